Background: an optimization exercise with open tools, aiming at small area. Do not read the settings as production practice. Function was checked by simulation only, so behaviour that the tests miss may differ from the original. The runs stand in the order in which they began. Some may have run side by side, so a run need not build on the results above it, and the first need not be the original design. The series may have gaps, and a smaller design here may also do less where the tests do not look. The clock port is modelled as an ideal driver; clocking choices that lean on that would not hold on a real chip. Power and IR drop assume default switching activity.

==> design/flow/design.v <==
module dmem_responder #(
    parameter int ADDR_WIDTH  = 6,
    parameter int WAIT_CYCLES = 1
) (
    input  logic        clk,
    input  logic        reset_n,
    input  logic        req_valid,
    output logic        req_ready,
    input  logic        req_write,
    input  logic [1:0]  req_size,
    input  logic        req_signed,
    input  logic [31:0] req_addr,
    input  logic [31:0] req_wdata,
    output logic        resp_valid,
    output logic [31:0] resp_rdata,
    output logic        resp_error
);
    typedef enum logic [1:0] {IDLE, WAIT, RESP} state_t;
    localparam int         DEPTH = 2 ** ADDR_WIDTH;
    localparam logic [3:0] LAST  = 4'(WAIT_CYCLES - 1);
    logic [7:0] bytes [DEPTH];
    state_t      state_q, state_d;
    logic [3:0]  cnt_q, cnt_d;
    logic        write_q, write_d;
    logic [1:0]  size_q, size_d;
    logic        signed_q, signed_d;
    logic [31:0] addr_q, addr_d;
    logic [31:0] wdata_q, wdata_d;
    logic [31:0] rdata_q, rdata_d;
    logic        error_q, error_d;
    logic                  go_resp;
    logic                  acc_write, acc_signed, acc_err;
    logic [1:0]            acc_size;
    logic [31:0]           acc_addr, acc_wdata, ld_data;
    logic [ADDR_WIDTH-1:0] idx;
    logic [7:0]            b0, b1, b2, b3;
    logic                  mem_we;
    always_comb begin
        if (state_q == IDLE) begin
            acc_write  = req_write;
            acc_size   = req_size;
            acc_signed = req_signed;
            acc_addr   = req_addr;
            acc_wdata  = req_wdata;
        end else begin
            acc_write  = write_q;
            acc_size   = size_q;
            acc_signed = signed_q;
            acc_addr   = addr_q;
            acc_wdata  = wdata_q;
        end
    end
    always_comb begin
        idx     = acc_addr[ADDR_WIDTH-1:0];
        acc_err = (acc_size == 2'b11)
               || (acc_size == 2'b01 && acc_addr[0])
               || (acc_size == 2'b10 && acc_addr[1:0] != 2'b00)
               || ((acc_addr >> ADDR_WIDTH) != 32'd0);
        b0 = bytes[idx];
        b1 = bytes[idx + ADDR_WIDTH'(1)];
        b2 = bytes[idx + ADDR_WIDTH'(2)];
        b3 = bytes[idx + ADDR_WIDTH'(3)];
        case (acc_size)
            2'b00:   ld_data = {{24{acc_signed & b0[7]}}, b0};
            2'b01:   ld_data = {{16{acc_signed & b1[7]}}, b1, b0};
            default: ld_data = {b3, b2, b1, b0};
        endcase
    end
    always_comb begin
        state_d  = state_q;
        cnt_d    = cnt_q;
        write_d  = write_q;
        size_d   = size_q;
        signed_d = signed_q;
        addr_d   = addr_q;
        wdata_d  = wdata_q;
        rdata_d  = rdata_q;
        error_d  = error_q;
        go_resp  = 1'b0;
        case (state_q)
            IDLE: if (req_valid) begin
                write_d  = req_write;
                size_d   = req_size;
                signed_d = req_signed;
                addr_d   = req_addr;
                wdata_d  = req_wdata;
                cnt_d    = 4'd0;
                if (WAIT_CYCLES == 0) begin
                    state_d = RESP;
                    go_resp = 1'b1;
                end else begin
                    state_d = WAIT;
                end
            end
            WAIT: if (cnt_q == LAST) begin
                state_d = RESP;
                go_resp = 1'b1;
                cnt_d   = 4'd0;
            end else begin
                cnt_d = cnt_q + 4'd1;
            end
            RESP:    state_d = IDLE;
            default: state_d = IDLE;
        endcase
        if (go_resp) begin
            error_d = acc_err;
            rdata_d = (acc_err || acc_write) ? 32'd0 : ld_data;
        end
    end
    assign mem_we = go_resp && acc_write && !acc_err && reset_n;
    always_ff @(posedge clk) begin
        if (mem_we) begin
            bytes[idx] <= acc_wdata[7:0];
            if (acc_size != 2'b00)
                bytes[idx + ADDR_WIDTH'(1)] <= acc_wdata[15:8];
            if (acc_size == 2'b10) begin
                bytes[idx + ADDR_WIDTH'(2)] <= acc_wdata[23:16];
                bytes[idx + ADDR_WIDTH'(3)] <= acc_wdata[31:24];
            end
        end
    end
    always_ff @(posedge clk or negedge reset_n) begin
        if (!reset_n) begin
            state_q  <= IDLE;
            cnt_q    <= 4'd0;
            write_q  <= 1'b0;
            size_q   <= 2'b00;
            signed_q <= 1'b0;
            addr_q   <= 32'd0;
            wdata_q  <= 32'd0;
            rdata_q  <= 32'd0;
            error_q  <= 1'b0;
        end else begin
            state_q  <= state_d;
            cnt_q    <= cnt_d;
            write_q  <= write_d;
            size_q   <= size_d;
            signed_q <= signed_d;
            addr_q   <= addr_d;
            wdata_q  <= wdata_d;
            rdata_q  <= rdata_d;
            error_q  <= error_d;
        end
    end
    assign req_ready  = (state_q == IDLE);
    assign resp_valid = (state_q == RESP);
    assign resp_rdata = rdata_q;
    assign resp_error = error_q;
endmodule
==> design/flow/run.sh <==
#!/bin/bash
# synth_recipe.tcl (not shown) runs the flow's synth.tcl, then flattens the netlist and writes it again
# the make line also repeats each setting of config.mk as NAME=value (left out here)
make -C /OpenROAD-flow-scripts/flow DESIGN_CONFIG=/design/flow/config.mk WORK_HOME=/design/flow/orfs CLKGATE_MAP_FILE= SYNTH_SCRIPT=/design/flow/synth_recipe.tcl finish
==> design/flow/config.mk <==
export PLATFORM = sky130hd
export DESIGN_NAME = dmem_responder
export DESIGN_NICKNAME = dmem_responder
export VERILOG_FILES = /design/flow/design.v
export SDC_FILE = /design/flow/constraint.sdc
export NUM_CORES = 4
export LEC_CHECK = 0
export CAP_MARGIN = 20
export CORE_MARGIN = 2
export CORE_UTILIZATION = 30
export PLACE_DENSITY = 0.45
export SLEW_MARGIN = 20
==> design/flow/constraint.sdc <==
create_clock -name core_clock -period 10.0 [get_ports {clk}]
set_input_delay 2.0000 -clock core_clock [delete_from_list [all_inputs] [get_ports {clk}]]
set_output_delay 2.0000 -clock core_clock [all_outputs]
set_load 0.01 [all_outputs]
==> notes.md, run 1 <==
ys flop type=edfxtp_1; Worst-path clk slew=~0.060 ns; register area share after synthesis=between 30% and 40%; Crit. End Element=register; worst relative slew slack=12.8%; asr flop ratio synth=17.3%; post-synthesis cell type count=102; Clk Latency, worst-skew pair=0.79 ns; crit path kind=input pin to register; post-synthesis cell count=7047; synthesized area=between 50000 and 60000 sq um; initial drt markers=12.7k; flop-to-flop setup slack=3.16 ns; first-pass GRT wire length=516 mm; FMAX=135 MHz; Mean Syn Cell Area=7.88 sq um; #FFs+latches synth=619; Routed WL=391 mm; share of layout cells above drive strength 1=10.7%; Layout Skew=approximately 0.054 ns; post-route cell area=62200 sq um; layout overhead on the synthesized area=12.0%; Routed Antenna Nets=0; Initial Utilization=30.3%; reg2reg end=bytes[57][1]$_DFFE_PP_; largest net degree at the start of global routing=between 150 and 200; Setup crit start=req_addr[1]; initial antenna violation count=51; core area=183000 sq um; grt ovf=0; boundary pin count=106; RSZ-0062 raised after global routing=no; drt pass-1 iters=7; routed vias=64.5k; pre-CTS WS=around 2.1 ns; PnR Total Power=14.9 mW; Residual DRC=0; Hold Fails Final Rpt=0; hold buffers post-CTS=0; Req. time, crit path=10.58 ns; Max Slew Vio Count=0; PD cells=239 nW/um^2; Cell Rows=157; CP Capture Point=bytes[62][6]$_DFFE_PP_; GPL Wtd Cong=1.07; clock sinks=between 600 and 700; Die Area=189000 sq um; post-route non-filler standard cell count=9332; Max-cap violations=0; leakage=roughly 22 nW; CTS tree=done; Total GRT Usage=40.2%; commonest non-fill, non-tap cells in the layout=nand2_1 (1750), nor2_1 (555), edfxtp_1 (512), a21oi_1 (507), a211oi_1 (429); vias in the first global route=56.3k; startpoint types=input pin; Root Driver=clkbuf_16; vias per cell=6.91; Die H=434 um; area leader, netlist=edfxtp_1; CP arrival=8.00 ns; Post-CTS Setup Repair Bufs=0; EDFF count, synth=512; DIE WIDTH=434 um; leading post-synthesis cells by cell area=edfxtp_1 (28%), nand2_1 (12%), a211oi_1 (5.8%), mux2i_1 (5.7%), dfrtp_1 (4.8%); setup TNS=0 ns; reg2reg start=state_q[0]$_DFFE_PN0P_; VDD IR max=166 uV; worst-margin pin slew=1.30 ns; cells resized by post-CTS repair=0; final setup fails=0; Crit Path Max Fanout=72; Min-Delay Path Class=register to register; Placed Cells=9145; Synth top area share=~28%; DP HPWL=263 mm; CTS H-tree depth=3; placed inst area=just under 60000 sq um; WL/cell=41.9 um; fin crit share=about three quarters; worst r2r path cells=12; most common cell after layout, fill and taps aside=nand2_1; Port Buf Inserts=105; CTS Buf Count=between 80 and 90; Max clock buf depth=3; syn nets=approximately 7.1k; fin nets=6853; final worst slack=2.58 ns; Ys Warns=1; status=timing/DRC/antenna clean; min Tclk post-route=around 7.4 ns
-- layout make-up --
type | instances | area (sq um)
fillers | 19200 | 121000
multi-input cells | 5676 | 34800
flip-flops and latches | 619 | 18100
repair buffers | 370 | 3210
well taps | 2464 | 3080
clock buffers | 117 | 2400
clock inverters | 42 | 485
inverters | 20 | 95.1
diodes | 24 | 60.1
-- through the flow --
stage | hold WS, ns | util (%)
after floorplan | 0.439 | -
after global placement | 0.450 | 32.2
after detailed placement | 0.456 | 32.2
after CTS | 0.469 | 33.8
after global routing | 0.499 | 33.9
final | 0.464 | 33.9
-- synth_stat cells, types with 8 or more instances --
| library cell | count |
|---|---|
| nand2_1 | 1777 |
| nor2_1 | 563 |
| edfxtp_1 | 512 |
| a21oi_1 | 507 |
| clkbuf_1 | 431 |
| a211oi_1 | 430 |
| nand3_1 | 423 |
| mux2i_1 | 314 |
| buf_2 | 214 |
| o21ai_0 | 204 |
| o211ai_1 | 181 |
| o221ai_1 | 176 |
| and3_1 | 135 |
| a311oi_1 | 131 |
| dfrtp_1 | 107 |
| mux4_2 | 106 |
| a22oi_1 | 89 |
| o22a_1 | 82 |
| a31oi_1 | 80 |
| buf_4 | 46 |
| nor3_1 | 44 |
| nand4_1 | 39 |
| buf_1 | 28 |
| nor3_2 | 28 |
| and2_1 | 21 |
| o2111ai_1 | 17 |
| a32oi_1 | 16 |
| inv_1 | 16 |
| nor4_1 | 16 |
| o22ai_1 | 16 |
| buf_6 | 13 |
| or3_1 | 13 |
| a22o_1 | 12 |
| nor2_2 | 11 |
| a221oi_1 | 10 |
| nand2b_1 | 10 |
| nand3b_1 | 10 |
| xnor2_1 | 10 |
| nor3_4 | 9 |
| ha_1 | 8 |
| nor4_4 | 8 |
| o311ai_0 | 8 |
| or2_2 | 8 |
| or4_1 | 8 |
-- routing by layer --
metal  track usage [%]  wire (um)  up-vias
met3              16.3      59200     1302
met5                 0        212        -
li1                  -          -    25900
met4              26.7      31200       30
met1              52.2     149000    31600
met2              54.1     152000     5675
-- power breakdown --
| part | switching [mW] | internal [mW] | total [mW] |
|---|---|---|---|
| clock network | 1.42 | 1.90 | 3.32 |
| logic | 6.36 | 2.16 | 8.52 |
| registers | 0.0622 | 2.98 | 3.04 |
| total | 7.84 | 7.04 | 14.9 |
-- registers in the layout, indices dropped and copies added, names as in the netlist --
register / flops
signed_q: 1
cnt_q: 4
write_q: 1
error_q: 1
state_q: 2
rdata_q: 32
addr_q: 32
bytes: 512
size_q: 2
wdata_q: 32
-- worst min path at each step --
| stage | startpoint | depth (start not counted) | to |
|---|---|---|---|
| floorplan | addr_q[1]$_DFFE_PN0P_ | 2 | addr_q[1]$_DFFE_PN0P_ |
| global placement | rdata_q[2]$_DFFE_PN0N_ | 2 | rdata_q[2]$_DFFE_PN0N_ |
| detailed placement | rdata_q[4]$_DFFE_PN0N_ | 2 | rdata_q[4]$_DFFE_PN0N_ |
| CTS | rdata_q[4]$_DFFE_PN0N_ | 2 | rdata_q[4]$_DFFE_PN0N_ |
| global route | addr_q[8]$_DFFE_PN0P_ | 2 | addr_q[8]$_DFFE_PN0P_ |
| finish | rdata_q[4]$_DFFE_PN0N_ | 2 | rdata_q[4]$_DFFE_PN0N_ |
-- critical path, stage by stage --
cell and delay (ns):
clkdlybuf4s50_1 0.57, or3b_4 0.41, and2_4 0.31, inv_8 0.40, ha_1 0.31, or3_1 0.30, and2_4 0.70, buf_4 0.45
nand2_1 0.67, a2111oi_4 1.14, nor2_1 0.08, a211oi_1 0.28, a21oi_1 0.07, a21oi_1 0.20
-- cells by family after synthesis --
family | count (synthesis) | share of synthesized area [%]
muxes | 425 | 10.1
DFF | 619 | 32.5
xor gates and xnor gates | 17 | 0.349
buffers and inverters | 752 | 6.05
and+or+nand+nor | 3176 | 25.2
AOI/OAI and AO/OA | 2050 | 25.7
adders and majority gates | 8 | 0.180
==> inputs of run 2 (changes only) <==
==> design/flow/design.v (replaced) <==
module dmem_responder #(
    parameter int ADDR_WIDTH  = 6,
    parameter int WAIT_CYCLES = 1
) (
    input  logic        clk,
    input  logic        reset_n,
    input  logic        req_valid,
    output logic        req_ready,
    input  logic        req_write,
    input  logic [1:0]  req_size,
    input  logic        req_signed,
    input  logic [31:0] req_addr,
    input  logic [31:0] req_wdata,
    output logic        resp_valid,
    output logic [31:0] resp_rdata,
    output logic        resp_error
);
    logic wait_q, resp_q;
    logic idle;
    assign idle = ~(wait_q | resp_q);
    always_ff @(posedge clk or negedge reset_n) begin
        if (!reset_n) begin
            wait_q <= 1'b0;
            resp_q <= 1'b0;
        end else begin
            wait_q <= idle & req_valid;
            resp_q <= wait_q;
        end
    end
    assign req_ready  = idle;
    assign resp_valid = resp_q;
    logic req_err;
    assign req_err = (req_size == 2'b11)
                  || (req_size == 2'b01 && req_addr[0])
                  || (req_size == 2'b10 && req_addr[1:0] != 2'b00)
                  || (req_addr[31:6] != 26'd0);
    logic [5:0] addr_q;
    logic       err_q, rdok_q, byte_q, word_q, sx_q;
    always_ff @(posedge clk) begin
        if (idle) begin
            addr_q <= req_addr[5:0];
            err_q  <= req_err;
            rdok_q <= ~req_write & ~req_err;
            byte_q <= (req_size == 2'b00);
            word_q <= (req_size == 2'b10);
            sx_q   <= req_signed;
        end
    end
    assign resp_error = err_q;
    logic [511:0] mem_q;
    logic         wen;
    logic [3:0]   lane_en;
    logic [7:0]   lane_wd [4];
    assign wen = idle & req_valid & reset_n & req_write & ~req_err;
    always_comb begin
        case (req_size)
            2'b00:   lane_en = 4'b0001 << req_addr[1:0];
            2'b01:   lane_en = req_addr[1] ? 4'b1100 : 4'b0011;
            default: lane_en = 4'b1111;
        endcase
        lane_wd[0] = req_wdata[7:0];
        lane_wd[1] = (req_size == 2'b00) ? req_wdata[7:0] : req_wdata[15:8];
        lane_wd[2] = req_size[1] ? req_wdata[23:16] : req_wdata[7:0];
        lane_wd[3] = req_size[1] ? req_wdata[31:24]
                   : req_size[0] ? req_wdata[15:8] : req_wdata[7:0];
    end
    always_ff @(posedge clk) begin
        for (int k = 0; k < 16; k++)
            for (int l = 0; l < 4; l++)
                if (wen && req_addr[5:2] == 4'(k) && lane_en[l])
                    mem_q[32*k + 8*l +: 8] <= lane_wd[l];
    end
    logic [31:0] word;
    logic [7:0]  lo, hi;
    logic        ext;
    always_comb begin
        word = 32'd0;
        for (int k = 0; k < 16; k++)
            word = word | (mem_q[32*k +: 32] & {32{rdok_q && addr_q[5:2] == 4'(k)}});
        case (addr_q[1:0])
            2'b00: lo = word[7:0];
            2'b01: lo = word[15:8];
            2'b10: lo = word[23:16];
            2'b11: lo = word[31:24];
        endcase
        hi  = addr_q[1] ? word[31:24] : word[15:8];
        ext = sx_q & (byte_q ? lo[7] : hi[7]);
        resp_rdata[7:0]   = lo;
        resp_rdata[15:8]  = byte_q ? {8{ext}} : hi;
        resp_rdata[31:16] = word_q ? word[31:16] : {16{ext}};
    end
endmodule
==> notes.md, run 2 <==
status=timing/DRC/antenna clean; pre-CTS WS=3.73 ns; Ys Warns=2; vias in the first global route=13.4k; worst-margin pin slew=approximately 1.1 ns; initial drt markers=1631; Max clock buf depth=3; setup TNS=0 ns; post-synthesis cell count=1435; Max Slew Vio Count=0; ys flop type=edfxtp_1; worst-path cell chain=and3b_2, buf_4, and3_1, a2111oi_0, nand4_1, o22ai_1, o22ai_1, clkdlybuf4s50_1; CTS H-tree depth=2; #FFs+latches synth=~530; Post-CTS Setup Repair Bufs=0; Synth top area share=74.0%; synthesized area=approximately 21000 sq um; CTS Buf Count=57; flop-to-flop setup slack=6.47 ns; CP Buf/Inv Count=2; RSZ-0062 raised after global routing=no; most frequent cell after synthesis=edfxtp_1; CP arrival=4.96 ns; Die H=roughly 270 um; VDD IR max=between 100 and 150 uV; final worst slack=approximately 3.0 ns; GPL Wtd Cong=0.844; Logic pwr share=8.6%; DIE WIDTH=270 um; largest reg by FF count=mem_q; Largest register FFs=512; Internal Power=3.84 mW; Cell Rows=97; initial antenna violation count=2; Crit. End Element=output port; Placed Cells=2448; first-pass GRT wire length=approximately 100 mm; syn nets=1506; sw power=1.17 mW; sequential share of power=49.1%; largest net degree at the start of global routing=61; Min-Delay Path Class=register to register; startpoint types=register; fin nets=1643; CTS tree=done; Routed WL=73.9 mm; Routed Antenna Nets=0; layout overhead on the synthesized area=20.2%; Worst-path clk slew=0.06 ns; register area share after synthesis=74.2%; final setup fails=0; Clock Power Share=42.3%; Crit-path slowest cell=edfxtp_1; core area=70000 sq um; antenna diode instance count=0; Port Buf Inserts=105; leading post-synthesis cells by cell area=edfxtp_1 (74%), and3_1 (5.1%), nand3_1 (3.1%), a2111oi_0 (2.2%), a22oi_1 (1.8%); drt pass-1 iters=7; Mean Syn Cell Area=14.8 sq um; routed vias=13.9k; most common cell after layout, fill and taps aside=edfxtp_1; EDFF count, synth=between 500 and 600; Total GRT Usage=between 10% and 20%; Synth top cells by count=edfxtp_1 (523), and3_1 (172), nand3_1 (130), nor2_1 (96), clkbuf_1 (71); boundary pin count=106; hold buffers post-CTS=0; PD cells=196 nW/um^2; CP delay by family, top=compound AO/OA/AOI/OAI gates; CP max stage delay=0.85 ns; leakage=8.80 nW; Clk Latency, worst-skew pair=between 0.6 and 0.7 ns; vias per cell=around 5.4; WL/cell=roughly 29 um; Top Registers=mem_q (512), addr_q (6); Crit Path Max Fanout=57; Layout Skew=0.0156 ns; crit-path most repeated cell=o22ai_1; worst relative slew slack=23.3%; fin crit share=a little over two thirds; Req. time, crit path=approximately 8.0 ns; Max-cap violations=0; post-route non-filler standard cell count=2556; cells resized by post-CTS repair=0; DP HPWL=approximately 47 mm; post-synthesis cell type count=59; clock sinks=between 500 and 600; share of layout cells above drive strength 1=13.9%; Root Driver=clkbuf_16; Switching Share=23.3%; Residual DRC=0; grt ovf=0; Hold Fails Final Rpt=0; area leader, netlist=edfxtp_1; Die Area=around 73000 sq um; crit path kind=register to output port; FMAX=144 MHz; commonest non-fill, non-tap cells in the layout=edfxtp_1 (523), and3_1 (171), nand3_1 (130), clkdlybuf4s50_1 (105), nor2_1 (73); asr flop ratio synth=less than 1%; Initial Utilization=30.3%; min Tclk post-route=approximately 7.0 ns
[run 2: changes by cell type after synthesis, sizes merged, moves of 193 or more]
cell,change
clkbuf,-360
o21ai,-193
mux2i,-294
nor2,-484
a211oi,-424
buf,-273
nand2,-1723
a21oi,-503
nand3,-295
[run 2: final timing paths]
kind / startpoint / end / cells past startpoint
worst max register to register: resp_q$_DFF_PN0_ / mem_q[379]$_DFFE_PP_ / 6
worst min-delay path: wait_q$_DFF_PN0_ / resp_q$_DFF_PN0_ / 0
min in group asynchronous: reset_n / wait_q$_DFF_PN0_ / 1
worst min register to register: wait_q$_DFF_PN0_ / resp_q$_DFF_PN0_ / 0
max in group asynchronous: reset_n / resp_q$_DFF_PN0_ / 1
worst max-delay path: addr_q[5]$_DFFE_PP_ / resp_rdata[10] / 8
[run 2: kinds of logic after synthesis]
group / count (synthesis) / synth area share, %
and+or+nand+nor: 580 / 14.6
AOI/OAI and AO/OA: 182 / 6.76
muxes: 43 / 2.21
buffers and inverters: 105 / 2.18
DFF: 525 / 74.2
[run 2: area by class of cell]
type | instances | area, sq um
clock buffer | 75 | 1580
clock inverter | 28 | 285
fill | 6669 | 44500
inverter | 6 | 22.5
multi-input combinational | 805 | 5110
sequential | 525 | 15800
tap | 940 | 1180
timing repair buffer | 177 | 1590
[run 2: power groups by stage]
stage | sequential, mW | combinational (mW) | clock, mW
floorplan | 2.49 | 0.203 | 0
global placement | 2.50 | 0.423 | 0
detailed placement | 2.50 | 0.426 | 0
CTS | 2.46 | 0.427 | 2.15
global route | 2.46 | 0.453 | 2.23
finish | 2.46 | 0.430 | 2.12
[run 2: routing by layer]
| metal | GRT usage [%] | vias up | share of wire, % |
|---|---|---|---|
| met1 | 29.5 | 7161 | 46 |
| met5 | 0 | - | 0 |
| met2 | 30.0 | 653 | 44 |
| met4 | 4.88 | 0 | 2.1 |
| met3 | 3.57 | 98 | 7.8 |
| li1 | - | 6010 | - |
[run 2: stage by stage]
stage	instance area, sq um	power [mW]	hold WS [ns]	utilization, %
2_1_floorplan	21200	2.69	0.376	-
3_3_place_gp	23600	2.93	0.388	33.6
3_5_place_dp	23600	2.93	0.400	33.7
4_1_cts	25500	5.03	0.412	36.4
5_1_grt	25500	5.14	0.428	36.4
6_report	25500	5.00	0.411	36.4
==> inputs of run 3 (changes only) <==
--- a/design/flow/design.v
+++ b/design/flow/design.v
@@ -64,11 +64,26 @@
         lane_wd[3] = req_size[1] ? req_wdata[31:24]
                    : req_size[0] ? req_wdata[15:8] : req_wdata[7:0];
     end
+    logic       idle_b;
+    logic [3:0] lane_set;
+    logic [3:0] lane_keep;
+    logic [63:0] set_b, keep_b;
+    assign idle_b = ~(wait_q ^ resp_q);
+    always_comb begin
+        for (int l = 0; l < 4; l++) begin
+            lane_set[l]  = wen & lane_en[l];
+            lane_keep[l] = ~(idle_b & req_valid & reset_n & req_write & ~req_err & lane_en[l]);
+        end
+        for (int k = 0; k < 16; k++)
+            for (int l = 0; l < 4; l++) begin
+                set_b[4*k + l]  = lane_set[l] & (req_addr[5:2] == 4'(k));
+                keep_b[4*k + l] = lane_keep[l] | (req_addr[5:2] != 4'(k));
+            end
+    end
     always_ff @(posedge clk) begin
-        for (int k = 0; k < 16; k++)
-            for (int l = 0; l < 4; l++)
-                if (wen && req_addr[5:2] == 4'(k) && lane_en[l])
-                    mem_q[32*k + 8*l +: 8] <= lane_wd[l];
+        for (int b = 0; b < 64; b++)
+            mem_q[8*b +: 8] <= (mem_q[8*b +: 8] & {8{keep_b[b]}})
+                             | (lane_wd[b % 4] & {8{set_b[b]}});
     end
     logic [31:0] word;
     logic [7:0]  lo, hi;
==> design/flow/flow/run.sh (new file) <==
#!/bin/bash
# Layout flow: the standard ORFS flow (standard.sh) run on flow/mapped.v, a
# hand-mapped form of the RTL with the same registers, with small port
# buffers and a clock tree of small buffers.
set -euo pipefail
M=$PWD/flow/mapped.v
CTS="-sink_clustering_enable -repair_clock_nets -dont_use_dummy_load -buf_list {sky130_fd_sc_hd__clkbuf_4 sky130_fd_sc_hd__clkbuf_8} -sink_clustering_size 20 -sink_clustering_max_diameter 50"
bash standard.sh VERILOG_FILES="$M" \
  BUFFER_PORTS_ARGS="-buffer_cell sky130_fd_sc_hd__buf_1" \
  CTS_ARGS="$CTS" \
  finish > flow_make.log 2>&1
==> design/flow/flow/mapped.v (new file) <==
// Hand-mapped version of rtl/dmem_responder.sv for the layout flow: the
// storage update gates and the load word multiplexer are placed as library
// cells; the small control and alignment logic is left to synthesis.
// Register names and kinds match the standard synthesis of the RTL.
module dmem_responder #(
    parameter int ADDR_WIDTH  = 6,
    parameter int WAIT_CYCLES = 1
) (
    input  logic        clk,
    input  logic        reset_n,
    input  logic        req_valid,
    output logic        req_ready,
    input  logic        req_write,
    input  logic [1:0]  req_size,
    input  logic        req_signed,
    input  logic [31:0] req_addr,
    input  logic [31:0] req_wdata,
    output logic        resp_valid,
    output logic [31:0] resp_rdata,
    output logic        resp_error
);

    logic wait_q, resp_q;
    logic idle, idle_b;

    assign idle   = ~(wait_q | resp_q);
    assign idle_b = ~(wait_q ^ resp_q);

    always_ff @(posedge clk or negedge reset_n) begin
        if (!reset_n) begin
            wait_q <= 1'b0;
            resp_q <= 1'b0;
        end else begin
            wait_q <= idle & req_valid;
            resp_q <= wait_q;
        end
    end

    assign req_ready  = idle;
    assign resp_valid = resp_q;

    logic req_err;
    assign req_err = (req_size == 2'b11)
                  || (req_size == 2'b01 && req_addr[0])
                  || (req_size == 2'b10 && req_addr[1:0] != 2'b00)
                  || (req_addr[31:6] != 26'd0);

    logic [5:0] addr_q;
    logic       err_q, rdok_q, byte_q, word_q, sx_q;

    always_ff @(posedge clk) begin
        if (idle) begin
            addr_q <= req_addr[5:0];
            err_q  <= req_err;
            rdok_q <= ~req_write & ~req_err;
            byte_q <= (req_size == 2'b00);
            word_q <= (req_size == 2'b10);
            sx_q   <= req_signed;
        end
    end

    assign resp_error = err_q;

    // ---------------- store path ----------------
    logic [3:0]  lane_en;
    logic [31:0] lane_wd;
    logic        vw;
    logic [3:0]  lset_n, lkeep;
    logic [15:0] row_p, row_n;

    always_comb begin
        case (req_size)
            2'b00:   lane_en = 4'b0001 << req_addr[1:0];
            2'b01:   lane_en = req_addr[1] ? 4'b1100 : 4'b0011;
            default: lane_en = 4'b1111;
        endcase
        lane_wd[7:0]   = req_wdata[7:0];
        lane_wd[15:8]  = (req_size == 2'b00) ? req_wdata[7:0] : req_wdata[15:8];
        lane_wd[23:16] = req_size[1] ? req_wdata[23:16] : req_wdata[7:0];
        lane_wd[31:24] = req_size[1] ? req_wdata[31:24]
                       : req_size[0] ? req_wdata[15:8] : req_wdata[7:0];
        vw = req_valid & reset_n & req_write & ~req_err;
        for (int l = 0; l < 4; l++) begin
            lset_n[l] = ~(idle & vw & lane_en[l]);
            lkeep[l]  = idle_b & vw & lane_en[l];
        end
        for (int k = 0; k < 16; k++) begin
            row_p[k] = (req_addr[5:2] == 4'(k));
            row_n[k] = ~(req_addr[5:2] == 4'(k));
        end
    end

    logic [511:0] mem_q, mem_d;
    logic [63:0]  set_b, keep_b;

    for (genvar k = 0; k < 16; k++) begin : g_w
        for (genvar l = 0; l < 4; l++) begin : g_l
            sky130_fd_sc_hd__nor2_1  u_set  (.A(row_n[k]), .B(lset_n[l]), .Y(set_b[4*k+l]));
            sky130_fd_sc_hd__nand2_1 u_keep (.A(row_p[k]), .B(lkeep[l]),  .Y(keep_b[4*k+l]));
            for (genvar j = 0; j < 8; j++) begin : g_b
                sky130_fd_sc_hd__a22o_1 u_upd (
                    .A1(mem_q[32*k+8*l+j]), .A2(keep_b[4*k+l]),
                    .B1(lane_wd[8*l+j]),    .B2(set_b[4*k+l]),
                    .X(mem_d[32*k+8*l+j]));
            end
        end
    end

    always_ff @(posedge clk)
        mem_q <= mem_d;

    // ---------------- load path ----------------
    logic [15:0] rsel;
    always_comb
        for (int k = 0; k < 16; k++)
            rsel[k] = rdok_q & (addr_q[5:2] == 4'(k));

    logic [31:0] word_n;
    for (genvar b = 0; b < 32; b++) begin : g_rd
        logic [5:0] y;
        logic [1:0] z;
        for (genvar g = 0; g < 5; g++) begin : g_g
            sky130_fd_sc_hd__a222oi_1 u_aoi (
                .A1(mem_q[32*(3*g)+b]),   .A2(rsel[3*g]),
                .B1(mem_q[32*(3*g+1)+b]), .B2(rsel[3*g+1]),
                .C1(mem_q[32*(3*g+2)+b]), .C2(rsel[3*g+2]),
                .Y(y[g]));
        end
        sky130_fd_sc_hd__nand2_1 u_n15 (.A(mem_q[32*15+b]), .B(rsel[15]), .Y(y[5]));
        sky130_fd_sc_hd__nand3_1 u_z0 (.A(y[0]), .B(y[1]), .C(y[2]), .Y(z[0]));
        sky130_fd_sc_hd__nand3_1 u_z1 (.A(y[3]), .B(y[4]), .C(y[5]), .Y(z[1]));
        sky130_fd_sc_hd__nor2_1  u_w  (.A(z[0]), .B(z[1]), .Y(word_n[b]));
    end

    logic [31:0] word;
    logic [7:0]  lo, hi;
    logic        ext;

    always_comb begin
        word = ~word_n;
        case (addr_q[1:0])
            2'b00: lo = word[7:0];
            2'b01: lo = word[15:8];
            2'b10: lo = word[23:16];
            2'b11: lo = word[31:24];
        endcase
        hi  = addr_q[1] ? word[31:24] : word[15:8];
        ext = sx_q & (byte_q ? lo[7] : hi[7]);
        resp_rdata[7:0]   = lo;
        resp_rdata[15:8]  = byte_q ? {8{ext}} : hi;
        resp_rdata[31:16] = word_q ? word[31:16] : {16{ext}};
    end

endmodule
==> design/flow/standard.sh (new file) <==
#!/bin/bash
# synth_recipe.tcl (not shown) runs the flow's synth.tcl, then flattens the netlist and writes it again
# the make line also repeats each setting of config.mk as NAME=value (left out here)
make -C /OpenROAD-flow-scripts/flow DESIGN_CONFIG=/design/flow/config.mk WORK_HOME=/design/flow/orfs CLKGATE_MAP_FILE= SYNTH_SCRIPT=/design/flow/synth_recipe.tcl "${@:-finish}"
--- a/design/flow/config.mk
+++ b/design/flow/config.mk
@@ -7,6 +7,7 @@
 export LEC_CHECK = 0
 export CAP_MARGIN = 20
 export CORE_MARGIN = 2
-export CORE_UTILIZATION = 30
-export PLACE_DENSITY = 0.45
+export CORE_UTILIZATION = 65
+export GPL_TIMING_DRIVEN = 0
+export PLACE_DENSITY = 0.75
 export SLEW_MARGIN = 20
removed: design/flow/run.sh
==> notes.md, run 3 <==
syn nets=1741; Die Area=30900 sq um; RSZ-0062 raised after global routing=no; hold buffers post-CTS=0; Crit. End Element=output port; Layout Skew=0.0351 ns; area leader, netlist=dfxtp_1; final core utilization=73.7%; Residual DRC=0; DIE WIDTH=176 um; asr flop ratio synth=less than 1%; fin crit share=about two thirds; Min-Delay Path Class=register to register; EDFF count, synth=11; DP HPWL=44.3 mm; post-route cell area=21300 sq um; Total GRT Usage=42.0%; met1 Use GR=57.0%; FF/Latch Area=10600 sq um; commonest non-fill, non-tap cells in the layout=a22o_1 (512), dfxtp_1 (512), a222oi_1 (160), nand2_1 (116), nor2_1 (106); crit path kind=register to output port; setup TNS=0 ns; register area share after synthesis=between 50% and 60%; Internal Power=between 2 and 3 mW; cells resized by post-CTS repair=0; number of fill cells=2137; Max clock buf depth=3; grt ovf=0; M2 GR Usage=approximately three fifths; worst-margin pin slew=1.20 ns; Synth top area share=53.5%; VDD IR max=103 uV; CTS H-tree depth=2; post-synthesis cell count=1669; post-synthesis cell type count=43; worst relative slew slack=20.2%; hold path depth=0; status=timing/DRC/antenna clean; largest net degree at the start of global routing=21; initial antenna violation count=3; boundary pin count=106; leakage=7.84 nW; placed inst area=20700 sq um; WL/cell=30.0 um; beginning of the worst hold path=wait_q$_DFF_PN0_; first-pass GRT wire length=between 90 and 100 mm; vias in the first global route=16.3k; #FFs+latches synth=around 530; Clk Latency, worst-skew pair=0.57 ns; Post-CTS Setup Repair Bufs=0; Max-cap violations=0; clock sinks=525; startpoint types=register; flop-to-flop setup slack=around 6.2 ns; share of layout cells above drive strength 1=7.69%; GPL Wtd Cong=about 1; drt pass-1 iters=8; CTS tree=done; Switching Share=24.1%; largest reg by FF count=mem_q; Logic pwr share=5.7%; FMAX=153 MHz; Ys Warns=1; Initial Utilization=66.4%; PD cells=156 nW/um^2; Worst Hold End=resp_q$_DFF_PN0_; CTS Buf Count=between 40 and 50; Routed Antenna Nets=0; reg2reg start=resp_q$_DFF_PN0_; Largest register FFs=512; global routing's busiest layer=met2; vias per cell=7.74; Synth top cells by count=a22o_1 (512), dfxtp_1 (512), a222oi_1 (160), nor2_1 (118), nand2_1 (116); initial drt markers=2958; Die H=176 um; Cell Rows=62; sequential share of power=63.5%; core area=28900 sq um; routed vias=17.3k; min Tclk post-route=6.54 ns; worst r2r path cells=7; Routed WL=between 60 and 70 mm; Hold Fails Final Rpt=0; leading post-synthesis cells by cell area=dfxtp_1 (53%), a22o_1 (23%), a222oi_1 (8.4%), nor2_1 (2.3%), nand2_1 (2.3%); reg2reg end=mem_q[341]$_DFF_P_; Multi-input gate area=approximately 8600 sq um; sw power=0.799 mW; met3 Resource Use GR=12.3%; Crit Path Max Fanout=10; CP arrival=around 4.5 ns; Worst-path clk slew=0.11 ns; layout overhead on the synthesized area=10.9%; Root Driver=clkbuf_8; final setup fails=0; Top Registers=mem_q (512), addr_q (6); synthesized area=around 19000 sq um; Req. time, crit path=8.00 ns; Port Buf Inserts=105; Max Slew Vio Count=0; Clock Power Share=a little under a third; ys flop type=dfxtp_1; fin nets=approximately 1.9k; Mean Syn Cell Area=11.5 sq um
run 3: stage by stage:
stage	instances	power [mW]	hold WS [ns]	setup slack, ns
2_1_floorplan	1669	2.23	0.354	4.17
3_3_place_gp	2158	2.31	0.360	1.42
3_5_place_dp	2188	2.34	0.372	4.46
4_1_cts	2230	3.30	0.390	3.82
5_1_grt	2230	3.40	0.407	3.49
6_report	2232	3.32	0.391	3.46
run 3: worst max path at each step:
stage                     cells after the start        endpoint           startpoint
after floorplan                               8  resp_rdata[10]  addr_q[5]$_DFFE_PP_
after global routing                         12  resp_rdata[23]  addr_q[5]$_DFFE_PP_
after detailed placement                     12  resp_rdata[23]  addr_q[5]$_DFFE_PP_
final                                        12  resp_rdata[23]     rdok_q$_DFFE_PP_
after CTS                                    12  resp_rdata[23]  addr_q[5]$_DFFE_PP_
after global placement                       10  resp_rdata[23]  addr_q[5]$_DFFE_PP_
run 3: worst max-delay path: stages (launching register included):
cell and delay (ns):
edfxtp_1 0.46, or3b_2 0.59, nor3_2 0.50, buf_6 0.23, buf_4 0.21, a222oi_1 0.14, nand3_1 0.14, nor2_1 0.12
mux2i_1 0.43, mux2i_4 0.22, buf_6 0.21, o22ai_1 0.45, buf_1 0.23
run 3: kinds of logic after synthesis:
kind of cell    synth area share [%]
compound gates                  33.1
flops                           55.5
simple gates                    8.12
mux                             2.47
buf+inv                        0.790
fa+ha+maj                     0.0653
run 3: area by class of cell:
| class | instances | share of cell area [%] |
|---|---|---|
| Timing Repair Buffer | 135 | 4.08 |
| Buffer | 12 | 0.324 |
| Inverter | 22 | 0.388 |
| Tap cell | 384 | 2.26 |
| Antenna cell | 2 | 0.0235 |
| Multi-Input combinational cell | 1110 | 40.2 |
| Clock buffer | 42 | 2.72 |
| Sequential cell | 525 | 50.0 |
run 3: power groups by stage:
stage                     sequential, mW  combinational [mW]  clock (mW)
after global placement              2.16               0.158           0
after detailed placement            2.16               0.179           0
final                               2.11               0.191        1.02
after CTS                           2.11               0.179        1.02
after floorplan                     2.15              0.0804           0
after global routing                2.11               0.193        1.10
run 3: routing by layer:
metal | vias to the layer above | wire length, um
met5 | - | 45
li1 | 7282 | -
met3 | 280 | 9420
met1 | 8314 | 25400
met2 | 1386 | 27800
met4 | 4 | 4230
==> inputs of run 4 (changes only) <==
--- a/design/flow/config.mk
+++ b/design/flow/config.mk
@@ -7,7 +7,7 @@
 export LEC_CHECK = 0
 export CAP_MARGIN = 20
 export CORE_MARGIN = 2
-export CORE_UTILIZATION = 65
+export CORE_UTILIZATION = 50
 export GPL_TIMING_DRIVEN = 0
-export PLACE_DENSITY = 0.75
+export PLACE_DENSITY = 0.6
 export SLEW_MARGIN = 20
==> notes.md, run 4 <==
share of layout cells above drive strength 1=8.61%; Synth top cells by count=a22o_1 (512), dfxtp_1 (512), a222oi_1 (160), nor2_1 (118), nand2_1 (116); GPL Wtd Cong=0.942; WL/cell=~30 um; Total GRT Usage=34.9%; fin crit share=between 60% and 70%; asr flop ratio synth=0.381%; DP HPWL=46.7 mm; hold buffers post-CTS=0; startpoint types=register; Crit-path slowest cell=nor3_2; min Tclk post-route=about 6.4 ns; Req. time, crit path=8.00 ns; worst-path cell chain=or3b_2, nor3_2, buf_4, buf_6, a222oi_1, nand3_1, nor2_1, mux4_2, nand3b_4, o21ai_0, buf_1; met3 Resource Use GR=10.5%; Top Registers=mem_q (512), addr_q (6); Synth top area share=53.5%; syn nets=1741; grt ovf=0; synthesized area=19200 sq um; worst-margin pin slew=1.19 ns; status=timing/DRC/antenna clean; vias in the first global route=15.4k; setup TNS=0 ns; cells resized by post-CTS repair=0; largest net degree at the start of global routing=20; Die H=between 150 and 200 um; worst relative slew slack=20.2%; Crit. End Element=output port; post-synthesis cell count=1669; boundary pin count=between 100 and 150; fin nets=about 1.9k; EDFF count, synth=11; Port Buf Inserts=105; Residual DRC=0; Layout Skew=0.0327 ns; Root Driver=clkbuf_8; M2 GR Usage=between 40% and 50%; leakage=between 7 and 8 nW; met1 Use GR=50.3%; CTS tree=done; layout overhead on the synthesized area=12.7%; initial antenna violation count=3; global routing's busiest layer=met1; vias per cell=roughly 7; Post-CTS Setup Repair Bufs=0; Cell Rows=71; FMAX=between 150 and 200 MHz; Crit Path Max Fanout=10; sequential share of power=61.7%; hold slack=between 0.3 and 0.4 ns; routed vias=16.7k; Switching Share=around a quarter; CP arrival=approximately 4.4 ns; largest reg by FF count=mem_q; Routed WL=70.5 mm; crit path kind=register to output port; VDD IR max=112 uV; CTS H-tree depth=2; post-synthesis cell type count=43; #FFs+latches synth=~530; Largest register FFs=roughly 510; clock sinks=around 530; register area share after synthesis=approximately 55%; leading post-synthesis cells by cell area=dfxtp_1 (53%), a22o_1 (23%), a222oi_1 (8.4%), nor2_1 (2.3%), nand2_1 (2.3%); PD cells=158 nW/um^2; sw power=0.844 mW; CP max stage delay=roughly 0.67 ns; commonest non-fill, non-tap cells in the layout=a22o_1 (512), dfxtp_1 (512), a222oi_1 (160), nand2_1 (116), nor2_1 (106); Max Slew Vio Count=0; core area=37700 sq um; initial drt markers=2473; Worst-path clk slew=0.08 ns; ys flop type=dfxtp_1; final setup fails=0; Max-cap violations=0; Hold Fails Final Rpt=0; Clock Power Share=32.4%; Internal Power=2.57 mW; Logic pwr share=5.9%; Initial Utilization=50.9%; drt pass-1 iters=8; Ys Warns=1; Min-Delay Path Class=register to register; Mean Syn Cell Area=11.5 sq um; Die Area=39900 sq um; post-route cell area=around 22000 sq um; Max clock buf depth=3; CTS Buf Count=47; DIE WIDTH=200 um; placed inst area=21000 sq um; area leader, netlist=dfxtp_1; Clk Latency, worst-skew pair=0.65 ns; Routed Antenna Nets=0; first-pass GRT wire length=102 mm; RSZ-0062 raised after global routing=no
-- run 4: cell counts after synthesis --
Identical to the previous run, type by type.
-- run 4: path summary, 6_finish.rpt --
path / startpoint / endpoint / slack [ns] / depth (start not counted)
max: addr_q[5]$_DFFE_PP_ / resp_rdata[15] / 3.58 / 11
min: wait_q$_DFF_PN0_ / resp_q$_DFF_PN0_ / 0.38 / 0
max reg2reg: resp_q$_DFF_PN0_ / mem_q[12]$_DFF_P_ / 6.33 / 7
min reg2reg: wait_q$_DFF_PN0_ / resp_q$_DFF_PN0_ / 0.38 / 0
max in group asynchronous: reset_n / wait_q$_DFF_PN0_ / 8.70 / 1
min in group asynchronous: reset_n / resp_q$_DFF_PN0_ / 1.14 / 1
-- run 4: through the flow --
| stage | worst slack [ns] | instances | power, mW | util (%) |
|---|---|---|---|---|
| floorplan | 4.17 | 1669 | 2.23 | - |
| global placement | 1.01 | 2285 | 2.32 | 53.6 |
| detailed placement | 4.36 | 2323 | 2.35 | 55.6 |
| CTS | 3.65 | 2370 | 3.42 | 57.4 |
| global route | 3.52 | 2372 | 3.51 | 57.4 |
| finish | 3.58 | 2373 | 3.41 | 57.4 |
-- run 4: power by group through the flow --
stage                     registers, mW  logic [mW]  clock network (mW)
after floorplan                    2.15      0.0804                   0
after global placement             2.15       0.167                   0
after detailed placement           2.16       0.193                   0
after CTS                          2.11       0.193                1.12
after global routing               2.11       0.206                1.19
final                              2.11       0.200                1.11
-- run 4: layout make-up --
class	instances	area, sq um
buffer	12	68.8
timing repair buffer	143	983
inverter	22	82.6
clock buffer	47	647
tap	511	639
sequential	525	10600
antenna	3	7.51
fill	3339	16100
multi-input combinational	1110	8550
-- run 4: logic make-up (layout without fill, tap and decap cells) --
group,count (synthesis),after routing,share of synthesized area [%]
simple gates,349,349,8.12
flops,525,525,55.5
fa+ha+maj,1,1,0.0653
compound gates,718,718,33.1
buf+inv,34,224,0.790
other cells,0,3,0
mux,42,42,2.47
-- run 4: layer usage --
layer / vias to the layer above / wire, um / part of all wire, %
met5: - / 12 / 0.017
met2: 1053 / 28800 / 41
met3: 156 / 8640 / 12
met1: 8135 / 30200 / 43
met4: 2 / 2920 / 4.1
li1: 7322 / - / -
-- run 4: critical path: cells and delay by family, from the launching register on --
kind            cells  cell delay [ns]
buf+inv             3             0.72
simple gates        5             1.71
compound gates      2             0.38
flops               1             0.42
mux                 1             0.52
==> inputs of run 5 (changes only) <==
--- a/design/flow/flow/mapped.v
+++ b/design/flow/flow/mapped.v
@@ -110,10 +110,20 @@
         mem_q <= mem_d;
 
     // ---------------- load path ----------------
-    logic [15:0] rsel;
+    // Row selects, one copy per output byte lane: rsel_c[c][k] drives the
+    // load multiplexer of bits 8c..8c+7.
+    logic [3:0]  rhi_n, rlo_n;
+    logic [15:0] rsel_c [4];
     always_comb
-        for (int k = 0; k < 16; k++)
-            rsel[k] = rdok_q & (addr_q[5:2] == 4'(k));
+        for (int i = 0; i < 4; i++) begin
+            rhi_n[i] = ~(rdok_q & (addr_q[5:4] == 2'(i)));
+            rlo_n[i] = ~(addr_q[3:2] == 2'(i));
+        end
+    for (genvar c = 0; c < 4; c++) begin : g_rc
+        for (genvar k = 0; k < 16; k++) begin : g_rk
+            sky130_fd_sc_hd__nor2_1 u_rs (.A(rhi_n[k/4]), .B(rlo_n[k%4]), .Y(rsel_c[c][k]));
+        end
+    end
 
     logic [31:0] word_n;
     for (genvar b = 0; b < 32; b++) begin : g_rd
@@ -121,12 +131,12 @@
         logic [1:0] z;
         for (genvar g = 0; g < 5; g++) begin : g_g
             sky130_fd_sc_hd__a222oi_1 u_aoi (
-                .A1(mem_q[32*(3*g)+b]),   .A2(rsel[3*g]),
-                .B1(mem_q[32*(3*g+1)+b]), .B2(rsel[3*g+1]),
-                .C1(mem_q[32*(3*g+2)+b]), .C2(rsel[3*g+2]),
+                .A1(mem_q[32*(3*g)+b]),   .A2(rsel_c[b/8][3*g]),
+                .B1(mem_q[32*(3*g+1)+b]), .B2(rsel_c[b/8][3*g+1]),
+                .C1(mem_q[32*(3*g+2)+b]), .C2(rsel_c[b/8][3*g+2]),
                 .Y(y[g]));
         end
-        sky130_fd_sc_hd__nand2_1 u_n15 (.A(mem_q[32*15+b]), .B(rsel[15]), .Y(y[5]));
+        sky130_fd_sc_hd__nand2_1 u_n15 (.A(mem_q[32*15+b]), .B(rsel_c[b/8][15]), .Y(y[5]));
         sky130_fd_sc_hd__nand3_1 u_z0 (.A(y[0]), .B(y[1]), .C(y[2]), .Y(z[0]));
         sky130_fd_sc_hd__nand3_1 u_z1 (.A(y[3]), .B(y[4]), .C(y[5]), .Y(z[1]));
         sky130_fd_sc_hd__nor2_1  u_w  (.A(z[0]), .B(z[1]), .Y(word_n[b]));
==> notes.md, run 5 <==
largest reg by FF count=mem_q; area leader, netlist=dfxtp_1; Routed Antenna Nets=0; CTS Buf Count=45; sw power=0.820 mW; RSZ-0062 raised after global routing=no; Largest register FFs=a little over 500; met3 Resource Use GR=8.00%; Synth top area share=53.0%; asr flop ratio synth=0.381%; Die H=about 200 um; vias in the first global route=15.6k; leading post-synthesis cells by cell area=dfxtp_1 (53%), a22o_1 (23%), a222oi_1 (8.3%), nor2_1 (3.3%), nand2_1 (2.3%); Cell Rows=72; CP arrival=4.63 ns; commonest non-fill, non-tap cells in the layout=a22o_1 (512), dfxtp_1 (512), nor2_1 (170), a222oi_1 (160), nand2_1 (116); boundary pin count=106; WL/cell=27.7 um; Residual DRC=0; Total GRT Usage=32.0%; FMAX=around 150 MHz; fin nets=between 1.5k and 2k; Port Buf Inserts=roughly 110; Internal Power=2.55 mW; initial drt markers=2165; worst relative slew slack=roughly 16%; syn nets=1790; Crit. End Element=output port; Layout Skew=between 0.03 and 0.04 ns; Req. time, crit path=8.00 ns; leakage=between 7 and 8 nW; final setup fails=0; clock sinks=525; Top Registers=mem_q (512), addr_q (6); final core utilization=55.2%; Synth top cells by count=a22o_1 (512), dfxtp_1 (512), nor2_1 (170), a222oi_1 (160), nand2_1 (116); layout overhead on the synthesized area=9.74%; grt ovf=0; Max-cap violations=0; VDD IR max=98.8 uV; setup TNS=0 ns; #FFs+latches synth=525; Crit Path Max Fanout=16; routed vias=~16k; Die Area=between 40000 and 50000 sq um; Worst-path clk slew=around 0.090 ns; Post-CTS Setup Repair Bufs=0; synthesized area=19300 sq um; M2 GR Usage=49.6%; global routing's busiest layer=met2; post-synthesis cell type count=43; sequential share of power=between 60 and 70%; status=timing/DRC/antenna clean; drt pass-1 iters=6; Mean Syn Cell Area=11.3 sq um; Max clock buf depth=3; register area share after synthesis=54.9%; Logic pwr share=6.0%; initial antenna violation count=6; core area=38500 sq um; crit path kind=register to output port; EDFF count, synth=11; hold buffers post-CTS=0; GPL Wtd Cong=just over 0.9; share of layout cells above drive strength 1=6.58%; CTS H-tree depth=2; Initial Utilization=50.3%; ys flop type=dfxtp_1; Clk Latency, worst-skew pair=between 0.6 and 0.7 ns; fin crit share=66.3%; PD cells=approximately 160 nW/um^2; largest net degree at the start of global routing=21; Ys Warns=2; startpoint types=register; post-synthesis cell count=approximately 1.7k; hold slack=0.384 ns; worst-margin pin slew=1.26 ns; Switching Share=24.4%; Routed WL=~67 mm; Clock Power Share=a little under a third; Hold Fails Final Rpt=0; cells resized by post-CTS repair=0; Min-Delay Path Class=register to register; DIE WIDTH=201 um; Max Slew Vio Count=0; met1 Use GR=43.5%; DP HPWL=between 40 and 50 mm; vias per cell=6.80; Root Driver=clkbuf_8; CTS tree=done; min Tclk post-route=between 6 and 7 ns; first-pass GRT wire length=98.7 mm
-- run 5: path summary, 6_finish.rpt --
check                      depth (start not counted)                start  slack (ns)                 to
setup reg to reg                                   7     resp_q$_DFF_PN0_        6.03  mem_q[85]$_DFF_P_
max in group asynchronous                          1              reset_n        8.44   resp_q$_DFF_PN0_
hold reg to reg                                    0     wait_q$_DFF_PN0_        0.38   resp_q$_DFF_PN0_
setup / recovery                                  10  addr_q[3]$_DFFE_PP_        3.37     resp_rdata[30]
min in group asynchronous                          1              reset_n        1.28   wait_q$_DFF_PN0_
hold / removal                                     0     wait_q$_DFF_PN0_        0.38   resp_q$_DFF_PN0_
-- run 5: cell type report --
type	instances	area (sq um)
antenna	3	7.51
buffer	12	68.8
clock buffer	45	619
fill	3483	17200
inverter	22	82.6
multi-input combinational	1159	8630
sequential	525	10600
tap	518	648
timing repair buffer	121	549
-- run 5: cell families after synthesis --
logic type,Yosys count,synth area share [%]
AOI/OAI and AO/OA,718,32.8
DFF,525,54.9
and+or+nand+nor,398,8.98
muxes,42,2.45
buffers and inverters,34,0.782
adders and majority gates,1,0.0647
-- run 5: metal layers --
layer / vias up / wire (um)
li1: 7408 / -
met5: - / 39
met2: 769 / 29400
met3: 163 / 6190
met1: 8006 / 28500
met4: 6 / 2580
-- run 5: through the flow --
step / cell area, sq um / cells / power (mW) / setup slack (ns)
after global routing: 21200 / 2402 / 3.47 / 3.37
after floorplan: 19300 / 1718 / 2.24 / 5.38
final: 21200 / 2405 / 3.37 / 3.37
after CTS: 21200 / 2402 / 3.38 / 3.52
after global placement: 20400 / 2341 / 2.34 / 3.07
after detailed placement: 20600 / 2357 / 2.35 / 4.15
-- run 5: worst max-delay path: stages, from the launching register on --
cell	delay (ns)
edfxtp_1	0.44
nand2_1	0.94
nor2_1	0.41
a222oi_1	0.52
nand3_1	0.19
nor2_1	0.54
mux2i_1	0.26
mux2i_4	0.31
buf_6	0.19
o22ai_1	0.08
buf_1	0.15
-- run 5: power groups by stage --
stage          registers, mW  logic, mW  clock network [mW]
2_1_floorplan           2.15     0.0882                   0
3_3_place_gp            2.16      0.181                   0
3_5_place_dp            2.16      0.193                   0
4_1_cts                 2.11      0.194                1.08
5_1_grt                 2.11      0.208                1.16
6_report                2.11      0.201                1.06
==> inputs of run 6 (changes only) <==
==> design/flow/flow/run.sh (replaced) <==
#!/bin/bash
# Layout flow: the standard ORFS flow (standard.sh) run on flow/mapped.v, a
# hand-mapped form of the RTL with the same registers, with small port
# buffers and a clock tree of small buffers.
set -euo pipefail
M=$PWD/flow/mapped.v
CTS="-sink_clustering_enable -repair_clock_nets -dont_use_dummy_load -buf_list {sky130_fd_sc_hd__clkbuf_8} -sink_clustering_size 22 -sink_clustering_max_diameter 60"
bash standard.sh VERILOG_FILES="$M" \
  BUFFER_PORTS_ARGS="-buffer_cell sky130_fd_sc_hd__buf_1" \
  CTS_ARGS="$CTS" \
  finish > flow_make.log 2>&1
--- a/design/flow/config.mk
+++ b/design/flow/config.mk
@@ -5,9 +5,9 @@
 export SDC_FILE = /design/flow/constraint.sdc
 export NUM_CORES = 4
 export LEC_CHECK = 0
-export CAP_MARGIN = 20
+export CAP_MARGIN = 10
 export CORE_MARGIN = 2
 export CORE_UTILIZATION = 50
 export GPL_TIMING_DRIVEN = 0
 export PLACE_DENSITY = 0.6
-export SLEW_MARGIN = 20
+export SLEW_MARGIN = 10
==> notes.md, run 6 <==
status=timing/DRC/antenna clean; Top Registers=mem_q (512), addr_q (6); WL/cell=27.9 um; crit path kind=register to output port; layout overhead on the synthesized area=8.70%; initial drt markers=2055; Hold Fails Final Rpt=0; PD cells=156 nW/um^2; Synth top area share=53.0%; final core utilization=a little over half; drt pass-1 iters=7; leakage=roughly 7.7 nW; min Tclk post-route=6.63 ns; Max Slew Vio Count=0; vias per cell=slightly below 7; Crit. End Element=output port; Die H=between 200 and 250 um; largest reg by FF count=mem_q; Worst-path clk slew=0.11 ns; Synth top cells by count=a22o_1 (512), dfxtp_1 (512), nor2_1 (170), a222oi_1 (160), nand2_1 (116); first-pass GRT wire length=98.8 mm; hold buffers post-CTS=0; core area=38500 sq um; PnR Total Power=about 3.3 mW; Initial Utilization=about 50%; area leader, netlist=dfxtp_1; pre-CTS WS=4.05 ns; final setup fails=0; synthesized area=19300 sq um; reg2reg end=mem_q[86]$_DFF_P_; RSZ-0062 raised after global routing=no; Clk Latency, worst-skew pair=0.59 ns; commonest non-fill, non-tap cells in the layout=a22o_1 (512), dfxtp_1 (512), nor2_1 (170), a222oi_1 (160), nand2_1 (116); Mean Syn Cell Area=approximately 11 sq um; leading post-synthesis cells by cell area=dfxtp_1 (53%), a22o_1 (23%), a222oi_1 (8.3%), nor2_1 (3.3%), nand2_1 (2.3%); hold path depth=0; CTS tree=done; post-synthesis cell count=roughly 1.7k; Largest register FFs=512; post-route non-filler standard cell count=approximately 2.4k; startpoint types=register; register area share after synthesis=a little over half; Port Buf Inserts=105; Crit Path Max Fanout=16; Max-cap violations=0; Layout Skew=0.0318 ns; ys flop type=dfxtp_1; asr flop ratio synth=less than 1%; initial antenna violation count=6; CTS Buf Count=37; FMAX=151 MHz; DIE WIDTH=201 um; setup TNS=0 ns; fin nets=1941; largest net degree at the start of global routing=23; GPL Wtd Cong=0.907; Routed WL=66.7 mm; Ys Warns=2; worst relative slew slack=11.6%; #FFs+latches synth=525; Req. time, crit path=roughly 8.0 ns; Post-CTS Setup Repair Bufs=0; boundary pin count=106; clock sinks=525; beginning of the worst hold path=wait_q$_DFF_PN0_; Routed Antenna Nets=0; Cell Rows=72; reg2reg start=resp_q$_DFF_PN0_; CP arrival=4.63 ns; Residual DRC=0; final worst slack=3.37 ns; post-route cell area=~21000 sq um; Max clock buf depth=3; Root Driver=clkbuf_8; Die Area=slightly above 40000 sq um; placed inst area=20500 sq um; flop-to-flop setup slack=6.08 ns; CTS H-tree depth=2; worst r2r path cells=7; post-synthesis cell type count=43; syn nets=about 1.8k; Min-Delay Path Class=register to register; Worst Hold End=resp_q$_DFF_PN0_; Total GRT Usage=between 30% and 40%; grt ovf=0; EDFF count, synth=11; DP HPWL=45.2 mm; vias in the first global route=15.5k; VDD IR max=102 uV; fin crit share=66.3%; routed vias=between 15k and 20k; worst-margin pin slew=1.33 ns; Placed Cells=2348; share of layout cells above drive strength 1=~5.6%; cells resized by post-CTS repair=0; number of fill cells=about 3.5k; hold slack=0.401 ns
run 6: cell counts after synthesis:
No cell type changed its count.
run 6: cell families (layout without fill, tap and decap cells):
kind of cell    Yosys count  in the layout  share of synthesized area (%)
compound gates          718            718                           32.8
fa+ha+maj                 1              1                         0.0647
buf+inv                  34            183                          0.782
flops                   525            525                           54.9
mux                      42             42                           2.45
other cells               0              3                              0
simple gates            398            398                           8.98
run 6: how the worst max path moves through the flow:
stage | from | endpoint | slack (ns) | depth (start not counted)
6_report | addr_q[5]$_DFFE_PP_ | resp_rdata[30] | 3.37 | 10
5_1_grt | addr_q[5]$_DFFE_PP_ | resp_rdata[23] | 3.17 | 10
4_1_cts | addr_q[5]$_DFFE_PP_ | resp_rdata[23] | 3.39 | 10
3_5_place_dp | addr_q[5]$_DFFE_PP_ | resp_rdata[23] | 4.05 | 10
3_3_place_gp | req_addr[11] | mem_q[83]$_DFF_P_ | 3.07 | 6
2_1_floorplan | req_addr[7] | mem_q[120]$_DFF_P_ | 5.38 | 5
run 6: final cells by class:
| type | instances | area [sq um] | area share, % |
|---|---|---|---|
| Clock buffer | 37 | 509 | 2.42 |
| Multi-Input combinational cell | 1159 | 8630 | 41.0 |
| Tap cell | 518 | 648 | 3.08 |
| Inverter | 22 | 82.6 | 0.393 |
| Timing Repair Buffer | 112 | 459 | 2.18 |
| Antenna cell | 3 | 7.51 | 0.0357 |
| Buffer | 12 | 68.8 | 0.327 |
| Sequential cell | 525 | 10600 | 50.5 |
run 6: power breakdown:
group | switching, mW | internal, mW
clock | 0.644 | 0.335
combinational | 0.159 | 0.0360
sequential | 0.00459 | 2.10
run 6: critical path, cell delays in order (launching register included):
cell,delay (ns)
edfxtp_1,0.44
nand3b_1,0.99
nor2_1,0.45
a222oi_1,0.47
nand3_1,0.18
nor2_1,0.53
mux2i_1,0.27
mux2i_4,0.30
buf_6,0.18
o22ai_1,0.08
buf_1,0.15
run 6: per-layer routing:
layer | global-route usage, % | share of wire [%] | wire length (um) | vias up
li1 | - | - | - | 7381
met1 | 43.3 | 42 | 28300 | 7961
met2 | 50.4 | 44 | 29500 | 733
met3 | 7.45 | 9.4 | 6290 | 158
met4 | 11.3 | 3.8 | 2540 | 8
met5 | 1.19 | 0.15 | 99 | -
==> inputs of run 7 (changes only) <==
==> design/flow/flow/run.sh (replaced) <==
#!/bin/bash
# Layout flow: the standard ORFS flow (standard.sh) run on flow/mapped.v, a
# hand-mapped form of the RTL with the same registers, with small port
# buffers and a clock tree of small buffers.
set -euo pipefail
M=$PWD/flow/mapped.v
CTS="-sink_clustering_enable -repair_clock_nets -dont_use_dummy_load -buf_list {sky130_fd_sc_hd__clkbuf_8} -sink_clustering_size 16 -sink_clustering_max_diameter 50"
bash standard.sh VERILOG_FILES="$M" \
  BUFFER_PORTS_ARGS="-buffer_cell sky130_fd_sc_hd__buf_1" \
  CTS_ARGS="$CTS" \
  finish > flow_make.log 2>&1
--- a/design/flow/flow/mapped.v
+++ b/design/flow/flow/mapped.v
@@ -62,11 +62,15 @@
     assign resp_error = err_q;
 
     // ---------------- store path ----------------
+    // Each stored bit takes (bit & keep) | (wdm & roww): wdm is the lane's
+    // store data already gated by the lane's write enable, roww the word
+    // decode, keep the byte's hold condition.
     logic [3:0]  lane_en;
-    logic [31:0] lane_wd;
     logic        vw;
-    logic [3:0]  lset_n, lkeep;
-    logic [15:0] row_p, row_n;
+    logic [3:0]  ls, lkeep;
+    logic [7:0]  wsel;
+    logic [3:0]  whi_n, wlo_n;
+    logic [15:0] row_c [2];
 
     always_comb begin
         case (req_size)
@@ -74,33 +78,53 @@
             2'b01:   lane_en = req_addr[1] ? 4'b1100 : 4'b0011;
             default: lane_en = 4'b1111;
         endcase
-        lane_wd[7:0]   = req_wdata[7:0];
-        lane_wd[15:8]  = (req_size == 2'b00) ? req_wdata[7:0] : req_wdata[15:8];
-        lane_wd[23:16] = req_size[1] ? req_wdata[23:16] : req_wdata[7:0];
-        lane_wd[31:24] = req_size[1] ? req_wdata[31:24]
-                       : req_size[0] ? req_wdata[15:8] : req_wdata[7:0];
         vw = req_valid & reset_n & req_write & ~req_err;
         for (int l = 0; l < 4; l++) begin
-            lset_n[l] = ~(idle & vw & lane_en[l]);
-            lkeep[l]  = idle_b & vw & lane_en[l];
+            ls[l]    = idle & vw & lane_en[l];
+            lkeep[l] = idle_b & vw & lane_en[l];
         end
-        for (int k = 0; k < 16; k++) begin
-            row_p[k] = (req_addr[5:2] == 4'(k));
-            row_n[k] = ~(req_addr[5:2] == 4'(k));
+        // data source selects per lane
+        wsel[0] = ls[0];
+        wsel[1] = ls[1] & (req_size == 2'b00);
+        wsel[2] = ls[1] & (req_size != 2'b00);
+        wsel[3] = ls[2] & ~req_size[1];
+        wsel[4] = ls[2] & req_size[1];
+        wsel[5] = ls[3] & (req_size == 2'b00);
+        wsel[6] = ls[3] & (req_size == 2'b01);
+        wsel[7] = ls[3] & req_size[1];
+        for (int i = 0; i < 4; i++) begin
+            whi_n[i] = ~(req_addr[5:4] == 2'(i));
+            wlo_n[i] = ~(req_addr[3:2] == 2'(i));
         end
     end
 
+    logic [31:0] wdm;
+    logic [7:0]  w3_n;
+    for (genvar j = 0; j < 8; j++) begin : g_wd
+        sky130_fd_sc_hd__and2_1 u_w0 (.A(req_wdata[j]), .B(wsel[0]), .X(wdm[j]));
+        sky130_fd_sc_hd__a22o_1 u_w1 (.A1(req_wdata[j]), .A2(wsel[1]),
+                                      .B1(req_wdata[8+j]), .B2(wsel[2]), .X(wdm[8+j]));
+        sky130_fd_sc_hd__a22o_1 u_w2 (.A1(req_wdata[j]), .A2(wsel[3]),
+                                      .B1(req_wdata[16+j]), .B2(wsel[4]), .X(wdm[16+j]));
+        sky130_fd_sc_hd__a222oi_1 u_w3n (.A1(req_wdata[j]), .A2(wsel[5]),
+                                         .B1(req_wdata[8+j]), .B2(wsel[6]),
+                                         .C1(req_wdata[24+j]), .C2(wsel[7]), .Y(w3_n[j]));
+        sky130_fd_sc_hd__inv_2 u_w3 (.A(w3_n[j]), .Y(wdm[24+j]));
+    end
+
     logic [511:0] mem_q, mem_d;
-    logic [63:0]  set_b, keep_b;
+    logic [63:0]  keep_b;
 
     for (genvar k = 0; k < 16; k++) begin : g_w
+        for (genvar h = 0; h < 2; h++) begin : g_h
+            sky130_fd_sc_hd__nor2_1 u_row (.A(whi_n[k/4]), .B(wlo_n[k%4]), .Y(row_c[h][k]));
+        end
         for (genvar l = 0; l < 4; l++) begin : g_l
-            sky130_fd_sc_hd__nor2_1  u_set  (.A(row_n[k]), .B(lset_n[l]), .Y(set_b[4*k+l]));
-            sky130_fd_sc_hd__nand2_1 u_keep (.A(row_p[k]), .B(lkeep[l]),  .Y(keep_b[4*k+l]));
+            sky130_fd_sc_hd__nand2_1 u_keep (.A(row_c[l/2][k]), .B(lkeep[l]), .Y(keep_b[4*k+l]));
             for (genvar j = 0; j < 8; j++) begin : g_b
                 sky130_fd_sc_hd__a22o_1 u_upd (
                     .A1(mem_q[32*k+8*l+j]), .A2(keep_b[4*k+l]),
-                    .B1(lane_wd[8*l+j]),    .B2(set_b[4*k+l]),
+                    .B1(wdm[8*l+j]),        .B2(row_c[l/2][k]),
                     .X(mem_d[32*k+8*l+j]));
             end
         end
@@ -142,23 +166,26 @@
         sky130_fd_sc_hd__nor2_1  u_w  (.A(z[0]), .B(z[1]), .Y(word_n[b]));
     end
 
-    logic [31:0] word;
-    logic [7:0]  lo, hi;
-    logic        ext;
-
+    // Alignment, on the inverted word: hi_n is the odd byte for a halfword
+    // or word, lo2_n the even byte, lo the addressed byte.
+    logic [7:0] hi_n, lo2_n, lo;
+    logic       byte_n, word_n_q, ext_n;
+    for (genvar j = 0; j < 8; j++) begin : g_al
+        sky130_fd_sc_hd__mux2_1  u_hi  (.A0(word_n[8+j]), .A1(word_n[24+j]), .S(addr_q[1]), .X(hi_n[j]));
+        sky130_fd_sc_hd__mux2_1  u_lo2 (.A0(word_n[j]),   .A1(word_n[16+j]), .S(addr_q[1]), .X(lo2_n[j]));
+        sky130_fd_sc_hd__mux2i_1 u_lo  (.A0(lo2_n[j]),    .A1(hi_n[j]),      .S(addr_q[0]), .Y(lo[j]));
+        sky130_fd_sc_hd__o22ai_1 u_o1  (.A1(hi_n[j]), .A2(byte_q), .B1(ext_n), .B2(byte_n),
+                                        .Y(resp_rdata[8+j]));
+    end
+    for (genvar j = 16; j < 32; j++) begin : g_up
+        sky130_fd_sc_hd__o22ai_1 u_o2 (.A1(word_n[j]), .A2(word_n_q), .B1(ext_n), .B2(word_q),
+                                       .Y(resp_rdata[j]));
+    end
     always_comb begin
-        word = ~word_n;
-        case (addr_q[1:0])
-            2'b00: lo = word[7:0];
-            2'b01: lo = word[15:8];
-            2'b10: lo = word[23:16];
-            2'b11: lo = word[31:24];
-        endcase
-        hi  = addr_q[1] ? word[31:24] : word[15:8];
-        ext = sx_q & (byte_q ? lo[7] : hi[7]);
-        resp_rdata[7:0]   = lo;
-        resp_rdata[15:8]  = byte_q ? {8{ext}} : hi;
-        resp_rdata[31:16] = word_q ? word[31:16] : {16{ext}};
+        byte_n   = ~byte_q;
+        word_n_q = ~word_q;
+        ext_n    = ~(sx_q & (byte_q ? lo[7] : ~hi_n[7]));
     end
+    assign resp_rdata[7:0] = lo;
 
 endmodule
--- a/design/flow/config.mk
+++ b/design/flow/config.mk
@@ -5,9 +5,9 @@
 export SDC_FILE = /design/flow/constraint.sdc
 export NUM_CORES = 4
 export LEC_CHECK = 0
-export CAP_MARGIN = 10
+export CAP_MARGIN = 20
 export CORE_MARGIN = 2
 export CORE_UTILIZATION = 50
 export GPL_TIMING_DRIVEN = 0
 export PLACE_DENSITY = 0.6
-export SLEW_MARGIN = 10
+export SLEW_MARGIN = 20
==> notes.md, run 7 <==
status=timing/DRC/antenna clean; leading post-synthesis cells by cell area=dfxtp_1 (54%), a22o_1 (24%), a222oi_1 (8.8%), nor2_1 (2.6%), nand2_1 (2.0%); worst-margin pin slew=1.21 ns; cells resized by post-CTS repair=0; RSZ-0062 raised after global routing=no; flop-to-flop setup slack=roughly 6.2 ns; post-route non-filler standard cell count=approximately 2.3k; Routed Antenna Nets=0; most common cell after layout, fill and taps aside=a22o_1; clock sinks=about 530; core area=37600 sq um; Cell Rows=71; syn nets=1719; Hold Fails Final Rpt=0; ys flop type=dfxtp_1; most frequent cell after synthesis=a22o_1; CP arrival=5.93 ns; first-pass GRT wire length=94.5 mm; commonest non-fill, non-tap cells in the layout=a22o_1 (528), dfxtp_1 (512), a222oi_1 (168), buf_1 (103); routed vias=16.2k; Max-cap violations=0; Root Driver=clkbuf_8; Post-CTS Setup Repair Bufs=0; GPL Wtd Cong=0.902; Layout Skew=0.0420 ns; layout overhead on the synthesized area=10.5%; grt ovf=0; VDD IR max=92.4 uV; share of layout cells above drive strength 1=6.99%; Total GRT Usage=a little under a third; hold buffers post-CTS=0; area leader, netlist=dfxtp_1; Ys Warns=3; beginning of the worst hold path=wait_q$_DFF_PN0_; synthesized area=19000 sq um; Initial Utilization=50.6%; Port Buf Inserts=103; worst relative slew slack=between 10% and 20%; asr flop ratio synth=less than 1%; CTS tree=done; reg2reg end=mem_q[282]$_DFF_P_; boundary pin count=106; largest net degree at the start of global routing=25; setup TNS=0 ns; Crit Path Max Fanout=24; CTS Buf Count=45; WL/cell=27.4 um; post-synthesis cell count=1647; antenna diode instance count=0; FMAX=126 MHz; Crit. End Element=output port; worst r2r path cells=9; Max Slew Vio Count=0; reg2reg start=resp_q$_DFF_PN0_; Die H=between 150 and 200 um; initial antenna violation count=1; fin nets=1891; final setup fails=0; Synth top cells by count=a22o_1 (528), dfxtp_1 (512), a222oi_1 (168), nor2_1 (134), nand2_1 (102); Req. time, crit path=8.00 ns; Placed Cells=2281; register area share after synthesis=55.9%; Max clock buf depth=3; Min-Delay Path Class=register to register; Top Registers=mem_q (512), addr_q (6); Routed WL=63.9 mm; crit path kind=register to output port; drt pass-1 iters=6; EDFF count, synth=11; vias per cell=6.98; startpoint types=register; #FFs+latches synth=between 500 and 600; largest reg by FF count=mem_q; Die Area=39600 sq um; PD cells=158 nW/um^2; Synth top area share=53.9%; DP HPWL=roughly 43 mm; Mean Syn Cell Area=11.6 sq um; Worst Hold End=resp_q$_DFF_PN0_; vias in the first global route=15.0k; leakage=~7.5 nW; DIE WIDTH=199 um; Largest register FFs=512; Clk Latency, worst-skew pair=~0.65 ns; CTS H-tree depth=2; hold path depth=0; min Tclk post-route=7.93 ns; post-synthesis cell type count=31; Residual DRC=0; fin crit share=79.3%; initial drt markers=2093; Worst-path clk slew=0.10 ns
run 7: layout make-up:
class,instances,area (sq um)
buffer,4,30.0
multi-input combinational,1104,8450
sequential,525,10600
fill,3300,16600
inverter,14,52.6
timing repair buffer,125,598
tap,511,639
clock buffer,45,619
run 7: cell families after synthesis:
kind of cell	Yosys count	share of synthesized area [%]
flops	525	55.9
compound gates	728	34.2
mux	24	1.37
fa+ha+maj	1	0.0658
simple gates	351	8.04
buf+inv	18	0.434
run 7: power by group:
group / total, mW / switching, mW / internal [mW] / leakage, nW
Sequential: 2.12 / 0.0126 / 2.10 / 4.25
Combinational: 0.121 / 0.0989 / 0.0222 / 2.93
Clock: 1.08 / 0.674 / 0.403 / 0.324
run 7: metal layers:
layer	track usage (%)	vias up	routed length, um
li1	-	7256	-
met1	47.7	7972	28700
met2	43.8	906	26100
met3	9.69	107	7440
met4	8.10	2	1590
met5	0	-	13
run 7: worst max-delay path by stage:
stage,from,to,slack [ns],cells after the start
6_report,addr_q[5]$_DFFE_PP_,resp_rdata[29],2.07,12
5_1_grt,addr_q[5]$_DFFE_PP_,resp_rdata[31],1.83,12
4_1_cts,addr_q[4]$_DFFE_PP_,resp_rdata[29],2.27,12
3_5_place_dp,addr_q[4]$_DFFE_PP_,resp_rdata[29],3.02,12
3_3_place_gp,addr_q[4]$_DFFE_PP_,resp_rdata[31],3.02,12
2_1_floorplan,addr_q[5]$_DFFE_PP_,resp_rdata[10],4.93,11
run 7: stage by stage:
| stage | hold WS [ns] | instance area [sq um] | total power, mW | utilization (%) | setup slack (ns) |
|---|---|---|---|---|---|
| global placement | 0.365 | 20100 | 2.27 | 53.4 | 3.02 |
| finish | 0.386 | 21000 | 3.31 | 55.9 | 2.07 |
| CTS | 0.389 | 21000 | 3.32 | 55.8 | 2.27 |
| detailed placement | 0.365 | 20400 | 2.28 | 54.2 | 3.02 |
| global route | 0.403 | 21000 | 3.42 | 55.9 | 1.83 |
| floorplan | 0.354 | 19000 | 2.21 | - | 4.93 |
run 7: critical path, stage by stage (launching register included):
cell and delay (ns):
edfxtp_1 0.43, nand3b_1 0.88, nor2_1 0.88, a222oi_1 0.25, nand3_1 0.18, nor2_1 0.09, mux2_1 0.40, mux2i_1 0.34
nand2_1 0.11, o21ai_0 0.09, nand2_1 0.61, o22ai_1 0.80, buf_1 0.22
==> inputs of run 8 (changes only) <==
==> design/flow/flow/run.sh (replaced) <==
#!/bin/bash
# Layout flow: the standard ORFS flow (standard.sh) run on flow/mapped.v, a
# hand-mapped form of the RTL with the same registers, with small port
# buffers and a clock tree of small buffers.
set -euo pipefail
M=$PWD/flow/mapped.v
CTS="-sink_clustering_enable -repair_clock_nets -dont_use_dummy_load -buf_list {sky130_fd_sc_hd__clkbuf_16} -sink_clustering_size 30 -sink_clustering_max_diameter 70"
bash standard.sh VERILOG_FILES="$M" \
  BUFFER_PORTS_ARGS="-buffer_cell sky130_fd_sc_hd__buf_1" \
  CTS_ARGS="$CTS" \
  finish > flow_make.log 2>&1
--- a/design/flow/config.mk
+++ b/design/flow/config.mk
@@ -7,7 +7,7 @@
 export LEC_CHECK = 0
 export CAP_MARGIN = 20
 export CORE_MARGIN = 2
-export CORE_UTILIZATION = 50
+export CORE_UTILIZATION = 65
 export GPL_TIMING_DRIVEN = 0
-export PLACE_DENSITY = 0.6
+export PLACE_DENSITY = 0.75
 export SLEW_MARGIN = 20
==> notes.md, run 8 <==
CP arrival=approximately 5.4 ns; clock sinks=525; post-synthesis cell count=1647; largest net degree at the start of global routing=31; Post-CTS Setup Repair Bufs=0; register area share after synthesis=55.9%; CTS tree=done; Mean Syn Cell Area=11.6 sq um; Synth top cells by count=a22o_1 (528), dfxtp_1 (512), a222oi_1 (168), nor2_1 (134), nand2_1 (102); GPL Wtd Cong=around 0.92; Min-Delay Path Class=register to register; Port Buf Inserts=103; Layout Skew=between 0.04 and 0.05 ns; initial antenna violation count=3; status=timing/DRC/antenna clean; asr flop ratio synth=0.381%; crit path kind=register to output port; syn nets=1719; worst-margin pin slew=between 1 and 1.5 ns; leakage=about 7.4 nW; cells resized by post-CTS repair=0; ys flop type=dfxtp_1; CP delay by family, top=simple AND/OR/NAND/NOR gates; Routed Antenna Nets=0; Root Driver=clkbuf_16; VDD IR max=approximately 170 uV; Cell Rows=62; setup TNS=0 ns; CTS Buf Count=26; drt pass-1 iters=7; number of fill cells=2107; most frequent cell after synthesis=a22o_1; worst relative slew slack=23.0%; Hold Fails Final Rpt=0; initial drt markers=2414; min Tclk post-route=7.35 ns; Largest register FFs=512; CP max stage delay=0.87 ns; startpoint types=register; synthesized area=19000 sq um; vias per cell=7.48; PD cells=160 nW/um^2; Total GRT Usage=36.9%; Clk Latency, worst-skew pair=0.57 ns; largest reg by FF count=mem_q; Worst-path clk slew=0.11 ns; Ys Warns=3; worst-path cell chain=nand3b_1, nor2_1, a222oi_1, nand3_1, nor2_1, mux2_1, mux2i_1, nand2_1, o21ai_0, nand2_1, o22ai_1, buf_1; Top Registers=mem_q (512), addr_q (6); final setup fails=0; Max Slew Vio Count=0; Residual DRC=0; fin nets=1860; area leader, netlist=dfxtp_1; CP Buf/Inv Count=1; most common cell after layout, fill and taps aside=a22o_1; boundary pin count=approximately 110; share of layout cells above drive strength 1=5.43%; fin crit share=between 70 and 80%; hold buffers post-CTS=0; Routed WL=58.3 mm; grt ovf=0; CTS H-tree depth=1; #FFs+latches synth=525; RSZ-0062 raised after global routing=no; post-synthesis cell type count=31; FMAX=136 MHz; vias in the first global route=15.1k; core area=28800 sq um; pre-CTS WS=3.49 ns; Die H=~180 um; routed vias=16.2k; Multi-input gate area=~8500 sq um; Die Area=between 30000 and 40000 sq um; final worst slack=2.65 ns; Req. time, crit path=8.00 ns; first-pass GRT wire length=around 89 mm; layout overhead on the synthesized area=9.23%; WL/cell=approximately 27 um; DP HPWL=39.7 mm; Crit. End Element=output port; commonest non-fill, non-tap cells in the layout=a22o_1 (528), dfxtp_1 (512), a222oi_1 (168), nor2_1 (103), buf_1 (103); Crit Path Max Fanout=24; DIE WIDTH=between 150 and 200 um; Synth top area share=53.9%; leading post-synthesis cells by cell area=dfxtp_1 (54%), a22o_1 (24%), a222oi_1 (8.8%), nor2_1 (2.6%), nand2_1 (2.0%); EDFF count, synth=11; Initial Utilization=66.1%; Crit-path slowest cell=nor2_1; Max clock buf depth=3; Max-cap violations=0; FF/Latch Area=10600 sq um
## run 8: cell counts after synthesis
Identical to the previous run, type by type.
## run 8: where the power goes
group          internal, mW  switching (mW)  total [mW]  leakage [nW]
clock network         0.464           0.629        1.09         0.320
logic                0.0214          0.0902       0.112          2.87
registers              2.10          0.0115        2.11          4.25
total                  2.59           0.731        3.32          7.44
## run 8: cell families (layout without fill, tap and decap cells)
kind of cell               after synthesis  count (layout)  synth area share (%)
adders and majority gates                1               1                0.0658
other                                    0               2                     0
and+or+nand+nor                        351             351                  8.04
AOI/OAI and AO/OA                      728             728                  34.2
DFF                                    525             525                  55.9
muxes                                   24              24                  1.37
buffers and inverters                   18             157                 0.434
## run 8: worst reg2reg max path, delay by kind of cell, from the launching register on
| family | cells | cell delay (ns) |
|---|---|---|
| and+or+nand+nor | 4 | 1.70 |
| buffers and inverters | 2 | 0.44 |
| adders and majority gates | 1 | 0.73 |
| DFF | 1 | 0.40 |
| AOI/OAI and AO/OA | 2 | 0.51 |
## run 8: through the flow
stage	hold WS (ns)	total power [mW]	instances	instance area [sq um]	util (%)
global placement	0.361	2.26	2134	19900	69.1
CTS	0.396	3.31	2169	20700	72.0
floorplan	0.354	2.21	1647	19000	-
global route	0.415	3.40	2170	20800	72.2
finish	0.393	3.32	2172	20800	72.2
detailed placement	0.364	2.27	2143	20100	69.7
## run 8: layout make-up
cell class,instances,area share (%)
plain buffers,4,0.144
inverters,14,0.253
well taps,384,2.31
multi-input cells,1104,40.7
repair buffers,113,2.29
clock buffers,26,3.13
diodes,2,0.0241
flip-flops and latches,525,51.2
## run 8: final timing paths
kind	endpoint	start	cells past startpoint	slack, ns
min reg2reg	resp_q$_DFF_PN0_	wait_q$_DFF_PN0_	0	0.39
max	resp_rdata[9]	rdok_q$_DFFE_PP_	12	2.65
min in group asynchronous	wait_q$_DFF_PN0_	reset_n	1	1.21
min	resp_q$_DFF_PN0_	wait_q$_DFF_PN0_	0	0.39
max in group asynchronous	resp_q$_DFF_PN0_	reset_n	1	8.63
max reg2reg	mem_q[378]$_DFF_P_	resp_q$_DFF_PN0_	9	6.15
## run 8: metal layers
metal	global-route usage, %	part of all wire (%)	vias up
met2	55.3	43	1040
li1	-	-	7219
met5	0	0.022	-
met3	6.42	12	149
met4	12.9	3.9	2
met1	53.8	42	7838
==> inputs of run 9 (changes only) <==
==> design/flow/flow/run.sh (replaced) <==
#!/bin/bash
# Layout flow: the standard ORFS flow (standard.sh) run on flow/mapped.v, a
# hand-mapped form of the RTL with the same registers, with small port
# buffers and a clock tree of small buffers.
set -euo pipefail
M=$PWD/flow/mapped.v
CTS="-sink_clustering_enable -repair_clock_nets -dont_use_dummy_load -buf_list {sky130_fd_sc_hd__clkbuf_8} -sink_clustering_size 16 -sink_clustering_max_diameter 50"
bash standard.sh VERILOG_FILES="$M" \
  BUFFER_PORTS_ARGS="-buffer_cell sky130_fd_sc_hd__buf_1" \
  CTS_ARGS="$CTS" \
  finish > flow_make.log 2>&1
--- a/design/flow/flow/mapped.v
+++ b/design/flow/flow/mapped.v
@@ -117,7 +117,7 @@
 
     for (genvar k = 0; k < 16; k++) begin : g_w
         for (genvar h = 0; h < 2; h++) begin : g_h
-            sky130_fd_sc_hd__nor2_1 u_row (.A(whi_n[k/4]), .B(wlo_n[k%4]), .Y(row_c[h][k]));
+            sky130_fd_sc_hd__nor2_2 u_row (.A(whi_n[k/4]), .B(wlo_n[k%4]), .Y(row_c[h][k]));
         end
         for (genvar l = 0; l < 4; l++) begin : g_l
             sky130_fd_sc_hd__nand2_1 u_keep (.A(row_c[l/2][k]), .B(lkeep[l]), .Y(keep_b[4*k+l]));
--- a/design/flow/config.mk
+++ b/design/flow/config.mk
@@ -7,7 +7,7 @@
 export LEC_CHECK = 0
 export CAP_MARGIN = 20
 export CORE_MARGIN = 2
-export CORE_UTILIZATION = 65
+export CORE_UTILIZATION = 50
 export GPL_TIMING_DRIVEN = 0
-export PLACE_DENSITY = 0.75
+export PLACE_DENSITY = 0.6
 export SLEW_MARGIN = 20
==> notes.md, run 9 <==
number of fill cells=between 3k and 4k; post-synthesis cell type count=32; Max-cap violations=0; asr flop ratio synth=0.381%; DIE WIDTH=between 150 and 200 um; status=timing/DRC/antenna clean; most common cell after layout, fill and taps aside=a22o_1; Die H=199 um; synthesized area=19100 sq um; Max clock buf depth=3; first-pass GRT wire length=96.3 mm; initial antenna violation count=3; Root Driver=clkbuf_8; Total GRT Usage=32.5%; area leader, netlist=dfxtp_1; grt ovf=0; DP HPWL=44.4 mm; Crit Path Max Fanout=24; crit path kind=register to output port; Port Buf Inserts=roughly 100; Placed Cells=2268; WL/cell=between 20 and 30 um; CTS Buf Count=47; most frequent cell after synthesis=a22o_1; Cell Rows=71; beginning of the worst hold path=wait_q$_DFF_PN0_; register area share after synthesis=between 50% and 60%; RSZ-0062 raised after global routing=no; Die Area=~40000 sq um; CP arrival=approximately 5.4 ns; syn nets=1719; cells resized by post-CTS repair=0; fin crit share=between 70% and 80%; Worst-path clk slew=0.09 ns; core area=37700 sq um; Setup crit start=addr_q[4]$_DFFE_PP_; Mean Syn Cell Area=11.6 sq um; clock sinks=525; vias per cell=6.96; #FFs+latches synth=around 530; Layout Skew=0.0514 ns; PD cells=159 nW/um^2; startpoint types=register; Post-CTS Setup Repair Bufs=0; ys flop type=dfxtp_1; boundary pin count=about 110; fin nets=1878; Top Registers=mem_q (512), addr_q (6); commonest non-fill, non-tap cells in the layout=a22o_1 (528), dfxtp_1 (512), a222oi_1 (168), buf_1 (103); Largest register FFs=512; min Tclk post-route=around 7.4 ns; Synth top cells by count=a22o_1 (528), dfxtp_1 (512), a222oi_1 (168), nand2_1 (102), nor2_1 (102); share of layout cells above drive strength 1=6.43%; largest reg by FF count=mem_q; leading post-synthesis cells by cell area=dfxtp_1 (54%), a22o_1 (24%), a222oi_1 (8.8%), nand2_1 (2.0%), nor2_1 (2.0%); VDD IR max=97.2 uV; leakage=7.43 nW; post-route non-filler standard cell count=2317; CTS tree=done; reg2reg start=wait_q$_DFF_PN0_; Ys Warns=3; GPL Wtd Cong=roughly 0.95; Residual DRC=0; worst relative slew slack=roughly 19%; Min-Delay Path Class=register to register; Synth top area share=53.6%; hold slack=0.439 ns; final setup fails=0; Routed WL=roughly 65 mm; worst-margin pin slew=approximately 1.2 ns; layout overhead on the synthesized area=9.36%; routed vias=16.1k; Hold Fails Final Rpt=0; CTS H-tree depth=2; vias in the first global route=15.0k; Initial Utilization=50.7%; Req. time, crit path=~8 ns; FMAX=between 100 and 150 MHz; largest net degree at the start of global routing=25; Max Slew Vio Count=0; EDFF count, synth=11; hold buffers post-CTS=0; setup TNS=0 ns; Routed Antenna Nets=0; Clk Latency, worst-skew pair=about 0.66 ns; drt pass-1 iters=10; initial drt markers=2049; Crit. End Element=output port; post-synthesis cell count=between 1.5k and 2k
run 9: logic make-up (layout without fill, tap and decap cells):
family | count (synthesis) | in the layout | share of synthesized area (%)
compound gates | 728 | 728 | 34.1
fa+ha+maj | 1 | 1 | 0.0655
buf+inv | 18 | 175 | 0.432
flops | 525 | 525 | 55.6
mux | 24 | 24 | 1.36
other cells | 0 | 2 | 0
simple gates | 351 | 351 | 8.42
run 9: worst paths after layout:
| check | endpoint | slack, ns | cells past startpoint |
|---|---|---|---|
| worst max-delay path | resp_rdata[9] | 2.65 | 12 |
| worst min-delay path | resp_q$_DFF_PN0_ | 0.44 | 0 |
| worst max register to register | mem_q[156]$_DFF_P_ | 5.87 | 9 |
| worst min register to register | resp_q$_DFF_PN0_ | 0.44 | 0 |
| max in group asynchronous | resp_q$_DFF_PN0_ | 8.66 | 1 |
| min in group asynchronous | wait_q$_DFF_PN0_ | 1.14 | 1 |
run 9: metal layers:
| metal | track usage [%] | routed length [um] | vias up |
|---|---|---|---|
| met2 | 47.3 | 27600 | 845 |
| met3 | 5.43 | 6030 | 146 |
| met5 | 0 | 23 | - |
| met1 | 47.7 | 28500 | 7878 |
| li1 | - | - | 7242 |
| met4 | 13.1 | 2650 | 4 |
run 9: final cells by class:
type,count,area (sq um),area share (%)
multi-input combinational,1104,8460,40.5
tap,511,639,3.06
buffer,4,30.0,0.144
antenna,2,5.00,0.0240
clock buffer,47,647,3.10
timing repair buffer,110,432,2.07
inverter,14,52.6,0.252
sequential,525,10600,50.9
run 9: worst max-delay path, stage by stage, from the launching register on:
cell	delay (ns)
edfxtp_1	0.42
nand3b_1	0.92
nor2_1	0.86
a222oi_1	0.16
nand3_1	0.19
nor2_1	0.18
mux2_1	0.33
mux2i_1	0.29
nand2_1	0.08
o21ai_0	0.08
nand2_1	0.51
o22ai_1	0.46
buf_1	0.19
run 9: stage by stage:
step | util, % | instance area (sq um) | power (mW) | worst slack [ns]
after floorplan | - | 19100 | 2.21 | 4.93
after global placement | 53.4 | 20100 | 2.27 | 3.10
after detailed placement | 53.7 | 20200 | 2.27 | 3.47
after CTS | 55.4 | 20900 | 3.34 | 2.76
after global routing | 55.5 | 20900 | 3.43 | 2.37
final | 55.5 | 20900 | 3.33 | 2.65
run 9: power by group:
group / leakage, nW / switching (mW) / internal (mW)
Combinational: 2.84 / 0.0975 / 0.0192
Clock: 0.338 / 0.675 / 0.419
Sequential: 4.25 / 0.0117 / 2.10
Total: 7.43 / 0.785 / 2.54
==> inputs of run 10 (changes only) <==
==> design/flow/flow/run.sh (replaced) <==
#!/bin/bash
# Layout flow: the standard ORFS flow (standard.sh) run on flow/mapped.v, a
# hand-mapped form of the RTL with the same registers, with small port
# buffers and a clock tree of small buffers.
set -euo pipefail
M=$PWD/flow/mapped.v
CTS="-sink_clustering_enable -repair_clock_nets -dont_use_dummy_load -buf_list {sky130_fd_sc_hd__clkbuf_16} -tree_buf sky130_fd_sc_hd__clkbuf_8 -root_buf sky130_fd_sc_hd__clkbuf_8 -sink_clustering_size 30 -sink_clustering_max_diameter 70"
bash standard.sh VERILOG_FILES="$M" \
  BUFFER_PORTS_ARGS="-buffer_cell sky130_fd_sc_hd__buf_1" \
  CTS_ARGS="$CTS" \
  finish > flow_make.log 2>&1
--- a/design/flow/config.mk
+++ b/design/flow/config.mk
@@ -7,7 +7,7 @@
 export LEC_CHECK = 0
 export CAP_MARGIN = 20
 export CORE_MARGIN = 2
-export CORE_UTILIZATION = 50
+export CORE_UTILIZATION = 65
 export GPL_TIMING_DRIVEN = 0
-export PLACE_DENSITY = 0.6
+export PLACE_DENSITY = 0.75
 export SLEW_MARGIN = 20
==> notes.md, run 10 <==
CTS H-tree depth=1; drt pass-1 iters=9; flop-to-flop setup slack=6.02 ns; Clk Latency, worst-skew pair=around 0.66 ns; VDD IR max=~140 uV; Cell Rows=62; final setup fails=0; Root Driver=clkbuf_8; vias in the first global route=around 15k; CP arrival=approximately 5.3 ns; most frequent cell after synthesis=a22o_1; post-synthesis cell count=1647; WL/cell=approximately 28 um; clock sinks=525; Levels on crit path=12; Layout Skew=roughly 0.045 ns; core area=between 20000 and 30000 sq um; hold path depth=0; register area share after synthesis=a little under three fifths; #FFs+latches synth=525; Top Layer Used=met5; DP HPWL=40.8 mm; Total GRT Usage=38.4%; Initial Utilization=66.2%; Residual DRC=0; fin crit share=73.2%; Port Buf Inserts=103; sw power=0.727 mW; Crit Path Max Fanout=24; Met2 Wirelength=25.8 mm; Synth top cells by count=a22o_1 (528), dfxtp_1 (512), a222oi_1 (168), nand2_1 (102), nor2_1 (102); status=timing/DRC/antenna clean; first-pass GRT wire length=slightly above 90 mm; leakage=7.41 nW; CP delay by family, top=simple AND/OR/NAND/NOR gates; CP max stage delay=around 0.9 ns; Worst-path clk slew=about 0.080 ns; Switching Share=22.4%; Routed WL=60.7 mm; layout overhead on the synthesized area=8.33%; commonest non-fill, non-tap cells in the layout=a22o_1 (528), dfxtp_1 (512), a222oi_1 (168), buf_1 (103); setup TNS=0 ns; area leader, netlist=dfxtp_1; Max clock buf depth=3; share of layout cells above drive strength 1=approximately 5.4%; FMAX=137 MHz; syn nets=~1.7k; Hold Fails Final Rpt=0; sequential share of power=65.1%; Ys Warns=3; GPL Wtd Cong=0.965; Req. time, crit path=8.00 ns; min Tclk post-route=7.32 ns; DIE WIDTH=175 um; Routed Antenna Nets=0; met3 WL post-DR=8.22 mm; synthesized area=19100 sq um; RSZ-0062 raised after global routing=no; startpoint types=register; CTS tree=done; Mean Syn Cell Area=about 12 sq um; worst-path cell chain=nand3b_1, nor2_1, a222oi_1, nand3_1, nor2_1, mux2_1, mux2i_1, nand2_1, o21ai_0, nand2_1, o22ai_1, buf_1; Synth top area share=between 50% and 60%; PD cells=~160 nW/um^2; post-synthesis cell type count=32; cells resized by post-CTS repair=0; asr flop ratio synth=less than 1%; Largest register FFs=approximately 510; final core utilization=a little under three quarters; grt ovf=0; leading post-synthesis cells by cell area=dfxtp_1 (54%), a22o_1 (24%), a222oi_1 (8.8%), nand2_1 (2.0%), nor2_1 (2.0%); met1 WL=24.2 mm; fin nets=1859; largest net degree at the start of global routing=31; routed vias=16.5k; CP Buf/Inv Count=1; initial antenna violation count=7; Top Registers=mem_q (512), addr_q (6); Die H=175 um; vias per cell=about 7.6; ys flop type=dfxtp_1; worst r2r path cells=9; Crit-path slowest cell=nand3b_1; Logic pwr share=3.5%; CTS Buf Count=24; Max-cap violations=0; EDFF count, synth=11; most common cell after layout, fill and taps aside=a22o_1; Die Area=30800 sq um; initial drt markers=between 2k and 3k; Post-CTS Setup Repair Bufs=0; worst-margin pin slew=1.15 ns; crit path kind=register to output port; worst relative slew slack=between 20% and 30%; Crit. End Element=output port; Min-Delay Path Class=register to register; boundary pin count=106; largest reg by FF count=mem_q; Internal Power=2.52 mW; Max Slew Vio Count=0; hold buffers post-CTS=0; Clock Power Share=between 30% and 40%
-- run 10: cell counts after synthesis --
No cell type changed its count.
-- run 10: layer usage --
layer	GRT usage (%)	up-vias
li1	-	7224
met1	54.8	7947
met2	56.0	1153
met3	9.65	155
met4	15.3	2
met5	0	-
-- run 10: layout make-up --
type	count	area [sq um]
diodes	6	15.0
plain buffers	4	30.0
clock buffers	24	567
fillers	2170	8160
inverters	14	52.6
multi-input cells	1104	8470
flip-flops and latches	525	10600
well taps	384	480
repair buffers	114	455
-- run 10: per-stage QoR --
stage	power (mW)	hold WS, ns	setup WS [ns]	area [sq um]	instances
floorplan	2.21	0.354	4.93	19100	1647
global placement	2.27	0.357	3.44	20000	2134
detailed placement	2.27	0.367	3.62	20100	2145
CTS	3.25	0.386	2.88	20700	2169
global route	3.33	0.409	2.52	20700	2172
finish	3.25	0.384	2.68	20700	2175
-- run 10: final timing paths --
check / to / startpoint
worst max-delay path: resp_rdata[11] / addr_q[5]$_DFFE_PP_
worst min-delay path: resp_q$_DFF_PN0_ / wait_q$_DFF_PN0_
worst max register to register: mem_q[191]$_DFF_P_ / resp_q$_DFF_PN0_
worst min register to register: resp_q$_DFF_PN0_ / wait_q$_DFF_PN0_
max in group asynchronous: resp_q$_DFF_PN0_ / reset_n
min in group asynchronous: wait_q$_DFF_PN0_ / reset_n
-- run 10: power by group through the flow --
stage | combinational [mW] | sequential [mW] | clock, mW
2_1_floorplan | 0.0526 | 2.16 | 0
3_5_place_dp | 0.108 | 2.16 | 0
5_1_grt | 0.117 | 2.12 | 1.10
3_3_place_gp | 0.105 | 2.16 | 0
4_1_cts | 0.109 | 2.11 | 1.03
6_report | 0.115 | 2.11 | 1.02
-- run 10: cell families (layout without fill, tap and decap cells) --
group,count (synthesis),in the layout,share of synthesized area [%]
and+or+nand+nor,351,351,8.42
buffers and inverters,18,156,0.432
muxes,24,24,1.36
adders and majority gates,1,1,0.0655
AOI/OAI and AO/OA,728,728,34.1
other,0,6,0
DFF,525,525,55.6
==> inputs of run 11 (changes only) <==
==> design/flow/flow/run.sh (replaced) <==
#!/bin/bash
# Layout flow: the standard ORFS flow (standard.sh) run on flow/mapped.v, a
# hand-mapped form of the RTL with the same registers, with small port
# buffers and a clock tree of small buffers.
set -euo pipefail
M=$PWD/flow/mapped.v
CTS="-sink_clustering_enable -repair_clock_nets -dont_use_dummy_load -buf_list {sky130_fd_sc_hd__clkbuf_16} -tree_buf sky130_fd_sc_hd__clkbuf_8 -root_buf sky130_fd_sc_hd__clkbuf_8 -sink_clustering_size 26 -sink_clustering_max_diameter 60"
bash standard.sh VERILOG_FILES="$M" \
  BUFFER_PORTS_ARGS="-buffer_cell sky130_fd_sc_hd__buf_1" \
  CTS_ARGS="$CTS" \
  finish > flow_make.log 2>&1
==> notes.md, run 11 <==
Max-cap violations=0; Port Buf Inserts=103; EDFF count, synth=11; Internal Power=2.64 mW; Initial Utilization=66.2%; Layout Skew=0.0406 ns; Logic pwr share=3.4%; PD cells=162 nW/um^2; Crit. End Element=output port; reg2reg end=mem_q[376]$_DFF_P_; drt pass-1 iters=8; Min-Delay Path Class=register to register; Clk Latency, worst-skew pair=0.73 ns; initial antenna violation count=5; status=timing/DRC/antenna clean; RSZ-0062 raised after global routing=no; Largest register FFs=512; worst r2r path cells=9; reg2reg start=resp_q$_DFF_PN0_; area leader, netlist=dfxtp_1; core area=between 20000 and 30000 sq um; Max clock buf depth=3; Routed WL=60.7 mm; Req. time, crit path=approximately 8.0 ns; sequential share of power=between 60 and 70%; beginning of the worst hold path=wait_q$_DFF_PN0_; Synth top cells by count=a22o_1 (528), dfxtp_1 (512), a222oi_1 (168), nand2_1 (102), nor2_1 (102); register area share after synthesis=55.6%; cells resized by post-CTS repair=0; leakage=7.49 nW; vias per cell=7.59; hold path depth=0; number of fill cells=2136; sw power=0.751 mW; startpoint types=register; DP HPWL=40.8 mm; final core utilization=just over 70%; hold buffers post-CTS=0; Root Driver=clkbuf_8; setup TNS=0 ns; fin crit share=between 70 and 80%; min Tclk post-route=7.37 ns; Switching Share=22.2%; WL/cell=27.8 um; Hold Fails Final Rpt=0; most common cell after layout, fill and taps aside=a22o_1; asr flop ratio synth=0.381%; layout overhead on the synthesized area=9.23%; fin nets=around 1.9k; CTS tree=done; grt ovf=0; Post-CTS Setup Repair Bufs=0; Worst-path clk slew=0.09 ns; commonest non-fill, non-tap cells in the layout=a22o_1 (528), dfxtp_1 (512), a222oi_1 (168), buf_1 (103); GPL Wtd Cong=0.965; syn nets=1719; ys flop type=dfxtp_1; share of layout cells above drive strength 1=5.80%; CP arrival=~5.4 ns; first-pass GRT wire length=91.8 mm; Top Registers=mem_q (512), addr_q (6); leading post-synthesis cells by cell area=dfxtp_1 (54%), a22o_1 (24%), a222oi_1 (8.8%), nand2_1 (2.0%), nor2_1 (2.0%); Ys Warns=3; CTS Buf Count=31; final setup fails=0; largest net degree at the start of global routing=27; clock sinks=around 530; boundary pin count=106; Max Slew Vio Count=0; DIE WIDTH=175 um; Mean Syn Cell Area=approximately 12 sq um; Synth top area share=a little over half; Routed Antenna Nets=0; FMAX=136 MHz; Worst Hold End=resp_q$_DFF_PN0_; post-synthesis cell count=1647; Clock Power Share=34.2%; Cell Rows=62; most frequent cell after synthesis=a22o_1; Crit Path Max Fanout=24; crit path kind=register to output port; CTS H-tree depth=1; Die Area=30800 sq um; Total GRT Usage=~38%; vias in the first global route=15.4k; largest reg by FF count=mem_q; Die H=175 um; post-synthesis cell type count=32; VDD IR max=137 uV; Residual DRC=0; #FFs+latches synth=525; synthesized area=19100 sq um; flop-to-flop setup slack=5.91 ns; worst-margin pin slew=1.16 ns; worst relative slew slack=22.5%; initial drt markers=2473; routed vias=between 15k and 20k
==> run 11: cell type report <==
class / instances / area [sq um] / area share (%)
sequential: 525 / 10600 / 50.9
multi-input combinational: 1104 / 8470 / 40.6
timing repair buffer: 114 / 455 / 2.18
tap: 384 / 480 / 2.30
clock buffer: 31 / 742 / 3.56
buffer: 4 / 30.0 / 0.144
inverter: 14 / 52.6 / 0.252
antenna: 5 / 12.5 / 0.0600
==> run 11: per-layer routing <==
layer	routed length [um]	track usage, %	vias up
li1	-	-	7229
met4	2550	14.5	0
met2	25600	56.3	1089
met3	7530	8.77	172
met1	25000	55.6	8068
met5	0	0	-
==> run 11: per-stage QoR <==
step | instance area (sq um) | power [mW] | setup slack [ns] | instances | hold slack [ns]
floorplan | 19100 | 2.21 | 4.93 | 1647 | 0.354
global placement | 20000 | 2.27 | 3.44 | 2134 | 0.357
detailed placement | 20100 | 2.27 | 3.62 | 2145 | 0.367
CTS | 20800 | 3.39 | 2.88 | 2176 | 0.387
global route | 20900 | 3.47 | 2.55 | 2179 | 0.410
finish | 20900 | 3.39 | 2.63 | 2181 | 0.385
==> run 11: cell families after synthesis <==
kind of cell	Yosys count	synth area share, %
simple gates	351	8.42
flops	525	55.6
mux	24	1.36
fa+ha+maj	1	0.0655
buf+inv	18	0.432
compound gates	728	34.1
==> run 11: how the worst max path moves through the flow <==
stage / start / to / slack (ns) / cells after the start
2_1_floorplan: addr_q[5]$_DFFE_PP_ / resp_rdata[10] / 4.93 / 11
3_3_place_gp: req_addr[1] / mem_q[49]$_DFF_P_ / 3.44 / 7
3_5_place_dp: addr_q[5]$_DFFE_PP_ / resp_rdata[11] / 3.62 / 12
4_1_cts: addr_q[5]$_DFFE_PP_ / resp_rdata[11] / 2.88 / 12
5_1_grt: addr_q[5]$_DFFE_PP_ / resp_rdata[11] / 2.55 / 12
6_report: addr_q[3]$_DFFE_PP_ / resp_rdata[11] / 2.63 / 12
==> run 11: power groups by stage <==
stage / Clock (mW) / Sequential [mW] / Combinational, mW
final: 1.16 / 2.11 / 0.115
after global placement: 0 / 2.16 / 0.105
after floorplan: 0 / 2.16 / 0.0526
after global routing: 1.24 / 2.11 / 0.117
after CTS: 1.17 / 2.11 / 0.108
after detailed placement: 0 / 2.16 / 0.108
==> run 11: critical path, stage by stage, from the launching register on <==
cell and delay (ns):
edfxtp_1 0.44, nand2_1 0.88, nor2_1 0.43, a222oi_1 0.58, nand3_1 0.19, nor2_1 0.57, mux2_1 0.32, mux2i_1 0.14
nand2_1 0.10, o21ai_0 0.08, nand2_1 0.54, o22ai_1 0.21, buf_1 0.18
==> inputs of run 12 (changes only) <==
==> design/flow/flow/run.sh (replaced) <==
#!/bin/bash
# Layout flow: the standard ORFS flow (standard.sh) run on flow/mapped.v, a
# hand-mapped form of the RTL with the same registers, with small port
# buffers and a clock tree of small buffers.
set -euo pipefail
M=$PWD/flow/mapped.v
CTS="-sink_clustering_enable -repair_clock_nets -dont_use_dummy_load -buf_list {sky130_fd_sc_hd__clkbuf_8} -tree_buf sky130_fd_sc_hd__clkbuf_8 -root_buf sky130_fd_sc_hd__clkbuf_8 -sink_clustering_size 18 -sink_clustering_max_diameter 45"
bash standard.sh VERILOG_FILES="$M" \
  BUFFER_PORTS_ARGS="-buffer_cell sky130_fd_sc_hd__buf_1" \
  CTS_ARGS="$CTS" \
  finish > flow_make.log 2>&1
==> notes.md, run 12 <==
GPL Wtd Cong=~0.97; routed vias=16.5k; most frequent cell after synthesis=a22o_1; startpoint types=register; CTS H-tree depth=2; core area=roughly 29000 sq um; cells resized by post-CTS repair=0; first-pass GRT wire length=91.9 mm; Routed WL=between 60 and 70 mm; Routed Antenna Nets=0; Top Registers=mem_q (512), addr_q (6); Residual DRC=0; drt pass-1 iters=6; EDFF count, synth=11; CP arrival=between 5 and 6 ns; worst-margin pin slew=1.15 ns; boundary pin count=106; ys flop type=dfxtp_1; Setup crit start=addr_q[2]$_DFFE_PP_; share of layout cells above drive strength 1=approximately 6.5%; worst relative slew slack=a little under a quarter; WL/cell=roughly 28 um; final setup fails=0; area leader, netlist=dfxtp_1; Clk Latency, worst-skew pair=0.60 ns; vias per cell=7.51; Crit Path Max Fanout=24; RSZ-0062 raised after global routing=no; setup TNS=0 ns; min Tclk post-route=7.23 ns; Largest register FFs=512; Root Driver=clkbuf_8; PD cells=158 nW/um^2; Port Buf Inserts=about 100; Min-Delay Path Class=register to register; Ys Warns=3; vias in the first global route=~16k; reg2reg start=resp_q$_DFF_PN0_; leading post-synthesis cells by cell area=dfxtp_1 (54%), a22o_1 (24%), a222oi_1 (8.8%), nand2_1 (2.0%), nor2_1 (2.0%); leakage=between 7 and 8 nW; Hold Fails Final Rpt=0; syn nets=1719; Die H=175 um; Cell Rows=62; CTS Buf Count=45; Mean Syn Cell Area=about 12 sq um; CTS tree=done; status=timing/DRC/antenna clean; Total GRT Usage=around two fifths; Max-cap violations=0; synthesized area=19100 sq um; asr flop ratio synth=less than 1%; crit path kind=register to output port; largest reg by FF count=mem_q; layout overhead on the synthesized area=8.59%; Worst-path clk slew=around 0.1 ns; DIE WIDTH=175 um; Crit. End Element=output port; register area share after synthesis=55.6%; Synth top area share=53.6%; Req. time, crit path=8.00 ns; largest net degree at the start of global routing=25; clock sinks=525; grt ovf=0; fin nets=1880; placed inst area=about 20000 sq um; Initial Utilization=66.2%; Max clock buf depth=3; Synth top cells by count=a22o_1 (528), dfxtp_1 (512), a222oi_1 (168), nand2_1 (102), nor2_1 (102); post-synthesis cell count=1647; FMAX=138 MHz; DP HPWL=40.8 mm; fin crit share=72.3%; Layout Skew=0.0352 ns; #FFs+latches synth=525; VDD IR max=125 uV; Die Area=30800 sq um; Max Slew Vio Count=0; hold buffers post-CTS=0; most common cell after layout, fill and taps aside=a22o_1; initial antenna violation count=6; commonest non-fill, non-tap cells in the layout=a22o_1 (528), dfxtp_1 (512), a222oi_1 (168), buf_1 (103); post-synthesis cell type count=32; final core utilization=between 70% and 80%; Post-CTS Setup Repair Bufs=0; initial drt markers=~2.6k; post-route cell area=20700 sq um; beginning of the worst hold path=wait_q$_DFF_PN0_
[run 12: path summary, 6_finish.rpt]
| kind | to | slack, ns | cells past startpoint |
|---|---|---|---|
| max reg2reg | mem_q[476]$_DFF_P_ | 6.01 | 9 |
| max in group asynchronous | wait_q$_DFF_PN0_ | 8.58 | 1 |
| max | resp_rdata[17] | 2.77 | 12 |
| min | resp_q$_DFF_PN0_ | 0.38 | 0 |
| min reg2reg | resp_q$_DFF_PN0_ | 0.38 | 0 |
| min in group asynchronous | resp_q$_DFF_PN0_ | 1.24 | 1 |
[run 12: final cells by class]
class / count / area, sq um
Tap cell: 384 / 480
Inverter: 14 / 52.6
Fill cell: 2173 / 8110
Buffer: 4 / 30.0
Antenna cell: 5 / 12.5
Multi-Input combinational cell: 1104 / 8470
Timing Repair Buffer: 114 / 455
Clock buffer: 45 / 619
Sequential cell: 525 / 10600
[run 12: cell families (layout without fill, tap and decap cells)]
family	after synthesis	count (layout)	synth area share (%)
muxes	24	24	1.36
buffers and inverters	18	177	0.432
and+or+nand+nor	351	351	8.42
AOI/OAI and AO/OA	728	728	34.1
other	0	5	0
DFF	525	525	55.6
adders and majority gates	1	1	0.0655
[run 12: metal layers]
metal / GRT usage, % / part of all wire (%) / vias up / routed length, um
li1: - / - / 7255 / -
met1: 54.5 / 40 / 7981 / 24500
met2: 55.8 / 42 / 1075 / 25300
met3: 10.4 / 13 / 178 / 7970
met4: 16.8 / 4.7 / 0 / 2830
met5: 0 / 0 / - / 0
[run 12: power by group]
| part | switching, mW | internal, mW |
|---|---|---|
| Sequential | 0.0102 | 2.10 |
| Combinational | 0.0956 | 0.0191 |
| Clock | 0.642 | 0.403 |
| Total | 0.748 | 2.52 |
[run 12: metrics by stage]
stage / worst slack [ns] / total power [mW] / cells / hold slack (ns)
global placement: 3.44 / 2.27 / 2134 / 0.357
floorplan: 4.93 / 2.21 / 1647 / 0.354
CTS: 2.96 / 3.27 / 2190 / 0.384
finish: 2.77 / 3.27 / 2195 / 0.380
global route: 2.58 / 3.36 / 2193 / 0.406
detailed placement: 3.62 / 2.27 / 2145 / 0.367
[run 12: worst max-delay path: stages (launching register included)]
cell and delay, ns:
edfxtp_1 0.44, nand2_1 0.87, nor2_1 0.42, a222oi_1 0.56, nand3_1 0.19, nor2_1 0.54, mux2_1 0.33, mux2i_1 0.14
nand2_1 0.10, o21ai_0 0.08, nand2_1 0.55, o22ai_1 0.22, buf_1 0.18
==> inputs of run 13 (changes only) <==
==> design/flow/flow/run.sh (replaced) <==
#!/bin/bash
# Layout flow: the standard ORFS flow (standard.sh) run on flow/mapped.v, a
# hand-mapped form of the RTL with the same registers, with small port
# buffers and a clock tree of small buffers.
set -euo pipefail
M=$PWD/flow/mapped.v
CTS="-sink_clustering_enable -repair_clock_nets -dont_use_dummy_load -buf_list {sky130_fd_sc_hd__clkbuf_16} -tree_buf sky130_fd_sc_hd__clkbuf_8 -root_buf sky130_fd_sc_hd__clkbuf_8 -sink_clustering_size 34 -sink_clustering_max_diameter 70"
bash standard.sh VERILOG_FILES="$M" \
  BUFFER_PORTS_ARGS="-buffer_cell sky130_fd_sc_hd__buf_1" \
  CTS_ARGS="$CTS" \
  finish > flow_make.log 2>&1
--- a/design/flow/flow/mapped.v
+++ b/design/flow/flow/mapped.v
@@ -67,7 +67,9 @@
     // decode, keep the byte's hold condition.
     logic [3:0]  lane_en;
     logic        vw;
-    logic [3:0]  ls, lkeep;
+    logic [3:0]  ls, len_n;
+    logic        nvw_b;
+    logic [3:0]  lkeep [2];
     logic [7:0]  wsel;
     logic [3:0]  whi_n, wlo_n;
     logic [15:0] row_c [2];
@@ -81,8 +83,9 @@
         vw = req_valid & reset_n & req_write & ~req_err;
         for (int l = 0; l < 4; l++) begin
             ls[l]    = idle & vw & lane_en[l];
-            lkeep[l] = idle_b & vw & lane_en[l];
-        end
+            len_n[l] = ~lane_en[l];
+        end
+        nvw_b = ~(idle_b & vw);
         // data source selects per lane
         wsel[0] = ls[0];
         wsel[1] = ls[1] & (req_size == 2'b00);
@@ -115,12 +118,19 @@
     logic [511:0] mem_q, mem_d;
     logic [63:0]  keep_b;
 
+    // Two copies of each lane's keep enable, one per half of the words.
+    for (genvar l = 0; l < 4; l++) begin : g_lk
+        for (genvar h = 0; h < 2; h++) begin : g_lkh
+            sky130_fd_sc_hd__nor2_1 u_lk (.A(nvw_b), .B(len_n[l]), .Y(lkeep[h][l]));
+        end
+    end
+
     for (genvar k = 0; k < 16; k++) begin : g_w
         for (genvar h = 0; h < 2; h++) begin : g_h
             sky130_fd_sc_hd__nor2_2 u_row (.A(whi_n[k/4]), .B(wlo_n[k%4]), .Y(row_c[h][k]));
         end
         for (genvar l = 0; l < 4; l++) begin : g_l
-            sky130_fd_sc_hd__nand2_1 u_keep (.A(row_c[l/2][k]), .B(lkeep[l]), .Y(keep_b[4*k+l]));
+            sky130_fd_sc_hd__nand2_1 u_keep (.A(row_c[l/2][k]), .B(lkeep[k/8][l]), .Y(keep_b[4*k+l]));
             for (genvar j = 0; j < 8; j++) begin : g_b
                 sky130_fd_sc_hd__a22o_1 u_upd (
                     .A1(mem_q[32*k+8*l+j]), .A2(keep_b[4*k+l]),
@@ -134,18 +144,18 @@
         mem_q <= mem_d;
 
     // ---------------- load path ----------------
-    // Row selects, one copy per output byte lane: rsel_c[c][k] drives the
-    // load multiplexer of bits 8c..8c+7.
+    // Row selects, one copy per output halfword: rsel_c[c][k] drives the
+    // load multiplexer of bits 16c..16c+15.
     logic [3:0]  rhi_n, rlo_n;
-    logic [15:0] rsel_c [4];
+    logic [15:0] rsel_c [2];
     always_comb
         for (int i = 0; i < 4; i++) begin
             rhi_n[i] = ~(rdok_q & (addr_q[5:4] == 2'(i)));
             rlo_n[i] = ~(addr_q[3:2] == 2'(i));
         end
-    for (genvar c = 0; c < 4; c++) begin : g_rc
+    for (genvar c = 0; c < 2; c++) begin : g_rc
         for (genvar k = 0; k < 16; k++) begin : g_rk
-            sky130_fd_sc_hd__nor2_1 u_rs (.A(rhi_n[k/4]), .B(rlo_n[k%4]), .Y(rsel_c[c][k]));
+            sky130_fd_sc_hd__nor2_2 u_rs (.A(rhi_n[k/4]), .B(rlo_n[k%4]), .Y(rsel_c[c][k]));
         end
     end
 
@@ -155,12 +165,12 @@
         logic [1:0] z;
         for (genvar g = 0; g < 5; g++) begin : g_g
             sky130_fd_sc_hd__a222oi_1 u_aoi (
-                .A1(mem_q[32*(3*g)+b]),   .A2(rsel_c[b/8][3*g]),
-                .B1(mem_q[32*(3*g+1)+b]), .B2(rsel_c[b/8][3*g+1]),
-                .C1(mem_q[32*(3*g+2)+b]), .C2(rsel_c[b/8][3*g+2]),
+                .A1(mem_q[32*(3*g)+b]),   .A2(rsel_c[b/16][3*g]),
+                .B1(mem_q[32*(3*g+1)+b]), .B2(rsel_c[b/16][3*g+1]),
+                .C1(mem_q[32*(3*g+2)+b]), .C2(rsel_c[b/16][3*g+2]),
                 .Y(y[g]));
         end
-        sky130_fd_sc_hd__nand2_1 u_n15 (.A(mem_q[32*15+b]), .B(rsel_c[b/8][15]), .Y(y[5]));
+        sky130_fd_sc_hd__nand2_1 u_n15 (.A(mem_q[32*15+b]), .B(rsel_c[b/16][15]), .Y(y[5]));
         sky130_fd_sc_hd__nand3_1 u_z0 (.A(y[0]), .B(y[1]), .C(y[2]), .Y(z[0]));
         sky130_fd_sc_hd__nand3_1 u_z1 (.A(y[3]), .B(y[4]), .C(y[5]), .Y(z[1]));
         sky130_fd_sc_hd__nor2_1  u_w  (.A(z[0]), .B(z[1]), .Y(word_n[b]));
--- a/design/flow/config.mk
+++ b/design/flow/config.mk
@@ -7,7 +7,7 @@
 export LEC_CHECK = 0
 export CAP_MARGIN = 20
 export CORE_MARGIN = 2
-export CORE_UTILIZATION = 65
+export CORE_UTILIZATION = 75
 export GPL_TIMING_DRIVEN = 0
-export PLACE_DENSITY = 0.75
+export PLACE_DENSITY = 0.85
 export SLEW_MARGIN = 20
==> notes.md, run 13 <==
status=timing/DRC/antenna clean; Hold Fails Final Rpt=0; drt pass-1 iters=10; CTS Buf Count=23; fin nets=1822; Max-cap violations=0; startpoint types=register; Total GRT Usage=approximately 40%; vias in the first global route=~15k; VDD IR max=161 uV; share of layout cells above drive strength 1=roughly 6.2%; post-synthesis cell count=~1.6k; most frequent cell after synthesis=a22o_1; Synth top area share=53.7%; core area=25000 sq um; final worst slack=2.89 ns; vias per cell=7.84; XOR/XNOR Fraction of Synth Area=0%; register area share after synthesis=55.7%; Clock Power Share=30.9%; CP max stage delay=about 0.64 ns; clock sinks=525; PnR Total Power=approximately 3.2 mW; Cell Rows=58; Crit-path slowest cell=or3b_2; Root Driver=clkbuf_8; Largest register FFs=approximately 500; leakage=approximately 7.3 nW; Logic pwr share=under 10%; Synth top cells by count=a22o_1 (528), dfxtp_1 (512), a222oi_1 (168), nand2_1 (103), nand3_1 (67); pre-CTS WS=3.80 ns; Post-CTS Setup Repair Bufs=0; cells resized by post-CTS repair=0; EDFF count, synth=11; area leader, netlist=dfxtp_1; Die Area=26700 sq um; grt ovf=0; worst-margin pin slew=1.15 ns; Switching Share=between 20% and 30%; layout overhead on the synthesized area=7.18%; post-synthesis cell type count=36; CTS H-tree depth=1; Min-Delay Path Class=register to register; Layout Skew=approximately 0.055 ns; combinational family with the most area after synthesis=compound AO/OA/AOI/OAI gates; hold slack=0.399 ns; syn nets=1694; CTS tree=done; fin crit share=71.1%; Routed Antenna Nets=0; initial antenna violation count=0; Residual DRC=0; CP arrival=5.11 ns; Clk Latency, worst-skew pair=0.63 ns; crit path kind=register to output port; Crit Path Max Fanout=24; leading post-synthesis cells by cell area=dfxtp_1 (54%), a22o_1 (24%), a222oi_1 (8.8%), nor2_2 (2.1%), nand2_1 (2.0%); multiplexer share of the synthesized area=1.36%; largest reg by FF count=mem_q; RSZ-0062 raised after global routing=no; Req. time, crit path=~8 ns; GPL Wtd Cong=slightly above 0.9; Routed WL=55.4 mm; routed vias=16.3k; #FFs+latches synth=525; adder-cell share of the synthesized area=0.0656%; setup TNS=0 ns; Compound-Gate Fraction of Synth Area=roughly a third; DIE WIDTH=163 um; ys flop type=dfxtp_1; Internal Power=2.50 mW; area share of and/or/nand/nor cells after synthesis=8.40%; Max clock buf depth=3; initial drt markers=about 3.1k; Mean Syn Cell Area=11.8 sq um; hold buffers post-CTS=0; Ys Warns=4; worst-path cell chain=or3b_2, nor2_2, a222oi_1, nand3_1, nor2_1, mux2_1, mux2i_1, nand2_1, o21ai_0, nand2_1, o22ai_1, buf_1; sequential share of power=~66%; Crit. End Element=output port; Die H=163 um; Initial Utilization=76.2%; commonest non-fill, non-tap cells in the layout=a22o_1 (528), dfxtp_1 (512), a222oi_1 (168), nand2_1 (103), buf_1 (103); synthesized area=between 15000 and 20000 sq um; Worst-path clk slew=between 0.1 and 0.15 ns; FMAX=approximately 140 MHz; largest net degree at the start of global routing=35; boundary pin count=106; worst relative slew slack=22.4%; Max Slew Vio Count=0; WL/cell=26.6 um; most common cell after layout, fill and taps aside=a22o_1; final setup fails=0; placed inst area=19900 sq um; DP HPWL=~39 mm; min Tclk post-route=approximately 7.1 ns; asr flop ratio synth=0.381%; Top Registers=mem_q (512), addr_q (6); crit-path most repeated cell=nand2_1; post-route cell area=20400 sq um; first-pass GRT wire length=84.9 mm; PD cells=156 nW/um^2; Port Buf Inserts=just over 100; sw power=0.694 mW
-- run 13: stage by stage --
step / cells / util (%)
after floorplan: 1622 / -
after global placement: 2055 / 79.4
after detailed placement: 2055 / 79.4
after CTS: 2078 / 81.6
after global routing: 2078 / 81.6
final: 2079 / 81.6
-- run 13: worst max-delay path, delay by kind of cell (launching register included) --
family / cells / cell delay [ns]
simple gates: 6 / 2.24
buf+inv: 1 / 0.21
flops: 1 / 0.44
mux: 2 / 0.54
compound gates: 3 / 1.00
-- run 13: power by group through the flow --
stage                     Combinational, mW  Sequential (mW)  Clock (mW)
after floorplan                      0.0519             2.16           0
after global placement               0.0895             2.16           0
after detailed placement             0.0917             2.16           0
after CTS                            0.0919             2.11       0.986
after global routing                 0.0996             2.12        1.06
final                                0.0961             2.11       0.988
-- run 13: final timing paths --
kind / start / end / slack, ns / cells past startpoint
worst min register to register: wait_q$_DFF_PN0_ / resp_q$_DFF_PN0_ / 0.40 / 0
worst max-delay path: addr_q[5]$_DFFE_PP_ / resp_rdata[13] / 2.89 / 12
worst max register to register: resp_q$_DFF_PN0_ / mem_q[375]$_DFF_P_ / 6.06 / 8
min in group asynchronous: reset_n / resp_q$_DFF_PN0_ / 1.18 / 1
max in group asynchronous: reset_n / wait_q$_DFF_PN0_ / 8.63 / 1
worst min-delay path: wait_q$_DFF_PN0_ / resp_q$_DFF_PN0_ / 0.40 / 0
-- run 13: kinds of logic after synthesis --
group / count (synthesis)
simple gates: 329
compound gates: 725
flops: 525
buf+inv: 18
fa+ha+maj: 1
mux: 24
-- run 13: routing by layer --
metal / GRT usage [%] / part of all wire [%] / vias up
met2: 61.4 / 44 / 1232
met3: 7.29 / 13 / 125
li1: - / - / 7094
met4: 10.5 / 3.0 / 0
met5: 0 / 0 / -
met1: 58.8 / 40 / 7847
-- run 13: cell type report --
cell class / instances / area [sq um]
Inverter: 14 / 52.6
Multi-Input combinational cell: 1079 / 8390
Tap cell: 330 / 413
Antenna cell: 1 / 2.50
Fill cell: 1523 / 4600
Clock buffer: 23 / 542
Timing Repair Buffer: 103 / 387
Sequential cell: 525 / 10600
Buffer: 4 / 23.8
==> inputs of run 14 (changes only) <==
==> design/flow/flow/run.sh (replaced) <==
#!/bin/bash
# Layout flow: the standard ORFS flow (standard.sh) run on flow/mapped.v, a
# hand-mapped form of the RTL with the same registers, with small port
# buffers and a clock tree of small buffers.
set -euo pipefail
M=$PWD/flow/mapped.v
CTS="-sink_clustering_enable -repair_clock_nets -dont_use_dummy_load -buf_list {sky130_fd_sc_hd__clkbuf_16} -tree_buf sky130_fd_sc_hd__clkbuf_8 -root_buf sky130_fd_sc_hd__clkbuf_8 -sink_clustering_size 30 -sink_clustering_max_diameter 70"
bash standard.sh VERILOG_FILES="$M" \
  BUFFER_PORTS_ARGS="-buffer_cell sky130_fd_sc_hd__buf_1" \
  CTS_ARGS="$CTS" \
  finish > flow_make.log 2>&1
--- a/design/flow/config.mk
+++ b/design/flow/config.mk
@@ -7,7 +7,7 @@
 export LEC_CHECK = 0
 export CAP_MARGIN = 20
 export CORE_MARGIN = 2
-export CORE_UTILIZATION = 75
+export CORE_UTILIZATION = 65
 export GPL_TIMING_DRIVEN = 0
-export PLACE_DENSITY = 0.85
+export PLACE_DENSITY = 0.75
 export SLEW_MARGIN = 20
==> notes.md, run 14 <==
status=timing/DRC/antenna clean; final setup fails=0; sw power=0.704 mW; routed vias=15.8k; crit-path most repeated cell=nand2_1; VDD IR max=around 110 uV; Crit Path Max Fanout=24; Max clock buf depth=3; most common cell after layout, fill and taps aside=a22o_1; CP arrival=5.33 ns; final core utilization=71.5%; CTS H-tree depth=1; leading post-synthesis cells by cell area=dfxtp_1 (54%), a22o_1 (24%), a222oi_1 (8.8%), nor2_2 (2.1%), nand2_1 (2.0%); share of layout cells above drive strength 1=6.45%; hold path depth=0; asr flop ratio synth=0.381%; cells resized by post-CTS repair=0; clock sinks=525; Routed WL=about 55 mm; Logic pwr share=2.9%; GPL Wtd Cong=0.962; CTS tree=done; initial antenna violation count=0; CP Buf/Inv Count=1; ys flop type=dfxtp_1; Clock Power Share=32.2%; register area share after synthesis=55.7%; core area=28800 sq um; Ys Warns=4; boundary pin count=106; Worst Hold End=resp_q$_DFF_PN0_; Switching Share=between 20% and 30%; largest net degree at the start of global routing=31; min Tclk post-route=7.33 ns; vias in the first global route=15.1k; most frequent cell after synthesis=a22o_1; EDFF count, synth=11; CP max stage delay=0.67 ns; final worst slack=between 2 and 3 ns; Initial Utilization=66.3%; RSZ-0062 raised after global routing=no; Top Registers=mem_q (512), addr_q (6); DIE WIDTH=between 150 and 200 um; sequential share of power=roughly 65%; Min-Delay Path Class=register to register; Layout Skew=0.0484 ns; CP delay by family, top=simple AND/OR/NAND/NOR gates; largest reg by FF count=mem_q; Worst-path clk slew=0.10 ns; Synth top area share=a little over half; beginning of the worst hold path=wait_q$_DFF_PN0_; Root Driver=clkbuf_8; Residual DRC=0; multiplexer share of the synthesized area=1.36%; vias per cell=7.42; worst-margin pin slew=slightly above 1 ns; XOR/XNOR Fraction of Synth Area=0%; Synth top cells by count=a22o_1 (528), dfxtp_1 (512), a222oi_1 (168), nand2_1 (103), nand3_1 (67); Req. time, crit path=8.00 ns; Clk Latency, worst-skew pair=0.68 ns; Die H=175 um; layout overhead on the synthesized area=7.94%; DP HPWL=approximately 40 mm; antenna diode instance count=0; pre-CTS WS=approximately 3.6 ns; area leader, netlist=dfxtp_1; drt pass-1 iters=6; Max-cap violations=0; synthesized area=around 19000 sq um; syn nets=1694; worst relative slew slack=roughly a third; crit path kind=register to output port; combinational family with the most area after synthesis=compound AO/OA/AOI/OAI gates; Crit-path slowest cell=nor2_2; Internal Power=2.55 mW; commonest non-fill, non-tap cells in the layout=a22o_1 (528), dfxtp_1 (512), a222oi_1 (168), nand2_1 (103), buf_1 (103); setup TNS=0 ns; startpoint types=register; CTS Buf Count=26; first-pass GRT wire length=84.8 mm; Post-CTS Setup Repair Bufs=0; flop-to-flop setup slack=6.27 ns; leakage=7.34 nW; Crit. End Element=output port; Largest register FFs=512; number of fill cells=2133; Compound-Gate Fraction of Synth Area=34.0%; PD cells=158 nW/um^2; reg2reg end=mem_q[370]$_DFF_P_; post-synthesis cell type count=36; Max Slew Vio Count=0; Port Buf Inserts=103; hold buffers post-CTS=0; reg2reg start=resp_q$_DFF_PN0_; adder-cell share of the synthesized area=0.0656%; Mean Syn Cell Area=~12 sq um; initial drt markers=2221; Hold Fails Final Rpt=0; #FFs+latches synth=around 530; Die Area=30700 sq um; FMAX=~140 MHz; fin nets=around 1.8k; worst-path cell chain=or3b_2, nor2_2, a222oi_1, nand3_1, nor2_1, mux2_1, mux2i_1, nand2_1, o21ai_0, nand2_1, o22ai_1, buf_1; PnR Total Power=3.26 mW; Total GRT Usage=34.7%; fin crit share=around three quarters; post-synthesis cell count=1622; grt ovf=0; worst r2r path cells=8; WL/cell=25.8 um; Routed Antenna Nets=0; Cell Rows=just over 60; area share of and/or/nand/nor cells after synthesis=under 10%
run 14: changes by cell type in the layout (fill, tap and decap cells not counted):
cell	before	now
diode_2	1	0
clkbuf_2	0	1
clkbuf_16	20	23
run 14: cells by family (layout without fill, tap and decap cells):
| logic type | count (synthesis) | in the layout |
|---|---|---|
| adders and majority gates | 1 | 1 |
| DFF | 525 | 525 |
| and+or+nand+nor | 329 | 329 |
| AOI/OAI and AO/OA | 725 | 725 |
| muxes | 24 | 24 |
| buffers and inverters | 18 | 148 |
run 14: per-layer routing:
layer / GRT usage [%] / vias to the layer above / part of all wire [%]
met4: 11.5 / 2 / 3.5
li1: - / 7099 / -
met2: 50.1 / 999 / 42
met5: 1.60 / - / 0.11
met1: 51.8 / 7649 / 43
met3: 7.25 / 99 / 12
run 14: power groups by stage:
| stage | clock network [mW] | registers (mW) | logic (mW) |
|---|---|---|---|
| floorplan | 0 | 2.16 | 0.0519 |
| global placement | 0 | 2.16 | 0.0905 |
| detailed placement | 0 | 2.16 | 0.0923 |
| CTS | 1.06 | 2.11 | 0.0923 |
| global route | 1.13 | 2.11 | 0.0998 |
| finish | 1.05 | 2.11 | 0.0955 |
run 14: worst max path at each step:
stage,start,end,cells after the start
2_1_floorplan,addr_q[5]$_DFFE_PP_,resp_rdata[10],11
3_3_place_gp,addr_q[5]$_DFFE_PP_,resp_rdata[8],12
3_5_place_dp,addr_q[5]$_DFFE_PP_,resp_rdata[8],12
4_1_cts,addr_q[5]$_DFFE_PP_,resp_rdata[8],12
5_1_grt,addr_q[5]$_DFFE_PP_,resp_rdata[8],12
6_report,addr_q[5]$_DFFE_PP_,resp_rdata[8],12
run 14: cell type report:
type                            instances  area (sq um)  share of cell area, %
Multi-Input combinational cell       1079          8390                   40.8
Timing Repair Buffer                  104           392                   1.90
Inverter                               14          52.6                  0.255
Clock buffer                           26           617                   3.00
Tap cell                              384           480                   2.33
Buffer                                  4          23.8                  0.115
Sequential cell                       525         10600                   51.6
run 14: through the flow:
stage               cell area (sq um)  hold WS, ns  std cells
global route                    20600        0.413       2136
finish                          20600        0.408       2136
floorplan                       19100        0.354       1622
detailed placement              19900        0.375       2109
global placement                19900        0.357       2109
CTS                             20600        0.400       2135
==> inputs of run 15 (changes only) <==
--- a/design/flow/flow/run.sh
+++ b/design/flow/flow/run.sh
@@ -8,4 +8,5 @@
 bash standard.sh VERILOG_FILES="$M" \
   BUFFER_PORTS_ARGS="-buffer_cell sky130_fd_sc_hd__buf_1" \
   CTS_ARGS="$CTS" \
+  POST_CTS_TCL="$PWD/flow/post_cts.tcl" \
   finish > flow_make.log 2>&1
==> design/flow/flow/post_cts.tcl (new file) <==
# After clock tree synthesis: a leaf clock buffer that drives few flip-flops
# does not need the largest buffer; use clkbuf_8 for leaves of 18 sinks or
# fewer, then legalise the placement again.
set n_down 0
foreach inst [get_cells clkbuf_leaf_*] {
  if { [get_property $inst ref_name] != "sky130_fd_sc_hd__clkbuf_16" } { continue }
  set out [get_pins -of_objects $inst -filter "direction==output"]
  set fanout [expr { [llength [get_pins -of_objects [get_nets -of_objects $out]]] - 1 }]
  if { $fanout <= 18 } {
    replace_cell $inst sky130_fd_sc_hd__clkbuf_8
    incr n_down
  }
}
puts "post_cts: $n_down leaf clock buffers resized to clkbuf_8"
detailed_placement
estimate_parasitics -placement
==> notes.md, run 15 <==
CP arrival=between 5 and 6 ns; Residual DRC=0; startpoint types=register; Port Buf Inserts=103; Crit-path slowest cell=or3b_2; worst relative slew slack=30.1%; worst-path cell chain=or3b_2, nor2_2, a222oi_1, nand3_1, nor2_1, mux2_1, mux2i_1, nand2_1, o21ai_0, nand2_1, o22ai_1, buf_1; RSZ-0062 raised after global routing=no; Clk Latency, worst-skew pair=0.67 ns; Ys Warns=4; WL/cell=25.8 um; PD cells=157 nW/um^2; met1 Use GR=51.7%; Routed Antenna Nets=0; post-synthesis cell type count=36; M2 GR Usage=around 50%; EDFF count, synth=11; CP Buf/Inv Count=1; Hold Fails Final Rpt=0; VDD IR max=98.9 uV; #FFs+latches synth=about 530; fin crit share=72.6%; Largest register FFs=about 510; multiplexer share of the synthesized area=1.36%; clock sinks=525; Total GRT Usage=34.7%; status=timing/DRC/antenna clean; FMAX=roughly 140 MHz; worst-margin pin slew=1.04 ns; most frequent cell after synthesis=a22o_1; Min-Delay Path Class=register to register; setup TNS=0 ns; CP max stage delay=0.65 ns; commonest non-fill, non-tap cells in the layout=a22o_1 (528), dfxtp_1 (512), a222oi_1 (168), nand2_1 (103), buf_1 (103); Crit. End Element=output port; DIE WIDTH=175 um; core area=28800 sq um; post-synthesis cell count=1622; leading post-synthesis cells by cell area=dfxtp_1 (54%), a22o_1 (24%), a222oi_1 (8.8%), nor2_2 (2.1%), nand2_1 (2.0%); adder-cell share of the synthesized area=0.0656%; initial drt markers=2212; ys flop type=dfxtp_1; first-pass GRT wire length=approximately 85 mm; vias per cell=7.47; leakage=7.32 nW; fin nets=1826; area leader, netlist=dfxtp_1; antenna diode instance count=0; CTS tree=done; share of layout cells above drive strength 1=6.45%; Max-cap violations=0; global routing's busiest layer=met1; Req. time, crit path=8.00 ns; combinational family with the most area after synthesis=compound AO/OA/AOI/OAI gates; Mean Syn Cell Area=between 10 and 15 sq um; min Tclk post-route=7.26 ns; largest reg by FF count=mem_q; final setup fails=0; grt ovf=0; synthesized area=roughly 19000 sq um; Layout Skew=0.0569 ns; Initial Utilization=66.3%; Cell Rows=62; initial antenna violation count=0; vias in the first global route=about 15k; Synth top area share=53.7%; crit path kind=register to output port; syn nets=1694; largest net degree at the start of global routing=31; most common cell after layout, fill and taps aside=a22o_1; Max Slew Vio Count=0; Routed WL=55.2 mm; Worst-path clk slew=roughly 0.1 ns; area share of and/or/nand/nor cells after synthesis=8.40%; XOR/XNOR Fraction of Synth Area=0%; asr flop ratio synth=0.381%; Compound-Gate Fraction of Synth Area=34.0%; Die H=~180 um; Crit Path Max Fanout=24; crit-path most repeated cell=nand2_1; drt pass-1 iters=10; Die Area=about 30000 sq um; register area share after synthesis=a little under three fifths; routed vias=about 16k; met3 Resource Use GR=between 7 and 8%; layout overhead on the synthesized area=7.70%; PnR Total Power=3.22 mW; number of fill cells=2138; Top Registers=mem_q (512), addr_q (6); boundary pin count=about 110; CP delay by family, top=simple AND/OR/NAND/NOR gates; Synth top cells by count=a22o_1 (528), dfxtp_1 (512), a222oi_1 (168), nand2_1 (103), nand3_1 (67); DP HPWL=about 39 mm; GPL Wtd Cong=0.962
==> run 15: cell counts after synthesis <==
No cell type changed its count.
==> run 15: area by class of cell <==
cell class	count	area [sq um]	area share (%)
inverters	14	52.6	0.256
multi-input cells	1079	8390	40.8
plain buffers	4	23.8	0.116
flip-flops and latches	525	10600	51.8
repair buffers	104	392	1.91
well taps	384	480	2.34
clock buffers	26	572	2.78
==> run 15: worst paths after layout <==
check                                         start            endpoint  slack (ns)  cells past startpoint
worst min register to register     wait_q$_DFF_PN0_    resp_q$_DFF_PN0_        0.41                      0
worst max-delay path            addr_q[5]$_DFFE_PP_       resp_rdata[8]        2.74                     12
worst max register to register     resp_q$_DFF_PN0_  mem_q[370]$_DFF_P_        6.26                      8
worst min-delay path               wait_q$_DFF_PN0_    resp_q$_DFF_PN0_        0.41                      0
max in group asynchronous                   reset_n    resp_q$_DFF_PN0_        8.62                      1
min in group asynchronous                   reset_n    wait_q$_DFF_PN0_        1.19                      1
==> run 15: logic make-up (layout without fill, tap and decap cells) <==
kind of cell | Yosys count | after routing
buffers and inverters | 18 | 148
and+or+nand+nor | 329 | 329
AOI/OAI and AO/OA | 725 | 725
adders and majority gates | 1 | 1
muxes | 24 | 24
DFF | 525 | 525
==> run 15: through the flow <==
stage          instance area [sq um]  setup slack, ns  hold slack (ns)  utilization (%)  std cells
6_report                       20500             2.74            0.408             71.4       2136
5_1_grt                        20500             2.68            0.413             71.4       2136
3_5_place_dp                   19900             3.64            0.375             69.3       2109
3_3_place_gp                   19900             3.64            0.357             69.3       2109
2_1_floorplan                  19100             4.86            0.354                -       1622
==> run 15: routing by layer <==
layer | part of all wire [%] | vias to the layer above
li1 | - | 7095
met3 | 12 | 114
met1 | 43 | 7747
met5 | 0.11 | -
met4 | 3.7 | 2
met2 | 42 | 990
==> run 15: power by group <==
group,internal [mW],switching (mW),leakage [nW]
logic,0.0185,0.0772,2.78
registers,2.10,0.0106,4.25
clock network,0.398,0.612,0.284
total,2.52,0.700,7.32
==> inputs of run 16 (changes only) <==
==> design/flow/flow/run.sh (replaced) <==
#!/bin/bash
# Layout flow: the standard ORFS flow (standard.sh) run on flow/mapped.v, a
# hand-mapped form of the RTL with the same registers, with small port
# buffers and a clock tree of small buffers.
set -euo pipefail
M=$PWD/flow/mapped.v
CTS="-sink_clustering_enable -repair_clock_nets -dont_use_dummy_load -buf_list {sky130_fd_sc_hd__clkbuf_16} -tree_buf sky130_fd_sc_hd__clkbuf_8 -root_buf sky130_fd_sc_hd__clkbuf_8 -sink_clustering_size 32 -sink_clustering_max_diameter 70"
bash standard.sh VERILOG_FILES="$M" \
  BUFFER_PORTS_ARGS="-buffer_cell sky130_fd_sc_hd__buf_1" \
  CTS_ARGS="$CTS" \
  POST_CTS_TCL="$PWD/flow/post_cts.tcl" \
  finish > flow_make.log 2>&1
--- a/design/flow/config.mk
+++ b/design/flow/config.mk
@@ -7,7 +7,7 @@
 export LEC_CHECK = 0
 export CAP_MARGIN = 20
 export CORE_MARGIN = 2
-export CORE_UTILIZATION = 65
+export CORE_UTILIZATION = 70
 export GPL_TIMING_DRIVEN = 0
-export PLACE_DENSITY = 0.75
+export PLACE_DENSITY = 0.8
 export SLEW_MARGIN = 20
==> notes.md, run 16 <==
status=timing/DRC/antenna clean; Worst-path clk slew=0.11 ns; post-synthesis cell count=1622; Clk Latency, worst-skew pair=0.65 ns; CP max stage delay=0.66 ns; sw power=0.685 mW; worst-margin pin slew=1.08 ns; worst relative slew slack=27.7%; Mean Syn Cell Area=between 10 and 15 sq um; Hold Fails Final Rpt=0; CTS tree=done; drt pass-1 iters=9; largest reg by FF count=mem_q; flop-to-flop setup slack=5.85 ns; final setup fails=0; Initial Utilization=71.0%; Logic pwr share=roughly 2.9%; crit path kind=register to output port; adder-cell share of the synthesized area=0.0656%; share of layout cells above drive strength 1=6.24%; Crit Path Max Fanout=24; Residual DRC=0; fin nets=~1.8k; area share of and/or/nand/nor cells after synthesis=8.40%; Max Slew Vio Count=0; GPL Wtd Cong=1.05; Crit-path slowest cell=nor2_2; commonest non-fill, non-tap cells in the layout=a22o_1 (528), dfxtp_1 (512), a222oi_1 (168), nand2_1 (103), buf_1 (103); PD cells=155 nW/um^2; #FFs+latches synth=525; post-synthesis cell type count=36; layout overhead on the synthesized area=7.15%; Ys Warns=4; min Tclk post-route=6.96 ns; leakage=between 7 and 8 nW; Largest register FFs=512; leading post-synthesis cells by cell area=dfxtp_1 (54%), a22o_1 (24%), a222oi_1 (8.8%), nor2_2 (2.1%), nand2_1 (2.0%); ys flop type=dfxtp_1; Switching Share=21.6%; synthesized area=19100 sq um; fin crit share=69.6%; RSZ-0062 raised after global routing=no; Min-Delay Path Class=register to register; pre-CTS WS=3.77 ns; grt ovf=0; CP arrival=4.96 ns; Die Area=28600 sq um; EDFF count, synth=11; final worst slack=3.04 ns; register area share after synthesis=55.7%; most common cell after layout, fill and taps aside=a22o_1; startpoint types=register; crit-path most repeated cell=nand2_1; Internal Power=2.49 mW; largest net degree at the start of global routing=33; XOR/XNOR Fraction of Synth Area=0%; Routed Antenna Nets=0; Cell Rows=60; DIE WIDTH=169 um; asr flop ratio synth=less than 1%; Compound-Gate Fraction of Synth Area=34.0%; Routed WL=about 54 mm; area leader, netlist=dfxtp_1; Total GRT Usage=36.1%; Layout Skew=between 0.02 and 0.03 ns; initial antenna violation count=4; routed vias=15.8k; Synth top area share=53.7%; WL/cell=approximately 26 um; most frequent cell after synthesis=a22o_1; boundary pin count=approximately 110; Crit. End Element=output port; Placed Cells=2066; Multi-input gate area=8390 sq um; post-route non-filler standard cell count=around 2.1k; multiplexer share of the synthesized area=1.36%; Port Buf Inserts=103; worst-path cell chain=or3b_2, nor2_2, a222oi_1, nand3_1, nor2_1, mux2_1, mux2i_1, nand2_1, o21ai_0, nand2_1, o22ai_1, buf_1; FF/Latch Area=10600 sq um; Synth top cells by count=a22o_1 (528), dfxtp_1 (512), a222oi_1 (168), nand2_1 (103), nand3_1 (67); setup TNS=0 ns; sequential share of power=between 60% and 70%; core area=roughly 27000 sq um; Die H=169 um; initial drt markers=2542; DP HPWL=39.1 mm; Clock Power Share=a little under a third; number of fill cells=1888; syn nets=1694; Top Registers=mem_q (512), addr_q (6); Max-cap violations=0; vias in the first global route=14.5k; combinational family with the most area after synthesis=compound AO/OA/AOI/OAI gates; first-pass GRT wire length=around 83 mm; vias per cell=7.55; clock sinks=525; VDD IR max=between 100 and 150 uV; FMAX=144 MHz; Req. time, crit path=8.00 ns
-- run 16: power by group through the flow --
stage | logic (mW) | registers (mW) | clock network [mW]
finish | 0.0931 | 2.11 | 0.967
global route | 0.0980 | 2.11 | 1.04
detailed placement | 0.0900 | 2.16 | 0
global placement | 0.0883 | 2.16 | 0
floorplan | 0.0519 | 2.16 | 0
-- run 16: kinds of logic after synthesis --
logic type      count (synthesis)
fa+ha+maj                       1
flops                         525
buf+inv                        18
simple gates                  329
compound gates                725
mux                            24
-- run 16: layout make-up --
type | count | share of cell area (%)
clock buffer | 23 | 2.54
timing repair buffer | 103 | 1.89
multi-input combinational | 1079 | 41.1
sequential | 525 | 52.0
inverter | 14 | 0.257
tap | 341 | 2.09
antenna | 2 | 0.0245
buffer | 4 | 0.116
-- run 16: path summary, 6_finish.rpt --
path,from,endpoint,cells past startpoint
setup reg to reg,resp_q$_DFF_PN0_,mem_q[178]$_DFF_P_,8
min in group asynchronous,reset_n,resp_q$_DFF_PN0_,1
hold reg to reg,wait_q$_DFF_PN0_,resp_q$_DFF_PN0_,0
setup / recovery,addr_q[5]$_DFFE_PP_,resp_rdata[8],12
hold / removal,wait_q$_DFF_PN0_,resp_q$_DFF_PN0_,0
max in group asynchronous,reset_n,wait_q$_DFF_PN0_,1
-- run 16: per-layer routing --
| layer | wire length (um) | global-route usage, % | vias up | share of wire [%] |
|---|---|---|---|---|
| li1 | - | - | 7079 | - |
| met5 | 13 | 0 | - | 0.024 |
| met1 | 23900 | 56.2 | 7735 | 45 |
| met3 | 5360 | 4.84 | 78 | 10 |
| met4 | 1180 | 7.99 | 2 | 2.2 |
| met2 | 23100 | 53.6 | 901 | 43 |
-- run 16: worst max-delay path: cells and delay by family, from the launching register on --
family	cells	cell delay, ns
AO/OA/AOI/OAI	3	0.86
buffers and inverters	1	0.20
flip-flops	1	0.44
multiplexers	2	0.60
AND/OR/NAND/NOR	6	2.24
-- run 16: metrics by stage --
step                util, %  hold slack [ns]  power [mW]  instance area, sq um
floorplan                 -            0.354        2.21                 19100
global placement       74.0            0.359        2.25                 19900
detailed placement     74.0            0.369        2.25                 19900
global route           76.0            0.393        3.26                 20400
finish                 76.0            0.393        3.17                 20400
==> inputs of run 17 (changes only) <==
==> design/flow/flow/run.sh (replaced) <==
#!/bin/bash
# Layout flow: the standard ORFS flow (standard.sh) run on flow/mapped.v, a
# hand-mapped form of the RTL with the same registers, with small port
# buffers and a clock tree of small buffers.
set -euo pipefail
M=$PWD/flow/mapped.v
CTS="-sink_clustering_enable -repair_clock_nets -dont_use_dummy_load -buf_list {sky130_fd_sc_hd__clkbuf_16} -tree_buf sky130_fd_sc_hd__clkbuf_8 -root_buf sky130_fd_sc_hd__clkbuf_8 -sink_clustering_size 30 -sink_clustering_max_diameter 70"
bash standard.sh VERILOG_FILES="$M" \
  BUFFER_PORTS_ARGS="-buffer_cell sky130_fd_sc_hd__buf_1" \
  CTS_ARGS="$CTS" \
  POST_CTS_TCL="$PWD/flow/post_cts.tcl" \
  finish > flow_make.log 2>&1
--- a/design/flow/config.mk
+++ b/design/flow/config.mk
@@ -7,7 +7,7 @@
 export LEC_CHECK = 0
 export CAP_MARGIN = 20
 export CORE_MARGIN = 2
-export CORE_UTILIZATION = 70
+export CORE_UTILIZATION = 75
 export GPL_TIMING_DRIVEN = 0
-export PLACE_DENSITY = 0.8
+export PLACE_DENSITY = 0.85
 export SLEW_MARGIN = 20
==> notes.md, run 17 <==
WL/cell=26.8 um; DP HPWL=39.3 mm; syn nets=1694; ys flop type=dfxtp_1; Clk Latency, worst-skew pair=0.70 ns; Min-Delay Path Class=register to register; Placed Cells=a little over 2k; Req. time, crit path=8.00 ns; vias per cell=7.89; DIE WIDTH=163 um; final setup fails=0; Port Buf Inserts=103; post-synthesis cell count=1622; EDFF count, synth=11; area leader, netlist=dfxtp_1; leading post-synthesis cells by cell area=dfxtp_1 (54%), a22o_1 (24%), a222oi_1 (8.8%), nor2_2 (2.1%), nand2_1 (2.0%); placed inst area=19900 sq um; CP arrival=5.16 ns; initial antenna violation count=1; Total GRT Usage=40.3%; worst relative slew slack=20.5%; CTS tree=done; worst-path cell chain=or3b_2, nor2_2, a222oi_1, nand3_1, nor2_1, mux2_1, mux2i_1, nand2_1, o21ai_0, nand2_1, o22ai_1, buf_1; fin nets=1823; antenna diode instance count=0; leakage=around 7.3 nW; min Tclk post-route=7.16 ns; Crit. End Element=output port; Synth top area share=53.7%; Max-cap violations=0; Top Registers=mem_q (512), addr_q (6); core area=around 25000 sq um; startpoint types=register; Initial Utilization=~76%; fin crit share=71.6%; Synth top cells by count=a22o_1 (528), dfxtp_1 (512), a222oi_1 (168), nand2_1 (103), nand3_1 (67); Mean Syn Cell Area=11.8 sq um; Multi-input gate area=8390 sq um; routed vias=around 16k; Die H=roughly 160 um; share of layout cells above drive strength 1=6.29%; FF/Latch Area=10600 sq um; CP Buf/Inv Count=1; vias in the first global route=15.1k; Crit Path Max Fanout=24; drt pass-1 iters=9; first-pass GRT wire length=85.1 mm; Die Area=26700 sq um; VDD IR max=160 uV; post-synthesis cell type count=36; FMAX=140 MHz; largest net degree at the start of global routing=31; most frequent cell after synthesis=a22o_1; Layout Skew=0.0881 ns; largest reg by FF count=mem_q; initial drt markers=2821; PD cells=roughly 160 nW/um^2; register area share after synthesis=55.7%; Cell Rows=58; Worst-path clk slew=approximately 0.11 ns; Routed WL=55.7 mm; CP max stage delay=0.65 ns; most common cell after layout, fill and taps aside=a22o_1; Ys Warns=4; boundary pin count=106; RSZ-0062 raised after global routing=no; hold slack=0.398 ns; crit-path most repeated cell=nand2_1; post-route cell area=20400 sq um; synthesized area=approximately 19000 sq um; clock sinks=525; grt ovf=0; Max Slew Vio Count=0; Hold Fails Final Rpt=0; Crit-path slowest cell=nor2_2; commonest non-fill, non-tap cells in the layout=a22o_1 (528), dfxtp_1 (512), a222oi_1 (168), nand2_1 (103), buf_1 (103); setup TNS=0 ns; Routed Antenna Nets=0; post-route non-filler standard cell count=slightly above 2k; GPL Wtd Cong=between 0.9 and 1; number of fill cells=1515; status=timing/DRC/antenna clean; asr flop ratio synth=less than 1%; Largest register FFs=between 500 and 600; layout overhead on the synthesized area=7.12%; #FFs+latches synth=525; Residual DRC=0; crit path kind=register to output port; worst-margin pin slew=1.18 ns; CP delay by family, top=simple AND/OR/NAND/NOR gates
[run 17: final timing paths]
check                      depth (start not counted)           startpoint            endpoint  slack [ns]
setup / recovery                                  12  addr_q[5]$_DFFE_PP_      resp_rdata[14]        2.84
hold / removal                                     0     wait_q$_DFF_PN0_    resp_q$_DFF_PN0_        0.40
setup reg to reg                                   8     resp_q$_DFF_PN0_  mem_q[370]$_DFF_P_        6.10
hold reg to reg                                    0     wait_q$_DFF_PN0_    resp_q$_DFF_PN0_        0.40
max in group asynchronous                          1              reset_n    wait_q$_DFF_PN0_        8.59
min in group asynchronous                          1              reset_n    resp_q$_DFF_PN0_        1.21
[run 17: power by group]
part | switching, mW | internal (mW) | total, mW | leakage [nW]
sequential | 0.0102 | 2.10 | 2.11 | 4.25
clock | 0.609 | 0.373 | 0.982 | 0.265
combinational | 0.0776 | 0.0185 | 0.0961 | 2.78
total | 0.697 | 2.50 | 3.19 | 7.30
[run 17: cell type report]
class	count	share of cell area, %
flip-flops and latches	525	52.0
inverters	14	0.257
clock buffers	24	2.61
multi-input cells	1079	41.1
well taps	330	2.02
plain buffers	4	0.116
repair buffers	103	1.89
[run 17: logic make-up (layout without fill, tap and decap cells)]
kind of cell             after synthesis  in the layout  synth area share (%)
AO/OA/AOI/OAI                        725            725                  34.0
adder cells (fa/ha/maj)                1              1                0.0656
buffers and inverters                 18            145                 0.400
flip-flops                           525            525                  55.7
multiplexers                          24             24                  1.36
AND/OR/NAND/NOR                      329            329                  8.40
[run 17: per-stage QoR]
stage	utilization (%)	total power [mW]	worst slack, ns
6_report	81.6	3.19	2.84
5_1_grt	81.6	3.28	2.67
3_3_place_gp	79.4	2.25	3.86
2_1_floorplan	-	2.21	4.86
3_5_place_dp	79.4	2.25	3.80
[run 17: worst register-to-register path, delay by kind of cell, from the launching register on]
kind | cells | cell delay, ns
AOI/OAI and AO/OA | 2 | 1.03
adders and majority gates | 1 | 0.69
buffers and inverters | 1 | 0.06
DFF | 1 | 0.40
and+or+nand+nor | 4 | 1.65
[run 17: per-layer routing]
layer / vias up / part of all wire [%] / track usage, %
li1: 7084 / - / -
met1: 7957 / 40 / 58.7
met2: 1227 / 44 / 61.4
met3: 140 / 13 / 8.23
met4: 2 / 3.5 / 11.0
met5: - / 0.020 / 0
==> inputs of run 18 (changes only) <==
--- a/design/flow/config.mk
+++ b/design/flow/config.mk
@@ -7,7 +7,7 @@
 export LEC_CHECK = 0
 export CAP_MARGIN = 20
 export CORE_MARGIN = 2
-export CORE_UTILIZATION = 75
+export CORE_UTILIZATION = 82
 export GPL_TIMING_DRIVEN = 0
-export PLACE_DENSITY = 0.85
+export PLACE_DENSITY = 0.9
 export SLEW_MARGIN = 20
==> notes.md, run 18 <==
#FFs+latches synth=525; worst-margin pin slew=1.08 ns; synthesized area=between 15000 and 20000 sq um; placed inst area=19800 sq um; leakage=7.27 nW; Synth top area share=53.7%; setup TNS=0 ns; CTS tree=done; FMAX=139 MHz; DP HPWL=40.0 mm; Cell Rows=55; PD cells=156 nW/um^2; initial drt markers=3731; largest net degree at the start of global routing=31; Top Registers=mem_q (512), addr_q (6); Req. time, crit path=8.00 ns; min Tclk post-route=7.20 ns; final setup fails=0; routed vias=17.1k; Crit Path Max Fanout=24; Worst-path clk slew=0.11 ns; Layout Skew=0.0347 ns; Largest register FFs=512; area share of and/or/nand/nor cells after synthesis=8.40%; Max-cap violations=0; boundary pin count=about 110; post-synthesis cell count=1622; Residual DRC=0; combinational family with the most area after synthesis=compound AO/OA/AOI/OAI gates; fin nets=roughly 1.8k; Mean Syn Cell Area=11.8 sq um; RSZ-0062 raised after global routing=no; Logic pwr share=under 10%; initial antenna violation count=3; GPL Wtd Cong=1.08; VDD IR max=124 uV; Routed Antenna Nets=0; Internal Power=around 2.5 mW; CP arrival=5.20 ns; multiplexer share of the synthesized area=1.36%; drt pass-1 iters=8; flop-to-flop setup slack=6.00 ns; register area share after synthesis=~56%; status=timing/DRC/antenna clean; leading post-synthesis cells by cell area=dfxtp_1 (54%), a22o_1 (24%), a222oi_1 (8.8%), nor2_2 (2.1%), nand2_1 (2.0%); DIE WIDTH=156 um; Compound-Gate Fraction of Synth Area=34.0%; vias in the first global route=16.1k; XOR/XNOR Fraction of Synth Area=0%; WL/cell=29.3 um; layout overhead on the synthesized area=6.60%; clock sinks=525; Die H=156 um; post-route cell area=20300 sq um; largest reg by FF count=mem_q; Clock Power Share=30.3%; worst r2r path cells=8; met3 Resource Use GR=10.8%; startpoint types=register; Setup crit start=addr_q[5]$_DFFE_PP_; most frequent cell after synthesis=a22o_1; sequential share of power=66.7%; Max Slew Vio Count=0; commonest non-fill, non-tap cells in the layout=a22o_1 (528), dfxtp_1 (512), a222oi_1 (168), nand2_1 (103), buf_1 (103); worst relative slew slack=around 27%; asr flop ratio synth=less than 1%; Routed WL=59.5 mm; syn nets=1694; EDFF count, synth=11; Clk Latency, worst-skew pair=0.65 ns; Hold Fails Final Rpt=0; vias per cell=8.41; M2 GR Usage=72.1%; Die Area=between 20000 and 25000 sq um; reg2reg start=wait_q$_DFF_PN0_; Switching Share=22.1%; grt ovf=0; crit path kind=register to output port; first-pass GRT wire length=90.9 mm; Crit. End Element=output port; Ys Warns=4; area leader, netlist=dfxtp_1; met1 Use GR=64.7%; global routing's busiest layer=met2; sw power=roughly 0.7 mW; most common cell after layout, fill and taps aside=a22o_1; ys flop type=dfxtp_1; core area=22700 sq um; CP Capture Point=resp_rdata[13]; Total GRT Usage=47.0%; adder-cell share of the synthesized area=0.0656%; Port Buf Inserts=approximately 100; share of layout cells above drive strength 1=6.07%; Initial Utilization=~84%; fin crit share=72.0%; Min-Delay Path Class=register to register; reg2reg end=mem_q[274]$_DFF_P_; Synth top cells by count=a22o_1 (528), dfxtp_1 (512), a222oi_1 (168), nand2_1 (103), nand3_1 (67); post-synthesis cell type count=36
-- run 18: area by class of cell --
| cell class | instances | area, sq um |
|---|---|---|
| antenna | 2 | 5.00 |
| fill | 1008 | 2380 |
| multi-input combinational | 1079 | 8380 |
| inverter | 14 | 52.6 |
| tap | 285 | 357 |
| sequential | 525 | 10600 |
| buffer | 4 | 23.8 |
| clock buffer | 21 | 492 |
| timing repair buffer | 103 | 387 |
-- run 18: metrics by stage --
| step | power (mW) | setup WS [ns] | hold slack (ns) | util [%] | instances |
|---|---|---|---|---|---|
| after global routing | 3.23 | 2.76 | 0.411 | 89.5 | 2033 |
| after floorplan | 2.21 | 4.86 | 0.354 | - | 1622 |
| after global placement | 2.25 | 4.00 | 0.364 | 87.2 | 2010 |
| after detailed placement | 2.25 | 3.90 | 0.375 | 87.2 | 2010 |
| final | 3.17 | 2.80 | 0.418 | 89.5 | 2033 |
-- run 18: critical path, stage by stage, from the launching register on --
cell and delay (ns):
edfxtp_1 0.45, or3b_2 0.67, nor2_2 0.64, a222oi_1 0.32, nand3_1 0.26, nor2_1 0.16
mux2_1 0.36, mux2i_1 0.30, nand2_1 0.10, o21ai_0 0.08, nand2_1 0.56, o22ai_1 0.46
buf_1 0.19
-- run 18: cell families (layout without fill, tap and decap cells) --
family,count (synthesis),count (layout)
fa+ha+maj,1,1
flops,525,525
compound gates,725,725
mux,24,24
other cells,0,2
simple gates,329,329
buf+inv,18,142
-- run 18: per-layer routing --
metal / wire, um / vias to the layer above
met5: 0 / -
met4: 3000 / 0
met3: 9310 / 277
met2: 25900 / 1727
met1: 21300 / 8003
li1: - / 7082
-- run 18: power by group through the flow --
stage | clock [mW] | combinational (mW) | sequential (mW)
floorplan | 0 | 0.0519 | 2.16
global placement | 0 | 0.0872 | 2.16
detailed placement | 0 | 0.0902 | 2.16
global route | 1.02 | 0.100 | 2.12
finish | 0.960 | 0.0978 | 2.12
-- run 18: worst min path at each step --
stage	startpoint	to	slack, ns	cells past startpoint
finish	wait_q$_DFF_PN0_	resp_q$_DFF_PN0_	0.42	0
global placement	wait_q$_DFF_PN0_	resp_q$_DFF_PN0_	0.36	0
detailed placement	wait_q$_DFF_PN0_	resp_q$_DFF_PN0_	0.37	0
global route	wait_q$_DFF_PN0_	resp_q$_DFF_PN0_	0.41	0
floorplan	wait_q$_DFF_PN0_	resp_q$_DFF_PN0_	0.35	0
==> inputs of run 19 (changes only) <==
--- a/design/flow/config.mk
+++ b/design/flow/config.mk
@@ -7,7 +7,7 @@
 export LEC_CHECK = 0
 export CAP_MARGIN = 20
 export CORE_MARGIN = 2
-export CORE_UTILIZATION = 82
+export CORE_UTILIZATION = 86
 export GPL_TIMING_DRIVEN = 0
-export PLACE_DENSITY = 0.9
+export PLACE_DENSITY = 0.93
 export SLEW_MARGIN = 20
==> notes.md, run 19 <==
status=did not finish; Failed at=global placement without I/O (3_1_place_gp_skip_io); tool error=[ERROR GPL-0301] Utilization 100.352 % exceeds 100%.; Ys Warns=4; Cell Rows=54; Synth top area share=53.7%; leading post-synthesis cells by cell area=dfxtp_1 (54%), a22o_1 (24%), a222oi_1 (8.8%), nor2_2 (2.1%), nand2_1 (2.0%); post-synthesis cell count=around 1.6k; register area share after synthesis=55.7%; Synth top cells by count=a22o_1 (528), dfxtp_1 (512), a222oi_1 (168), nand2_1 (103), nand3_1 (67); area leader, netlist=dfxtp_1; most frequent cell after synthesis=a22o_1; #FFs+latches synth=roughly 530; Die H=153 um; Mean Syn Cell Area=11.8 sq um; synthesized area=between 15000 and 20000 sq um; DIE WIDTH=153 um; asr flop ratio synth=0.381%; syn nets=about 1.7k; Initial Utilization=87.4%; post-synthesis cell type count=36; ys flop type=dfxtp_1; EDFF count, synth=11
run 19: cell counts after synthesis:
No cell type changed its count.
run 19: kinds of logic after synthesis:
logic type               share of synthesized area, %
flip-flops                                       55.7
AND/OR/NAND/NOR                                  8.40
multiplexers                                     1.36
adder cells (fa/ha/maj)                        0.0656
buffers and inverters                           0.400
AO/OA/AOI/OAI                                    34.0
==> inputs of run 20 (changes only) <==
==> design/flow/flow/run.sh (replaced) <==
#!/bin/bash
# Layout flow: the standard ORFS flow (standard.sh) run on flow/mapped.v, a
# hand-mapped form of the RTL with the same registers, with small port
# buffers and a clock tree of small buffers.
set -euo pipefail
M=$PWD/flow/mapped.v
CTS="-sink_clustering_enable -repair_clock_nets -dont_use_dummy_load -buf_list {sky130_fd_sc_hd__clkbuf_16} -tree_buf sky130_fd_sc_hd__clkbuf_8 -root_buf sky130_fd_sc_hd__clkbuf_8 -sink_clustering_size 34 -sink_clustering_max_diameter 60"
bash standard.sh VERILOG_FILES="$M" \
  BUFFER_PORTS_ARGS="-buffer_cell sky130_fd_sc_hd__buf_1" \
  CTS_ARGS="$CTS" \
  POST_CTS_TCL="$PWD/flow/post_cts.tcl" \
  finish > flow_make.log 2>&1
--- a/design/flow/config.mk
+++ b/design/flow/config.mk
@@ -7,7 +7,7 @@
 export LEC_CHECK = 0
 export CAP_MARGIN = 20
 export CORE_MARGIN = 2
-export CORE_UTILIZATION = 86
+export CORE_UTILIZATION = 82
 export GPL_TIMING_DRIVEN = 0
-export PLACE_DENSITY = 0.93
+export PLACE_DENSITY = 0.9
 export SLEW_MARGIN = 20
==> notes.md, run 20 <==
status=timing/DRC/antenna clean; Internal Power=between 2 and 3 mW; Residual DRC=0; RSZ-0062 raised after global routing=no; fin crit share=71.2%; clock sinks=around 530; initial antenna violation count=2; synthesized area=19100 sq um; final setup fails=0; leakage=7.30 nW; Top Registers=mem_q (512), addr_q (6); CTS tree=done; setup TNS=0 ns; worst relative slew slack=25.7%; Routed WL=between 60 and 70 mm; post-synthesis cell count=1622; Cell Rows=55; beginning of the worst hold path=wait_q$_DFF_PN0_; hold path depth=0; worst-margin pin slew=1.10 ns; largest net degree at the start of global routing=35; commonest non-fill, non-tap cells in the layout=a22o_1 (528), dfxtp_1 (512), a222oi_1 (168), nand2_1 (103), buf_1 (103); reg2reg start=resp_q$_DFF_PN0_; met3 WL post-DR=slightly below 10 mm; sw power=0.712 mW; worst r2r path cells=8; DIE WIDTH=156 um; Logic pwr share=3.1%; Multi-input gate area=8380 sq um; CP arrival=a little over 5 ns; Synth top cells by count=a22o_1 (528), dfxtp_1 (512), a222oi_1 (168), nand2_1 (103), nand3_1 (67); min Tclk post-route=~7 ns; Crit Path Max Fanout=24; Req. time, crit path=8.00 ns; vias in the first global route=16.1k; FMAX=141 MHz; initial drt markers=3874; Total GRT Usage=a little under half; share of layout cells above drive strength 1=6.29%; ys flop type=dfxtp_1; Min-Delay Path Class=register to register; WL/cell=29.5 um; Largest register FFs=512; Max Slew Vio Count=0; layout overhead on the synthesized area=6.90%; startpoint types=register; Top Layer Used=met4; vias per cell=8.40; most frequent cell after synthesis=a22o_1; PD cells=158 nW/um^2; #FFs+latches synth=about 530; largest reg by FF count=mem_q; Die Area=24500 sq um; DP HPWL=approximately 40 mm; first-pass GRT wire length=around 92 mm; Die H=156 um; Mean Syn Cell Area=11.8 sq um; core area=22700 sq um; crit path kind=register to output port; area leader, netlist=dfxtp_1; Switching Share=22.1%; Worst-path clk slew=0.11 ns; met1 WL=between 20 and 25 mm; EDFF count, synth=11; Met2 Wirelength=26.2 mm; Routed Antenna Nets=0; Hold Fails Final Rpt=0; Max-cap violations=0; flop-to-flop setup slack=5.93 ns; final core utilization=89.8%; Synth top area share=between 50% and 60%; GPL Wtd Cong=1.08; routed vias=17.1k; post-route non-filler standard cell count=2038; Port Buf Inserts=103; Clk Latency, worst-skew pair=0.67 ns; Clock Power Share=31.1%; grt ovf=0; leading post-synthesis cells by cell area=dfxtp_1 (54%), a22o_1 (24%), a222oi_1 (8.8%), nor2_2 (2.1%), nand2_1 (2.0%); most common cell after layout, fill and taps aside=a22o_1; register area share after synthesis=55.7%; drt pass-1 iters=10; Placed Cells=about 2.0k; asr flop ratio synth=0.381%; Initial Utilization=84.0%; PnR Total Power=3.22 mW; Worst Hold End=resp_q$_DFF_PN0_; number of fill cells=971; FF/Latch Area=10600 sq um; post-synthesis cell type count=36; VDD IR max=132 uV; Crit. End Element=output port; boundary pin count=106; reg2reg end=mem_q[53]$_DFF_P_; Ys Warns=4; fin nets=roughly 1.8k; sequential share of power=65.8%; syn nets=approximately 1.7k; Layout Skew=0.0256 ns
-- run 20: cell counts after synthesis --
Identical to the previous run, type by type.
-- run 20: how the worst max path moves through the flow --
| stage | startpoint | end | slack [ns] |
|---|---|---|---|
| 6_report | addr_q[5]$_DFFE_PP_ | resp_rdata[21] | 2.88 |
| 5_1_grt | addr_q[5]$_DFFE_PP_ | resp_rdata[21] | 2.79 |
| 3_5_place_dp | addr_q[5]$_DFFE_PP_ | resp_rdata[13] | 3.90 |
| 3_3_place_gp | addr_q[5]$_DFFE_PP_ | resp_rdata[13] | 4.00 |
| 2_1_floorplan | addr_q[5]$_DFFE_PP_ | resp_rdata[10] | 4.86 |
-- run 20: layout make-up --
type,count,share of cell area [%]
multi-input cells,1079,41.1
flip-flops and latches,525,52.1
plain buffers,4,0.117
clock buffers,25,2.68
inverters,14,0.258
well taps,285,1.75
repair buffers,103,1.90
diodes,3,0.0368
-- run 20: cell families (layout without fill, tap and decap cells) --
family	after synthesis	in the layout	share of synthesized area (%)
AOI/OAI and AO/OA	725	725	34.0
DFF	525	525	55.7
and+or+nand+nor	329	329	8.40
muxes	24	24	1.36
buffers and inverters	18	146	0.400
adders and majority gates	1	1	0.0656
other	0	3	0
-- run 20: power groups by stage --
stage / combinational [mW] / clock [mW] / sequential, mW
2_1_floorplan: 0.0519 / 0 / 2.16
3_3_place_gp: 0.0872 / 0 / 2.16
3_5_place_dp: 0.0902 / 0 / 2.16
5_1_grt: 0.101 / 1.07 / 2.12
6_report: 0.0994 / 1.00 / 2.12
-- run 20: metrics by stage --
| stage | worst slack (ns) | area [sq um] | hold WS, ns |
|---|---|---|---|
| after floorplan | 4.86 | 19100 | 0.354 |
| after global placement | 4.00 | 19800 | 0.364 |
| after detailed placement | 3.90 | 19800 | 0.375 |
| after global routing | 2.79 | 20400 | 0.392 |
| final | 2.88 | 20400 | 0.392 |
-- run 20: routing by layer --
metal / up-vias / GRT usage, %
li1: 7106 / -
met1: 8090 / 65.4
met2: 1660 / 72.4
met3: 258 / 11.0
met4: 0 / 20.4
met5: - / 0
-- run 20: worst max-delay path, cell delays in order, from the launching register on --
cell and delay [ns]:
edfxtp_1 0.46, or3b_2 0.68, nor2_2 0.67, a222oi_1 0.28
nand3_1 0.23, nor2_1 0.16, mux2_1 0.36, mux2i_1 0.24
nand2_1 0.08, o21ai_0 0.08, nand2_1 0.55, o22ai_1 0.43
buf_1 0.21

## what the ideal ports hide
The results above use ideal ports. As a check the final layouts listed here were re-extracted and re-timed, cells and wires unchanged.
Step 1, drivers: a clkbuf_16 drives clk and a buf_2 each remaining input, both assumed.
Step 2 times the ports against the registers' clock, not the clock port: input delays grow and output delays shrink by t, the midpoint of the rising clock arrivals with the driver on.
Slacks: ideal ports / drivers / drivers and shift; pairs: ideal ports / drivers.
run | t, ns | setup slack, ns | latest minus earliest clock arrival (ns) | worst slew at a driven data input, ns
run 1 | 0.843 | 2.583 / 2.543 / 1.699 | 0.055 / 0.055 | 0.17
run 2 | 0.666 | 3.040 / 2.982 / 3.648 | 0.021 / 0.020 | 0.08
run 3 | 0.618 | 3.464 / 3.414 / 4.032 | 0.068 / 0.068 | 0.12
run 4 | 0.702 | 3.584 / 3.529 / 4.231 | 0.058 / 0.057 | 0.07
run 5 | 0.655 | 3.368 / 3.312 / 3.967 | 0.061 / 0.061 | 0.11
run 6 | 0.645 | 3.366 / 3.309 / 3.955 | 0.057 / 0.057 | 0.12
run 7 | 0.679 | 2.065 / 2.011 / 2.691 | 0.042 / 0.043 | 0.10
run 8 | 0.610 | 2.648 / 2.595 / 3.205 | 0.053 / 0.052 | 0.06
run 9 | 0.694 | 2.649 / 2.595 / 3.288 | 0.056 / 0.057 | 0.12
run 10 | 0.705 | 2.678 / 2.629 / 3.334 | 0.072 / 0.072 | 0.10
run 11 | 0.742 | 2.628 / 2.578 / 3.321 | 0.068 / 0.069 | 0.10
run 12 | 0.617 | 2.766 / 2.715 / 3.332 | 0.058 / 0.058 | 0.10
run 13 | 0.675 | 2.889 / 2.840 / 3.515 | 0.097 / 0.097 | 0.07
run 14 | 0.697 | 2.668 / 2.618 / 3.314 | 0.065 / 0.065 | 0.08
run 15 | 0.694 | 2.737 / 2.687 / 3.381 | 0.058 / 0.059 | 0.08
run 16 | 0.674 | 3.038 / 2.987 / 3.661 | 0.047 / 0.048 | 0.08
run 17 | 0.687 | 2.836 / 2.789 / 3.476 | 0.116 / 0.116 | 0.06
run 18 | 0.673 | 2.800 / 2.753 / 3.426 | 0.048 / 0.048 | 0.08
run 20 | 0.702 | 2.885 / 2.835 / 3.537 | 0.034 / 0.035 | 0.08
After both steps every run listed still meets setup and hold. For run 1, which loses most, drivers alone change the setup slack by -0.040 ns; drivers and shift together by -0.884 ns.
